Background: an optimization exercise with open tools, aiming at small area, a short achievable clock period and few clock cycles. Do not read the settings as production practice. RTL that was checked went through simulation tests only; none was proved equivalent to the original. Order is by start time. A run may have started before the one above it ended, and the first run may already hold edits. Not every run is shown, and edits may drop behaviour that the tests do not exercise. Only the layout flow was run in runs 2 to 5, 8 to 10, 14 and 16; the RTL was not checked for function there.

[config.mk]
export PLATFORM = sky130hd
export DESIGN_NAME = cpu_top
export DESIGN_NICKNAME = cpu_top
export VERILOG_FILES = /design/flow/design.v
export SDC_FILE = /design/flow/constraint.sdc
export NUM_CORES = 4
export LEC_CHECK = 0
export CAP_MARGIN = 40
export CELL_PAD_IN_SITES_DETAIL_PLACEMENT = 1
export CELL_PAD_IN_SITES_GLOBAL_PLACEMENT = 2
export CORE_MARGIN = 2
export CORE_UTILIZATION = 25
export PLACE_DENSITY = 0.5
export SLEW_MARGIN = 20
[constraint.sdc]
create_clock -name core_clock -period 10.0 [get_ports {CLK}]
set_input_delay 2.0000 -clock core_clock [delete_from_list [all_inputs] [get_ports {CLK}]]
set_output_delay 2.0000 -clock core_clock [all_outputs]
set_load 0.01 [all_outputs]
[design.v]
`default_nettype none
package mips_pkg;
	typedef logic [31:0] word_t;
	typedef logic [4:0] reg_addr_t;
	typedef enum logic [5:0] {
		RTYPE = 6'h00,
		BEQ   = 6'h04,
		ADDIU = 6'h09,
		LW    = 6'h23,
		SW    = 6'h2b,
		HALT  = 6'h3f
	} opcode_t;
	typedef enum logic [5:0] {
		ADDU = 6'h21,
		SUBU = 6'h23,
		AND  = 6'h24,
		OR   = 6'h25,
		SLT  = 6'h2a
	} funct_t;
	typedef enum logic [2:0] {ALU_ADD, ALU_SUB, ALU_AND, ALU_OR, ALU_SLT} aluop_t;
	typedef enum logic [1:0] {FWD_NONE, FWD_MEM, FWD_WB} fwd_sel_t;
	typedef enum logic [1:0] {ARB_DATA, ARB_INSTR, ARB_DONE} arb_state_t;
	localparam int OP_LSB = 26;
	localparam int RS_LSB = 21;
	localparam int RT_LSB = 16;
	localparam int RD_LSB = 11;
	localparam int FUNCT_LSB = 0;
	localparam int IMM_W = 16;
	localparam word_t NOP_WORD = 32'h0000_0000;
endpackage
`default_nettype wire
`default_nettype none
module register_file (
	input logic CLK,
	input logic nRST,
	input logic wen,
	input mips_pkg::reg_addr_t wsel,
	input mips_pkg::word_t wdat,
	input mips_pkg::reg_addr_t rsel1,
	input mips_pkg::reg_addr_t rsel2,
	output mips_pkg::word_t rdat1,
	output mips_pkg::word_t rdat2
);
	mips_pkg::word_t regs [32];
	always_ff @(posedge CLK, negedge nRST) begin
		if (!nRST) begin
			for (int i = 0; i < 32; i++) begin
				regs[i] <= '0;
			end
		end else if (wen && (wsel != '0)) begin
			regs[wsel] <= wdat;
		end
	end
	assign rdat1 = (wen && (wsel != '0) && (wsel == rsel1)) ? wdat : regs[rsel1];
	assign rdat2 = (wen && (wsel != '0) && (wsel == rsel2)) ? wdat : regs[rsel2];
endmodule
`default_nettype wire
`default_nettype none
module fetch_stage #(
	parameter mips_pkg::word_t PC_INIT = '0
) (
	input logic CLK,
	input logic nRST,
	input logic advance,
	input mips_pkg::word_t instr_word,
	input logic stall,
	input logic branch_taken,
	input mips_pkg::word_t branch_target,
	output mips_pkg::word_t pc,
	output mips_pkg::word_t if_instr,
	output mips_pkg::word_t if_pc
);
	mips_pkg::word_t pc_next;
	assign pc_next = pc + 32'd4;
	always_ff @(posedge CLK, negedge nRST) begin
		if (!nRST) begin
			pc <= PC_INIT;
			if_instr <= mips_pkg::NOP_WORD;
			if_pc <= PC_INIT;
		end else if (advance) begin
			if (branch_taken) begin
				pc <= branch_target;
				if_instr <= mips_pkg::NOP_WORD;
				if_pc <= branch_target;
			end else if (stall) begin
				pc <= pc;
				if_instr <= if_instr;
				if_pc <= if_pc;
			end else begin
				pc <= pc_next;
				if_instr <= instr_word;
				if_pc <= pc;
			end
		end
	end
endmodule
`default_nettype wire
`default_nettype none
module decode_stage (
	input logic CLK,
	input logic nRST,
	input logic advance,
	input mips_pkg::word_t if_instr,
	input mips_pkg::word_t if_pc,
	input logic branch_taken,
	input logic wb_en,
	input mips_pkg::reg_addr_t wb_dest,
	input mips_pkg::word_t wb_data,
	output logic stall,
	output mips_pkg::word_t ex_a,
	output mips_pkg::word_t ex_b,
	output mips_pkg::word_t ex_imm,
	output mips_pkg::word_t ex_pc,
	output mips_pkg::reg_addr_t ex_rs,
	output mips_pkg::reg_addr_t ex_rt,
	output mips_pkg::reg_addr_t ex_dest,
	output mips_pkg::aluop_t ex_aluop,
	output logic ex_use_imm,
	output logic ex_reg_write,
	output logic ex_mem_read,
	output logic ex_mem_write,
	output logic ex_branch,
	output logic ex_halt
);
	logic [5:0] op;
	logic [5:0] fn;
	mips_pkg::reg_addr_t rs, rt, rd, dest;
	mips_pkg::word_t imm_ext, rdat1, rdat2;
	mips_pkg::aluop_t aluop;
	logic use_imm, reg_write, mem_read, mem_write, branch, is_halt;
	logic bubble;
	assign op = if_instr[mips_pkg::OP_LSB +: 6];
	assign fn = if_instr[mips_pkg::FUNCT_LSB +: 6];
	assign rs = if_instr[mips_pkg::RS_LSB +: 5];
	assign rt = if_instr[mips_pkg::RT_LSB +: 5];
	assign rd = if_instr[mips_pkg::RD_LSB +: 5];
	assign imm_ext = {{(32 - mips_pkg::IMM_W){if_instr[mips_pkg::IMM_W - 1]}}, if_instr[mips_pkg::IMM_W - 1:0]};
	register_file u_rf (
		.CLK(CLK),
		.nRST(nRST),
		.wen(wb_en),
		.wsel(wb_dest),
		.wdat(wb_data),
		.rsel1(rs),
		.rsel2(rt),
		.rdat1(rdat1),
		.rdat2(rdat2)
	);
	always_comb begin
		aluop = mips_pkg::ALU_ADD;
		use_imm = 1'b0;
		reg_write = 1'b0;
		mem_read = 1'b0;
		mem_write = 1'b0;
		branch = 1'b0;
		is_halt = 1'b0;
		dest = rt;
		case (op)
			mips_pkg::RTYPE: begin
				dest = rd;
				reg_write = 1'b1;
				case (fn)
					mips_pkg::ADDU: aluop = mips_pkg::ALU_ADD;
					mips_pkg::SUBU: aluop = mips_pkg::ALU_SUB;
					mips_pkg::AND: aluop = mips_pkg::ALU_AND;
					mips_pkg::OR: aluop = mips_pkg::ALU_OR;
					mips_pkg::SLT: aluop = mips_pkg::ALU_SLT;
					default: reg_write = 1'b0;
				endcase
			end
			mips_pkg::ADDIU: begin
				use_imm = 1'b1;
				reg_write = 1'b1;
			end
			mips_pkg::LW: begin
				use_imm = 1'b1;
				reg_write = 1'b1;
				mem_read = 1'b1;
			end
			mips_pkg::SW: begin
				use_imm = 1'b1;
				mem_write = 1'b1;
			end
			mips_pkg::BEQ: begin
				aluop = mips_pkg::ALU_SUB;
				branch = 1'b1;
			end
			mips_pkg::HALT: is_halt = 1'b1;
			default: ;
		endcase
	end
	assign stall = ex_mem_read && (ex_dest != '0) && ((ex_dest == rs) || (ex_dest == rt));
	assign bubble = stall || branch_taken;
	always_ff @(posedge CLK, negedge nRST) begin
		if (!nRST) begin
			ex_a <= '0;
			ex_b <= '0;
			ex_imm <= '0;
			ex_pc <= '0;
			ex_rs <= '0;
			ex_rt <= '0;
			ex_dest <= '0;
			ex_aluop <= mips_pkg::ALU_ADD;
			ex_use_imm <= 1'b0;
			ex_reg_write <= 1'b0;
			ex_mem_read <= 1'b0;
			ex_mem_write <= 1'b0;
			ex_branch <= 1'b0;
			ex_halt <= 1'b0;
		end else if (advance) begin
			ex_a <= rdat1;
			ex_b <= rdat2;
			ex_imm <= imm_ext;
			ex_pc <= if_pc;
			ex_rs <= rs;
			ex_rt <= rt;
			ex_dest <= dest;
			ex_aluop <= aluop;
			ex_use_imm <= use_imm;
			ex_reg_write <= reg_write && !bubble;
			ex_mem_read <= mem_read && !bubble;
			ex_mem_write <= mem_write && !bubble;
			ex_branch <= branch && !bubble;
			ex_halt <= is_halt && !bubble;
		end
	end
endmodule
`default_nettype wire
`default_nettype none
module execute_stage (
	input logic CLK,
	input logic nRST,
	input logic advance,
	input mips_pkg::word_t ex_a,
	input mips_pkg::word_t ex_b,
	input mips_pkg::word_t ex_imm,
	input mips_pkg::word_t ex_pc,
	input mips_pkg::reg_addr_t ex_rs,
	input mips_pkg::reg_addr_t ex_rt,
	input mips_pkg::reg_addr_t ex_dest,
	input mips_pkg::aluop_t ex_aluop,
	input logic ex_use_imm,
	input logic ex_reg_write,
	input logic ex_mem_read,
	input logic ex_mem_write,
	input logic ex_branch,
	input logic ex_halt,
	output mips_pkg::word_t mem_result,
	output mips_pkg::reg_addr_t mem_dest,
	output logic mem_reg_write,
	output logic mem_read,
	output logic mem_write,
	output logic mem_halt,
	output mips_pkg::word_t mem_store_data,
	input logic wb_en,
	input mips_pkg::reg_addr_t wb_dest,
	input mips_pkg::word_t wb_data,
	output logic branch_taken,
	output mips_pkg::word_t branch_target
);
	logic [1:0] sel_a, sel_b;
	mips_pkg::word_t op_a, reg_b, op_b, result;
	function automatic logic [1:0] pick_src(input logic [4:0] src);
		logic [1:0] sel;
		sel = mips_pkg::FWD_NONE;
		if (src != '0) begin
			if (mem_reg_write && !mem_read && (mem_dest == src)) begin
				sel = mips_pkg::FWD_MEM;
			end else if (wb_en && (wb_dest == src)) begin
				sel = mips_pkg::FWD_WB;
			end
		end
		pick_src = sel;
	endfunction
	function automatic logic [31:0] fwd_mux(input logic [1:0] sel, input logic [31:0] latched);
		logic [31:0] val;
		case (sel)
			mips_pkg::FWD_MEM: val = mem_result;
			mips_pkg::FWD_WB: val = wb_data;
			default: val = latched;
		endcase
		fwd_mux = val;
	endfunction
	assign sel_a = pick_src(ex_rs);
	assign sel_b = pick_src(ex_rt);
	assign op_a = fwd_mux(sel_a, ex_a);
	assign reg_b = fwd_mux(sel_b, ex_b);
	assign op_b = ex_use_imm ? ex_imm : reg_b;
	always_comb begin
		case (ex_aluop)
			mips_pkg::ALU_SUB: result = op_a - op_b;
			mips_pkg::ALU_AND: result = op_a & op_b;
			mips_pkg::ALU_OR: result = op_a | op_b;
			mips_pkg::ALU_SLT: result = {31'b0, $signed(op_a) < $signed(op_b)};
			default: result = op_a + op_b;
		endcase
	end
	assign branch_taken = ex_branch && (op_a == reg_b);
	assign branch_target = ex_pc + 32'd4 + {ex_imm[29:0], 2'b00};
	always_ff @(posedge CLK, negedge nRST) begin
		if (!nRST) begin
			mem_result <= '0;
			mem_dest <= '0;
			mem_reg_write <= 1'b0;
			mem_read <= 1'b0;
			mem_write <= 1'b0;
			mem_halt <= 1'b0;
			mem_store_data <= '0;
		end else if (advance) begin
			mem_result <= result;
			mem_dest <= ex_dest;
			mem_reg_write <= ex_reg_write;
			mem_read <= ex_mem_read;
			mem_write <= ex_mem_write;
			mem_halt <= ex_halt;
			mem_store_data <= reg_b;
		end
	end
endmodule
`default_nettype wire
`default_nettype none
module memory_stage (
	input logic CLK,
	input logic nRST,
	input logic advance,
	input mips_pkg::word_t mem_result,
	input mips_pkg::reg_addr_t mem_dest,
	input logic mem_reg_write,
	input logic mem_read,
	input logic mem_write,
	input logic mem_halt,
	input mips_pkg::word_t mem_store_data,
	input mips_pkg::word_t load_word,
	output logic data_ren,
	output logic data_wen,
	output mips_pkg::word_t data_addr,
	output mips_pkg::word_t data_store,
	output logic wb_en,
	output mips_pkg::reg_addr_t wb_dest,
	output mips_pkg::word_t wb_data,
	output logic halt
);
	logic wb_is_load;
	mips_pkg::word_t wb_load, wb_alu;
	assign data_ren = mem_read && !halt;
	assign data_wen = mem_write && !halt;
	assign data_addr = mem_result;
	assign data_store = mem_store_data;
	always_ff @(posedge CLK, negedge nRST) begin
		if (!nRST) begin
			wb_en <= 1'b0;
			wb_dest <= '0;
			wb_is_load <= 1'b0;
			wb_load <= '0;
			wb_alu <= '0;
		end else if (advance) begin
			wb_en <= mem_reg_write;
			wb_dest <= mem_dest;
			wb_is_load <= mem_read;
			wb_load <= load_word;
			wb_alu <= mem_result;
		end
	end
	assign wb_data = wb_is_load ? wb_load : wb_alu;
	always_ff @(posedge CLK, negedge nRST) begin
		if (!nRST) begin
			halt <= 1'b0;
		end else if (mem_halt) begin
			halt <= 1'b1;
		end
	end
endmodule
`default_nettype wire
`default_nettype none
module memory_arbiter (
	input logic CLK,
	input logic nRST,
	input logic data_ren,
	input logic data_wen,
	input mips_pkg::word_t data_addr,
	input mips_pkg::word_t data_store,
	input mips_pkg::word_t pc,
	input logic halt,
	output logic mem_ren,
	output logic mem_wen,
	output mips_pkg::word_t mem_addr,
	output mips_pkg::word_t mem_store,
	input mips_pkg::word_t mem_load,
	input logic mem_ready,
	output mips_pkg::word_t instr_word,
	output mips_pkg::word_t load_word,
	output logic advance
);
	mips_pkg::arb_state_t state, state_next;
	logic data_req;
	assign data_req = data_ren || data_wen;
	always_ff @(posedge CLK, negedge nRST) begin
		if (!nRST) begin
			state <= mips_pkg::ARB_DATA;
		end else begin
			state <= state_next;
		end
	end
	always_comb begin
		state_next = state;
		case (state)
			mips_pkg::ARB_DATA: if (!data_req || mem_ready) state_next = mips_pkg::ARB_INSTR;
			mips_pkg::ARB_INSTR: if (mem_ready) state_next = mips_pkg::ARB_DONE;
			default: state_next = mips_pkg::ARB_DATA;
		endcase
		if (halt) begin
			state_next = state;
		end
	end
	assign mem_ren = !halt && (((state == mips_pkg::ARB_DATA) && data_ren) || (state == mips_pkg::ARB_INSTR));
	assign mem_wen = !halt && (state == mips_pkg::ARB_DATA) && data_wen;
	assign mem_addr = (state == mips_pkg::ARB_DATA) ? data_addr : pc;
	assign mem_store = data_store;
	always_ff @(posedge CLK) begin
		if ((state == mips_pkg::ARB_DATA) && data_ren && mem_ready) begin
			load_word <= mem_load;
		end
		if ((state == mips_pkg::ARB_INSTR) && mem_ready) begin
			instr_word <= mem_load;
		end
	end
	assign advance = (state == mips_pkg::ARB_DONE) && !halt;
endmodule
`default_nettype wire
`default_nettype none
module cpu_top #(
	parameter mips_pkg::word_t PC_INIT = '0
) (
	input logic CLK,
	input logic nRST,
	output logic mem_ren,
	output logic mem_wen,
	output mips_pkg::word_t mem_addr,
	output mips_pkg::word_t mem_store,
	input mips_pkg::word_t mem_load,
	input logic mem_ready,
	output logic halt
);
	logic advance, stall, branch_taken;
	mips_pkg::word_t pc, instr_word, load_word, branch_target;
	mips_pkg::word_t if_instr, if_pc;
	mips_pkg::word_t ex_a, ex_b, ex_imm, ex_pc;
	mips_pkg::reg_addr_t ex_rs, ex_rt, ex_dest;
	mips_pkg::aluop_t ex_aluop;
	logic ex_use_imm, ex_reg_write, ex_mem_read, ex_mem_write, ex_branch, ex_halt;
	mips_pkg::word_t mem_result, mem_store_data;
	mips_pkg::reg_addr_t mem_dest;
	logic mem_reg_write, mem_read, mem_write, mem_halt;
	logic data_ren, data_wen, wb_en;
	mips_pkg::word_t data_addr, data_store, wb_data;
	mips_pkg::reg_addr_t wb_dest;
	fetch_stage #(.PC_INIT(PC_INIT)) u_fetch (
		.CLK(CLK), .nRST(nRST), .advance(advance), .instr_word(instr_word),
		.stall(stall), .branch_taken(branch_taken), .branch_target(branch_target),
		.pc(pc), .if_instr(if_instr), .if_pc(if_pc)
	);
	decode_stage u_decode (
		.CLK(CLK), .nRST(nRST), .advance(advance), .if_instr(if_instr), .if_pc(if_pc),
		.branch_taken(branch_taken), .wb_en(wb_en), .wb_dest(wb_dest), .wb_data(wb_data),
		.stall(stall), .ex_a(ex_a), .ex_b(ex_b), .ex_imm(ex_imm), .ex_pc(ex_pc),
		.ex_rs(ex_rs), .ex_rt(ex_rt), .ex_dest(ex_dest), .ex_aluop(ex_aluop),
		.ex_use_imm(ex_use_imm), .ex_reg_write(ex_reg_write), .ex_mem_read(ex_mem_read),
		.ex_mem_write(ex_mem_write), .ex_branch(ex_branch), .ex_halt(ex_halt)
	);
	execute_stage u_execute (
		.CLK(CLK), .nRST(nRST), .advance(advance), .ex_a(ex_a), .ex_b(ex_b),
		.ex_imm(ex_imm), .ex_pc(ex_pc), .ex_rs(ex_rs), .ex_rt(ex_rt), .ex_dest(ex_dest),
		.ex_aluop(ex_aluop), .ex_use_imm(ex_use_imm), .ex_reg_write(ex_reg_write),
		.ex_mem_read(ex_mem_read), .ex_mem_write(ex_mem_write), .ex_branch(ex_branch),
		.ex_halt(ex_halt), .mem_result(mem_result), .mem_dest(mem_dest),
		.mem_reg_write(mem_reg_write), .mem_read(mem_read), .mem_write(mem_write),
		.mem_halt(mem_halt), .mem_store_data(mem_store_data), .wb_en(wb_en),
		.wb_dest(wb_dest), .wb_data(wb_data), .branch_taken(branch_taken),
		.branch_target(branch_target)
	);
	memory_stage u_memory (
		.CLK(CLK), .nRST(nRST), .advance(advance), .mem_result(mem_result),
		.mem_dest(mem_dest), .mem_reg_write(mem_reg_write), .mem_read(mem_read),
		.mem_write(mem_write), .mem_halt(mem_halt), .mem_store_data(mem_store_data),
		.load_word(load_word), .data_ren(data_ren), .data_wen(data_wen),
		.data_addr(data_addr), .data_store(data_store), .wb_en(wb_en),
		.wb_dest(wb_dest), .wb_data(wb_data), .halt(halt)
	);
	memory_arbiter u_arbiter (
		.CLK(CLK), .nRST(nRST), .data_ren(data_ren), .data_wen(data_wen),
		.data_addr(data_addr), .data_store(data_store), .pc(pc), .halt(halt),
		.mem_ren(mem_ren), .mem_wen(mem_wen), .mem_addr(mem_addr), .mem_store(mem_store),
		.mem_load(mem_load), .mem_ready(mem_ready), .instr_word(instr_word),
		.load_word(load_word), .advance(advance)
	);
endmodule
`default_nettype wire
[run.sh]
#!/bin/bash
# synth_recipe.tcl (not shown) runs the flow's synth.tcl, then flattens the netlist and writes it again
# the make line also repeats each setting of config.mk as NAME=value (left out here)
make -C /OpenROAD-flow-scripts/flow DESIGN_CONFIG=/design/flow/config.mk WORK_HOME=/design/flow/orfs CLKGATE_MAP_FILE= SYNTH_SCRIPT=/design/flow/synth_recipe.tcl finish
==> results.tsv, run 1 <==
stage	metric	value	unit
outcome	outcome	finished clean	
synth	register area share after synthesis	49.3	%
worst_setup_path	Most Frequent Cell on Critical Path	nor3_1	
global_routing	vias in the first global route	71600	
worst_setup_path	CP Cell Sequence	xor2_1 > nor4_1 > and3_1 > ha_2 > nor2b_1 > a221oi_1 > o21ai_0 > ha_1 > nor3_1 > o2111ai_1 > a221oi_1 > o21ai_0 > a21boi_0 > nor3_1 > or4b_2 > a21oi_1 > nor3_1 > o32a_1	
routing	drt first pass iters	7	
timing	fmax	131	MHz
synth	Compound-Gate Fraction of Synth Area	25.8	%
global_routing	Congestion Overflow GR	0	
routing	Post-route DRC	0	
placed_design	routability cong.	0.848	
clock_network	CTS tree	built	
timing	RSZ-0062 raised after global routing	false	
routing	via count	71700	
floorplanning	Die Y	552	um
synth	most numerous cell in the Yosys netlist	dfrtp_1	
worst_setup_path	Startpoint Class	flop	
worst_setup_path	CP Max Fanout	26	
routing	DR iter-0 viols	7868	
layout	NumNets Final	8351	
worst_setup_path	Setup Crit Path Kind	flop to flop	
worst_setup_path	CP startpoint	u_memory.wb_dest[3]	
floorplanning	die width	552	um
synth	Syn Area/Cell	9.09	um2
clock_network	Setup Buffers After CTS	0	
synth	Area contributors post-synth	dfrtp_1 (47%), nand2_1 (6.2%), a21oi_1 (5.2%)	
synth	synthesized cell area	75100	um2
synth	synthesis-stage register bit count	1467	
synth	Top FF cell, synth	dfrtp_1	
clock_network	CTS buffer count	191	
clock_network	H-Tree Depth	4	
layout	synthesis-to-layout area growth	18.4	%
worst_setup_path	crit end category	flop	
timing	worst setup margin	2.35	ns
synth	Synth area leader	dfrtp_1	
synth	post-synth net total	8464	
routing	Routed Antenna Nets	0	
floorplanning	# IOs	102	
routing	number of vias per cell	5.84	
layout	fillers	33800	
hold_path	min-delay src	u_decode.u_rf.regs[0][23]	
worst_setup_path	crit-path max cell delay	0.82	ns
worst_setup_path	Critical Path RT	10.75	ns
synth	Post-Synthesis Cells	8267	
synth	main combinational cell family by area after synthesis	compound AO/OA/AOI/OAI gates	
synth	multiplexer share of the synthesized area	1.99	%
placed_design	Place WS	2.50	ns
synth	Commonest cells post-synth	dfrtp_1 (1403), nand2_1 (1234), nor2_1 (821)	
synth	xor and xnor fraction of the mapped netlist area	1.11	%
timing	Slew @ Worst Pin	1.03	ns
synth	post-synthesis simple-gate area fraction	14.6	%
clock_network	cts hold-fix bufs	0	
routing	final wirelength	471000	um
clock_network	CTS clk-pin slew, worst paths	0.06	ns
timing	fin crit share	76.5	%
floorplanning	Initial Utilization	25.1	%
global_routing	initial antenna violation count	22	
clock_network	clock root buffer master	clkbuf_16	
layout	max reg flops	1024	
worst_setup_path	slowest cell on the critical path	dfrtp_1	
global_routing	global-route wire length before repair	641000	um
global_routing	All-Layer GR Usage	30.0	%
placed_design	Port-buffer cells	101	
timing	Clock Skews	0.0728	ns
synth	yosys warns	7	
synth	post-synth cell types	81	
timing	Slew Limit Fails	0	
clock_network	buffer levels on the longest clock path	4	
floorplanning	# rows	201	
clock_network	post-cts resize count	0	
clock_network	CTS sink count	1467	
placed_design	Detail Placement HPWL	298000	um
timing	final hold viol count	0	
routing	WL/cell	38.4	um
hold_path	HP Class	flop to flop	
layout	Reg with most FFs	u_decode.u_rf.regs	
run	maximum capacitance violations	0	
floorplanning	die area	305000	um2
timing	Period minus WS final	7.65	ns
timing	final setup violation count	0	
timing	Slew HR	31.0	%
worst_setup_path	Worst Path Arrival	8.39	ns
layout	fraction of layout instances using a drive strength above 1	10.5	%
global_routing	largest net degree at the start of global routing	146	
timing	total negative slack	0	ns
synth	adder-cell area share of the yosys netlist	2.73	%
clock_network	Clock Latency Late Sink	0.92	ns
floorplanning	core area	300000	um2
synth	top cell type's share of synthesized area	46.7	%
synth	fraction of registers with async set/reset	95.6	%
synth	Post-synth EDFFs	64	
worst_setup_path	Critical R2R Launch	u_memory.wb_dest[3]	
-- worst max-delay path, delay by kind of cell (launching register included) --
kind | cells | cell delay, ns
AOI/OAI and AO/OA | 8 | 3.20
xor gates and xnor gates | 1 | 0.14
DFF | 1 | 0.82
adders and majority gates | 2 | 0.91
and+or+nand+nor | 7 | 2.42
-- kinds of logic (layout without fill, tap and decap cells) --
family / after synthesis / count (layout)
AO/OA/AOI/OAI: 2949 / 2949
AND/OR/NAND/NOR: 2588 / 2588
flip-flops: 1467 / 1467
buffers and inverters: 865 / 903
adder cells (fa/ha/maj): 162 / 162
multiplexers: 141 / 141
XOR/XNOR: 95 / 95
other: 0 / 10
-- routing by layer --
metal  vias up  track usage [%]  wire length [um]
met5         -           0.0781                27
met4         4             12.9             22700
met3       901             5.14             31000
met2      3225             47.6            213000
met1     37700             40.2            204000
li1      29900                -                 -
-- through the flow --
step                instances  cell area [um2]  util, %  hold WS (ns)
floorplan                8267            75100        -         0.415
global placement        11900            81700     27.3         0.389
detailed placement      11900            82700     27.6         0.393
CTS                     12300            88800     29.7         0.406
global route            12300            88900     29.7         0.415
finish                  12300            88900     29.7         0.408
-- cell type report --
| cell class | count | area [um2] | area share, % |
|---|---|---|---|
| flip-flops and latches | 1467 | 37000 | 41.6 |
| multi-input cells | 5935 | 36000 | 40.4 |
| clock buffers | 283 | 5530 | 6.22 |
| well taps | 3958 | 4950 | 5.57 |
| repair buffers | 441 | 4360 | 4.90 |
| clock inverters | 61 | 622 | 0.699 |
| inverters | 118 | 443 | 0.498 |
| diodes | 10 | 25.0 | 0.0281 |
-- placed cells by master, fill, tap and decap left out, types with 57 or more instances in the layout --
cell,netlist,layout
a21oi_1,783,783
a221oi_1,355,355
a22o_1,355,355
a22oi_1,344,344
buf_4,4,266
clkbuf_16,0,193
clkdlybuf4s50_1,0,100
dfrtp_1,1403,1401
edfxtp_1,64,64
ha_1,159,157
inv_1,118,118
mux2_2,63,63
nand2_1,1234,1226
nand3_1,115,111
nand4_1,147,147
nor2_1,821,741
nor2_4,0,79
o21ai_0,748,748
xnor2_1,57,57
-- final timing paths --
kind | to | slack (ns) | cells past startpoint
setup / recovery | u_execute.mem_result[29] | 2.35 | 18
hold / removal | u_decode.u_rf.regs[0][23] | 0.41 | 0
setup reg to reg | u_execute.mem_result[29] | 2.35 | 18
hold reg to reg | u_decode.u_rf.regs[0][23] | 0.41 | 0
max in group asynchronous | u_decode.u_rf.regs[22][24] | 6.87 | 3
min in group asynchronous | u_execute.mem_result[7] | 1.04 | 1
Testbench counts, summed over its fixed seeds: cycles 97,006.
Power of run 1 is not shown: the default activity estimate is doubtful for this run.
==> inputs of run 2 (changes only) <==
==> design.v (replaced) <==
`default_nettype none
module register_file (
	input logic CLK,
	input logic nRST,
	input logic wen,
	input logic [4:0] wsel,
	input logic [31:0] wdat,
	input logic [4:0] rsel1,
	input logic [4:0] rsel2,
	output logic [31:0] rdat1,
	output logic [31:0] rdat2
);
	logic [31:0] regs [0:31];
	logic [31:0] vld;
	always_ff @(posedge CLK) begin
		if (wen && (wsel != '0)) begin
			regs[wsel] <= wdat;
		end
	end
	always_ff @(posedge CLK, negedge nRST) begin
		if (!nRST) begin
			vld <= '0;
		end else if (wen && (wsel != '0)) begin
			vld[wsel] <= 1'b1;
		end
	end
	assign rdat1 = regs[rsel1] & {32{vld[rsel1]}};
	assign rdat2 = regs[rsel2] & {32{vld[rsel2]}};
endmodule
`default_nettype wire
`default_nettype none
module cpu_top (
	input logic CLK,
	input logic nRST,
	output logic mem_ren,
	output logic mem_wen,
	output logic [31:0] mem_addr,
	output logic [31:0] mem_store,
	input logic [31:0] mem_load,
	input logic mem_ready,
	output logic halt
);
	localparam logic [5:0] OP_RTYPE = 6'h00;
	localparam logic [5:0] OP_BEQ = 6'h04;
	localparam logic [5:0] OP_ADDIU = 6'h09;
	localparam logic [5:0] OP_LW = 6'h23;
	localparam logic [5:0] OP_SW = 6'h2b;
	localparam logic [5:0] OP_HALT = 6'h3f;
	localparam logic [5:0] FN_ADDU = 6'h21;
	localparam logic [5:0] FN_SUBU = 6'h23;
	localparam logic [5:0] FN_AND = 6'h24;
	localparam logic [5:0] FN_OR = 6'h25;
	localparam logic [5:0] FN_SLT = 6'h2a;
	logic [31:2] fa;           
	logic fgo;                 
	logic squash;              
	logic [31:0] ir;
	logic ir_valid;
	logic dpend;               
	logic dact;                
	logic dwe;
	logic [31:0] daddr, sdata;
	logic [4:0] ldst;
	logic [5:0] op, fn;
	logic [4:0] rs, rt, rd;
	logic [31:0] immx;
	logic is_r, r_ok, is_addiu, is_lw, is_sw, is_beq, is_halt, is_mem;
	assign op = ir[31:26];
	assign fn = ir[5:0];
	assign rs = ir[25:21];
	assign rt = ir[20:16];
	assign rd = ir[15:11];
	assign immx = {{16{ir[15]}}, ir[15:0]};
	assign is_r = (op == OP_RTYPE);
	assign r_ok = is_r && ((fn == FN_ADDU) || (fn == FN_SUBU) || (fn == FN_AND)
		|| (fn == FN_OR) || (fn == FN_SLT));
	assign is_addiu = (op == OP_ADDIU);
	assign is_lw = (op == OP_LW);
	assign is_sw = (op == OP_SW);
	assign is_beq = (op == OP_BEQ);
	assign is_halt = (op == OP_HALT);
	assign is_mem = is_lw || is_sw;
	logic x_ok, x_fetch, x_squash, x_mem;
	logic [31:0] ra, rb, bop, bx, sum, result;
	logic [32:0] sum_c;
	logic sub, slt, eq;
	logic rf_wen;
	logic [4:0] rf_wsel;
	logic [31:0] rf_wdat;
	assign x_ok = ir_valid && !dact && !dpend;
	assign x_fetch = x_ok && !is_halt;
	assign x_mem = x_ok && is_mem;
	register_file u_rf (
		.CLK(CLK), .nRST(nRST), .wen(rf_wen), .wsel(rf_wsel), .wdat(rf_wdat),
		.rsel1(rs), .rsel2(rt), .rdat1(ra), .rdat2(rb)
	);
	assign sub = is_r && ((fn == FN_SUBU) || (fn == FN_SLT));
	assign bop = is_r ? rb : immx;
	assign bx = bop ^ {32{sub}};
	assign sum_c = {ra, 1'b1} + {bx, sub};
	assign sum = sum_c[32:1];
	assign slt = (ra[31] != rb[31]) ? ra[31] : sum[31];
	assign eq = (ra == rb);
	always_comb begin
		case (fn)
			FN_AND: result = ra & rb;
			FN_OR: result = ra | rb;
			FN_SLT: result = {31'b0, slt};
			default: result = sum;
		endcase
		if (!is_r) result = sum;
	end
	assign x_squash = x_ok && is_beq && (rs != rt) && eq;
	always_comb begin
		if (dact) begin
			rf_wen = !dwe && mem_ready;
			rf_wsel = ldst;
			rf_wdat = mem_load;
		end else begin
			rf_wen = x_ok && (r_ok || is_addiu);
			rf_wsel = is_r ? rd : rt;
			rf_wdat = result;
		end
	end
	logic f_act, f_done, d_done, sq_now, uncond;
	logic [29:0] fa_seq, fa_tgt, off;
	logic [15:0] imm_src;
	assign f_act = !dact && (fgo || x_fetch);
	assign f_done = f_act && mem_ready;
	assign d_done = dact && mem_ready;
	assign sq_now = squash || x_squash;
	assign uncond = (mem_load[31:26] == OP_BEQ) && (mem_load[25:21] == mem_load[20:16]);
	assign imm_src = sq_now ? ir[15:0] : mem_load[15:0];
	assign off = {{14{imm_src[15]}}, imm_src};
	assign fa_seq = fa + 30'd1;
	assign fa_tgt = fa + off + {29'd0, !sq_now};
	assign mem_ren = dact ? !dwe : (fgo || (ir_valid && !dpend && !is_halt));
	assign mem_wen = dact && dwe;
	assign mem_addr = dact ? daddr : {fa, 2'b00};
	assign mem_store = sdata;
	assign halt = ir_valid && is_halt && !dact && !dpend;
	always_ff @(posedge CLK, negedge nRST) begin
		if (!nRST) begin
			fa <= '0;
			fgo <= 1'b1;
			squash <= 1'b0;
			ir_valid <= 1'b0;
			dpend <= 1'b0;
			dact <= 1'b0;
		end else begin
			if (x_fetch) begin
				ir_valid <= 1'b0;
			end
			if (f_done) begin
				fgo <= sq_now;
				squash <= 1'b0;
				if (sq_now) begin
					fa <= fa_tgt;
				end else begin
					ir_valid <= 1'b1;
					fa <= uncond ? fa_tgt : fa_seq;
					if (dpend || x_mem) begin
						dact <= 1'b1;
						dpend <= 1'b0;
					end
				end
			end else if (f_act) begin
				fgo <= 1'b1;
				squash <= sq_now;
				dpend <= dpend || x_mem;
			end
			if (d_done) begin
				dact <= 1'b0;
			end
		end
	end
	always_ff @(posedge CLK) begin
		if (f_done && !sq_now) begin
			ir <= mem_load;
		end
		if (x_mem) begin
			daddr <= sum;
			sdata <= rb;
			dwe <= is_sw;
			ldst <= rt;
		end
	end
endmodule
`default_nettype wire
==> run 2 against run 1 <==
Effect of this change: still clean; first-iteration DRC count shrank 59%; critical path depth grew 7; clock-buffer cell count shrank 87.
==> results.tsv, run 2 <==
stage	metric	value	unit	change
synth	post-synth net total	3693		-56%
timing	final hold viol count	0		unchanged
worst_setup_path	Startpoint Class	flop		
timing	fin crit share	91.2	%	+15 points
routing	Met1 Wirelength	106000	um	-48%
synth	top cell type's share of synthesized area	55.5	%	+8.8 points
clock_network	buffer levels on the longest clock path	3		-1
global_routing	global-route wire length before repair	324000	um	-49%
synth	Post-Synthesis Cells	3527		-57%
layout	NumNets Final	3912		-53%
routing	uppermost layer routed	met4		
global_routing	All-Layer GR Usage	18.6	%	-11 points
clock_network	Clock Latency Late Sink	0.83	ns	-0.09 ns
synth	Area contributors post-synth	edfxtp_1 (55%), mux4_2 (24%), dfrtp_1 (2.7%)		
global_routing	largest net degree at the start of global routing	69		-53%
layout	fraction of layout instances using a drive strength above 1	31.2	%	+21 points
outcome	outcome	finished clean		
clock_network	H-Tree Depth	4		unchanged
global_routing	vias in the first global route	38200		-47%
worst_setup_path	Critical Path RT	10.69	ns	-0.06 ns
worst_setup_path	CP startpoint	ir[16]		
worst_setup_path	worst r2r dst	fa[29]		
layout	Design Area, Final	72400	um2	-19%
global_routing	initial antenna violation count	7		-68%
synth	post-synth cell types	78		-3.7%
routing	final wirelength	233000	um	-51%
floorplanning	Initial Utilization	25.1	%	about the same
timing	Slew HR	39.6	%	+8.6 points
layout	commonest non-fill, non-tap cell in the layout	edfxtp_1		
floorplanning	core area	243000	um2	-19%
floorplanning	die width	498	um	-9.9%
timing	total negative slack	0	ns	unchanged
clock_network	post-cts resize count	0		unchanged
timing	worst setup margin	0.877	ns	-1.48 ns
worst_setup_path	Worst Path Arrival	9.81	ns	+1.42 ns
layout	max reg flops	1024		unchanged
placed_design	Port-buffer cells	101		unchanged
timing	Slew @ Worst Pin	0.897	ns	-0.136 ns
layout	Reg with most FFs	u_rf.regs		
global_routing	Congestion Overflow GR	0		unchanged
routing	met3 WL	10000	um	-68%
timing	Clock Skews	0.0424	ns	-0.0304 ns
clock_network	CTS clk-pin slew, worst paths	0.06	ns	about the same
synth	Commonest cells post-synth	edfxtp_1 (1126), mux4_2 (652), nor2_1 (166)		
floorplanning	die area	248000	um2	-19%
routing	Routed Antenna Nets	0		unchanged
synth	yosys warns	2		-5
placed_design	Place WS	0.700	ns	-1.80 ns
synth	most numerous cell in the Yosys netlist	edfxtp_1		
routing	drt first pass iters	5		-2
routing	WL/cell	32.9	um	-14%
layout	Final Util	29.8	%	+0.15 points
worst_setup_path	reg-to-reg slack, setup	0.88	ns	-1.48 ns
routing	Post-route DRC	0		unchanged
hold_path	HP Class	flop to flop		
synth	register area share after synthesis	58.6	%	+9.3 points
timing	fmax	110	MHz	-16%
timing	Period minus WS final	9.12	ns	+1.48 ns
floorplanning	Die Y	498	um	-9.9%
layout	synthesis-to-layout area growth	18.9	%	
worst_setup_path	Critical R2R Launch	ir[16]		
floorplanning	# IOs	102		unchanged
clock_network	CTS buffer count	148		-23%
timing	Slew Limit Fails	0		unchanged
routing	routed length on met2	112000	um	-47%
routing	via count	36200		-50%
run	maximum capacitance violations	0		unchanged
clock_network	CTS sink count	1203		-18%
placed_design	placed instance area	67700	um2	-18%
placed_design	routability cong.	0.795		-6.2%
routing	number of vias per cell	5.11		-12%
worst_setup_path	CP Max Fanout	32		+23%
worst_setup_path	crit end category	flop		
synth	Syn Area/Cell	17.3	um2	+90%
synth	Post-synth EDFFs	1126		+1700%
worst_setup_path	Setup crit end	fa[29]		
synth	fraction of registers with async set/reset	5.57	%	-90 points
worst_setup_path	Reg2Reg Depth	25		+7
clock_network	Setup Buffers After CTS	0		unchanged
clock_network	cts hold-fix bufs	0		unchanged
timing	RSZ-0062 raised after global routing	false		
synth	Synth area leader	edfxtp_1		
clock_network	CTS tree	built		
synth	synthesis-stage register bit count	1203		-18%
worst_setup_path	Setup Crit Path Kind	flop to flop		
placed_design	Detail Placement HPWL	154000	um	-48%
routing	DR iter-0 viols	3221		-59%
floorplanning	# rows	181		-10%
layout	most frequent cells in the layout	edfxtp_1 (1126), mux4_2 (652), clkbuf_16 (152)		
synth	synthesized cell area	60900	um2	-19%
synth	Top FF cell, synth	edfxtp_1		
clock_network	clock root buffer master	clkbuf_16		
timing	final setup violation count	0		unchanged
[run 2: cell count changes in the layout (fill, tap and decap cells not counted), moves of 121 or more]
cell / change
a21oi_1: -645
a221oi_1: -349
a22o_1: -352
a22oi_1: -339
buf_4: -121
dfrtp_1: -1336
edfxtp_1: +1062
mux4_2: +652
nand2_1: -1095
nand4_1: -133
nor2_1: -610
o21ai_0: -672
[run 2: cells by family after synthesis]
group / Yosys count / synth area share, %
XOR/XNOR: 100 / 1.46
flip-flops: 1203 / 58.6
buffers and inverters: 356 / 2.21
multiplexers: 772 / 26.2
AO/OA/AOI/OAI: 461 / 4.92
adder cells (fa/ha/maj): 131 / 2.72
AND/OR/NAND/NOR: 504 / 3.89
[run 2: metal layers]
| layer | track usage (%) | vias up |
|---|---|---|
| met5 | 0 | - |
| met4 | 4.20 | 0 |
| met2 | 30.4 | 925 |
| li1 | - | 15000 |
| met3 | 2.68 | 228 |
| met1 | 26.2 | 20000 |
[run 2: cell type report]
| type | instances | area [um2] |
|---|---|---|
| diodes | 3 | 7.51 |
| clock buffers | 196 | 4010 |
| clock inverters | 77 | 657 |
| fillers | 25000 | 170000 |
| inverters | 126 | 473 |
| multi-input cells | 1968 | 24300 |
| flip-flops and latches | 1203 | 35700 |
| well taps | 3202 | 4010 |
| repair buffers | 299 | 3240 |
[run 2: worst min-delay path by stage]
| stage | cells past startpoint | slack [ns] | startpoint | to |
|---|---|---|---|---|
| after floorplan | 1 | 0.44 | u_rf.vld[14] | u_rf.vld[14] |
| after global placement | 1 | 0.47 | u_rf.vld[14] | u_rf.vld[14] |
| after detailed placement | 1 | 0.47 | u_rf.vld[14] | u_rf.vld[14] |
| after CTS | 1 | 0.48 | u_rf.vld[14] | u_rf.vld[14] |
| after global routing | 1 | 0.50 | u_rf.vld[14] | u_rf.vld[14] |
| final | 1 | 0.48 | u_rf.vld[14] | u_rf.vld[14] |
[run 2: critical path: stages (launching register included)]
cell,delay (ns)
edfxtp_1,0.81
mux4_2,0.61
mux4_2,0.52
mux2i_4,0.20
buf_4,0.49
nor2_1,0.26
inv_1,0.11
ha_1,0.27
nor4b_1,0.50
nand4_1,0.17
nor3_1,0.51
a21oi_2,0.26
mux2_2,0.35
fa_1,0.41
a21o_1,0.17
a21o_1,0.21
a2111oi_0,0.59
o211ai_1,0.25
o31a_1,0.35
a32o_1,0.35
a221oi_1,0.61
o2111ai_1,0.21
a21oi_1,0.22
xor2_1,0.17
o21ai_0,0.09
a22o_1,0.20
[run 2: through the flow]
step / cells / hold WS [ns]
CTS: 7070 / 0.482
detailed placement: 6797 / 0.468
global placement: 6761 / 0.467
global route: 7073 / 0.498
finish: 7074 / 0.480
floorplan: 3527 / 0.439
Power of run 2 is not shown: the default activity estimate is doubtful for this run.
==> inputs of run 3 (changes only) <==
--- a/design.v
+++ b/design.v
@@ -11,9 +11,13 @@
 	output logic [31:0] rdat2
 );
-	logic [31:0] regs [0:31];
-	logic [31:0] vld;
+	logic [31:0] regs [1:31];
+	logic [31:1] vld;
+	logic [31:0] rword [0:31];
+	logic [31:0] rvld;
 	always_ff @(posedge CLK) begin
-		if (wen && (wsel != '0)) begin
-			regs[wsel] <= wdat;
+		for (int i = 1; i < 32; i++) begin
+			if (wen && (wsel == 5'(i))) begin
+				regs[i] <= wdat;
+			end
 		end
 	end
@@ -21,10 +25,21 @@
 		if (!nRST) begin
 			vld <= '0;
-		end else if (wen && (wsel != '0)) begin
-			vld[wsel] <= 1'b1;
-		end
-	end
-	assign rdat1 = regs[rsel1] & {32{vld[rsel1]}};
-	assign rdat2 = regs[rsel2] & {32{vld[rsel2]}};
+		end else begin
+			for (int i = 1; i < 32; i++) begin
+				if (wen && (wsel == 5'(i))) begin
+					vld[i] <= 1'b1;
+				end
+			end
+		end
+	end
+	always_comb begin
+		rword[0] = '0;
+		for (int i = 1; i < 32; i++) begin
+			rword[i] = regs[i];
+		end
+	end
+	assign rvld = {vld, 1'b0};
+	assign rdat1 = rword[rsel1] & {32{rvld[rsel1]}};
+	assign rdat2 = rword[rsel2] & {32{rvld[rsel2]}};
 endmodule
 `default_nettype wire
@@ -124,6 +139,5 @@
 	end
 	logic f_act, f_done, d_done, sq_now, uncond;
-	logic [29:0] fa_seq, fa_tgt, off;
-	logic [15:0] imm_src;
+	logic [29:0] fa_seq, fa_ld, fa_br;
 	assign f_act = !dact && (fgo || x_fetch);
 	assign f_done = f_act && mem_ready;
@@ -131,8 +145,7 @@
 	assign sq_now = squash || x_squash;
 	assign uncond = (mem_load[31:26] == OP_BEQ) && (mem_load[25:21] == mem_load[20:16]);
-	assign imm_src = sq_now ? ir[15:0] : mem_load[15:0];
-	assign off = {{14{imm_src[15]}}, imm_src};
 	assign fa_seq = fa + 30'd1;
-	assign fa_tgt = fa + off + {29'd0, !sq_now};
+	assign fa_ld = fa + {{14{mem_load[15]}}, mem_load[15:0]} + 30'd1;
+	assign fa_br = fa + {{14{ir[15]}}, ir[15:0]};
 	assign mem_ren = dact ? !dwe : (fgo || (ir_valid && !dpend && !is_halt));
 	assign mem_wen = dact && dwe;
@@ -156,8 +169,8 @@
 				squash <= 1'b0;
 				if (sq_now) begin
-					fa <= fa_tgt;
+					fa <= fa_br;
 				end else begin
 					ir_valid <= 1'b1;
-					fa <= uncond ? fa_tgt : fa_seq;
+					fa <= uncond ? fa_ld : fa_seq;
 					if (dpend || x_mem) begin
 						dact <= 1'b1;
--- a/config.mk
+++ b/config.mk
@@ -6,4 +6,5 @@
 export NUM_CORES = 4
 export LEC_CHECK = 0
+export ABC_CLOCK_PERIOD_IN_PS = 4000
 export CAP_MARGIN = 40
 export CELL_PAD_IN_SITES_DETAIL_PLACEMENT = 1
@@ -12,3 +13,4 @@
 export CORE_UTILIZATION = 25
 export PLACE_DENSITY = 0.5
+export SETUP_SLACK_MARGIN = 5
 export SLEW_MARGIN = 20
==> run 3 against run 2 <==
Effect of this change: hold slack improved by 0.0075 ns; core utilization increased by 5.5 points; clock-buffer cell count decreased by 18; die area decreased by 7.6%; area after synthesis decreased by 7.7%; first-iteration DRC count increased by 150%; global-route usage increased by 11 points; setup slack improved by 3.1 ns.
==> results.tsv, run 3 <==
stage	metric	value	unit	change
outcome	outcome	finished clean		
routing	Post-route DRC	0		unchanged
timing	Slew @ Worst Pin	0.892	ns	-0.00435 ns
global_routing	grt met2 use	47.7	%	+17 points
clock_network	CTS clk-pin slew, worst paths	0.06	ns	about the same
timing	fmax	167	MHz	+52%
layout	Reg with most FFs	u_rf.regs		
layout	synthesis-to-layout area growth	40.8	%	
layout	Multi-input gate area	23700	um2	-2.4%
run	maximum capacitance violations	0		unchanged
clock_network	clock root buffer master	clkbuf_16		
routing	WL/cell	43.2	um	+31%
clock_network	CTS sink count	1160		-3.6%
timing	Clock Skews	0.0405	ns	-0.00187 ns
floorplanning	core area	224000	um2	-7.6%
layout	NumNets Final	5397		+38%
floorplanning	die width	478	um	-3.9%
synth	top cell type's share of synthesized area	58.4	%	+2.9 points
routing	number of vias per cell	6.09		+19%
routing	drt first pass iters	8		+3
clock_network	CTS buffer count	139		-6.1%
synth	post-synth net total	4534		+23%
floorplanning	# IOs	102		unchanged
timing	final hold viol count	0		unchanged
clock_network	CTS tree	built		
layout	commonest non-fill, non-tap cell in the layout	edfxtp_1		
synth	register area share after synthesis	61.3	%	+2.8 points
global_routing	global-route wire length before repair	466000	um	+44%
global_routing	All-Layer GR Usage	30.0	%	+11 points
global_routing	vias in the first global route	49800		+30%
clock_network	cts hold-fix bufs	0		unchanged
layout	fillers	23400		-6.4%
global_routing	GR met3 Demand/Resource	7.27	%	+4.6 points
worst_setup_path	crit end category	flop		
worst_setup_path	Most Frequent Cell on Critical Path	buf_4		
synth	Synth area leader	edfxtp_1		
worst_setup_path	Critical Path RT	10.57	ns	-0.12 ns
timing	Period minus WS final	6.00	ns	-3.12 ns
placed_design	Place WS	2.29	ns	+1.59 ns
synth	Syn Area/Cell	13.0	um2	-25%
synth	Top FF cell, synth	edfxtp_1		
synth	fraction of registers with async set/reset	5.69	%	+0.12 points
routing	final wirelength	359000	um	+54%
global_routing	gr busiest metal	met2		
timing	total negative slack	0	ns	unchanged
floorplanning	Initial Utilization	25.1	%	about the same
hold_path	HP Class	flop to flop		
timing	worst setup margin	4.00	ns	+3.12 ns
worst_setup_path	Setup Crit Path Kind	flop to flop		
floorplanning	# rows	174		-3.9%
synth	Commonest cells post-synth	edfxtp_1 (1094), a22oi_1 (518), nor2_1 (248)		
synth	Post-Synthesis Cells	4343		+23%
worst_setup_path	Startpoint Class	flop		
clock_network	Clock Latency Late Sink	0.83	ns	about the same
synth	synthesis-stage register bit count	1160		-3.6%
global_routing	Congestion Overflow GR	0		unchanged
clock_network	buffer levels on the longest clock path	3		unchanged
timing	fin crit share	60.0	%	-31 points
worst_setup_path	crit-path max cell delay	0.41	ns	-0.40 ns
synth	yosys warns	4		+2
global_routing	largest net degree at the start of global routing	41		-41%
worst_setup_path	CP Max Fanout	15		-53%
synth	most numerous cell in the Yosys netlist	edfxtp_1		
placed_design	Port-buffer cells	101		unchanged
synth	Post-synth EDFFs	1094		-2.8%
layout	area taken by flip-flops and latches	34500	um2	-3.4%
placed_design	Detail Placement HPWL	221000	um	+44%
layout	fraction of layout instances using a drive strength above 1	31.1	%	-0.071 points
clock_network	H-Tree Depth	4		unchanged
worst_setup_path	slowest cell on the critical path	edfxtp_1		
routing	via count	50600		+40%
timing	final setup violation count	0		unchanged
timing	Slew HR	40.5	%	+0.92 points
floorplanning	Die Y	478	um	-3.9%
global_routing	initial antenna violation count	14		+7
global_routing	GR met1 Demand/Resource	38.1	%	+12 points
worst_setup_path	Worst Path Arrival	6.56	ns	-3.25 ns
timing	RSZ-0062 raised after global routing	true		
layout	most frequent cells in the layout	edfxtp_1 (1094), a22oi_1 (516), buf_4 (452)		
synth	post-synth cell types	89		+14%
synth	synthesized cell area	56300	um2	-7.7%
placed_design	routability cong.	0.885		+11%
timing	Slew Limit Fails	0		unchanged
layout	max reg flops	992		-3.1%
routing	DR iter-0 viols	7954		+150%
routing	Routed Antenna Nets	0		unchanged
floorplanning	die area	229000	um2	-7.6%
synth	Area contributors post-synth	edfxtp_1 (58%), a22oi_1 (6.9%), ha_1 (3.4%)		
[run 3: through the flow]
| stage | hold WS [ns] | util [%] | area (um2) | instances |
|---|---|---|---|---|
| after detailed placement | 0.474 | 28.7 | 64500 | 7487 |
| after floorplan | 0.421 | - | 56900 | 4343 |
| after global routing | 0.515 | 35.3 | 79200 | 8311 |
| after CTS | 0.488 | 34.2 | 76600 | 8183 |
| after global placement | 0.470 | 28.1 | 63100 | 7409 |
| final | 0.487 | 35.3 | 79200 | 8314 |
[run 3: layout make-up]
class                   count  area share, %
diodes                      8         0.0253
clock buffers             178           4.80
clock inverters            71          0.824
inverters                 165          0.786
multi-input cells        2745           29.9
flip-flops and latches   1160           43.6
well taps                2992           4.72
repair buffers            995           15.3
[run 3: path summary, 6_finish.rpt]
| check | depth (start not counted) | endpoint | slack [ns] | startpoint |
|---|---|---|---|---|
| min | 1 | u_rf.vld[10] | 0.49 | u_rf.vld[10] |
| max reg2reg | 29 | u_rf.regs[21][19] | 4.00 | ir[25] |
| max in group asynchronous | 3 | fa[8] | 7.98 | nRST |
| min reg2reg | 1 | u_rf.vld[10] | 0.49 | u_rf.vld[10] |
| min in group asynchronous | 1 | u_rf.vld[20] | 1.06 | nRST |
| max | 29 | u_rf.regs[21][19] | 4.00 | ir[25] |
[run 3: kinds of logic after synthesis]
family          share of synthesized area, %
simple gates                            8.20
flops                                   61.3
fa+ha+maj                               3.50
buf+inv                                 3.06
xor+xnor                                2.09
mux                                     2.21
compound gates                          19.6
[run 3: timing repair]
action,in CTS,in global routing
setup buffers,408,101
pin swaps,145,123
endpoints found under the setup margin,1532,1012
cloned,39,20
resized for setup,634,250
[run 3: metal layers]
metal  wire, um  part of all wire [%]  vias to the layer above
li1           -                     -                    19400
met3      37000                    10                     1078
met1     138000                    38                    26300
met5         13                0.0036                        -
met4      23600                   6.6                        2
met2     160000                    45                     3798
[run 3: critical path, delay by kind of cell, from the launching register on]
family | cells | cell delay (ns)
simple gates | 7 | 1.20
buf+inv | 10 | 1.77
flops | 1 | 0.41
fa+ha+maj | 1 | 0.30
xor+xnor | 1 | 0.17
compound gates | 10 | 1.82
Power of run 3 is not shown: the default activity estimate is doubtful for this run.
==> inputs of run 4 (changes only) <==
--- a/design.v
+++ b/design.v
@@ -13,6 +13,4 @@
 	logic [31:0] regs [1:31];
 	logic [31:1] vld;
-	logic [31:0] rword [0:31];
-	logic [31:0] rvld;
 	always_ff @(posedge CLK) begin
 		for (int i = 1; i < 32; i++) begin
@@ -33,13 +31,17 @@
 		end
 	end
+	logic [31:1] sel1, sel2;
 	always_comb begin
-		rword[0] = '0;
 		for (int i = 1; i < 32; i++) begin
-			rword[i] = regs[i];
-		end
-	end
-	assign rvld = {vld, 1'b0};
-	assign rdat1 = rword[rsel1] & {32{rvld[rsel1]}};
-	assign rdat2 = rword[rsel2] & {32{rvld[rsel2]}};
+			sel1[i] = (rsel1 == 5'(i)) && vld[i];
+			sel2[i] = (rsel2 == 5'(i)) && vld[i];
+		end
+		rdat1 = '0;
+		rdat2 = '0;
+		for (int i = 1; i < 32; i++) begin
+			rdat1 = rdat1 | (regs[i] & {32{sel1[i]}});
+			rdat2 = rdat2 | (regs[i] & {32{sel2[i]}});
+		end
+	end
 endmodule
 `default_nettype wire
@@ -106,8 +108,13 @@
 	assign x_fetch = x_ok && !is_halt;
 	assign x_mem = x_ok && is_mem;
+	logic wb_v;
+	logic [4:0] wb_sel;
+	logic [31:0] wb_dat, rf_a, rf_b;
 	register_file u_rf (
-		.CLK(CLK), .nRST(nRST), .wen(rf_wen), .wsel(rf_wsel), .wdat(rf_wdat),
-		.rsel1(rs), .rsel2(rt), .rdat1(ra), .rdat2(rb)
+		.CLK(CLK), .nRST(nRST), .wen(wb_v), .wsel(wb_sel), .wdat(wb_dat),
+		.rsel1(rs), .rsel2(rt), .rdat1(rf_a), .rdat2(rf_b)
 	);
+	assign ra = (wb_v && (wb_sel == rs)) ? wb_dat : rf_a;
+	assign rb = (wb_v && (wb_sel == rt)) ? wb_dat : rf_b;
 	assign sub = is_r && ((fn == FN_SUBU) || (fn == FN_SLT));
 	assign bop = is_r ? rb : immx;
@@ -129,10 +136,10 @@
 	always_comb begin
 		if (dact) begin
-			rf_wen = !dwe && mem_ready;
+			rf_wen = !dwe && mem_ready && (ldst != '0);
 			rf_wsel = ldst;
 			rf_wdat = mem_load;
 		end else begin
-			rf_wen = x_ok && (r_ok || is_addiu);
 			rf_wsel = is_r ? rd : rt;
+			rf_wen = x_ok && (r_ok || is_addiu) && (rf_wsel != '0);
 			rf_wdat = result;
 		end
@@ -188,5 +195,14 @@
 		end
 	end
+	always_ff @(posedge CLK, negedge nRST) begin
+		if (!nRST) begin
+			wb_v <= 1'b0;
+		end else begin
+			wb_v <= rf_wen;
+		end
+	end
 	always_ff @(posedge CLK) begin
+		wb_sel <= rf_wsel;
+		wb_dat <= rf_wdat;
 		if (f_done && !sq_now) begin
 			ir <= mem_load;
--- a/config.mk
+++ b/config.mk
@@ -13,4 +13,3 @@
 export CORE_UTILIZATION = 25
 export PLACE_DENSITY = 0.5
-export SETUP_SLACK_MARGIN = 5
 export SLEW_MARGIN = 20
==> run 4 against run 3 <==
Effect of this change: core utilization fell by 5.2 points; critical path depth fell by 7; die area rose by 1.9%; highest routed layer unchanged; critical path type unchanged; first-iteration DRC count rose by 2.6%.
==> results.tsv, run 4 <==
stage	metric	value	unit	change
outcome	outcome	finished clean		
timing	Slew @ Worst Pin	0.919	ns	+0.0272 ns
clock_network	CTS clk-pin slew, worst paths	0.06	ns	about the same
global_routing	Congestion Overflow GR	0		unchanged
synth	post-synth net total	4684		+3.3%
synth	most numerous cell in the Yosys netlist	edfxtp_1		
layout	Reg with most FFs	u_rf.regs		
timing	Slew Limit Fails	0		unchanged
layout	NumNets Final	4884		-9.5%
global_routing	vias in the first global route	47500		-4.6%
synth	top cell type's share of synthesized area	57.3	%	-1.1 points
timing	worst setup margin	2.65	ns	-1.35 ns
layout	fillers	24400		+4.1%
routing	Routed Antenna Nets	0		unchanged
synth	fraction of registers with async set/reset	5.59	%	-0.097 points
worst_setup_path	crit end category	flop		
timing	final hold viol count	0		unchanged
floorplanning	# rows	175		+0.57%
synth	Post-synth EDFFs	1094		unchanged
clock_network	H-Tree Depth	4		unchanged
synth	Top FF cell, synth	edfxtp_1		
timing	Period minus WS final	7.35	ns	+1.35 ns
timing	fin crit share	73.5	%	+14 points
routing	DR iter-0 viols	8160		+2.6%
synth	Syn Area/Cell	12.8	um2	-1.5%
synth	synthesis-stage register bit count	1198		+3.3%
clock_network	post-cts resize count	0		-100%
placed_design	Detail Placement HPWL	216000	um	-2.3%
routing	WL/cell	43.3	um	+0.12%
clock_network	Clock Latency Late Sink	0.84	ns	about the same
routing	Post-route DRC	0		unchanged
global_routing	global-route wire length before repair	446000	um	-4.4%
synth	yosys warns	3		-1
timing	Slew HR	38.7	%	-1.8 points
worst_setup_path	Worst Path Arrival	8.03	ns	+1.47 ns
floorplanning	die width	483	um	+0.96%
global_routing	All-Layer GR Usage	28.3	%	-1.7 points
layout	max reg flops	992		unchanged
worst_setup_path	Critical Path RT	10.67	ns	+0.10 ns
layout	fraction of layout instances using a drive strength above 1	13.6	%	-18 points
placed_design	Port-buffer cells	101		unchanged
clock_network	Setup Buffers After CTS	0		-100%
floorplanning	core area	228000	um2	+1.6%
routing	via count	48100		-5.1%
routing	final wirelength	338000	um	-5.8%
floorplanning	Die Y	483	um	+0.96%
layout	fin cells	7820		-5.9%
clock_network	cts hold-fix bufs	0		unchanged
placed_design	dpl cells	7550		+0.84%
timing	final setup violation count	0		unchanged
routing	number of vias per cell	6.15		+0.92%
placed_design	placed instance area	63800	um2	-0.99%
clock_network	buffer levels on the longest clock path	3		unchanged
hold_path	HP Class	flop to flop		
timing	total negative slack	0	ns	unchanged
placed_design	routability cong.	0.896		+1.2%
clock_network	CTS buffer count	145		+4.3%
clock_network	CTS sink count	1198		+3.3%
placed_design	Place WS	2.89	ns	+0.602 ns
run	maximum capacitance violations	0		unchanged
global_routing	initial antenna violation count	25		+11
synth	Commonest cells post-synth	edfxtp_1 (1094), a22oi_1 (440), clkbuf_1 (219)		
routing	drt first pass iters	7		-1
synth	Post-Synthesis Cells	4493		+3.5%
timing	RSZ-0062 raised after global routing	false		
layout	Design Area, Final	68600	um2	-13%
floorplanning	# IOs	102		unchanged
synth	register area share after synthesis	61.5	%	+0.17 points
worst_setup_path	Setup Crit Path Kind	flop to flop		
global_routing	largest net degree at the start of global routing	55		+34%
worst_setup_path	Startpoint Class	flop		
synth	synthesized cell area	57300	um2	+1.9%
layout	most frequent cells in the layout	edfxtp_1 (1094), a22oi_1 (440), a221oi_1 (216)		
clock_network	clock root buffer master	clkbuf_16		
timing	Clock Skews	0.0459	ns	+0.00540 ns
synth	post-synth cell types	88		-1.1%
floorplanning	Initial Utilization	25.2	%	+0.096 points
clock_network	CTS tree	built		
synth	Area contributors post-synth	edfxtp_1 (57%), a22oi_1 (5.8%), ha_1 (3.4%)		
floorplanning	die area	233000	um2	+1.9%
timing	fmax	136	MHz	-18%
synth	Synth area leader	edfxtp_1		
layout	commonest non-fill, non-tap cell in the layout	edfxtp_1		
layout	synthesis-to-layout area growth	19.6	%	
worst_setup_path	CP Max Fanout	19		+4
-- run 4: worst max-delay path, stage by stage (launching register included) --
cell	delay [ns]
edfxtp_1	0.91
nor3b_2	0.48
and3_2	0.78
buf_4	0.62
a221oi_1	0.21
nand3_1	0.11
nor4_1	0.08
a31oi_1	0.28
buf_4	0.25
xor2_1	0.15
o21ai_0	0.10
ha_1	0.39
o21a_1	0.15
o21a_1	0.15
o21a_1	0.13
nor2_1	0.05
o21ai_0	0.26
nand3_1	0.13
a31oi_1	0.19
and4b_4	0.29
o31ai_1	0.49
xor2_1	0.38
a221o_1	0.52
-- run 4: kinds of logic after synthesis --
logic type / count (synthesis) / share of synthesized area (%)
compound gates: 1449 / 19.2
flops: 1198 / 61.5
simple gates: 1024 / 9.31
buf+inv: 448 / 3.02
fa+ha+maj: 156 / 3.43
xor+xnor: 155 / 2.37
mux: 63 / 1.16
-- run 4: metal layers --
metal / GRT usage, % / routed length [um] / vias up / share of wire [%]
li1: - / - / 18600 / -
met1: 38.0 / 138000 / 25200 / 41
met2: 44.1 / 151000 / 3437 / 45
met3: 5.54 / 32600 / 746 / 9.6
met4: 12.6 / 16700 / 4 / 4.9
met5: 0 / 21 / - / 0.0062
-- run 4: area by class of cell --
cell class | instances | area, um2 | share of cell area, %
Clock buffer | 187 | 3920 | 5.72
Clock inverter | 73 | 747 | 1.09
Inverter | 145 | 544 | 0.793
Timing Repair Buffer | 356 | 3640 | 5.31
Multi-Input combinational cell | 2847 | 20700 | 30.2
Antenna cell | 5 | 12.5 | 0.0182
Tap cell | 3009 | 3760 | 5.49
Sequential cell | 1198 | 35300 | 51.4
-- run 4: worst paths after layout --
check	start	endpoint	slack [ns]	depth (start not counted)
min	ldst[4]	wb_sel[4]	0.50	2
min reg2reg	ldst[4]	wb_sel[4]	0.50	2
min in group asynchronous	nRST	fa[22]	1.16	1
max reg2reg	ir[19]	wb_dat[31]	2.65	22
max in group asynchronous	nRST	dact	7.74	2
max	ir[19]	wb_dat[31]	2.65	22
-- run 4: metrics by stage --
step	hold slack [ns]	util (%)
after floorplan	0.421	-
after global placement	0.459	27.6
after detailed placement	0.474	28.0
after CTS	0.492	30.1
after global routing	0.512	30.1
final	0.499	30.1
Power of run 4 is not shown: the default activity estimate is doubtful for this run.
==> inputs of run 5 (changes only) <==
--- a/design.v
+++ b/design.v
@@ -6,6 +6,6 @@
 	input logic [4:0] wsel,
 	input logic [31:0] wdat,
-	input logic [4:0] rsel1,
-	input logic [4:0] rsel2,
+	input logic [31:1] rsel1,
+	input logic [31:1] rsel2,
 	output logic [31:0] rdat1,
 	output logic [31:0] rdat2
@@ -33,8 +33,6 @@
 	logic [31:1] sel1, sel2;
 	always_comb begin
-		for (int i = 1; i < 32; i++) begin
-			sel1[i] = (rsel1 == 5'(i)) && vld[i];
-			sel2[i] = (rsel2 == 5'(i)) && vld[i];
-		end
+		sel1 = rsel1 & vld;
+		sel2 = rsel2 & vld;
 		rdat1 = '0;
 		rdat2 = '0;
@@ -69,11 +67,15 @@
 	localparam logic [5:0] FN_OR = 6'h25;
 	localparam logic [5:0] FN_SLT = 6'h2a;
-	logic [31:2] fa;           
-	logic fgo;                 
+	logic rq_ren, rq_wen;
+	logic rq_dat;              
+	logic [31:0] maddr;
+	logic [31:2] fnext;        
 	logic squash;              
+	logic halt_q;
 	logic [31:0] ir;
 	logic ir_valid;
+	logic [31:1] rs_oh, rt_oh;
+	logic ir_halt;
 	logic dpend;               
-	logic dact;                
 	logic dwe;
 	logic [31:0] daddr, sdata;
@@ -98,5 +100,5 @@
 	assign is_halt = (op == OP_HALT);
 	assign is_mem = is_lw || is_sw;
-	logic x_ok, x_fetch, x_squash, x_mem;
+	logic x_ok, x_squash, x_mem;
 	logic [31:0] ra, rb, bop, bx, sum, result;
 	logic [32:0] sum_c;
@@ -105,6 +107,5 @@
 	logic [4:0] rf_wsel;
 	logic [31:0] rf_wdat;
-	assign x_ok = ir_valid && !dact && !dpend;
-	assign x_fetch = x_ok && !is_halt;
+	assign x_ok = ir_valid && !rq_dat && !dpend && !halt_q;
 	assign x_mem = x_ok && is_mem;
 	logic wb_v;
@@ -113,5 +114,5 @@
 	register_file u_rf (
 		.CLK(CLK), .nRST(nRST), .wen(wb_v), .wsel(wb_sel), .wdat(wb_dat),
-		.rsel1(rs), .rsel2(rt), .rdat1(rf_a), .rdat2(rf_b)
+		.rsel1(rs_oh), .rsel2(rt_oh), .rdat1(rf_a), .rdat2(rf_b)
 	);
 	assign ra = (wb_v && (wb_sel == rs)) ? wb_dat : rf_a;
@@ -135,5 +136,5 @@
 	assign x_squash = x_ok && is_beq && (rs != rt) && eq;
 	always_comb begin
-		if (dact) begin
+		if (rq_dat) begin
 			rf_wen = !dwe && mem_ready && (ldst != '0);
 			rf_wsel = ldst;
@@ -145,51 +146,66 @@
 		end
 	end
-	logic f_act, f_done, d_done, sq_now, uncond;
-	logic [29:0] fa_seq, fa_ld, fa_br;
-	assign f_act = !dact && (fgo || x_fetch);
-	assign f_done = f_act && mem_ready;
-	assign d_done = dact && mem_ready;
+	logic f_done, d_done, sq_now, uncond, ld_halt, dnext, dnext_we;
+	logic [29:0] fa_seq, fa_ld, fa_br, fa_next;
+	logic [31:0] dnext_addr;
+	assign f_done = rq_ren && !rq_dat && mem_ready;
+	assign d_done = rq_dat && mem_ready;
 	assign sq_now = squash || x_squash;
 	assign uncond = (mem_load[31:26] == OP_BEQ) && (mem_load[25:21] == mem_load[20:16]);
-	assign fa_seq = fa + 30'd1;
-	assign fa_ld = fa + {{14{mem_load[15]}}, mem_load[15:0]} + 30'd1;
-	assign fa_br = fa + {{14{ir[15]}}, ir[15:0]};
-	assign mem_ren = dact ? !dwe : (fgo || (ir_valid && !dpend && !is_halt));
-	assign mem_wen = dact && dwe;
-	assign mem_addr = dact ? daddr : {fa, 2'b00};
+	assign ld_halt = (mem_load[31:26] == OP_HALT);
+	assign fa_seq = maddr[31:2] + 30'd1;
+	assign fa_ld = maddr[31:2] + {{14{mem_load[15]}}, mem_load[15:0]} + 30'd1;
+	assign fa_br = maddr[31:2] + {{14{ir[15]}}, ir[15:0]};
+	assign fa_next = uncond ? fa_ld : fa_seq;
+	assign dnext = dpend || x_mem;
+	assign dnext_we = x_mem ? is_sw : dwe;
+	assign dnext_addr = x_mem ? sum : daddr;
+	assign mem_ren = rq_ren;
+	assign mem_wen = rq_wen;
+	assign mem_addr = maddr;
 	assign mem_store = sdata;
-	assign halt = ir_valid && is_halt && !dact && !dpend;
+	assign halt = halt_q;
 	always_ff @(posedge CLK, negedge nRST) begin
 		if (!nRST) begin
-			fa <= '0;
-			fgo <= 1'b1;
+			rq_ren <= 1'b1;
+			rq_wen <= 1'b0;
+			rq_dat <= 1'b0;
+			maddr <= '0;
 			squash <= 1'b0;
+			halt_q <= 1'b0;
 			ir_valid <= 1'b0;
 			dpend <= 1'b0;
-			dact <= 1'b0;
-		end else begin
-			if (x_fetch) begin
+		end else begin
+			if (x_ok) begin
 				ir_valid <= 1'b0;
 			end
 			if (f_done) begin
-				fgo <= sq_now;
 				squash <= 1'b0;
 				if (sq_now) begin
-					fa <= fa_br;
+					maddr <= {fa_br, 2'b00};
 				end else begin
 					ir_valid <= 1'b1;
-					fa <= uncond ? fa_ld : fa_seq;
-					if (dpend || x_mem) begin
-						dact <= 1'b1;
+					if (dnext) begin
+						rq_ren <= !dnext_we;
+						rq_wen <= dnext_we;
+						rq_dat <= 1'b1;
+						maddr <= dnext_addr;
 						dpend <= 1'b0;
+					end else begin
+						rq_ren <= !ld_halt;
+						halt_q <= ld_halt;
+						maddr <= {fa_next, 2'b00};
 					end
 				end
-			end else if (f_act) begin
-				fgo <= 1'b1;
+			end else if (rq_ren && !rq_dat) begin
 				squash <= sq_now;
-				dpend <= dpend || x_mem;
+				dpend <= dnext;
 			end
 			if (d_done) begin
-				dact <= 1'b0;
+				rq_ren <= !ir_halt;
+				rq_wen <= 1'b0;
+				rq_dat <= 1'b0;
+				halt_q <= ir_halt;
+				maddr <= {fnext, 2'b00};
 			end
 		end
@@ -205,6 +221,12 @@
 		wb_sel <= rf_wsel;
 		wb_dat <= rf_wdat;
-		if (f_done && !sq_now) begin
+		if (f_done) begin
 			ir <= mem_load;
+			ir_halt <= ld_halt;
+			fnext <= fa_next;
+			for (int i = 1; i < 32; i++) begin
+				rs_oh[i] <= (mem_load[25:21] == 5'(i));
+				rt_oh[i] <= (mem_load[20:16] == 5'(i));
+			end
 		end
 		if (x_mem) begin
--- a/config.mk
+++ b/config.mk
@@ -6,5 +6,5 @@
 export NUM_CORES = 4
 export LEC_CHECK = 0
-export ABC_CLOCK_PERIOD_IN_PS = 4000
+export ABC_CLOCK_PERIOD_IN_PS = 3500
 export CAP_MARGIN = 40
 export CELL_PAD_IN_SITES_DETAIL_PLACEMENT = 1
@@ -13,3 +13,4 @@
 export CORE_UTILIZATION = 25
 export PLACE_DENSITY = 0.5
+export SETUP_SLACK_MARGIN = 5
 export SLEW_MARGIN = 20
==> run 5 against run 4 <==
Effect of this change: setup slack better by 2.3 ns; die area rose by 6.8%; maximum frequency up 44%; clock skew up 0.0063 ns; sequential cell count increased by 97; critical path depth down 2; core utilization is 2.6 points higher; critical path type unchanged; critical endpoint is now wb_dat[0].
==> results.tsv, run 5 <==
stage	metric	value	unit	change
global_routing	vias in the first global route	51500		+8.5%
global_routing	initial antenna violation count	23		-8.0%
synth	Compound-Gate Fraction of Synth Area	18.9	%	-0.33 points
worst_setup_path	CP Max Fanout	6		-13
worst_setup_path	Reg2Reg Depth	20		-9.1%
worst_setup_path	worst r2r dst	wb_dat[0]		
synth	top cell type's share of synthesized area	56.6	%	-0.72 points
floorplanning	die area	249000	um2	+6.8%
worst_setup_path	CP Cell Sequence	and2_4 > buf_16 > bufbuf_16 > buf_4 > a22oi_2 > nand3_1 > nor3_2 > nand4_1 > o21a_1 > ha_4 > a21o_1 > a21o_1 > a21oi_2 > o21a_1 > inv_1 > nor4b_4 > a2111oi_4 > buf_4 > o311a_4 > a221oi_2		
worst_setup_path	Worst Path Arrival	5.83	ns	-2.20 ns
synth	Post-Synthesis Cells	4868		+8.3%
clock_network	CTS buffer count	156		+7.6%
hold_path	min-delay src	daddr[5]		
synth	post-synthesis simple-gate area fraction	10.2	%	+0.92 points
run	maximum capacitance violations	0		unchanged
routing	final wirelength	367000	um	+8.5%
layout	NumNets Final	5606		+15%
synth	Commonest cells post-synth	edfxtp_1 (1154), a22oi_1 (456), nand3_1 (263)		
synth	synthesis-stage register bit count	1295		+8.1%
synth	Syn Area/Cell	12.6	um2	-1.4%
timing	final hold viol count	0		unchanged
routing	routed length on met2	157000	um	+3.8%
clock_network	CTS sink count	1295		+8.1%
layout	fraction of layout instances using a drive strength above 1	24.3	%	+11 points
floorplanning	Initial Utilization	25.2	%	about the same
outcome	outcome	finished clean		
synth	post-synth cell types	93		+5.7%
routing	Met1 Wirelength	155000	um	+12%
timing	final setup violation count	0		unchanged
hold_path	WHS Path Cells	2		unchanged
floorplanning	core area	243000	um2	+6.9%
timing	Period minus WS final	5.10	ns	-2.26 ns
synth	synthesized cell area	61300	um2	+6.8%
routing	number of vias per cell	6.09		-0.92%
layout	fillers	25700		+5.6%
worst_setup_path	crit end category	flop		
worst_setup_path	reg-to-reg slack, setup	4.90	ns	+2.26 ns
worst_setup_path	Critical Path RT	10.73	ns	+0.06 ns
floorplanning	# rows	181		+3.4%
routing	DR iter-0 viols	8258		+1.2%
global_routing	global-route wire length before repair	477000	um	+6.9%
global_routing	largest net degree at the start of global routing	102		+85%
clock_network	H-Tree Depth	4		unchanged
floorplanning	die width	499	um	+3.3%
synth	post-synth net total	5059		+8.0%
synth	yosys warns	3		unchanged
placed_design	routability cong.	0.858		-4.2%
global_routing	All-Layer GR Usage	28.0	%	-0.27 points
worst_setup_path	crit-path max cell delay	0.48	ns	-0.43 ns
clock_network	buffer levels on the longest clock path	3		unchanged
routing	uppermost layer routed	met5		
clock_network	cts hold-fix bufs	0		unchanged
routing	met3 WL	36500	um	+12%
routing	Routed Antenna Nets	0		unchanged
synth	fraction of registers with async set/reset	5.48	%	-0.11 points
layout	synthesis-to-layout area growth	30.0	%	
clock_network	Clock Latency Late Sink	0.85	ns	about the same
routing	Post-route DRC	0		unchanged
timing	fin crit share	51.0	%	-23 points
worst_setup_path	Critical R2R Launch	rs_oh[2]		
floorplanning	# IOs	102		unchanged
synth	Post-synth EDFFs	1154		+5.5%
synth	xor and xnor fraction of the mapped netlist area	2.19	%	-0.18 points
timing	RSZ-0062 raised after global routing	true		
routing	WL/cell	41.9	um	-3.1%
synth	register area share after synthesis	61.8	%	+0.25 points
layout	max reg flops	992		unchanged
hold_path	Hold Path End	daddr[5]		
global_routing	Congestion Overflow GR	0		unchanged
timing	fmax	196	MHz	+44%
synth	multiplexer share of the synthesized area	0.899	%	-0.26 points
synth	most numerous cell in the Yosys netlist	edfxtp_1		
synth	adder-cell area share of the yosys netlist	3.21	%	-0.22 points
layout	most frequent cells in the layout	edfxtp_1 (1154), a22oi_1 (450), buf_4 (397)		
worst_setup_path	Startpoint Class	flop		
layout	commonest non-fill, non-tap cell in the layout	edfxtp_1		
routing	via count	53300		+11%
timing	Clock Skews	0.0522	ns	+0.00632 ns
timing	Slew Limit Fails	0		unchanged
worst_setup_path	slowest cell on the critical path	edfxtp_1		
clock_network	clock root buffer master	clkbuf_16		
synth	Area contributors post-synth	edfxtp_1 (57%), a22oi_1 (5.6%), ha_1 (3.1%)		
floorplanning	Die Y	499	um	+3.3%
layout	Reg with most FFs	u_rf.regs		
clock_network	CTS clk-pin slew, worst paths	0.06	ns	about the same
synth	Synth area leader	edfxtp_1		
synth	Top FF cell, synth	edfxtp_1		
synth	main combinational cell family by area after synthesis	compound AO/OA/AOI/OAI gates		
placed_design	Detail Placement HPWL	228000	um	+5.3%
worst_setup_path	Setup Crit Path Kind	flop to flop		
timing	Slew @ Worst Pin	0.963	ns	+0.0437 ns
timing	Slew HR	35.8	%	-2.9 points
clock_network	CTS tree	built		
hold_path	HP Class	flop to flop		
routing	drt first pass iters	9		+2
timing	total negative slack	0	ns	unchanged
placed_design	Port-buffer cells	101		unchanged
[run 5: cell count changes after synthesis, sizes merged, moves of 48 or more]
cell	before	now
and2	16	74
and3	76	27
edfxtp	1094	1154
nand3	167	264
nand4	115	163
nor3	75	142
[run 5: logic make-up after synthesis]
kind of cell | after synthesis
DFF | 1295
AOI/OAI and AO/OA | 1529
adders and majority gates | 156
xor gates and xnor gates | 152
buffers and inverters | 456
and+or+nand+nor | 1226
muxes | 54
[run 5: how the worst max path moves through the flow]
stage / from / end / slack [ns] / cells after the start
3_5_place_dp: mem_load[29] / maddr[30] / 3.17 / 13
6_report: rs_oh[2] / wb_dat[0] / 4.90 / 20
3_3_place_gp: mem_load[29] / maddr[30] / 2.66 / 13
5_1_grt: u_rf.vld[24] / wb_dat[28] / 4.81 / 24
4_1_cts: u_rf.vld[28] / wb_dat[0] / 4.98 / 22
2_1_floorplan: halt_q / maddr[16] / 5.03 / 8
[run 5: metrics by stage]
step | utilization (%) | setup slack, ns | std cells | instance area (um2) | hold slack [ns]
after detailed placement | 27.9 | 3.17 | 8131 | 67900 | 0.434
final | 32.7 | 4.90 | 8759 | 79700 | 0.439
after global placement | 27.6 | 2.66 | 8091 | 67200 | 0.426
after floorplan | - | 5.03 | 4868 | 61300 | 0.408
after CTS | 31.6 | 4.98 | 8608 | 76900 | 0.441
after global routing | 32.7 | 4.81 | 8753 | 79700 | 0.461
[run 5: timing repair]
item | CTS | global route
gates cloned | 6 | 10
endpoints found under the setup margin | 106 | 69
setup buffers | 180 | 127
endpoints found under the hold margin | 0 | 0
resized for setup | 509 | 274
pin swaps | 113 | 208
[run 5: final cells by class]
cell class                 count  area (um2)  share of cell area (%)
multi-input combinational   3119       24500                    30.7
antenna                        9        22.5                  0.0283
clock inverter                95         965                    1.21
inverter                     152         578                   0.726
tap                         3202        4010                    5.03
timing repair buffer         691        7570                    9.50
sequential                  1295       37900                    47.5
clock buffer                 196        4210                    5.29
[run 5: critical path: cells and delay by family (launching register included)]
family | cells | cell delay, ns
AOI/OAI and AO/OA | 9 | 1.96
adders and majority gates | 1 | 0.29
DFF | 1 | 0.48
buffers and inverters | 5 | 0.86
and+or+nand+nor | 5 | 1.37
[run 5: per-layer routing]
metal	track usage, %	up-vias
met3	5.64	840
met5	0	-
met2	41.9	3589
met1	39.2	28100
li1	-	20900
met4	11.9	2
Power of run 5 is not shown: the default activity estimate is doubtful for this run.
==> inputs of run 6 (changes only) <==
--- a/design.v
+++ b/design.v
@@ -67,15 +67,12 @@
 	localparam logic [5:0] FN_OR = 6'h25;
 	localparam logic [5:0] FN_SLT = 6'h2a;
-	logic rq_ren, rq_wen;
-	logic rq_dat;              
-	logic [31:0] maddr;
-	logic [31:2] fnext;        
+	logic [31:2] fa;           
+	logic fgo;                 
 	logic squash;              
-	logic halt_q;
 	logic [31:0] ir;
 	logic ir_valid;
 	logic [31:1] rs_oh, rt_oh;
-	logic ir_halt;
 	logic dpend;               
+	logic dact;                
 	logic dwe;
 	logic [31:0] daddr, sdata;
@@ -100,5 +97,5 @@
 	assign is_halt = (op == OP_HALT);
 	assign is_mem = is_lw || is_sw;
-	logic x_ok, x_squash, x_mem;
+	logic x_ok, x_fetch, x_squash, x_mem;
 	logic [31:0] ra, rb, bop, bx, sum, result;
 	logic [32:0] sum_c;
@@ -107,5 +104,6 @@
 	logic [4:0] rf_wsel;
 	logic [31:0] rf_wdat;
-	assign x_ok = ir_valid && !rq_dat && !dpend && !halt_q;
+	assign x_ok = ir_valid && !dact && !dpend;
+	assign x_fetch = x_ok && !is_halt;
 	assign x_mem = x_ok && is_mem;
 	logic wb_v;
@@ -136,5 +134,5 @@
 	assign x_squash = x_ok && is_beq && (rs != rt) && eq;
 	always_comb begin
-		if (rq_dat) begin
+		if (dact) begin
 			rf_wen = !dwe && mem_ready && (ldst != '0);
 			rf_wsel = ldst;
@@ -146,66 +144,51 @@
 		end
 	end
-	logic f_done, d_done, sq_now, uncond, ld_halt, dnext, dnext_we;
-	logic [29:0] fa_seq, fa_ld, fa_br, fa_next;
-	logic [31:0] dnext_addr;
-	assign f_done = rq_ren && !rq_dat && mem_ready;
-	assign d_done = rq_dat && mem_ready;
+	logic f_act, f_done, d_done, sq_now, uncond;
+	logic [29:0] fa_seq, fa_ld, fa_br;
+	assign f_act = !dact && (fgo || x_fetch);
+	assign f_done = f_act && mem_ready;
+	assign d_done = dact && mem_ready;
 	assign sq_now = squash || x_squash;
 	assign uncond = (mem_load[31:26] == OP_BEQ) && (mem_load[25:21] == mem_load[20:16]);
-	assign ld_halt = (mem_load[31:26] == OP_HALT);
-	assign fa_seq = maddr[31:2] + 30'd1;
-	assign fa_ld = maddr[31:2] + {{14{mem_load[15]}}, mem_load[15:0]} + 30'd1;
-	assign fa_br = maddr[31:2] + {{14{ir[15]}}, ir[15:0]};
-	assign fa_next = uncond ? fa_ld : fa_seq;
-	assign dnext = dpend || x_mem;
-	assign dnext_we = x_mem ? is_sw : dwe;
-	assign dnext_addr = x_mem ? sum : daddr;
-	assign mem_ren = rq_ren;
-	assign mem_wen = rq_wen;
-	assign mem_addr = maddr;
+	assign fa_seq = fa + 30'd1;
+	assign fa_ld = fa + {{14{mem_load[15]}}, mem_load[15:0]} + 30'd1;
+	assign fa_br = fa + {{14{ir[15]}}, ir[15:0]};
+	assign mem_ren = dact ? !dwe : (fgo || (ir_valid && !dpend && !is_halt));
+	assign mem_wen = dact && dwe;
+	assign mem_addr = dact ? daddr : {fa, 2'b00};
 	assign mem_store = sdata;
-	assign halt = halt_q;
+	assign halt = ir_valid && is_halt && !dact && !dpend;
 	always_ff @(posedge CLK, negedge nRST) begin
 		if (!nRST) begin
-			rq_ren <= 1'b1;
-			rq_wen <= 1'b0;
-			rq_dat <= 1'b0;
-			maddr <= '0;
+			fa <= '0;
+			fgo <= 1'b1;
 			squash <= 1'b0;
-			halt_q <= 1'b0;
 			ir_valid <= 1'b0;
 			dpend <= 1'b0;
-		end else begin
-			if (x_ok) begin
+			dact <= 1'b0;
+		end else begin
+			if (x_fetch) begin
 				ir_valid <= 1'b0;
 			end
 			if (f_done) begin
+				fgo <= sq_now;
 				squash <= 1'b0;
 				if (sq_now) begin
-					maddr <= {fa_br, 2'b00};
+					fa <= fa_br;
 				end else begin
 					ir_valid <= 1'b1;
-					if (dnext) begin
-						rq_ren <= !dnext_we;
-						rq_wen <= dnext_we;
-						rq_dat <= 1'b1;
-						maddr <= dnext_addr;
+					fa <= uncond ? fa_ld : fa_seq;
+					if (dpend || x_mem) begin
+						dact <= 1'b1;
 						dpend <= 1'b0;
-					end else begin
-						rq_ren <= !ld_halt;
-						halt_q <= ld_halt;
-						maddr <= {fa_next, 2'b00};
 					end
 				end
-			end else if (rq_ren && !rq_dat) begin
+			end else if (f_act) begin
+				fgo <= 1'b1;
 				squash <= sq_now;
-				dpend <= dnext;
+				dpend <= dpend || x_mem;
 			end
 			if (d_done) begin
-				rq_ren <= !ir_halt;
-				rq_wen <= 1'b0;
-				rq_dat <= 1'b0;
-				halt_q <= ir_halt;
-				maddr <= {fnext, 2'b00};
+				dact <= 1'b0;
 			end
 		end
@@ -223,6 +206,4 @@
 		if (f_done) begin
 			ir <= mem_load;
-			ir_halt <= ld_halt;
-			fnext <= fa_next;
 			for (int i = 1; i < 32; i++) begin
 				rs_oh[i] <= (mem_load[25:21] == 5'(i));
==> run 6 against run 5 <==
Effect of this change: still clean; cell area shrank 5.8%; first-iteration DRC count barely moved; wire length rose by 0.13%; critical path depth is 1 higher; clock-buffer cell count is 6 lower; final cell count decreased by 5.6%; global-route usage up 1.3 points; via count decreased by 5.4%; critical path type unchanged; critical endpoint is now daddr[28]; largest cell class unchanged; highest routed layer unchanged.
==> results.tsv, run 6 <==
stage	metric	value	unit	change
routing	WL/cell	44.4	um	+6.1%
layout	Multi-input gate area	22100	um2	-9.7%
layout	most frequent cells in the layout	edfxtp_1 (1156), a22oi_1 (468), buf_4 (315)		
synth	Syn Area/Cell	13.0	um2	+3.3%
timing	Slew HR	37.4	%	+1.6 points
worst_setup_path	crit end category	flop		
worst_setup_path	Worst Path Arrival	5.65	ns	-0.18 ns
floorplanning	Initial Utilization	25.1	%	-0.072 points
global_routing	Congestion Overflow GR	0		unchanged
layout	Reg with most FFs	u_rf.regs		
floorplanning	# rows	178		-1.7%
synth	Compound-Gate Fraction of Synth Area	18.6	%	-0.24 points
timing	Clock Skews	0.0343	ns	-0.0179 ns
layout	fillers	24800		-3.7%
hold_path	HP Class	flop to flop		
clock_network	clock root buffer master	clkbuf_16		
outcome	outcome	finished clean		
timing	RSZ-0062 raised after global routing	true		
timing	Period minus WS final	5.09	ns	-0.00749 ns
placed_design	Place WS	2.97	ns	-0.196 ns
timing	total negative slack	0	ns	unchanged
layout	fraction of layout instances using a drive strength above 1	21.3	%	-3.0 points
floorplanning	core area	235000	um2	-3.5%
clock_network	cts hold-fix bufs	0		unchanged
timing	fmax	197	MHz	+0.15%
synth	Post-synth EDFFs	1156		+0.17%
run	maximum capacitance violations	0		unchanged
timing	final hold viol count	0		unchanged
routing	Routed Antenna Nets	0		unchanged
synth	fraction of registers with async set/reset	5.32	%	-0.17 points
global_routing	All-Layer GR Usage	29.4	%	+1.3 points
layout	synthesis-to-layout area growth	27.2	%	
synth	post-synthesis simple-gate area fraction	8.88	%	-1.4 points
layout	area taken by flip-flops and latches	37200	um2	-1.9%
floorplanning	# IOs	102		unchanged
synth	post-synth net total	4727		-6.6%
synth	Post-Synthesis Cells	4536		-6.8%
synth	xor and xnor fraction of the mapped netlist area	2.30	%	+0.12 points
global_routing	vias in the first global route	48600		-5.7%
synth	top cell type's share of synthesized area	58.9	%	+2.3 points
timing	final setup violation count	0		unchanged
synth	Area contributors post-synth	edfxtp_1 (59%), a22oi_1 (6.0%), ha_1 (3.3%)		
worst_setup_path	CP Max Fanout	10		+4
clock_network	buffer levels on the longest clock path	3		unchanged
floorplanning	die width	490	um	-1.9%
clock_network	H-Tree Depth	4		unchanged
synth	synthesis-stage register bit count	1260		-2.7%
synth	Synth area leader	edfxtp_1		
synth	Commonest cells post-synth	edfxtp_1 (1156), a22oi_1 (469), a221oi_1 (208)		
placed_design	Detail Placement HPWL	219000	um	-3.8%
placed_design	routability cong.	0.873		+1.7%
timing	Slew Limit Fails	0		unchanged
routing	drt first pass iters	9		unchanged
clock_network	CTS buffer count	152		-2.6%
clock_network	CTS sink count	1260		-2.7%
layout	NumNets Final	5172		-7.7%
routing	via count	50500		-5.4%
timing	fin crit share	50.9	%	-0.075 points
global_routing	global-route wire length before repair	471000	um	-1.1%
layout	commonest non-fill, non-tap cell in the layout	edfxtp_1		
timing	worst setup margin	4.91	ns	+0.00749 ns
routing	final wirelength	368000	um	+0.13%
layout	max reg flops	992		unchanged
synth	adder-cell area share of the yosys netlist	3.34	%	+0.13 points
synth	multiplexer share of the synthesized area	1.16	%	+0.26 points
placed_design	Port-buffer cells	101		unchanged
floorplanning	die area	240000	um2	-3.7%
clock_network	CTS clk-pin slew, worst paths	0.06	ns	about the same
synth	main combinational cell family by area after synthesis	compound AO/OA/AOI/OAI gates		
clock_network	CTS tree	built		
global_routing	largest net degree at the start of global routing	54		-47%
routing	Post-route DRC	0		unchanged
synth	yosys warns	3		unchanged
synth	synthesized cell area	59000	um2	-3.8%
synth	Top FF cell, synth	edfxtp_1		
synth	post-synth cell types	78		-16%
synth	register area share after synthesis	63.0	%	+1.2 points
clock_network	Clock Latency Late Sink	0.85	ns	about the same
global_routing	initial antenna violation count	25		+8.7%
floorplanning	Die Y	490	um	-1.9%
worst_setup_path	Setup Crit Path Kind	flop to flop		
timing	Slew @ Worst Pin	0.939	ns	-0.0242 ns
synth	most numerous cell in the Yosys netlist	edfxtp_1		
worst_setup_path	Critical Path RT	10.56	ns	-0.17 ns
worst_setup_path	Startpoint Class	flop		
routing	number of vias per cell	6.10		+0.19%
routing	DR iter-0 viols	8265		+0.085%
[run 6: cell types whose count changed after synthesis, sizes merged, moves of 17 or more]
cell	delta
clkbuf	-21
nand3	-63
mux2	+17
nand4	-17
a211oi	+17
o21ai	-44
nand2	-55
dfxtp	-33
nor3	-19
[run 6: logic make-up (layout without fill, tap and decap cells)]
| family | after synthesis | in the layout |
|---|---|---|
| other | 0 | 14 |
| muxes | 65 | 65 |
| buffers and inverters | 424 | 991 |
| DFF | 1260 | 1260 |
| and+or+nand+nor | 1022 | 1025 |
| AOI/OAI and AO/OA | 1454 | 1454 |
| adders and majority gates | 156 | 156 |
| xor gates and xnor gates | 155 | 155 |
[run 6: cell type report]
type | count | area share (%)
clock buffer | 190 | 5.48
timing repair buffer | 565 | 8.24
inverter | 147 | 0.739
tap | 3150 | 5.25
sequential | 1260 | 49.5
multi-input combinational | 2855 | 29.5
antenna | 14 | 0.0467
clock inverter | 89 | 1.24
[run 6: critical path, cell delays in order, from the launching register on]
cell and delay, ns:
dfrtp_2 0.50, and2_4 0.28, buf_6 0.24, a22o_1 0.28, a221oi_1 0.24, nand4_1 0.15
nor3_2 0.19, a31oi_1 0.12, buf_4 0.22, xnor2_2 0.15, o21ai_2 0.22, ha_4 0.25
a21o_1 0.21, a21oi_2 0.21, o22ai_2 0.14, a311oi_4 0.33, o21bai_4 0.16, nor3_4 0.26
o31ai_4 0.11, buf_4 0.16, a31oi_4 0.22, xnor2_1 0.11
[run 6: repair_timing]
item,CTS,global route
cloned,5,9
pin swaps,70,122
setup endpoints to repair,99,58
gates resized for setup,317,205
setup buffers,111,95
[run 6: path summary, 6_finish.rpt]
| path | cells after the start | startpoint | end | slack (ns) |
|---|---|---|---|---|
| worst min register to register | 2 | ir_valid | ir_valid | 0.48 |
| min in group asynchronous | 1 | nRST | fa[9] | 1.06 |
| worst max register to register | 21 | u_rf.vld[10] | daddr[28] | 4.91 |
| worst max-delay path | 21 | u_rf.vld[10] | daddr[28] | 4.91 |
| max in group asynchronous | 3 | nRST | fgo | 7.88 |
| worst min-delay path | 2 | ir_valid | ir_valid | 0.48 |
[run 6: metal layers]
metal | vias up | part of all wire [%] | routed length, um | global-route usage [%]
met5 | - | 0.025 | 93 | 0
met4 | 14 | 6.0 | 22000 | 14.5
met3 | 923 | 10 | 37500 | 6.05
met2 | 3671 | 44 | 161000 | 45.3
met1 | 26500 | 40 | 147000 | 39.1
li1 | 19400 | - | - | -
[run 6: stage by stage]
step	std cells	util [%]	area [um2]	hold WS [ns]
2_1_floorplan	4536	-	59000	0.438
3_3_place_gp	7723	27.6	64900	0.477
3_5_place_dp	7757	27.9	65500	0.467
4_1_cts	8152	31.1	73000	0.479
5_1_grt	8258	31.9	75000	0.520
6_report	8270	31.9	75000	0.476
Testbench counts for the RTL of run 6, summed over its fixed seeds: cycles 46,604.
Power of run 6 is not shown: the default activity estimate is doubtful for this run.
==> inputs of run 7 (changes only) <==
--- a/config.mk
+++ b/config.mk
@@ -6,11 +6,11 @@
 export NUM_CORES = 4
 export LEC_CHECK = 0
-export ABC_CLOCK_PERIOD_IN_PS = 3500
 export CAP_MARGIN = 40
 export CELL_PAD_IN_SITES_DETAIL_PLACEMENT = 1
 export CELL_PAD_IN_SITES_GLOBAL_PLACEMENT = 2
 export CORE_MARGIN = 2
-export CORE_UTILIZATION = 25
-export PLACE_DENSITY = 0.5
+export CORE_UTILIZATION = 45
+export CTS_BUF_LIST = sky130_fd_sc_hd__clkbuf_4 sky130_fd_sc_hd__clkbuf_8
+export PLACE_DENSITY = 0.6
 export SETUP_SLACK_MARGIN = 5
 export SLEW_MARGIN = 20
==> run 7 against run 6 <==
Effect of this change: still clean on timing, DRC and antenna; synthesized cell count unchanged; highest routed layer unchanged; core utilization is 24 points higher; via count up 4.6%; clock-buffer cell count rose by 89; final cell count down 16%; sequential share of layout area grew 1.8 points; setup slack got worse by 0.21 ns; area after synthesis did not move.
==> results.tsv, run 7 <==
stage	metric	value	unit	change
layout	area taken by flip-flops and latches	37200	um2	about the same
outcome	outcome	finished clean		
layout	max reg flops	992		unchanged
worst_setup_path	CP Buf/Inv Count	4		+1
synth	Synth area leader	edfxtp_1		
routing	final wirelength	332000	um	-9.7%
floorplanning	die width	366	um	-25%
worst_setup_path	CP Max Fanout	26		+16
worst_setup_path	Worst Path Arrival	6.14	ns	+0.49 ns
layout	NumNets Final	5187		+0.29%
floorplanning	die area	134000	um2	-44%
routing	Routed Antenna Nets	0		unchanged
routing	number of vias per cell	7.60		+25%
timing	final setup violation count	0		unchanged
routing	via count	52800		+4.6%
synth	Area contributors post-synth	edfxtp_1 (59%), a22oi_1 (6.0%), ha_1 (3.3%)		
clock_network	CTS buffer count	210		+38%
synth	Post-synth EDFFs	1156		unchanged
timing	fin crit share	52.9	%	+2.1 points
worst_setup_path	crit end category	flop		
synth	post-synth net total	4727		unchanged
synth	Post-Synthesis Cells	4536		unchanged
timing	Slew @ Worst Pin	1.02	ns	+0.0847 ns
layout	most frequent cells in the layout	edfxtp_1 (1156), a22oi_1 (466), buf_4 (262)		
floorplanning	core area	130000	um2	-45%
timing	Slew HR	31.1	%	-6.3 points
global_routing	All-Layer GR Usage	47.6	%	+18 points
routing	drt first pass iters	10		+1
clock_network	clock root buffer master	clkbuf_8		
worst_setup_path	Critical Path RT	10.85	ns	+0.29 ns
clock_network	buffer levels on the longest clock path	3		unchanged
synth	yosys warns	3		unchanged
global_routing	Congestion Overflow GR	0		unchanged
placed_design	Port-buffer cells	101		unchanged
timing	Period minus WS final	5.29	ns	+0.207 ns
worst_setup_path	crit-path max cell delay	0.66	ns	+0.16 ns
routing	Post-route DRC	0		unchanged
floorplanning	Initial Utilization	45.4	%	+20 points
synth	Syn Area/Cell	13.0	um2	unchanged
layout	synthesis-to-layout area growth	22.6	%	
placed_design	Detail Placement HPWL	197000	um	-10%
routing	WL/cell	47.8	um	+7.5%
timing	final hold viol count	0		unchanged
global_routing	global-route wire length before repair	436000	um	-7.5%
timing	total negative slack	0	ns	unchanged
timing	Clock Skews	0.0577	ns	+0.0234 ns
clock_network	H-Tree Depth	4		unchanged
synth	register area share after synthesis	63.0	%	unchanged
clock_network	CTS tree	built		
worst_setup_path	Setup Crit Path Kind	flop to flop		
floorplanning	# IOs	102		unchanged
worst_setup_path	Startpoint Class	flop		
timing	RSZ-0062 raised after global routing	true		
synth	synthesis-stage register bit count	1260		unchanged
hold_path	HP Class	flop to flop		
timing	Slew Limit Fails	0		unchanged
routing	DR iter-0 viols	11400		+38%
worst_setup_path	Most Frequent Cell on Critical Path	buf_4		
layout	Final Util	55.7	%	+24 points
layout	fillers	12800		-48%
synth	fraction of registers with async set/reset	5.32	%	unchanged
global_routing	initial antenna violation count	26		+4.0%
clock_network	Clock Latency Late Sink	0.99	ns	+0.14 ns
global_routing	vias in the first global route	50100		+3.2%
clock_network	CTS sink count	1260		unchanged
floorplanning	Die Y	366	um	-25%
layout	Reg with most FFs	u_rf.regs		
synth	synthesized cell area	59000	um2	unchanged
timing	fmax	189	MHz	-3.9%
timing	hold slack	0.472	ns	-0.00347 ns
synth	Commonest cells post-synth	edfxtp_1 (1156), a22oi_1 (469), a221oi_1 (208)		
layout	commonest non-fill, non-tap cell in the layout	edfxtp_1		
clock_network	CTS clk-pin slew, worst paths	0.06	ns	about the same
synth	most numerous cell in the Yosys netlist	edfxtp_1		
synth	top cell type's share of synthesized area	58.9	%	unchanged
layout	Multi-input gate area	22100	um2	+0.11%
floorplanning	# rows	132		-26%
placed_design	routability cong.	0.984		+13%
synth	Top FF cell, synth	edfxtp_1		
synth	post-synth cell types	78		unchanged
layout	fraction of layout instances using a drive strength above 1	22.4	%	+1.1 points
worst_setup_path	CP Cell Sequence	buf_4 > and2_4 > buf_12 > a22oi_2 > nand4_1 > nor3_2 > nand4_1 > o21a_2 > ha_4 > o21a_1 > o21a_1 > o211ai_1 > o21ai_2 > buf_4 > buf_4 > a21o_1 > a21oi_1 > xnor2_1 > a211oi_1 > a21oi_1		
global_routing	largest net degree at the start of global routing	66		+22%
worst_setup_path	slowest cell on the critical path	xnor2_1		
worst_setup_path	family with the most delay on the worst path	compound AO/OA/AOI/OAI gates		
run	maximum capacitance violations	0		unchanged
[run 7: cell count changes in the layout (fill, tap and decap cells not counted), sizes merged]
cell          previous run  this run
dlymetal6s2s             0         1
inv                    157       159
clkbuf                 198       286
clkinvlp                10         1
bufbuf                   3         4
clkinv                  53        96
buf                    454       408
diode                   14        24
nand3                  202       203
a21o                    53        54
bufinv                  16         9
[run 7: per-layer routing]
layer	share of wire [%]	global-route usage, %	wire length (um)	up-vias
met1	35	60.2	115000	26300
met2	41	66.0	135000	5454
met3	16	19.1	53400	1544
met4	8.7	33.9	28800	20
met5	0.10	0.392	332	-
li1	-	-	-	19500
[run 7: logic make-up after synthesis]
logic type / Yosys count / synth area share (%)
multiplexers: 65 / 1.16
flip-flops: 1260 / 63.0
buffers and inverters: 424 / 2.70
XOR/XNOR: 155 / 2.30
AND/OR/NAND/NOR: 1022 / 8.88
AO/OA/AOI/OAI: 1454 / 18.6
adder cells (fa/ha/maj): 156 / 3.34
[run 7: area by class of cell]
cell class,instances,area share (%)
flip-flops and latches,1260,51.4
multi-input cells,2857,30.6
clock buffers,279,4.77
diodes,24,0.0831
clock inverters,118,1.24
well taps,1742,3.01
inverters,147,0.767
repair buffers,520,8.15
[run 7: worst paths after layout]
| kind | startpoint | to | slack (ns) | depth (start not counted) |
|---|---|---|---|---|
| worst max-delay path | u_rf.vld[3] | wb_dat[8] | 4.71 | 20 |
| worst min-delay path | fa[31] | fa[31] | 0.47 | 1 |
| worst max register to register | u_rf.vld[3] | wb_dat[8] | 4.71 | 20 |
| worst min register to register | fa[31] | fa[31] | 0.47 | 1 |
| max in group asynchronous | nRST | u_rf.vld[27] | 7.87 | 2 |
| min in group asynchronous | nRST | fa[9] | 0.97 | 1 |
[run 7: metrics by stage]
| step | setup slack (ns) | cell area (um2) | cells |
|---|---|---|---|
| 2_1_floorplan | 5.09 | 59000 | 4536 |
| 3_3_place_gp | 3.13 | 62800 | 6277 |
| 3_5_place_dp | 3.43 | 63400 | 6313 |
| 4_1_cts | 4.97 | 69900 | 6798 |
| 5_1_grt | 4.66 | 72300 | 6928 |
| 6_report | 4.71 | 72300 | 6947 |
[run 7: what timing repair did]
| item | CTS | global route |
|---|---|---|
| endpoints found under the setup margin | 108 | 81 |
| pin swaps | 67 | 135 |
| resized for setup | 305 | 247 |
| hold buffers | 0 | 0 |
| setup buffers | 81 | 110 |
| cloned | 7 | 9 |
Power of run 7 is not shown: the default activity estimate is doubtful for this run.
==> inputs of run 8 (changes only) <==
--- a/design.v
+++ b/design.v
@@ -9,5 +9,7 @@
 	input logic [31:1] rsel2,
 	output logic [31:0] rdat1,
-	output logic [31:0] rdat2
+	output logic [31:0] rdat2,
+	output logic rvld1,
+	output logic rvld2
 );
 	logic [31:0] regs [1:31];
@@ -31,15 +33,14 @@
 		end
 	end
-	logic [31:1] sel1, sel2;
 	always_comb begin
-		sel1 = rsel1 & vld;
-		sel2 = rsel2 & vld;
 		rdat1 = '0;
 		rdat2 = '0;
 		for (int i = 1; i < 32; i++) begin
-			rdat1 = rdat1 | (regs[i] & {32{sel1[i]}});
-			rdat2 = rdat2 | (regs[i] & {32{sel2[i]}});
-		end
-	end
+			rdat1 = rdat1 | (regs[i] & {32{rsel1[i]}});
+			rdat2 = rdat2 | (regs[i] & {32{rsel2[i]}});
+		end
+	end
+	assign rvld1 = |(rsel1 & vld);
+	assign rvld2 = |(rsel2 & vld);
 endmodule
 `default_nettype wire
@@ -73,4 +74,5 @@
 	logic ir_valid;
 	logic [31:1] rs_oh, rt_oh;
+	logic ir_halt;             
 	logic dpend;               
 	logic dact;                
@@ -81,5 +83,5 @@
 	logic [4:0] rs, rt, rd;
 	logic [31:0] immx;
-	logic is_r, r_ok, is_addiu, is_lw, is_sw, is_beq, is_halt, is_mem;
+	logic is_r, r_ok, is_addiu, is_lw, is_sw, is_beq, is_mem;
 	assign op = ir[31:26];
 	assign fn = ir[5:0];
@@ -95,5 +97,4 @@
 	assign is_sw = (op == OP_SW);
 	assign is_beq = (op == OP_BEQ);
-	assign is_halt = (op == OP_HALT);
 	assign is_mem = is_lw || is_sw;
 	logic x_ok, x_fetch, x_squash, x_mem;
@@ -105,15 +106,21 @@
 	logic [31:0] rf_wdat;
 	assign x_ok = ir_valid && !dact && !dpend;
-	assign x_fetch = x_ok && !is_halt;
+	assign x_fetch = x_ok && !ir_halt;
 	assign x_mem = x_ok && is_mem;
 	logic wb_v;
 	logic [4:0] wb_sel;
 	logic [31:0] wb_dat, rf_a, rf_b;
+	logic rf_va, rf_vb, byp_a, byp_b, use_a, use_b;
 	register_file u_rf (
 		.CLK(CLK), .nRST(nRST), .wen(wb_v), .wsel(wb_sel), .wdat(wb_dat),
-		.rsel1(rs_oh), .rsel2(rt_oh), .rdat1(rf_a), .rdat2(rf_b)
+		.rsel1(rs_oh), .rsel2(rt_oh), .rdat1(rf_a), .rdat2(rf_b),
+		.rvld1(rf_va), .rvld2(rf_vb)
 	);
-	assign ra = (wb_v && (wb_sel == rs)) ? wb_dat : rf_a;
-	assign rb = (wb_v && (wb_sel == rt)) ? wb_dat : rf_b;
+	assign byp_a = wb_v && (wb_sel == rs);
+	assign byp_b = wb_v && (wb_sel == rt);
+	assign use_a = !byp_a && rf_va;
+	assign use_b = !byp_b && rf_vb;
+	assign ra = ({32{byp_a}} & wb_dat) | ({32{use_a}} & rf_a);
+	assign rb = ({32{byp_b}} & wb_dat) | ({32{use_b}} & rf_b);
 	assign sub = is_r && ((fn == FN_SUBU) || (fn == FN_SLT));
 	assign bop = is_r ? rb : immx;
@@ -154,9 +161,9 @@
 	assign fa_ld = fa + {{14{mem_load[15]}}, mem_load[15:0]} + 30'd1;
 	assign fa_br = fa + {{14{ir[15]}}, ir[15:0]};
-	assign mem_ren = dact ? !dwe : (fgo || (ir_valid && !dpend && !is_halt));
+	assign mem_ren = dact ? !dwe : (fgo || (ir_valid && !dpend && !ir_halt));
 	assign mem_wen = dact && dwe;
 	assign mem_addr = dact ? daddr : {fa, 2'b00};
 	assign mem_store = sdata;
-	assign halt = ir_valid && is_halt && !dact && !dpend;
+	assign halt = ir_valid && ir_halt && !dact && !dpend;
 	always_ff @(posedge CLK, negedge nRST) begin
 		if (!nRST) begin
@@ -201,13 +208,17 @@
 		end
 	end
+	logic [4:0] nx_rs, nx_rt;
+	assign nx_rs = f_done ? mem_load[25:21] : rs;
+	assign nx_rt = f_done ? mem_load[20:16] : rt;
 	always_ff @(posedge CLK) begin
+		for (int i = 1; i < 32; i++) begin
+			rs_oh[i] <= (nx_rs == 5'(i));
+			rt_oh[i] <= (nx_rt == 5'(i));
+		end
 		wb_sel <= rf_wsel;
 		wb_dat <= rf_wdat;
 		if (f_done) begin
 			ir <= mem_load;
-			for (int i = 1; i < 32; i++) begin
-				rs_oh[i] <= (mem_load[25:21] == 5'(i));
-				rt_oh[i] <= (mem_load[20:16] == 5'(i));
-			end
+			ir_halt <= (mem_load[31:26] == OP_HALT);
 		end
 		if (x_mem) begin
==> config.mk (replaced) <==
export PLATFORM = sky130hd
export DESIGN_NAME = cpu_top
export DESIGN_NICKNAME = cpu_top
export VERILOG_FILES = /design/flow/design.v
export SDC_FILE = /design/flow/constraint.sdc
export NUM_CORES = 4
export LEC_CHECK = 0
export ABC_CLOCK_PERIOD_IN_PS = 3500
export CAP_MARGIN = 40
export CELL_PAD_IN_SITES_DETAIL_PLACEMENT = 1
export CELL_PAD_IN_SITES_GLOBAL_PLACEMENT = 2
export CORE_MARGIN = 2
export CORE_UTILIZATION = 25
export PLACE_DENSITY = 0.5
export SETUP_SLACK_MARGIN = 5
export SLEW_MARGIN = 20
==> run 8 against run 7 <==
Effect of this change: still clean; maximum frequency up 2.3%; first-iteration DRC count down 33%; sequential share of layout area down 2.6 points; via count down 5.3%; global-route usage down 19 points; area after synthesis down 0.60%; non-clock buffer count up 60; final cell count up 19%.
==> results.tsv, run 8 <==
stage	metric	value	unit	change
global_routing	vias in the first global route	49000		-2.2%
timing	fin crit share	51.8	%	-1.2 points
synth	Area contributors post-synth	edfxtp_1 (56%), a22oi_1 (8.0%), dfxtp_1 (3.4%)		
synth	post-synthesis simple-gate area fraction	8.23	%	-0.64 points
floorplanning	# IOs	102		unchanged
timing	final hold viol count	0		unchanged
global_routing	Congestion Overflow GR	0		unchanged
timing	RSZ-0062 raised after global routing	true		
synth	Post-synth EDFFs	1095		-5.3%
floorplanning	die width	488	um	+33%
placed_design	Detail Placement HPWL	217000	um	+9.9%
clock_network	cts hold-fix bufs	0		unchanged
global_routing	All-Layer GR Usage	28.8	%	-19 points
synth	adder-cell area share of the yosys netlist	3.36	%	+0.020 points
routing	final wirelength	352000	um	+6.2%
synth	Commonest cells post-synth	edfxtp_1 (1095), a22oi_1 (626), nand3_1 (268)		
synth	Top FF cell, synth	edfxtp_1		
synth	Syn Area/Cell	12.9	um2	-0.65%
placed_design	Port-buffer cells	101		unchanged
synth	main combinational cell family by area after synthesis	compound AO/OA/AOI/OAI gates		
routing	number of vias per cell	6.06		-20%
clock_network	buffer levels on the longest clock path	3		unchanged
timing	Slew HR	38.0	%	+6.9 points
synth	most numerous cell in the Yosys netlist	edfxtp_1		
layout	max reg flops	992		unchanged
routing	drt first pass iters	7		-3
clock_network	H-Tree Depth	4		unchanged
synth	top cell type's share of synthesized area	56.1	%	-2.8 points
routing	via count	50000		-5.3%
global_routing	largest net degree at the start of global routing	58		-12%
layout	fraction of layout instances using a drive strength above 1	22.4	%	about the same
outcome	outcome	finished clean		
run	maximum capacitance violations	0		unchanged
timing	Clock Skews	0.0702	ns	+0.0124 ns
layout	commonest non-fill, non-tap cell in the layout	edfxtp_1		
clock_network	CTS tree	built		
placed_design	routability cong.	0.900		-8.5%
synth	post-synth cell types	85		+9.0%
floorplanning	# rows	177		+34%
routing	DR iter-0 viols	7704		-33%
hold_path	HP Class	flop to flop		
synth	synthesis-stage register bit count	1261		+0.079%
timing	fmax	193	MHz	+2.3%
synth	post-synth net total	4729		+0.042%
routing	Routed Antenna Nets	0		unchanged
floorplanning	die area	238000	um2	+78%
timing	Slew @ Worst Pin	0.926	ns	-0.0972 ns
timing	Period minus WS final	5.18	ns	-0.118 ns
synth	xor and xnor fraction of the mapped netlist area	2.26	%	-0.046 points
global_routing	initial antenna violation count	14		-46%
floorplanning	Die Y	488	um	+33%
clock_network	clock root buffer master	clkbuf_16		
clock_network	Clock Latency Late Sink	0.84	ns	-0.15 ns
worst_setup_path	crit end category	flop		
clock_network	CTS sink count	1261		+0.079%
timing	final setup violation count	0		unchanged
synth	synthesized cell area	58600	um2	-0.60%
worst_setup_path	Startpoint Class	flop		
synth	Synth area leader	edfxtp_1		
synth	fraction of registers with async set/reset	5.31	%	about the same
clock_network	CTS buffer count	149		-29%
worst_setup_path	Worst Path Arrival	5.86	ns	-0.28 ns
timing	total negative slack	0	ns	unchanged
synth	multiplexer share of the synthesized area	1.24	%	+0.082 points
worst_setup_path	Critical Path RT	10.68	ns	-0.17 ns
floorplanning	core area	233000	um2	+79%
layout	most frequent cells in the layout	edfxtp_1 (1095), a22oi_1 (585), buf_4 (309)		
synth	yosys warns	3		unchanged
synth	Compound-Gate Fraction of Synth Area	19.8	%	+1.1 points
synth	Post-Synthesis Cells	4538		+0.044%
floorplanning	Initial Utilization	25.2	%	-20 points
layout	Reg with most FFs	u_rf.regs		
global_routing	global-route wire length before repair	464000	um	+6.5%
worst_setup_path	Setup Crit Path Kind	flop to flop		
synth	register area share after synthesis	62.4	%	-0.63 points
routing	Post-route DRC	0		unchanged
layout	synthesis-to-layout area growth	28.4	%	
routing	WL/cell	42.7	um	-11%
clock_network	CTS clk-pin slew, worst paths	0.07	ns	about the same
timing	Slew Limit Fails	0		unchanged
layout	NumNets Final	5177		-0.19%
worst_setup_path	CP Max Fanout	17		-35%
## run 8: cell types whose count changed after synthesis, sizes merged, moves of 18 or more
cell	before	now
nand4	146	51
a221oi	208	174
a31oi	45	15
edfxtp	1156	1095
o21a	44	17
clkbuf	206	235
nor3	123	56
o211ai	6	24
nand3	201	268
and2	66	14
dfxtp	37	99
buf	71	50
or4	5	70
a22oi	469	626
## run 8: path summary, 6_finish.rpt
path	endpoint	start	cells past startpoint	slack (ns)
max	wb_dat[21]	rs_oh[7]	19	4.82
min	fa[31]	fa[31]	1	0.47
max reg2reg	wb_dat[21]	rs_oh[7]	19	4.82
min reg2reg	fa[31]	fa[31]	1	0.47
max in group asynchronous	dact	nRST	2	7.78
min in group asynchronous	fa[12]	nRST	1	1.17
## run 8: worst max-delay path, cell delays in order, from the launching register on
cell and delay (ns):
dfxtp_2 0.32, buf_6 0.20, buf_12 0.21, a222oi_1 0.58
nand3_1 0.15, or4_4 0.53, a22o_4 0.27, ha_4 0.27
a21oi_4 0.17, o21ai_2 0.08, a21o_1 0.15, a21o_1 0.17
and2_4 0.15, a2111oi_4 0.28, or3b_4 0.25, a211oi_4 0.07
buf_6 0.17, nor3b_4 0.39, xnor2_2 0.17, a221o_1 0.38
## run 8: cell families (layout without fill, tap and decap cells)
group | after synthesis | in the layout
AOI/OAI and AO/OA | 1518 | 1518
DFF | 1261 | 1261
and+or+nand+nor | 947 | 949
buffers and inverters | 436 | 1007
adders and majority gates | 156 | 156
xor gates and xnor gates | 151 | 151
muxes | 69 | 69
other | 0 | 11
## run 8: stage by stage
| stage | setup WS (ns) | cells | instance area, um2 | utilization (%) | hold WS [ns] |
|---|---|---|---|---|---|
| after global routing | 4.67 | 8244 | 75200 | 32.3 | 0.501 |
| after detailed placement | 3.17 | 7699 | 65000 | 27.9 | 0.473 |
| final | 4.82 | 8254 | 75200 | 32.3 | 0.469 |
| after floorplan | 5.14 | 4538 | 58600 | - | 0.424 |
| after global placement | 3.21 | 7659 | 64100 | 27.6 | 0.476 |
| after CTS | 4.84 | 8196 | 74300 | 31.9 | 0.482 |
## run 8: layout make-up
class	count	area, um2
antenna	11	27.5
timing repair buffer	580	6730
clock inverter	85	1090
sequential	1261	36700
fill	24600	158000
inverter	151	576
multi-input combinational	2843	22200
clock buffer	191	4000
tap	3132	3920
## run 8: routing by layer
layer / global-route usage (%) / wire (um) / vias up
met1: 37.2 / 142000 / 26100
li1: - / - / 19400
met3: 6.94 / 32900 / 986
met4: 14.4 / 20700 / 6
met5: 0 / 37 / -
met2: 44.8 / 157000 / 3530
## run 8: repair_timing
action                     in CTS  in global routing
pin swaps                     127                 72
setup endpoints to repair     121                 79
setup buffers                 201                 43
gates cloned                   20                  0
gates resized for setup       441                115
Power of run 8 is not shown: the default activity estimate is doubtful for this run.
==> inputs of run 9 (changes only) <==
--- a/design.v
+++ b/design.v
@@ -73,6 +73,6 @@
 	logic [31:0] ir;
 	logic ir_valid;
-	logic [31:1] rs_oh, rt_oh;
 	logic ir_halt;             
+	logic [31:0] opa, opb;     
 	logic dpend;               
 	logic dact;                
@@ -99,39 +99,24 @@
 	assign is_mem = is_lw || is_sw;
 	logic x_ok, x_fetch, x_squash, x_mem;
-	logic [31:0] ra, rb, bop, bx, sum, result;
+	logic [31:0] bop, bx, sum, result;
 	logic [32:0] sum_c;
 	logic sub, slt, eq;
-	logic rf_wen;
-	logic [4:0] rf_wsel;
+	logic rf_wen, x_wen;
+	logic [4:0] rf_wsel, x_wsel;
 	logic [31:0] rf_wdat;
 	assign x_ok = ir_valid && !dact && !dpend;
 	assign x_fetch = x_ok && !ir_halt;
 	assign x_mem = x_ok && is_mem;
-	logic wb_v;
-	logic [4:0] wb_sel;
-	logic [31:0] wb_dat, rf_a, rf_b;
-	logic rf_va, rf_vb, byp_a, byp_b, use_a, use_b;
-	register_file u_rf (
-		.CLK(CLK), .nRST(nRST), .wen(wb_v), .wsel(wb_sel), .wdat(wb_dat),
-		.rsel1(rs_oh), .rsel2(rt_oh), .rdat1(rf_a), .rdat2(rf_b),
-		.rvld1(rf_va), .rvld2(rf_vb)
-	);
-	assign byp_a = wb_v && (wb_sel == rs);
-	assign byp_b = wb_v && (wb_sel == rt);
-	assign use_a = !byp_a && rf_va;
-	assign use_b = !byp_b && rf_vb;
-	assign ra = ({32{byp_a}} & wb_dat) | ({32{use_a}} & rf_a);
-	assign rb = ({32{byp_b}} & wb_dat) | ({32{use_b}} & rf_b);
 	assign sub = is_r && ((fn == FN_SUBU) || (fn == FN_SLT));
-	assign bop = is_r ? rb : immx;
+	assign bop = is_r ? opb : immx;
 	assign bx = bop ^ {32{sub}};
-	assign sum_c = {ra, 1'b1} + {bx, sub};
+	assign sum_c = {opa, 1'b1} + {bx, sub};
 	assign sum = sum_c[32:1];
-	assign slt = (ra[31] != rb[31]) ? ra[31] : sum[31];
-	assign eq = (ra == rb);
+	assign slt = (opa[31] != opb[31]) ? opa[31] : sum[31];
+	assign eq = (opa == opb);
 	always_comb begin
 		case (fn)
-			FN_AND: result = ra & rb;
-			FN_OR: result = ra | rb;
+			FN_AND: result = opa & opb;
+			FN_OR: result = opa | opb;
 			FN_SLT: result = {31'b0, slt};
 			default: result = sum;
@@ -140,4 +125,6 @@
 	end
 	assign x_squash = x_ok && is_beq && (rs != rt) && eq;
+	assign x_wsel = is_r ? rd : rt;
+	assign x_wen = x_ok && (r_ok || is_addiu) && (x_wsel != '0);
 	always_comb begin
 		if (dact) begin
@@ -146,14 +133,48 @@
 			rf_wdat = mem_load;
 		end else begin
-			rf_wsel = is_r ? rd : rt;
-			rf_wen = x_ok && (r_ok || is_addiu) && (rf_wsel != '0);
+			rf_wen = x_wen;
+			rf_wsel = x_wsel;
 			rf_wdat = result;
 		end
 	end
-	logic f_act, f_done, d_done, sq_now, uncond;
+	logic wb_v;
+	logic [4:0] wb_sel;
+	logic [31:0] wb_dat, rf_a, rf_b, nx_a, nx_b;
+	logic [4:0] ld_rs, ld_rt;
+	logic [31:1] ld_rs_oh, ld_rt_oh;
+	logic rf_va, rf_vb;
+	assign ld_rs = mem_load[25:21];
+	assign ld_rt = mem_load[20:16];
+	always_comb begin
+		for (int i = 1; i < 32; i++) begin
+			ld_rs_oh[i] = (ld_rs == 5'(i));
+			ld_rt_oh[i] = (ld_rt == 5'(i));
+		end
+	end
+	register_file u_rf (
+		.CLK(CLK), .nRST(nRST), .wen(wb_v), .wsel(wb_sel), .wdat(wb_dat),
+		.rsel1(ld_rs_oh), .rsel2(ld_rt_oh), .rdat1(rf_a), .rdat2(rf_b),
+		.rvld1(rf_va), .rvld2(rf_vb)
+	);
+	function automatic logic [31:0] pick(input logic [4:0] r, input logic [31:0] rf,
+			input logic rfv);
+		logic [31:0] v;
+		if (x_wen && (x_wsel == r)) begin
+			v = result;
+		end else if (wb_v && (wb_sel == r)) begin
+			v = wb_dat;
+		end else begin
+			v = rf & {32{rfv}};
+		end
+		pick = v;
+	endfunction
+	assign nx_a = pick(ld_rs, rf_a, rf_va);
+	assign nx_b = pick(ld_rt, rf_b, rf_vb);
+	logic f_act, f_done, d_done, ld_wb, sq_now, uncond;
 	logic [29:0] fa_seq, fa_ld, fa_br;
 	assign f_act = !dact && (fgo || x_fetch);
 	assign f_done = f_act && mem_ready;
 	assign d_done = dact && mem_ready;
+	assign ld_wb = d_done && !dwe && (ldst != '0);
 	assign sq_now = squash || x_squash;
 	assign uncond = (mem_load[31:26] == OP_BEQ) && (mem_load[25:21] == mem_load[20:16]);
@@ -208,12 +229,5 @@
 		end
 	end
-	logic [4:0] nx_rs, nx_rt;
-	assign nx_rs = f_done ? mem_load[25:21] : rs;
-	assign nx_rt = f_done ? mem_load[20:16] : rt;
 	always_ff @(posedge CLK) begin
-		for (int i = 1; i < 32; i++) begin
-			rs_oh[i] <= (nx_rs == 5'(i));
-			rt_oh[i] <= (nx_rt == 5'(i));
-		end
 		wb_sel <= rf_wsel;
 		wb_dat <= rf_wdat;
@@ -221,8 +235,13 @@
 			ir <= mem_load;
 			ir_halt <= (mem_load[31:26] == OP_HALT);
+			opa <= nx_a;
+			opb <= nx_b;
+		end else begin
+			if (ld_wb && (ldst == rs)) opa <= mem_load;
+			if (ld_wb && (ldst == rt)) opb <= mem_load;
 		end
 		if (x_mem) begin
 			daddr <= sum;
-			sdata <= rb;
+			sdata <= opb;
 			dwe <= is_sw;
 			ldst <= rt;
==> flow/run.sh (new file) <==
#!/bin/bash
set -euo pipefail
MARGIN=${MARGIN:-6}
sed -e "s|\"\${@:-finish}\"|SETUP_SLACK_MARGIN=$MARGIN \"\${@:-finish}\"|" standard.sh > standard_margin.sh
grep -q "SETUP_SLACK_MARGIN=$MARGIN" standard_margin.sh
bash standard_margin.sh > flow_make.log 2>&1
==> standard.sh (new file) <==
#!/bin/bash
# synth_recipe.tcl (not shown) runs the flow's synth.tcl, then flattens the netlist and writes it again
# the make line also repeats each setting of config.mk as NAME=value (left out here)
make -C /OpenROAD-flow-scripts/flow DESIGN_CONFIG=/design/flow/config.mk WORK_HOME=/design/flow/orfs CLKGATE_MAP_FILE= SYNTH_SCRIPT=/design/flow/synth_recipe.tcl "${@:-finish}"
--- a/config.mk
+++ b/config.mk
@@ -6,5 +6,4 @@
 export NUM_CORES = 4
 export LEC_CHECK = 0
-export ABC_CLOCK_PERIOD_IN_PS = 3500
 export CAP_MARGIN = 40
 export CELL_PAD_IN_SITES_DETAIL_PLACEMENT = 1
@@ -13,4 +12,3 @@
 export CORE_UTILIZATION = 25
 export PLACE_DENSITY = 0.5
-export SETUP_SLACK_MARGIN = 5
 export SLEW_MARGIN = 20
removed: run.sh
==> run 9 against run 8 <==
Effect of this change: setup slack gained 0.40 ns; area after synthesis increased by 3.8%; maximum frequency up 8.4%; global-route usage grew 1.6 points; still clean; non-clock buffer count rose by 182.
==> results.tsv, run 9 <==
stage	metric	value	unit	change
outcome	outcome	finished clean		
worst_setup_path	crit-path max cell delay	0.54	ns	-0.04 ns
routing	drt first pass iters	8		+1
global_routing	global-route wire length before repair	512000	um	+10%
worst_setup_path	Worst Path Arrival	5.33	ns	-0.53 ns
floorplanning	die area	247000	um2	+3.8%
layout	NumNets Final	5806		+12%
routing	Post-route DRC	0		unchanged
global_routing	Congestion Overflow GR	0		unchanged
global_routing	largest net degree at the start of global routing	98		+69%
timing	Period minus WS final	4.78	ns	-0.401 ns
clock_network	clock root buffer master	clkbuf_16		
layout	Design Area, Final	80600	um2	+7.2%
worst_setup_path	Critical Path RT	10.55	ns	-0.13 ns
worst_setup_path	Startpoint Class	flop		
worst_setup_path	CP Buf/Inv Count	5		+2
layout	max reg flops	992		unchanged
synth	Synth area leader	edfxtp_1		
layout	commonest non-fill, non-tap cell in the layout	edfxtp_1		
clock_network	H-Tree Depth	4		unchanged
synth	yosys warns	3		unchanged
synth	top cell type's share of synthesized area	57.2	%	+1.1 points
clock_network	CTS buffer count	152		+2.0%
placed_design	routability cong.	0.873		-3.0%
timing	Clock Skews	0.0375	ns	-0.0327 ns
global_routing	vias in the first global route	53900		+9.9%
floorplanning	Initial Utilization	25.1	%	-0.097 points
routing	DR iter-0 viols	8612		+12%
timing	final hold viol count	0		unchanged
layout	fillers	25600		+4.3%
synth	Top FF cell, synth	edfxtp_1		
clock_network	buffer levels on the longest clock path	3		unchanged
routing	number of vias per cell	6.08		+0.38%
run	maximum capacitance violations	0		unchanged
routing	WL/cell	43.3	um	+1.5%
timing	Slew HR	34.6	%	-3.4 points
placed_design	Detail Placement HPWL	238000	um	+9.9%
timing	final setup violation count	0		unchanged
layout	most frequent cells in the layout	edfxtp_1 (1159), a22oi_1 (917), nand2_1 (462)		
worst_setup_path	Setup Crit Path Kind	flop to flop		
synth	fraction of registers with async set/reset	5.30	%	-0.0084 points
synth	Syn Area/Cell	12.2	um2	-5.7%
worst_setup_path	CP Max Fanout	8		-9
layout	synthesis-to-layout area growth	32.6	%	
clock_network	cts hold-fix bufs	0		unchanged
timing	worst setup margin	5.22	ns	+0.401 ns
synth	Commonest cells post-synth	edfxtp_1 (1159), a22oi_1 (923), nand2_1 (484)		
clock_network	Clock Latency Late Sink	0.84	ns	about the same
floorplanning	# IOs	102		unchanged
timing	Slew Limit Fails	0		unchanged
layout	Final Util	33.2	%	+0.92 points
synth	register area share after synthesis	61.2	%	-1.2 points
worst_setup_path	slowest cell on the critical path	or4bb_4		
routing	final wirelength	388000	um	+10%
layout	Reg with most FFs	u_rf.regs		
clock_network	CTS clk-pin slew, worst paths	0.06	ns	about the same
synth	post-synth net total	5189		+9.7%
floorplanning	Die Y	497	um	+1.9%
synth	synthesis-stage register bit count	1263		+0.16%
synth	Post-Synthesis Cells	4998		+10%
timing	RSZ-0062 raised after global routing	true		
clock_network	CTS sink count	1263		+0.16%
synth	Post-synth EDFFs	1159		+5.8%
routing	via count	54400		+8.9%
placed_design	Port-buffer cells	101		unchanged
timing	Slew @ Worst Pin	0.973	ns	+0.0469 ns
clock_network	CTS tree	built		
synth	post-synth cell types	81		-4.7%
floorplanning	die width	497	um	+1.9%
timing	total negative slack	0	ns	unchanged
worst_setup_path	CP Cell Sequence	or4bb_4 > or2_4 > buf_12 > xnor2_2 > o21ai_1 > ha_1 > and3_4 > and4_4 > nand3_4 > o21ai_4 > o2111a_1 > o21a_4 > buf_6 > buf_6 > o31a_1 > buf_4 > o211ai_1 > buf_4 > o31a_1		
timing	fin crit share	47.8	%	-4.0 points
global_routing	initial antenna violation count	29		+15
placed_design	placed instance area	68600	um2	+5.6%
floorplanning	core area	243000	um2	+4.2%
hold_path	HP Class	flop to flop		
timing	fmax	209	MHz	+8.4%
layout	fraction of layout instances using a drive strength above 1	25.9	%	+3.5 points
global_routing	All-Layer GR Usage	30.4	%	+1.6 points
synth	synthesized cell area	60800	um2	+3.8%
placed_design	Place WS	2.66	ns	-0.509 ns
floorplanning	# rows	181		+2.3%
worst_setup_path	crit end category	flop		
synth	Area contributors post-synth	edfxtp_1 (57%), a22oi_1 (11%), ha_1 (3.2%)		
worst_setup_path	family with the most delay on the worst path	simple AND/OR/NAND/NOR gates		
synth	most numerous cell in the Yosys netlist	edfxtp_1		
routing	Routed Antenna Nets	0		unchanged
[run 9: cell types whose count changed in the layout (fill, tap and decap cells not counted), sizes merged, moves of 62 or more]
cell / before / now
nand3: 268 / 112
a21oi: 141 / 227
or4: 70 / 8
a22oi: 626 / 923
nor3: 56 / 133
a221oi: 174 / 10
dfxtp: 99 / 37
a22o: 197 / 3
buf: 464 / 699
edfxtp: 1095 / 1159
nand2: 147 / 484
[run 9: repair_timing]
item / in CTS / in global routing
setup endpoints to repair: 218 / 168
resized for setup: 821 / 190
pin swaps: 148 / 108
setup buffers: 271 / 75
cloned: 25 / 2
[run 9: layout make-up]
class                   instances  area (um2)  share of cell area, %
diodes                         11        27.5                 0.0341
clock buffers                 188        4100                   5.08
well taps                    3202        4010                   4.97
multi-input cells            3314       25300                   31.4
flip-flops and latches       1263       37200                   46.2
clock inverters                90         860                   1.07
repair buffers                762        8600                   10.7
inverters                     122         485                  0.602
[run 9: cells by family (layout without fill, tap and decap cells)]
| kind of cell | count (synthesis) | after routing | share of synthesized area, % |
|---|---|---|---|
| adders and majority gates | 156 | 156 | 3.23 |
| xor gates and xnor gates | 178 | 178 | 2.58 |
| AOI/OAI and AO/OA | 1640 | 1640 | 19.4 |
| other | 0 | 11 | 0 |
| and+or+nand+nor | 1259 | 1261 | 9.60 |
| muxes | 79 | 79 | 1.40 |
| buffers and inverters | 423 | 1162 | 2.65 |
| DFF | 1263 | 1263 | 61.2 |
[run 9: metal layers]
layer | routed length, um | vias to the layer above | part of all wire [%] | track usage [%]
li1 | - | 21100 | - | -
met1 | 153000 | 28600 | 39 | 38.9
met2 | 177000 | 3734 | 46 | 48.5
met3 | 35700 | 1025 | 9.2 | 6.61
met4 | 22600 | 12 | 5.8 | 14.8
met5 | 77 | - | 0.020 | 0
[run 9: worst paths after layout]
kind	from	endpoint	slack, ns	depth (start not counted)
worst min-delay path	u_rf.vld[13]	u_rf.vld[13]	0.52	1
worst max register to register	ir[2]	opa[24]	5.22	19
min in group asynchronous	nRST	fa[26]	1.15	1
worst min register to register	u_rf.vld[13]	u_rf.vld[13]	0.52	1
max in group asynchronous	nRST	u_rf.vld[27]	8.15	2
worst max-delay path	ir[2]	opa[24]	5.22	19
[run 9: metrics by stage]
step | hold slack [ns] | std cells
final | 0.525 | 8952
after global routing | 0.527 | 8942
after CTS | 0.506 | 8861
after detailed placement | 0.490 | 8287
after global placement | 0.490 | 8228
after floorplan | 0.434 | 4998
Power of run 9 is not shown: the default activity estimate is doubtful for this run.
==> inputs of run 10 (changes only) <==
==> run.sh (new file) <==
#!/bin/bash
# synth_recipe.tcl (not shown) runs the flow's synth.tcl, then flattens the netlist and writes it again
# the make line also repeats each setting of config.mk as NAME=value (left out here)
make -C /OpenROAD-flow-scripts/flow DESIGN_CONFIG=/design/flow/config.mk WORK_HOME=/design/flow/orfs CLKGATE_MAP_FILE= SYNTH_SCRIPT=/design/flow/synth_recipe.tcl finish
--- a/config.mk
+++ b/config.mk
@@ -6,4 +6,5 @@
 export NUM_CORES = 4
 export LEC_CHECK = 0
+export ABC_CLOCK_PERIOD_IN_PS = 3500
 export CAP_MARGIN = 40
 export CELL_PAD_IN_SITES_DETAIL_PLACEMENT = 1
@@ -12,3 +13,4 @@
 export CORE_UTILIZATION = 25
 export PLACE_DENSITY = 0.5
+export SETUP_SLACK_MARGIN = 5
 export SLEW_MARGIN = 20
removed: flow/run.sh
removed: standard.sh
==> run 10 against run 9 <==
Effect of this change: wire length decreased by 4.1%; sequential share of layout area is 3.6 points higher; first-iteration DRC count is 5.1% lower; via count down 4.4%; still clean; critical path depth shrank 7; setup slack got worse by 0.33 ns; clock-buffer cell count up 6; die area unchanged.
==> results.tsv, run 10 <==
stage	metric	value	unit	change
placed_design	dpl cells	8284		-0.036%
layout	fraction of layout instances using a drive strength above 1	16.8	%	-9.2 points
synth	fraction of registers with async set/reset	5.30	%	unchanged
layout	fillers	26000		+1.4%
layout	NumNets Final	5516		-5.0%
synth	Post-Synthesis Cells	4998		unchanged
timing	hold slack	0.514	ns	-0.0114 ns
global_routing	largest net degree at the start of global routing	51		-48%
worst_setup_path	Critical Path RT	10.63	ns	+0.08 ns
synth	Top FF cell, synth	edfxtp_1		
floorplanning	die width	497	um	unchanged
global_routing	All-Layer GR Usage	29.1	%	-1.3 points
worst_setup_path	Setup Crit Path Kind	input port to flop		
worst_setup_path	CP Buf/Inv Count	4		-1
worst_setup_path	crit end category	flop		
worst_setup_path	Critical R2R Launch	ir[4]		
timing	final setup violation count	0		unchanged
synth	post-synth net total	5189		unchanged
routing	drt first pass iters	8		unchanged
placed_design	Detail Placement HPWL	240000	um	+0.65%
synth	yosys warns	3		unchanged
clock_network	CTS buffer count	151		-0.66%
synth	most numerous cell in the Yosys netlist	edfxtp_1		
synth	Post-synth EDFFs	1159		unchanged
floorplanning	core area	243000	um2	unchanged
placed_design	Port-buffer cells	101		unchanged
synth	Area contributors post-synth	edfxtp_1 (57%), a22oi_1 (11%), ha_1 (3.2%)		
timing	fmax	196	MHz	-6.5%
global_routing	Congestion Overflow GR	0		unchanged
layout	synthesis-to-layout area growth	23.1	%	
clock_network	CTS sink count	1263		unchanged
synth	Commonest cells post-synth	edfxtp_1 (1159), a22oi_1 (923), nand2_1 (484)		
clock_network	cts hold-fix bufs	0		unchanged
placed_design	routability cong.	0.873		about the same
synth	post-synth cell types	81		unchanged
clock_network	CTS tree	built		
worst_setup_path	CP startpoint	mem_load[23]		
worst_setup_path	CP Max Fanout	17		+9
outcome	outcome	finished clean		
synth	register area share after synthesis	61.2	%	unchanged
synth	synthesized cell area	60800	um2	unchanged
clock_network	buffer levels on the longest clock path	3		unchanged
routing	final wirelength	372000	um	-4.1%
synth	Syn Area/Cell	12.2	um2	unchanged
worst_setup_path	Startpoint Class	input port		
timing	Clock Skews	0.0350	ns	-0.00251 ns
timing	fin crit share	51.1	%	+3.3 points
timing	Period minus WS final	5.11	ns	+0.329 ns
timing	Slew @ Worst Pin	0.980	ns	+0.00679 ns
layout	commonest non-fill, non-tap cell in the layout	edfxtp_1		
timing	total negative slack	0	ns	unchanged
timing	final hold viol count	0		unchanged
worst_setup_path	Most Frequent Cell on Critical Path	buf_4		
worst_setup_path	reg-to-reg slack, setup	5.17	ns	-0.05 ns
routing	number of vias per cell	6.01		-1.2%
layout	Reg with most FFs	u_rf.regs		
clock_network	H-Tree Depth	4		unchanged
global_routing	global-route wire length before repair	489000	um	-4.4%
routing	DR iter-0 viols	8176		-5.1%
hold_path	min-delay src	u_rf.vld[30]		
worst_setup_path	worst r2r dst	opb[30]		
layout	max reg flops	992		unchanged
clock_network	Clock Latency Late Sink	0.84	ns	about the same
synth	top cell type's share of synthesized area	57.2	%	unchanged
floorplanning	Initial Utilization	25.1	%	unchanged
hold_path	WHS Path Cells	1		unchanged
worst_setup_path	family with the most delay on the worst path	buffers and inverters		
timing	Slew Limit Fails	0		unchanged
timing	Slew HR	34.2	%	-0.46 points
layout	fin cells	8663		-3.2%
routing	via count	52000		-4.4%
floorplanning	# rows	181		unchanged
global_routing	vias in the first global route	51300		-4.7%
clock_network	clock root buffer master	clkbuf_16		
worst_setup_path	Worst Path Arrival	5.74	ns	+0.41 ns
worst_setup_path	crit-path max cell delay	0.62	ns	+0.08 ns
floorplanning	# IOs	102		unchanged
worst_setup_path	Reg2Reg Depth	16		-3
global_routing	initial antenna violation count	21		-28%
routing	Routed Antenna Nets	0		unchanged
worst_setup_path	slowest cell on the critical path	buf_4		
floorplanning	Die Y	497	um	unchanged
synth	Synth area leader	edfxtp_1		
floorplanning	die area	247000	um2	unchanged
hold_path	Hold Path End	u_rf.vld[30]		
worst_setup_path	CP Cell Sequence	clkdlybuf4s50_1 > buf_8 > or3b_2 > nor2_4 > buf_4 > a22oi_1 > nand3_1 > nor3_1 > buf_4 > a21oi_4 > a21oi_1 > a221oi_2		
layout	most frequent cells in the layout	edfxtp_1 (1159), a22oi_1 (923), nand2_1 (481)		
routing	Post-route DRC	0		unchanged
run	maximum capacitance violations	0		unchanged
hold_path	HP Class	flop to flop		
clock_network	CTS clk-pin slew, worst paths	0.06	ns	about the same
timing	RSZ-0062 raised after global routing	true		
routing	WL/cell	42.9	um	-0.91%
synth	synthesis-stage register bit count	1263		unchanged
run 10: cell types whose count changed in the layout (fill, tap and decap cells not counted), sizes merged, moves of 2 or more:
cell	delta
buf	-328
bufbuf	-13
bufinv	-2
clkbuf	+3
clkdlybuf4s15	+3
clkdlybuf4s50	+50
clkinv	-6
diode	-4
dlymetal6s2s	+3
inv	+5
run 10: how the worst max path moves through the flow:
stage                   end  cells after the start
floorplan            opa[0]                      2
global placement    opa[22]                     11
detailed placement  opa[22]                     12
CTS                 opa[22]                     13
global route        opa[22]                     12
finish              opa[22]                     12
run 10: per-stage QoR:
| stage | area, um2 | worst slack [ns] | utilization [%] |
|---|---|---|---|
| 2_1_floorplan | 60800 | 3.90 | - |
| 3_3_place_gp | 67400 | 2.28 | 27.8 |
| 6_report | 74900 | 4.89 | 30.9 |
| 3_5_place_dp | 68500 | 2.74 | 28.2 |
| 5_1_grt | 74900 | 4.94 | 30.9 |
| 4_1_cts | 74200 | 4.88 | 30.6 |
run 10: cell type report:
type	count	area [um2]	area share [%]
diodes	7	17.5	0.0234
clock buffers	194	4070	5.43
clock inverters	88	881	1.18
inverters	122	458	0.612
multi-input cells	3313	23300	31.1
flip-flops and latches	1263	37200	49.7
well taps	3202	4010	5.35
repair buffers	474	4920	6.57
run 10: timing repair:
action,4_1_cts,5_1_grt
cloned,1,1
setup buffers,42,39
resized for setup,108,69
pin swaps,28,24
setup endpoints to repair,129,64
run 10: cells by family (layout without fill, tap and decap cells):
group / count (synthesis) / count (layout) / synth area share, %
adder cells (fa/ha/maj): 156 / 156 / 3.23
AO/OA/AOI/OAI: 1640 / 1640 / 19.4
buffers and inverters: 423 / 878 / 2.65
XOR/XNOR: 178 / 178 / 2.58
other: 0 / 7 / 0
flip-flops: 1263 / 1263 / 61.2
AND/OR/NAND/NOR: 1259 / 1260 / 9.60
multiplexers: 79 / 79 / 1.40
run 10: layer usage:
metal / vias to the layer above / part of all wire (%) / GRT usage (%)
met5: - / 0.073 / 0.560
met3: 801 / 8.8 / 6.04
met2: 3245 / 46 / 46.7
li1: 20500 / - / -
met1: 27500 / 41 / 38.1
met4: 14 / 4.7 / 11.7
Power of run 10 is not shown: the default activity estimate is doubtful for this run.
==> inputs of run 11 (changes only) <==
==> design.v: back to that of run 6 <==
--- a/config.mk
+++ b/config.mk
@@ -6,6 +6,5 @@
 export NUM_CORES = 4
 export LEC_CHECK = 0
-export ABC_CLOCK_PERIOD_IN_PS = 3500
-export CAP_MARGIN = 40
+export CAP_MARGIN = 10
 export CELL_PAD_IN_SITES_DETAIL_PLACEMENT = 1
 export CELL_PAD_IN_SITES_GLOBAL_PLACEMENT = 2
@@ -14,3 +13,4 @@
 export PLACE_DENSITY = 0.5
 export SETUP_SLACK_MARGIN = 5
-export SLEW_MARGIN = 20
+export SLEW_MARGIN = 10
+export TNS_END_PERCENT = 10
==> run 11 against run 10 <==
Effect of this change: hold slack got worse by 0.037 ns; sequential share of layout area up 0.47 points; critical endpoint is now fa[30]; wire length fell by 0.82%; core utilization rose by 0.63 points; area after synthesis fell by 3.1%; critical path depth grew 5.
==> results.tsv, run 11 <==
stage	metric	value	unit	change
outcome	outcome	finished clean		
clock_network	CTS sink count	1260		-0.24%
hold_path	min-delay src	ir_valid		
placed_design	Detail Placement HPWL	216000	um	-10%
clock_network	CTS clk-pin slew, worst paths	0.05	ns	about the same
synth	post-synth net total	4727		-8.9%
floorplanning	die area	240000	um2	-3.1%
routing	DR iter-0 viols	8405		+2.8%
layout	fillers	24900		-4.3%
layout	Design Area, Final	74000	um2	-1.2%
worst_setup_path	Startpoint Class	flop		
worst_setup_path	Critical R2R Launch	rs_oh[11]		
placed_design	Place WS	2.87	ns	+0.132 ns
worst_setup_path	CP startpoint	rs_oh[11]		
timing	worst setup margin	4.79	ns	-0.109 ns
synth	Synth area leader	edfxtp_1		
routing	Met1 Wirelength	148000	um	-2.3%
worst_setup_path	crit end category	flop		
timing	fin crit share	52.1	%	+1.1 points
worst_setup_path	reg-to-reg slack, setup	4.79	ns	-0.38 ns
worst_setup_path	crit-path max cell delay	0.65	ns	+0.03 ns
timing	RSZ-0062 raised after global routing	true		
synth	post-synth cell types	78		-3.7%
placed_design	placed instance area	64900	um2	-5.3%
routing	drt first pass iters	7		-1
layout	commonest non-fill, non-tap cell in the layout	edfxtp_1		
hold_path	HP Class	flop to flop		
routing	WL/cell	44.9	um	+4.6%
clock_network	Clock Latency Late Sink	0.84	ns	about the same
worst_setup_path	Reg2Reg Depth	17		+1
global_routing	All-Layer GR Usage	29.8	%	+0.69 points
global_routing	global-route wire length before repair	477000	um	-2.6%
layout	fraction of layout instances using a drive strength above 1	19.8	%	+3.1 points
global_routing	largest net degree at the start of global routing	60		+18%
global_routing	vias in the first global route	48500		-5.4%
layout	Reg with most FFs	u_rf.regs		
routing	routed length on met2	160000	um	-5.6%
timing	Clock Skews	0.0237	ns	-0.0113 ns
layout	fin cells	8212		-5.2%
timing	total negative slack	0	ns	unchanged
worst_setup_path	Worst Path Arrival	5.97	ns	+0.23 ns
global_routing	Congestion Overflow GR	0		unchanged
layout	NumNets Final	5118		-7.2%
routing	uppermost layer routed	met5		
timing	final setup violation count	0		unchanged
layout	synthesis-to-layout area growth	25.5	%	
routing	Post-route DRC	0		unchanged
worst_setup_path	slowest cell on the critical path	or4b_2		
timing	Slew @ Worst Pin	1.45	ns	+0.471 ns
run	maximum capacitance violations	0		unchanged
timing	Slew Limit Fails	0		unchanged
clock_network	cts hold-fix bufs	0		unchanged
synth	synthesis-stage register bit count	1260		-0.24%
timing	Period minus WS final	5.21	ns	+0.109 ns
clock_network	CTS buffer count	152		+0.66%
hold_path	WHS Path Cells	2		+1
synth	fraction of registers with async set/reset	5.32	%	+0.013 points
floorplanning	Die Y	490	um	-1.5%
synth	Commonest cells post-synth	edfxtp_1 (1156), a22oi_1 (469), a221oi_1 (208)		
floorplanning	core area	235000	um2	-3.1%
floorplanning	# IOs	102		unchanged
routing	final wirelength	369000	um	-0.82%
timing	fmax	192	MHz	-2.1%
floorplanning	Initial Utilization	25.1	%	about the same
worst_setup_path	CP Max Fanout	22		+5
clock_network	H-Tree Depth	4		unchanged
synth	Syn Area/Cell	13.0	um2	+6.8%
clock_network	clock root buffer master	clkbuf_16		
layout	max reg flops	992		unchanged
synth	Post-synth EDFFs	1156		-0.26%
worst_setup_path	Critical Path RT	10.76	ns	+0.13 ns
routing	via count	50500		-3.0%
synth	synthesized cell area	59000	um2	-3.1%
worst_setup_path	CP Cell Sequence	and2_2 > buf_8 > a22o_1 > a221oi_1 > nand3_1 > nor3_1 > nand4_1 > o21a_4 > ha_1 > nor4_4 > nand4_1 > nor3_4 > a21o_4 > buf_12 > nand2_4 > or4b_2 > nand3_1		
floorplanning	# rows	178		-1.7%
synth	register area share after synthesis	63.0	%	+1.8 points
synth	Top FF cell, synth	edfxtp_1		
worst_setup_path	Setup Crit Path Kind	flop to flop		
synth	most numerous cell in the Yosys netlist	edfxtp_1		
global_routing	initial antenna violation count	29		+38%
timing	final hold viol count	0		unchanged
clock_network	CTS tree	built		
routing	Routed Antenna Nets	0		unchanged
floorplanning	die width	490	um	-1.5%
layout	most frequent cells in the layout	edfxtp_1 (1156), a22oi_1 (466), buf_4 (290)		
placed_design	Port-buffer cells	101		unchanged
placed_design	dpl cells	7723		-6.8%
synth	yosys warns	3		unchanged
routing	met3 WL	36800	um	+13%
synth	Area contributors post-synth	edfxtp_1 (59%), a22oi_1 (6.0%), ha_1 (3.3%)		
timing	Slew HR	3.27	%	-31 points
synth	top cell type's share of synthesized area	58.9	%	+1.7 points
synth	Post-Synthesis Cells	4536		-9.2%
routing	number of vias per cell	6.14		+2.3%
placed_design	routability cong.	0.873		about the same
clock_network	buffer levels on the longest clock path	3		unchanged
[run 11: final cells by class]
type / count / area (um2) / area share, %
multi-input cells: 2854 / 21800 / 29.5
clock buffers: 200 / 4160 / 5.62
repair buffers: 512 / 5410 / 7.31
well taps: 3150 / 3940 / 5.33
inverters: 147 / 558 / 0.754
flip-flops and latches: 1260 / 37200 / 50.2
diodes: 11 / 27.5 / 0.0372
clock inverters: 78 / 923 / 1.25
[run 11: what timing repair did]
item,in CTS,in global routing
gates cloned,9,4
gates resized for setup,331,125
endpoints found under the setup margin,97,72
setup buffers,119,68
pin swaps,62,71
[run 11: logic make-up (layout without fill, tap and decap cells)]
group	count (synthesis)	in the layout	share of synthesized area, %
AO/OA/AOI/OAI	1454	1454	18.6
flip-flops	1260	1260	63.0
AND/OR/NAND/NOR	1022	1024	8.88
buffers and inverters	424	937	2.70
adder cells (fa/ha/maj)	156	156	3.34
XOR/XNOR	155	155	2.30
multiplexers	65	65	1.16
other	0	11	0
[run 11: path summary, 6_finish.rpt]
path / end
min: ir_valid
max: fa[30]
max reg2reg: fa[30]
min in group asynchronous: fa[8]
max in group asynchronous: u_rf.vld[10]
min reg2reg: ir_valid
[run 11: metal layers]
layer | vias up | global-route usage, %
met4 | 18 | 16.2
li1 | 19300 | -
met5 | - | 0.161
met1 | 26500 | 39.3
met2 | 3680 | 45.3
met3 | 971 | 6.62
[run 11: stage by stage]
stage,hold slack [ns],util (%)
after floorplan,0.438,-
after global placement,0.477,27.6
after detailed placement,0.473,27.6
after CTS,0.485,30.9
after global routing,0.527,31.5
final,0.476,31.5
[run 11: worst max-delay path: cells and delay by family (launching register included)]
family          cells  cell delay (ns)
flops               1             0.41
fa+ha+maj           1             0.33
buf+inv             2             0.32
compound gates      4             1.02
simple gates       10             2.93
Testbench counts for the RTL of run 11, summed over its fixed seeds: cycles 46,604.
Power of run 11 is not shown: the default activity estimate is doubtful for this run.
==> inputs of run 12 (changes only) <==
--- a/config.mk
+++ b/config.mk
@@ -6,11 +6,13 @@
 export NUM_CORES = 4
 export LEC_CHECK = 0
-export CAP_MARGIN = 10
+export CAP_MARGIN = 40
 export CELL_PAD_IN_SITES_DETAIL_PLACEMENT = 1
 export CELL_PAD_IN_SITES_GLOBAL_PLACEMENT = 2
 export CORE_MARGIN = 2
 export CORE_UTILIZATION = 25
+export CTS_CLUSTER_DIAMETER = 80
+export CTS_CLUSTER_SIZE = 20
 export PLACE_DENSITY = 0.5
 export SETUP_SLACK_MARGIN = 5
-export SLEW_MARGIN = 10
+export SLEW_MARGIN = 20
 export TNS_END_PERCENT = 10
==> run 12 against run 11 <==
Effect of this change: still clean; setup slack improved by 0.056 ns; hold slack improved by 0.0025 ns; area after synthesis unchanged; wire length decreased by 2.2%; register-to-register slack better by 0.06 ns; first-iteration DRC count decreased by 6.1%; via count shrank 1.5%; core utilization is 0.64 points lower; maximum frequency rose by 1.1%; die area did not move.
==> results.tsv, run 12 <==
stage	metric	value	unit	change
routing	drt first pass iters	6		-1
routing	Routed Antenna Nets	0		unchanged
timing	total negative slack	0	ns	unchanged
worst_setup_path	slowest cell on the critical path	or4b_2		
placed_design	Place WS	2.97	ns	+0.0979 ns
layout	most frequent cells in the layout	edfxtp_1 (1156), a22oi_1 (468), buf_4 (289)		
global_routing	largest net degree at the start of global routing	54		-10%
synth	synthesis-stage register bit count	1260		unchanged
worst_setup_path	Setup Crit Path Kind	flop to flop		
global_routing	initial antenna violation count	22		-24%
synth	synthesized cell area	59000	um2	unchanged
worst_setup_path	CP Max Fanout	26		+18%
routing	number of vias per cell	6.11		-0.50%
clock_network	H-Tree Depth	3		-1
synth	Synth area leader	edfxtp_1		
timing	Slew Limit Fails	0		unchanged
layout	synthesis-to-layout area growth	23.0	%	
clock_network	buffer levels on the longest clock path	3		unchanged
timing	final setup violation count	0		unchanged
clock_network	CTS clk-pin slew, worst paths	0.09	ns	+0.04 ns
clock_network	clock root buffer master	clkbuf_16		
synth	post-synth net total	4727		unchanged
worst_setup_path	CP Cell Sequence	and2_4 > buf_12 > a22o_1 > a221oi_1 > nand4_1 > nor3_1 > nand4_1 > o21a_4 > ha_1 > nor4_4 > nand4_1 > nor3_4 > a21o_4 > nand2_2 > or4b_2 > nand3_1		
placed_design	Port-buffer cells	101		unchanged
clock_network	cts hold-fix bufs	0		unchanged
synth	Post-synth EDFFs	1156		unchanged
timing	final hold viol count	0		unchanged
timing	fmax	194	MHz	+1.1%
worst_setup_path	crit end category	flop		
synth	register area share after synthesis	63.0	%	unchanged
timing	Slew HR	36.9	%	+34 points
global_routing	All-Layer GR Usage	29.1	%	-0.71 points
timing	Clock Skews	0.0618	ns	+0.0381 ns
floorplanning	die width	490	um	unchanged
global_routing	vias in the first global route	48000		-1.2%
routing	via count	49700		-1.5%
timing	fin crit share	51.6	%	-0.56 points
layout	Final Util	30.9	%	-0.64 points
synth	fraction of registers with async set/reset	5.32	%	unchanged
timing	RSZ-0062 raised after global routing	true		
synth	most numerous cell in the Yosys netlist	edfxtp_1		
layout	max reg flops	992		unchanged
synth	Area contributors post-synth	edfxtp_1 (59%), a22oi_1 (6.0%), ha_1 (3.3%)		
synth	post-synth cell types	78		unchanged
worst_setup_path	Critical Path RT	10.69	ns	-0.07 ns
layout	Reg with most FFs	u_rf.regs		
global_routing	global-route wire length before repair	467000	um	-2.0%
floorplanning	# IOs	102		unchanged
timing	worst setup margin	4.84	ns	+0.0556 ns
layout	NumNets Final	5081		-0.72%
floorplanning	core area	235000	um2	unchanged
routing	WL/cell	44.4	um	-1.2%
floorplanning	Die Y	490	um	unchanged
synth	Top FF cell, synth	edfxtp_1		
worst_setup_path	CP Buf/Inv Count	1		-1
synth	top cell type's share of synthesized area	58.9	%	unchanged
worst_setup_path	crit-path max cell delay	0.67	ns	+0.02 ns
floorplanning	die area	240000	um2	unchanged
synth	Syn Area/Cell	13.0	um2	unchanged
timing	Period minus WS final	5.16	ns	-0.0556 ns
outcome	outcome	finished clean		
placed_design	routability cong.	0.873		unchanged
run	maximum capacitance violations	0		unchanged
worst_setup_path	Most Frequent Cell on Critical Path	nand4_1		
worst_setup_path	Startpoint Class	flop		
routing	Post-route DRC	0		unchanged
global_routing	Congestion Overflow GR	0		unchanged
routing	DR iter-0 viols	7891		-6.1%
synth	yosys warns	3		unchanged
timing	Slew @ Worst Pin	0.947	ns	-0.504 ns
clock_network	CTS tree	built		
routing	final wirelength	361000	um	-2.2%
layout	fraction of layout instances using a drive strength above 1	19.1	%	-0.72 points
layout	commonest non-fill, non-tap cell in the layout	edfxtp_1		
worst_setup_path	reg-to-reg slack, setup	4.84	ns	+0.06 ns
hold_path	HP Class	flop to flop		
synth	Commonest cells post-synth	edfxtp_1 (1156), a22oi_1 (469), a221oi_1 (208)		
clock_network	CTS buffer count	97		-36%
clock_network	CTS sink count	1260		unchanged
floorplanning	Initial Utilization	25.1	%	unchanged
synth	Post-Synthesis Cells	4536		unchanged
worst_setup_path	family with the most delay on the worst path	simple AND/OR/NAND/NOR gates		
floorplanning	# rows	178		unchanged
clock_network	Clock Latency Late Sink	0.81	ns	-0.03 ns
worst_setup_path	Worst Path Arrival	5.85	ns	-0.12 ns
placed_design	Detail Placement HPWL	219000	um	+1.6%
-- run 12: cell counts after synthesis --
Identical to the previous run, type by type.
-- run 12: through the flow --
stage / hold WS, ns / instances / instance area [um2]
floorplan: 0.438 / 4536 / 59000
global placement: 0.477 / 7723 / 64900
detailed placement: 0.467 / 7757 / 65500
CTS: 0.481 / 8027 / 70900
global route: 0.521 / 8121 / 72500
finish: 0.479 / 8129 / 72500
-- run 12: repair_timing --
item | in CTS | in global routing
setup buffers | 88 | 90
cloned | 4 | 2
pin swaps | 57 | 105
gates resized for setup | 294 | 156
endpoints found under the setup margin | 98 | 75
-- run 12: cell type report --
type                    instances  area, um2
clock buffers                 107       2460
fillers                     24900     162000
clock inverters                71        866
flip-flops and latches       1260      37200
multi-input cells            2854      21800
inverters                     147        554
well taps                    3150       3940
repair buffers                530       5730
diodes                         10       25.0
-- run 12: worst paths after layout --
check                      startpoint  endpoint  cells after the start
setup / recovery             rs_oh[6]    fa[30]                     16
hold / removal               ir_valid  ir_valid                      2
setup reg to reg             rs_oh[6]    fa[30]                     16
hold reg to reg              ir_valid  ir_valid                      2
max in group asynchronous        nRST       fgo                      3
min in group asynchronous        nRST     fa[9]                      1
-- run 12: worst register-to-register path: cells and delay by family, from the launching register on --
| family | cells | cell delay [ns] |
|---|---|---|
| AO/OA/AOI/OAI | 4 | 1.14 |
| buffers and inverters | 1 | 0.22 |
| AND/OR/NAND/NOR | 10 | 2.91 |
| flip-flops | 1 | 0.44 |
| adder cells (fa/ha/maj) | 1 | 0.33 |
-- run 12: cell families (layout without fill, tap and decap cells) --
kind of cell | count (synthesis) | in the layout | synth area share, %
adder cells (fa/ha/maj) | 156 | 156 | 3.34
AO/OA/AOI/OAI | 1454 | 1454 | 18.6
XOR/XNOR | 155 | 155 | 2.30
buffers and inverters | 424 | 855 | 2.70
flip-flops | 1260 | 1260 | 63.0
multiplexers | 65 | 65 | 1.16
AND/OR/NAND/NOR | 1022 | 1024 | 8.88
other | 0 | 10 | 0
-- run 12: layer usage --
metal	GRT usage, %	share of wire (%)
met1	38.7	41
met2	45.3	44
met3	5.80	9.5
met4	13.8	5.4
met5	0.141	0.020
Power of run 12 is not shown: the default activity estimate is doubtful for this run.
==> inputs of run 13 (changes only) <==
--- a/config.mk
+++ b/config.mk
@@ -12,5 +12,5 @@
 export CORE_UTILIZATION = 25
 export CTS_CLUSTER_DIAMETER = 80
-export CTS_CLUSTER_SIZE = 20
+export CTS_CLUSTER_SIZE = 30
 export PLACE_DENSITY = 0.5
 export SETUP_SLACK_MARGIN = 5
==> run 13 against run 12 <==
Effect of this change: first-iteration DRC count grew 4.8%; non-clock buffer count increased by 15; clock skew grew 0.014 ns; highest routed layer unchanged; clock-buffer cell count decreased by 8; hold slack got worse by 0.0015 ns; final cell count increased by 0.15%; area after synthesis is the same.
==> results.tsv, run 13 <==
stage	metric	value	unit	change
timing	Period minus WS final	5.18	ns	+0.0250 ns
floorplanning	# IOs	102		unchanged
timing	final hold viol count	0		unchanged
timing	total negative slack	0	ns	unchanged
global_routing	global-route wire length before repair	467000	um	about the same
clock_network	CTS clk-pin slew, worst paths	0.09	ns	about the same
timing	fmax	193	MHz	-0.48%
routing	final wirelength	363000	um	+0.49%
layout	fin cells	8141		+0.15%
worst_setup_path	Startpoint Class	flop		
global_routing	initial antenna violation count	25		+14%
synth	register area share after synthesis	63.0	%	unchanged
timing	Clock Skews	0.0762	ns	+0.0144 ns
placed_design	Port-buffer cells	101		unchanged
worst_setup_path	Critical Path RT	10.50	ns	-0.19 ns
routing	WL/cell	44.6	um	+0.34%
routing	via count	49900		+0.34%
floorplanning	die area	240000	um2	unchanged
timing	Slew Limit Fails	0		unchanged
clock_network	Clock Latency Late Sink	0.83	ns	+0.02 ns
clock_network	H-Tree Depth	3		unchanged
timing	RSZ-0062 raised after global routing	true		
placed_design	dpl cells	7757		unchanged
worst_setup_path	CP Max Fanout	18		-31%
floorplanning	die width	490	um	unchanged
synth	Post-Synthesis Cells	4536		unchanged
clock_network	CTS buffer count	94		-3.1%
clock_network	clock root buffer master	clkbuf_16		
worst_setup_path	Worst Path Arrival	5.68	ns	-0.17 ns
layout	NumNets Final	5094		+0.26%
worst_setup_path	crit end category	flop		
routing	number of vias per cell	6.13		+0.19%
worst_setup_path	Setup Crit Path Kind	flop to flop		
synth	yosys warns	3		unchanged
placed_design	Detail Placement HPWL	219000	um	unchanged
layout	fraction of layout instances using a drive strength above 1	19.4	%	+0.28 points
synth	most numerous cell in the Yosys netlist	edfxtp_1		
synth	Area contributors post-synth	edfxtp_1 (59%), a22oi_1 (6.0%), ha_1 (3.3%)		
synth	post-synth cell types	78		unchanged
placed_design	routability cong.	0.873		unchanged
hold_path	HP Class	flop to flop		
synth	Syn Area/Cell	13.0	um2	unchanged
floorplanning	core area	235000	um2	unchanged
synth	fraction of registers with async set/reset	5.32	%	unchanged
synth	post-synth net total	4727		unchanged
clock_network	CTS tree	built		
layout	Reg with most FFs	u_rf.regs		
clock_network	CTS sink count	1260		unchanged
synth	Commonest cells post-synth	edfxtp_1 (1156), a22oi_1 (469), a221oi_1 (208)		
global_routing	vias in the first global route	47800		-0.35%
routing	DR iter-0 viols	8270		+4.8%
synth	top cell type's share of synthesized area	58.9	%	unchanged
floorplanning	# rows	178		unchanged
timing	fin crit share	51.8	%	+0.25 points
layout	fillers	24800		-0.12%
outcome	outcome	finished clean		
routing	Post-route DRC	0		unchanged
layout	max reg flops	992		unchanged
timing	final setup violation count	0		unchanged
timing	Slew HR	37.5	%	+0.65 points
timing	Slew @ Worst Pin	0.937	ns	-0.00979 ns
global_routing	Congestion Overflow GR	0		unchanged
routing	drt first pass iters	7		+1
synth	synthesized cell area	59000	um2	unchanged
layout	most frequent cells in the layout	edfxtp_1 (1156), a22oi_1 (466), buf_4 (308)		
run	maximum capacitance violations	0		unchanged
layout	synthesis-to-layout area growth	23.4	%	
floorplanning	Die Y	490	um	unchanged
synth	Synth area leader	edfxtp_1		
floorplanning	Initial Utilization	25.1	%	unchanged
global_routing	largest net degree at the start of global routing	54		unchanged
synth	synthesis-stage register bit count	1260		unchanged
synth	Top FF cell, synth	edfxtp_1		
routing	Routed Antenna Nets	0		unchanged
global_routing	All-Layer GR Usage	29.1	%	about the same
clock_network	buffer levels on the longest clock path	3		unchanged
timing	hold slack	0.477	ns	-0.00153 ns
synth	Post-synth EDFFs	1156		unchanged
layout	commonest non-fill, non-tap cell in the layout	edfxtp_1		
run 13: cell count changes in the layout (fill, tap and decap cells not counted), moves of 4 or more:
cell | before | now
buf_4 | 289 | 308
inv_12 | 3 | 15
clkinv_8 | 7 | 16
inv_6 | 16 | 8
buf_6 | 29 | 23
clkinv_2 | 9 | 3
bufinv_16 | 9 | 4
clkbuf_1 | 10 | 5
inv_8 | 10 | 15
diode_2 | 10 | 6
inv_16 | 1 | 5
run 13: logic make-up after synthesis:
group | after synthesis | synth area share [%]
compound gates | 1454 | 18.6
fa+ha+maj | 156 | 3.34
buf+inv | 424 | 2.70
xor+xnor | 155 | 2.30
mux | 65 | 1.16
flops | 1260 | 63.0
simple gates | 1022 | 8.88
run 13: layout make-up:
cell class,count,area (um2),share of cell area (%)
inverters,147,554,0.762
well taps,3150,3940,5.42
flip-flops and latches,1260,37200,51.1
clock inverters,79,1090,1.49
clock buffers,99,2370,3.26
multi-input cells,2855,21800,29.9
repair buffers,545,5870,8.06
diodes,6,15.0,0.0206
run 13: final timing paths:
path | from | endpoint | slack, ns | depth (start not counted)
hold / removal | ir_valid | ir_valid | 0.48 | 2
max in group asynchronous | nRST | fgo | 7.83 | 3
setup / recovery | u_rf.vld[11] | daddr[30] | 4.82 | 19
setup reg to reg | u_rf.vld[11] | daddr[30] | 4.82 | 19
min in group asynchronous | nRST | fa[9] | 1.14 | 1
hold reg to reg | ir_valid | ir_valid | 0.48 | 2
run 13: metal layers:
layer	vias up	track usage, %	share of wire [%]
met5	-	0.121	0.037
met4	16	13.3	5.4
met3	851	5.74	9.8
met2	3527	45.3	44
met1	26300	38.9	40
li1	19200	-	-
run 13: through the flow:
| step | cell area [um2] | util (%) | setup WS, ns |
|---|---|---|---|
| after detailed placement | 65500 | 27.9 | 2.97 |
| after global routing | 72700 | 31.0 | 4.73 |
| after CTS | 71100 | 30.3 | 4.93 |
| after global placement | 64900 | 27.6 | 2.79 |
| after floorplan | 59000 | - | 5.09 |
| final | 72800 | 31.0 | 4.82 |
run 13: worst max-delay path, cell delays in order, from the launching register on:
cell,delay (ns)
dfrtp_1,0.42
and2_2,0.19
buf_6,0.20
a22o_1,0.27
a221oi_1,0.26
nand3_1,0.19
nor3_2,0.21
a31oi_2,0.20
xnor2_1,0.19
o21ai_1,0.17
ha_2,0.34
a2111oi_1,0.41
o2bb2ai_1,0.23
o21ai_4,0.17
a311oi_4,0.30
o21bai_4,0.16
nor3_4,0.26
o31ai_4,0.12
a221oi_2,0.37
xnor2_1,0.13
run 13: timing repair:
| action | in CTS | in global routing |
|---|---|---|
| cloned | 4 | 6 |
| setup buffers | 92 | 98 |
| resized for setup | 294 | 149 |
| hold buffers | 0 | 0 |
| pin swaps | 59 | 90 |
| setup endpoints to repair | 98 | 73 |
Power of run 13 is not shown: the default activity estimate is doubtful for this run.
==> inputs of run 14 (changes only) <==
==> design.v (replaced) <==
`default_nettype none
module register_file (
	input logic CLK,
	input logic nRST,
	input logic wen,
	input logic [4:0] wsel,
	input logic [31:0] wdat,
	input logic [31:1] rsel1,
	input logic [31:1] rsel2,
	output logic [31:0] rdat1,
	output logic [31:0] rdat2,
	output logic rvld1,
	output logic rvld2
);
	logic [31:0] regs [1:31];
	logic [31:1] vld;
	always_ff @(posedge CLK) begin
		for (int i = 1; i < 32; i++) begin
			if (wen && (wsel == 5'(i))) begin
				regs[i] <= wdat;
			end
		end
	end
	always_ff @(posedge CLK, negedge nRST) begin
		if (!nRST) begin
			vld <= '0;
		end else begin
			for (int i = 1; i < 32; i++) begin
				if (wen && (wsel == 5'(i))) begin
					vld[i] <= 1'b1;
				end
			end
		end
	end
	always_comb begin
		rdat1 = '0;
		rdat2 = '0;
		for (int i = 1; i < 32; i++) begin
			rdat1 = rdat1 | (regs[i] & {32{rsel1[i]}});
			rdat2 = rdat2 | (regs[i] & {32{rsel2[i]}});
		end
	end
	assign rvld1 = |(rsel1 & vld);
	assign rvld2 = |(rsel2 & vld);
endmodule
`default_nettype wire
`default_nettype none
module cpu_top (
	input logic CLK,
	input logic nRST,
	output logic mem_ren,
	output logic mem_wen,
	output logic [31:0] mem_addr,
	output logic [31:0] mem_store,
	input logic [31:0] mem_load,
	input logic mem_ready,
	output logic halt
);
	localparam logic [5:0] OP_RTYPE = 6'h00;
	localparam logic [5:0] OP_BEQ = 6'h04;
	localparam logic [5:0] OP_ADDIU = 6'h09;
	localparam logic [5:0] OP_LW = 6'h23;
	localparam logic [5:0] OP_SW = 6'h2b;
	localparam logic [5:0] OP_HALT = 6'h3f;
	localparam logic [5:0] FN_ADDU = 6'h21;
	localparam logic [5:0] FN_SUBU = 6'h23;
	localparam logic [5:0] FN_AND = 6'h24;
	localparam logic [5:0] FN_OR = 6'h25;
	localparam logic [5:0] FN_SLT = 6'h2a;
	logic [31:2] fa;           
	logic fgo;                 
	logic [31:0] ir;
	logic ir_valid;
	logic ir_halt;             
	logic [31:0] opa, opb;     
	logic dpend;               
	logic dact;                
	logic dwe;
	logic [31:0] daddr, sdata;
	logic [4:0] ldst;
	logic [5:0] op, fn;
	logic [4:0] rs, rt, rd;
	logic [31:0] immx;
	logic is_r, r_ok, is_addiu, is_lw, is_sw, is_beq, is_mem;
	assign op = ir[31:26];
	assign fn = ir[5:0];
	assign rs = ir[25:21];
	assign rt = ir[20:16];
	assign rd = ir[15:11];
	assign immx = {{16{ir[15]}}, ir[15:0]};
	assign is_r = (op == OP_RTYPE);
	assign r_ok = is_r && ((fn == FN_ADDU) || (fn == FN_SUBU) || (fn == FN_AND)
		|| (fn == FN_OR) || (fn == FN_SLT));
	assign is_addiu = (op == OP_ADDIU);
	assign is_lw = (op == OP_LW);
	assign is_sw = (op == OP_SW);
	assign is_beq = (op == OP_BEQ);
	assign is_mem = is_lw || is_sw;
	logic x_ok, x_fetch, x_taken, x_mem;
	logic [31:0] bop, bx, sum, result;
	logic [32:0] sum_c;
	logic sub, slt, eq;
	logic rf_wen, x_wen;
	logic [4:0] rf_wsel, x_wsel;
	logic [31:0] rf_wdat;
	assign x_ok = ir_valid && !dact && !dpend;
	assign x_fetch = x_ok && !ir_halt && !x_taken;
	assign x_mem = x_ok && is_mem;
	assign sub = is_r && ((fn == FN_SUBU) || (fn == FN_SLT));
	assign bop = is_r ? opb : immx;
	assign bx = bop ^ {32{sub}};
	assign sum_c = {opa, 1'b1} + {bx, sub};
	assign sum = sum_c[32:1];
	assign slt = (opa[31] != opb[31]) ? opa[31] : sum[31];
	assign eq = (opa == opb);
	always_comb begin
		case (fn)
			FN_AND: result = opa & opb;
			FN_OR: result = opa | opb;
			FN_SLT: result = {31'b0, slt};
			default: result = sum;
		endcase
		if (!is_r) result = sum;
	end
	assign x_taken = x_ok && is_beq && (rs != rt) && eq;
	assign x_wsel = is_r ? rd : rt;
	assign x_wen = x_ok && (r_ok || is_addiu) && (x_wsel != '0);
	always_comb begin
		if (dact) begin
			rf_wen = !dwe && mem_ready && (ldst != '0);
			rf_wsel = ldst;
			rf_wdat = mem_load;
		end else begin
			rf_wen = x_wen;
			rf_wsel = x_wsel;
			rf_wdat = result;
		end
	end
	logic wb_v;
	logic [4:0] wb_sel;
	logic [31:0] wb_dat, rf_a, rf_b, nx_a, nx_b;
	logic [4:0] ld_rs, ld_rt;
	logic [31:1] ld_rs_oh, ld_rt_oh;
	logic rf_va, rf_vb;
	assign ld_rs = mem_load[25:21];
	assign ld_rt = mem_load[20:16];
	always_comb begin
		for (int i = 1; i < 32; i++) begin
			ld_rs_oh[i] = (ld_rs == 5'(i));
			ld_rt_oh[i] = (ld_rt == 5'(i));
		end
	end
	register_file u_rf (
		.CLK(CLK), .nRST(nRST), .wen(wb_v), .wsel(wb_sel), .wdat(wb_dat),
		.rsel1(ld_rs_oh), .rsel2(ld_rt_oh), .rdat1(rf_a), .rdat2(rf_b),
		.rvld1(rf_va), .rvld2(rf_vb)
	);
	function automatic logic [31:0] pick(input logic [4:0] r, input logic [31:0] rf,
			input logic rfv);
		logic [31:0] v;
		if (x_wen && (x_wsel == r)) begin
			v = result;
		end else if (wb_v && (wb_sel == r)) begin
			v = wb_dat;
		end else begin
			v = rf & {32{rfv}};
		end
		pick = v;
	endfunction
	assign nx_a = pick(ld_rs, rf_a, rf_va);
	assign nx_b = pick(ld_rt, rf_b, rf_vb);
	logic f_act, f_done, d_done, ld_wb, uncond;
	logic [29:0] fa_seq, fa_ld, fa_br;
	assign f_act = !dact && (fgo || x_fetch);
	assign f_done = f_act && mem_ready;
	assign d_done = dact && mem_ready;
	assign ld_wb = d_done && !dwe && (ldst != '0);
	assign uncond = (mem_load[31:26] == OP_BEQ) && (mem_load[25:21] == mem_load[20:16]);
	assign fa_seq = fa + 30'd1;
	assign fa_ld = fa + {{14{mem_load[15]}}, mem_load[15:0]} + 30'd1;
	assign fa_br = fa + {{14{ir[15]}}, ir[15:0]};
	assign mem_ren = dact ? !dwe : (fgo || x_fetch);
	assign mem_wen = dact && dwe;
	assign mem_addr = dact ? daddr : {fa, 2'b00};
	assign mem_store = sdata;
	assign halt = ir_valid && ir_halt && !dact && !dpend;
	always_ff @(posedge CLK, negedge nRST) begin
		if (!nRST) begin
			fa <= '0;
			fgo <= 1'b1;
			ir_valid <= 1'b0;
			dpend <= 1'b0;
			dact <= 1'b0;
		end else begin
			if (x_fetch || x_taken) begin
				ir_valid <= 1'b0;
			end
			if (x_taken) begin
				fa <= fa_br;
				fgo <= 1'b1;
			end
			if (f_done) begin
				fgo <= 1'b0;
				ir_valid <= 1'b1;
				fa <= uncond ? fa_ld : fa_seq;
				if (dpend || x_mem) begin
					dact <= 1'b1;
					dpend <= 1'b0;
				end
			end else if (f_act) begin
				fgo <= 1'b1;
				dpend <= dpend || x_mem;
			end
			if (d_done) begin
				dact <= 1'b0;
			end
		end
	end
	always_ff @(posedge CLK, negedge nRST) begin
		if (!nRST) begin
			wb_v <= 1'b0;
		end else begin
			wb_v <= rf_wen;
		end
	end
	always_ff @(posedge CLK) begin
		wb_sel <= rf_wsel;
		wb_dat <= rf_wdat;
		if (f_done) begin
			ir <= mem_load;
			ir_halt <= (mem_load[31:26] == OP_HALT);
			opa <= nx_a;
			opb <= nx_b;
		end else begin
			if (ld_wb && (ldst == rs)) opa <= mem_load;
			if (ld_wb && (ldst == rt)) opb <= mem_load;
		end
		if (x_mem) begin
			daddr <= sum;
			sdata <= opb;
			dwe <= is_sw;
			ldst <= rt;
		end
	end
endmodule
`default_nettype wire
--- a/config.mk
+++ b/config.mk
@@ -11,6 +11,6 @@
 export CORE_MARGIN = 2
 export CORE_UTILIZATION = 25
-export CTS_CLUSTER_DIAMETER = 80
-export CTS_CLUSTER_SIZE = 30
+export CTS_CLUSTER_DIAMETER = 100
+export CTS_CLUSTER_SIZE = 22
 export PLACE_DENSITY = 0.5
 export SETUP_SLACK_MARGIN = 5
==> run 14 against run 13 <==
Effect of this change: critical path type is now input port to flop; setup slack worse by 0.036 ns; critical path depth shrank 5; still clean on timing, DRC and antenna; die area is 3.8% higher.
==> results.tsv, run 14 <==
stage	metric	value	unit	change
outcome	outcome	finished clean		
floorplanning	die area	249000	um2	+3.8%
timing	Clock Skews	0.0590	ns	-0.0172 ns
synth	post-synth cell types	89		+14%
synth	register area share after synthesis	60.8	%	-2.2 points
timing	Slew Limit Fails	0		unchanged
worst_setup_path	Critical R2R Launch	ir[30]		
timing	total negative slack	0	ns	unchanged
layout	fraction of layout instances using a drive strength above 1	15.8	%	-3.6 points
layout	fin cells	8642		+6.2%
worst_setup_path	CP startpoint	mem_load[22]		
run	maximum capacitance violations	0		unchanged
routing	number of vias per cell	5.99		-2.2%
synth	top cell type's share of synthesized area	56.8	%	-2.0 points
clock_network	CTS tree	built		
synth	Commonest cells post-synth	edfxtp_1 (1159), a22oi_1 (914), nand2_1 (521)		
clock_network	Clock Latency Late Sink	0.79	ns	-0.04 ns
synth	synthesis-stage register bit count	1262		+0.16%
layout	fillers	26200		+5.6%
routing	final wirelength	360000	um	-0.65%
global_routing	Congestion Overflow GR	0		unchanged
layout	NumNets Final	5581		+9.6%
global_routing	initial antenna violation count	21		-16%
clock_network	CTS clk-pin slew, worst paths	0.09	ns	about the same
synth	post-synth net total	5280		+12%
clock_network	cts hold-fix bufs	0		unchanged
layout	most frequent cells in the layout	edfxtp_1 (1159), a22oi_1 (914), nand2_1 (517)		
synth	Area contributors post-synth	edfxtp_1 (57%), a22oi_1 (11%), nand2_1 (3.2%)		
placed_design	Detail Placement HPWL	234000	um	+6.6%
routing	drt first pass iters	9		+2
layout	Reg with most FFs	u_rf.regs		
worst_setup_path	Worst Path Arrival	5.80	ns	+0.12 ns
floorplanning	Die Y	499	um	+1.9%
synth	most numerous cell in the Yosys netlist	edfxtp_1		
placed_design	routability cong.	0.891		+2.0%
routing	WL/cell	41.7	um	-6.4%
worst_setup_path	Startpoint Class	input port		
clock_network	CTS buffer count	76		-19%
floorplanning	die width	499	um	+1.9%
layout	Final Util	30.0	%	-1.0 points
timing	Period minus WS final	5.22	ns	+0.0363 ns
clock_network	buffer levels on the longest clock path	3		unchanged
global_routing	vias in the first global route	51500		+7.6%
hold_path	HP Class	flop to flop		
routing	Routed Antenna Nets	0		unchanged
synth	Synth area leader	edfxtp_1		
timing	Slew @ Worst Pin	1.05	ns	+0.117 ns
synth	yosys warns	3		unchanged
global_routing	global-route wire length before repair	478000	um	+2.3%
worst_setup_path	crit end category	flop		
layout	synthesis-to-layout area growth	19.1	%	
floorplanning	# IOs	102		unchanged
synth	Syn Area/Cell	12.0	um2	-7.4%
placed_design	Port-buffer cells	101		unchanged
clock_network	clock root buffer master	clkbuf_16		
synth	fraction of registers with async set/reset	5.23	%	-0.088 points
routing	via count	51800		+3.9%
global_routing	largest net degree at the start of global routing	76		+41%
timing	final setup violation count	0		unchanged
synth	synthesized cell area	61200	um2	+3.8%
timing	Slew HR	29.2	%	-8.3 points
layout	commonest non-fill, non-tap cell in the layout	edfxtp_1		
clock_network	CTS sink count	1262		+0.16%
synth	Post-Synthesis Cells	5089		+12%
timing	fmax	192	MHz	-0.70%
synth	Post-synth EDFFs	1159		+0.26%
routing	DR iter-0 viols	7424		-10%
hold_path	min-delay src	ir_valid		
floorplanning	core area	243000	um2	+3.6%
timing	final hold viol count	0		unchanged
placed_design	dpl cells	8386		+8.1%
routing	Post-route DRC	0		unchanged
floorplanning	# rows	181		+1.7%
clock_network	H-Tree Depth	3		unchanged
timing	fin crit share	52.2	%	+0.36 points
synth	Top FF cell, synth	edfxtp_1		
timing	RSZ-0062 raised after global routing	true		
worst_setup_path	Critical Path RT	10.58	ns	+0.08 ns
floorplanning	Initial Utilization	25.1	%	+0.056 points
global_routing	All-Layer GR Usage	28.0	%	-1.1 points
layout	max reg flops	992		unchanged
worst_setup_path	CP Max Fanout	14		-4
worst_setup_path	Setup Crit Path Kind	input port to flop		
## run 14: cell families (layout without fill, tap and decap cells)
group | Yosys count | count (layout) | synth area share (%)
AOI/OAI and AO/OA | 1698 | 1698 | 19.7
xor gates and xnor gates | 176 | 176 | 2.54
adders and majority gates | 156 | 156 | 3.21
buffers and inverters | 424 | 771 | 2.64
DFF | 1262 | 1262 | 60.8
muxes | 65 | 65 | 1.18
other | 0 | 4 | 0
and+or+nand+nor | 1308 | 1308 | 9.96
## run 14: path summary, 6_finish.rpt
path,depth (start not counted),slack (ns),to
setup / recovery,14,4.78,opa[9]
hold / removal,1,0.52,ir_valid
setup reg to reg,17,4.88,opa[30]
hold reg to reg,1,0.52,ir_valid
max in group asynchronous,2,7.74,dact
min in group asynchronous,1,1.20,fa[25]
## run 14: stage by stage
stage	instance area, um2	setup slack, ns	hold slack [ns]
finish	72900	4.78	0.523
global route	72900	4.68	0.540
CTS	72300	4.67	0.514
detailed placement	68800	2.99	0.495
global placement	67700	2.68	0.485
floorplan	61200	3.74	0.454
## run 14: final cells by class
| cell class | instances | area [um2] | share of cell area, % |
|---|---|---|---|
| Antenna cell | 4 | 10.0 | 0.0137 |
| Clock inverter | 34 | 430 | 0.590 |
| Inverter | 120 | 457 | 0.626 |
| Timing Repair Buffer | 527 | 5040 | 6.91 |
| Clock buffer | 90 | 2040 | 2.79 |
| Multi-Input combinational cell | 3403 | 23800 | 32.6 |
| Sequential cell | 1262 | 37200 | 51.0 |
| Tap cell | 3202 | 4010 | 5.49 |
## run 14: critical path, stage by stage
cell and delay, ns:
clkdlybuf4s50_1 0.46, buf_4 0.25, or3b_4 0.50, nor2_4 0.42, buf_8 0.24, buf_16 0.17, buf_4 0.28, buf_4 0.30
a22oi_1 0.13, nand2_1 0.08, nor3_1 0.06, a21oi_1 0.41, a211oi_1 0.16, o31ai_1 0.28
## run 14: per-layer routing
metal | vias to the layer above | track usage (%) | wire length, um
met5 | - | 0 | 21
met4 | 4 | 12.3 | 18700
met3 | 751 | 5.98 | 30700
met2 | 3069 | 45.2 | 165000
met1 | 27300 | 36.0 | 146000
li1 | 20700 | - | -
## run 14: timing repair
action / in CTS / in global routing
setup buffers: 82 / 40
endpoints found under the setup margin: 125 / 73
hold endpoints to repair: 0 / 0
gates cloned: 1 / 0
gates resized for setup: 111 / 53
pin swaps: 29 / 14
Power of run 14 is not shown: the default activity estimate is doubtful for this run.
==> inputs of run 15 (changes only) <==
==> design.v: back to that of run 6 <==
==> run 15 against run 14 <==
Effect of this change: die area down 3.7%; sequential share of layout area up 0.96 points; critical path type is now flop to flop; maximum frequency decreased by 0.17%; register-to-register slack lost 0.11 ns; core utilization grew 0.47 points; via count shrank 3.7%; sequential cell count decreased by 2.
==> results.tsv, run 15 <==
stage	metric	value	unit	change
layout	Multi-input gate area	21700	um2	-8.5%
run	maximum capacitance violations	0		unchanged
layout	fillers	25000		-4.8%
global_routing	vias in the first global route	47600		-7.4%
routing	final wirelength	362000	um	+0.38%
synth	Post-Synthesis Cells	4536		-11%
worst_setup_path	family with the most delay on the worst path	compound AO/OA/AOI/OAI gates		
worst_setup_path	Startpoint Class	flop		
worst_setup_path	crit-path max cell delay	0.42	ns	-0.08 ns
layout	commonest non-fill, non-tap cell in the layout	edfxtp_1		
timing	total negative slack	0	ns	unchanged
routing	Routed Antenna Nets	0		unchanged
worst_setup_path	slowest cell on the critical path	dfrtp_1		
timing	final setup violation count	0		unchanged
synth	post-synth net total	4727		-10%
floorplanning	core area	235000	um2	-3.5%
clock_network	CTS sink count	1260		-0.16%
outcome	outcome	finished clean		
hold_path	WHS Path Cells	1		unchanged
clock_network	CTS tree	built		
hold_path	min-delay src	fa[31]		
worst_setup_path	Reg2Reg Depth	20		+3
synth	synthesized cell area	59000	um2	-3.7%
placed_design	Detail Placement HPWL	219000	um	-6.2%
timing	RSZ-0062 raised after global routing	true		
timing	fmax	191	MHz	-0.17%
worst_setup_path	WP depth	20		+6
synth	Top FF cell, synth	edfxtp_1		
worst_setup_path	Setup Crit Path Kind	flop to flop		
worst_setup_path	crit end category	flop		
worst_setup_path	Critical R2R Launch	u_rf.vld[3]		
worst_setup_path	Setup crit end	daddr[30]		
synth	Synth area leader	edfxtp_1		
floorplanning	# rows	178		-1.7%
worst_setup_path	CP Buf/Inv Count	2		-4
layout	area taken by flip-flops and latches	37200	um2	-0.13%
synth	post-synth cell types	78		-12%
placed_design	routability cong.	0.873		-2.0%
synth	Commonest cells post-synth	edfxtp_1 (1156), a22oi_1 (469), a221oi_1 (208)		
routing	via count	49900		-3.7%
global_routing	initial antenna violation count	21		unchanged
synth	Area contributors post-synth	edfxtp_1 (59%), a22oi_1 (6.0%), ha_1 (3.3%)		
hold_path	HP Class	flop to flop		
clock_network	cts hold-fix bufs	0		unchanged
timing	Slew HR	38.1	%	+8.9 points
clock_network	buffer levels on the longest clock path	3		unchanged
synth	yosys warns	3		unchanged
floorplanning	die width	490	um	-1.9%
worst_setup_path	CP Max Fanout	33		+19
timing	Clock Skews	0.0555	ns	-0.00352 ns
clock_network	Clock Latency Late Sink	0.78	ns	about the same
synth	top cell type's share of synthesized area	58.9	%	+2.0 points
clock_network	clock root buffer master	clkbuf_16		
routing	WL/cell	44.8	um	+7.4%
clock_network	CTS buffer count	76		unchanged
routing	drt first pass iters	9		unchanged
layout	NumNets Final	5060		-9.3%
worst_setup_path	reg-to-reg slack, setup	4.77	ns	-0.11 ns
floorplanning	Initial Utilization	25.1	%	-0.056 points
worst_setup_path	CP Cell Sequence	and2_2 > buf_12 > a221oi_2 > nand4_1 > nor3_4 > a21oi_4 > xnor2_2 > o21ai_2 > ha_4 > buf_6 > o21a_1 > o21a_1 > o2bb2ai_1 > o21ai_4 > a311oi_4 > o21bai_4 > nor3_4 > o31ai_4 > a221oi_2 > xnor2_1		
timing	Slew Limit Fails	0		unchanged
synth	synthesis-stage register bit count	1260		-0.16%
worst_setup_path	Critical Path RT	10.50	ns	-0.08 ns
worst_setup_path	CP startpoint	u_rf.vld[3]		
floorplanning	die area	240000	um2	-3.7%
worst_setup_path	Worst Path Arrival	5.73	ns	-0.07 ns
routing	number of vias per cell	6.18		+3.1%
synth	fraction of registers with async set/reset	5.32	%	+0.088 points
synth	Post-synth EDFFs	1156		-0.26%
global_routing	Congestion Overflow GR	0		unchanged
timing	final hold viol count	0		unchanged
timing	Period minus WS final	5.23	ns	+0.00874 ns
layout	fraction of layout instances using a drive strength above 1	18.1	%	+2.2 points
synth	most numerous cell in the Yosys netlist	edfxtp_1		
timing	fin crit share	52.3	%	+0.087 points
routing	DR iter-0 viols	8292		+12%
placed_design	Port-buffer cells	101		unchanged
layout	synthesis-to-layout area growth	21.3	%	
layout	Reg with most FFs	u_rf.regs		
floorplanning	# IOs	102		unchanged
worst_setup_path	worst r2r dst	daddr[30]		
clock_network	CTS clk-pin slew, worst paths	0.10	ns	about the same
floorplanning	Die Y	490	um	-1.9%
global_routing	largest net degree at the start of global routing	54		-29%
timing	Slew @ Worst Pin	0.928	ns	-0.126 ns
clock_network	H-Tree Depth	3		unchanged
layout	most frequent cells in the layout	edfxtp_1 (1156), a22oi_1 (467), buf_4 (294)		
synth	register area share after synthesis	63.0	%	+2.2 points
synth	Syn Area/Cell	13.0	um2	+8.0%
layout	max reg flops	992		unchanged
routing	Post-route DRC	0		unchanged
global_routing	global-route wire length before repair	466000	um	-2.6%
global_routing	All-Layer GR Usage	29.0	%	+0.97 points
run 15: cell count changes in the layout (fill, tap and decap cells not counted), sizes merged, moves of 53 or more:
cell,before,now
a22o,9,200
nand3,119,202
a221oi,4,208
and2,14,67
nand4,62,146
o21ai,154,95
a22oi,914,469
a21oi,244,156
nor2,245,192
nand2,521,140
run 15: logic make-up (layout without fill, tap and decap cells):
group | after synthesis | in the layout | synth area share (%)
AO/OA/AOI/OAI | 1454 | 1454 | 18.6
flip-flops | 1260 | 1260 | 63.0
AND/OR/NAND/NOR | 1022 | 1024 | 8.88
buffers and inverters | 424 | 801 | 2.70
adder cells (fa/ha/maj) | 156 | 156 | 3.34
XOR/XNOR | 155 | 155 | 2.30
multiplexers | 65 | 65 | 1.16
other | 0 | 11 | 0
run 15: worst min path at each step:
stage	endpoint	slack, ns
floorplan	wb_sel[4]	0.44
CTS	ir_valid	0.49
global placement	ir_valid	0.48
global route	ir_valid	0.53
finish	fa[31]	0.49
detailed placement	ir_valid	0.47
run 15: final cells by class:
class	instances	share of cell area [%]
Antenna cell	11	0.0385
Clock inverter	25	0.432
Tap cell	3150	5.51
Sequential cell	1260	52.0
Timing Repair Buffer	530	7.91
Clock buffer	99	2.96
Multi-Input combinational cell	2854	30.4
Inverter	147	0.775
run 15: metal layers:
layer	vias up	part of all wire [%]	track usage (%)
met5	-	0.014	0
met4	8	5.3	12.9
met3	827	9.6	5.43
met2	3593	44	45.3
met1	26400	41	39.0
li1	19000	-	-
run 15: through the flow:
| stage | utilization (%) | instance area, um2 | worst slack, ns | std cells | hold slack (ns) |
|---|---|---|---|---|---|
| 6_report | 30.4 | 71500 | 4.77 | 8076 | 0.486 |
| 5_1_grt | 30.4 | 71500 | 4.69 | 8067 | 0.531 |
| 4_1_cts | 29.8 | 70000 | 4.93 | 7972 | 0.490 |
| 3_5_place_dp | 27.9 | 65500 | 2.97 | 7757 | 0.467 |
| 3_3_place_gp | 27.6 | 64900 | 2.79 | 7723 | 0.477 |
| 2_1_floorplan | - | 59000 | 5.09 | 4536 | 0.438 |
run 15: repair_timing:
action	4_1_cts	5_1_grt
setup buffers	87	87
gates resized for setup	294	139
pin swaps	63	86
gates cloned	4	5
endpoints found under the setup margin	98	77
hold endpoints to repair	0	0
Testbench counts for the RTL of run 15, summed over its fixed seeds: cycles 46,604.
Power of run 15 is not shown: the default activity estimate is doubtful for this run.
==> inputs of run 16 (changes only) <==
==> design.v: back to that of run 14 <==
==> flow/run.sh (new file) <==
#!/bin/bash
set -euo pipefail
MARGIN=${MARGIN:-6}
sed -e "s|\"\${@:-finish}\"|SETUP_SLACK_MARGIN=$MARGIN \"\${@:-finish}\"|" standard.sh > standard_margin.sh
grep -q "SETUP_SLACK_MARGIN=$MARGIN" standard_margin.sh
bash standard_margin.sh > flow_make.log 2>&1
==> standard.sh (new file) <==
#!/bin/bash
# synth_recipe.tcl (not shown) runs the flow's synth.tcl, then flattens the netlist and writes it again
# the make line also repeats each setting of config.mk as NAME=value (left out here)
make -C /OpenROAD-flow-scripts/flow DESIGN_CONFIG=/design/flow/config.mk WORK_HOME=/design/flow/orfs CLKGATE_MAP_FILE= SYNTH_SCRIPT=/design/flow/synth_recipe.tcl "${@:-finish}"
--- a/config.mk
+++ b/config.mk
@@ -14,5 +14,4 @@
 export CTS_CLUSTER_SIZE = 22
 export PLACE_DENSITY = 0.5
-export SETUP_SLACK_MARGIN = 5
 export SLEW_MARGIN = 20
 export TNS_END_PERCENT = 10
removed: run.sh
==> run 16 against run 15 <==
Effect of this change: die area rose by 3.8%; sequential cell count rose by 2; final cell count rose by 9.8%; clock-buffer cell count fell by 9; global-route usage fell by 0.083 points; highest routed layer unchanged.
==> results.tsv, run 16 <==
stage	metric	value	unit	change
outcome	outcome	finished clean		
synth	register area share after synthesis	60.8	%	-2.2 points
hold_path	HP Class	flop to flop		
worst_setup_path	CP Max Fanout	5		-85%
layout	fillers	26100		+4.4%
worst_setup_path	slowest cell on the critical path	edfxtp_1		
synth	Syn Area/Cell	12.0	um2	-7.4%
timing	fin crit share	50.8	%	-1.5 points
timing	Clock Skews	0.0794	ns	+0.0239 ns
timing	final setup violation count	0		unchanged
synth	synthesized cell area	61200	um2	+3.8%
routing	final wirelength	374000	um	+3.3%
global_routing	largest net degree at the start of global routing	77		+43%
worst_setup_path	CP Buf/Inv Count	2		unchanged
clock_network	Clock Latency Late Sink	0.81	ns	+0.03 ns
floorplanning	# IOs	102		unchanged
synth	yosys warns	3		unchanged
routing	DR iter-0 viols	8362		+0.84%
global_routing	initial antenna violation count	23		+9.5%
timing	RSZ-0062 raised after global routing	true		
clock_network	buffer levels on the longest clock path	3		unchanged
timing	Slew HR	38.5	%	+0.35 points
synth	post-synth cell types	89		+14%
clock_network	CTS buffer count	79		+3.9%
synth	synthesis-stage register bit count	1262		+0.16%
floorplanning	die width	499	um	+1.9%
synth	most numerous cell in the Yosys netlist	edfxtp_1		
timing	total negative slack	0	ns	unchanged
timing	Period minus WS final	5.08	ns	-0.147 ns
synth	Post-synth EDFFs	1159		+0.26%
worst_setup_path	crit-path max cell delay	0.56	ns	+0.14 ns
floorplanning	# rows	181		+1.7%
synth	top cell type's share of synthesized area	56.8	%	-2.0 points
worst_setup_path	crit end category	output pin		
synth	Post-Synthesis Cells	5089		+12%
timing	fmax	197	MHz	+2.9%
run	maximum capacitance violations	0		unchanged
worst_setup_path	family with the most delay on the worst path	simple AND/OR/NAND/NOR gates		
clock_network	CTS clk-pin slew, worst paths	0.08	ns	-0.02 ns
floorplanning	core area	243000	um2	+3.6%
placed_design	routability cong.	0.898		+2.9%
worst_setup_path	Worst Path Arrival	3.08	ns	-2.65 ns
worst_setup_path	Startpoint Class	flop		
layout	max reg flops	992		unchanged
global_routing	All-Layer GR Usage	28.9	%	-0.083 points
clock_network	H-Tree Depth	3		unchanged
global_routing	vias in the first global route	52600		+10%
synth	Synth area leader	edfxtp_1		
floorplanning	Initial Utilization	25.1	%	+0.056 points
clock_network	CTS sink count	1262		+0.16%
floorplanning	Die Y	499	um	+1.9%
routing	Routed Antenna Nets	0		unchanged
synth	fraction of registers with async set/reset	5.23	%	-0.088 points
layout	most frequent cells in the layout	edfxtp_1 (1159), a22oi_1 (907), nand2_1 (508)		
synth	Commonest cells post-synth	edfxtp_1 (1159), a22oi_1 (914), nand2_1 (521)		
layout	commonest non-fill, non-tap cell in the layout	edfxtp_1		
layout	fraction of layout instances using a drive strength above 1	21.8	%	+3.7 points
global_routing	Congestion Overflow GR	0		unchanged
timing	final hold viol count	0		unchanged
routing	WL/cell	42.2	um	-5.9%
worst_setup_path	CP Cell Sequence	nor2_1 > nand2_1 > nor4_2 > buf_4 > a21o_1 > a31oi_1 > buf_2		
global_routing	global-route wire length before repair	491000	um	+5.4%
worst_setup_path	Setup Crit Path Kind	flop to output pin		
layout	Reg with most FFs	u_rf.regs		
timing	Slew @ Worst Pin	0.916	ns	-0.0129 ns
placed_design	Detail Placement HPWL	231000	um	+5.3%
synth	Top FF cell, synth	edfxtp_1		
clock_network	CTS tree	built		
routing	drt first pass iters	9		unchanged
routing	Post-route DRC	0		unchanged
timing	Slew Limit Fails	0		unchanged
worst_setup_path	Critical Path RT	8.00	ns	-2.50 ns
floorplanning	die area	249000	um2	+3.8%
synth	Area contributors post-synth	edfxtp_1 (57%), a22oi_1 (11%), nand2_1 (3.2%)		
routing	via count	53300		+6.8%
layout	synthesis-to-layout area growth	25.9	%	
clock_network	clock root buffer master	clkbuf_16		
routing	number of vias per cell	6.01		-2.7%
placed_design	Port-buffer cells	101		unchanged
synth	post-synth net total	5280		+12%
layout	NumNets Final	5799		+15%
run 16: changes by cell type after synthesis, moves of 83 or more:
cell and delta:
a22o_1 -191, nand2_1 +381, nand3_1 -83, a21oi_1 +88
nand4_1 -84, a22oi_1 +445, a221oi_1 -204
run 16: metrics by stage:
| stage | instance area (um2) | worst slack (ns) | cells | hold slack, ns | util (%) |
|---|---|---|---|---|---|
| after floorplan | 61300 | 5.60 | 5089 | 0.454 | - |
| after detailed placement | 68800 | 2.92 | 8370 | 0.495 | 28.2 |
| final | 77100 | 4.92 | 8866 | 0.516 | 31.7 |
| after CTS | 75900 | 4.88 | 8790 | 0.517 | 31.2 |
| after global placement | 67800 | 2.61 | 8315 | 0.487 | 27.8 |
| after global routing | 77100 | 4.92 | 8860 | 0.527 | 31.7 |
run 16: repair_timing:
item | in CTS | in global routing
gates cloned | 18 | 2
resized for setup | 429 | 157
setup buffers | 273 | 60
setup endpoints to repair | 278 | 181
pin swaps | 92 | 58
hold buffers | 0 | 0
run 16: cell families (layout without fill, tap and decap cells):
family	Yosys count	after routing	share of synthesized area [%]
compound gates	1698	1699	19.7
simple gates	1308	1309	9.96
other cells	0	8	0
flops	1262	1262	60.8
buf+inv	424	989	2.64
fa+ha+maj	156	156	3.21
xor+xnor	176	176	2.54
mux	65	65	1.18
run 16: metal layers:
layer / part of all wire (%) / vias to the layer above / GRT usage, %
met3: 9.1 / 892 / 6.12
met4: 5.8 / 14 / 14.0
met5: 0.024 / - / 0
met1: 40 / 27800 / 37.8
li1: - / 21200 / -
met2: 45 / 3463 / 45.4
run 16: area by class of cell:
| class | count | area, um2 | area share, % |
|---|---|---|---|
| sequential | 1262 | 37200 | 48.3 |
| multi-input combinational | 3405 | 24900 | 32.3 |
| timing repair buffer | 740 | 7960 | 10.3 |
| tap | 3202 | 4010 | 5.20 |
| clock buffer | 90 | 2020 | 2.62 |
| clock inverter | 39 | 475 | 0.617 |
| inverter | 120 | 470 | 0.610 |
| antenna | 8 | 20.0 | 0.0260 |
run 16: path summary, 6_finish.rpt:
| check | start | endpoint | slack, ns | cells after the start |
|---|---|---|---|---|
| max reg2reg | ir[28] | opa[24] | 5.43 | 20 |
| max in group asynchronous | nRST | dact | 7.62 | 2 |
| min in group asynchronous | nRST | fa[25] | 1.18 | 1 |
| min reg2reg | ir_valid | ir_valid | 0.52 | 1 |
| max | ir[31] | mem_ren | 4.92 | 7 |
| min | ir_valid | ir_valid | 0.52 | 1 |
Power of run 16 is not shown: the default activity estimate is doubtful for this run.
==> inputs of run 17 (changes only) <==
==> design.v: back to that of run 6 <==
==> run.sh (new file) <==
#!/bin/bash
# synth_recipe.tcl (not shown) runs the flow's synth.tcl, then flattens the netlist and writes it again
# the make line also repeats each setting of config.mk as NAME=value (left out here)
make -C /OpenROAD-flow-scripts/flow DESIGN_CONFIG=/design/flow/config.mk WORK_HOME=/design/flow/orfs CLKGATE_MAP_FILE= SYNTH_SCRIPT=/design/flow/synth_recipe.tcl finish
--- a/config.mk
+++ b/config.mk
@@ -12,6 +12,7 @@
 export CORE_UTILIZATION = 25
 export CTS_CLUSTER_DIAMETER = 100
-export CTS_CLUSTER_SIZE = 22
+export CTS_CLUSTER_SIZE = 26
 export PLACE_DENSITY = 0.5
+export SETUP_SLACK_MARGIN = 5
 export SLEW_MARGIN = 20
 export TNS_END_PERCENT = 10
removed: flow/run.sh
removed: standard.sh
==> run 17 against run 16 <==
Effect of this change: clock-buffer cell count decreased by 5; core utilization decreased by 1.4 points; global-route usage increased by 0.075 points; via count decreased by 7.1%; maximum frequency decreased by 3.4%; highest routed layer unchanged.
==> results.tsv, run 17 <==
stage	metric	value	unit	change
placed_design	placed instance area	65500	um2	-4.8%
worst_setup_path	Critical Path RT	10.63	ns	+2.63 ns
synth	Post-synth EDFFs	1156		-0.26%
synth	Top FF cell, synth	edfxtp_1		
layout	max reg flops	992		unchanged
worst_setup_path	WP depth	21		+14
hold_path	WHS Path Cells	2		+1
synth	top cell type's share of synthesized area	58.9	%	+2.0 points
layout	synthesis-to-layout area growth	20.7	%	
layout	Reg with most FFs	u_rf.regs		
global_routing	Congestion Overflow GR	0		unchanged
global_routing	All-Layer GR Usage	29.0	%	+0.075 points
timing	final hold viol count	0		unchanged
routing	WL/cell	44.9	um	+6.4%
timing	total negative slack	0	ns	unchanged
run	maximum capacitance violations	0		unchanged
worst_setup_path	crit end category	flop		
synth	Commonest cells post-synth	edfxtp_1 (1156), a22oi_1 (469), a221oi_1 (208)		
worst_setup_path	CP Buf/Inv Count	3		+1
layout	most frequent cells in the layout	edfxtp_1 (1156), a22oi_1 (468), buf_4 (271)		
global_routing	initial antenna violation count	28		+22%
timing	RSZ-0062 raised after global routing	true		
hold_path	HP Class	flop to flop		
routing	Post-route DRC	0		unchanged
worst_setup_path	crit-path max cell delay	0.46	ns	-0.10 ns
layout	NumNets Final	5027		-13%
floorplanning	die area	240000	um2	-3.7%
timing	Slew Limit Fails	0		unchanged
synth	most numerous cell in the Yosys netlist	edfxtp_1		
routing	Routed Antenna Nets	0		unchanged
worst_setup_path	Setup Crit Path Kind	flop to flop		
synth	Post-Synthesis Cells	4536		-11%
global_routing	vias in the first global route	47500		-9.6%
worst_setup_path	Worst Path Arrival	5.89	ns	+2.81 ns
timing	Slew @ Worst Pin	0.949	ns	+0.0333 ns
timing	fin crit share	52.6	%	+1.8 points
timing	final setup violation count	0		unchanged
clock_network	buffer levels on the longest clock path	3		unchanged
clock_network	CTS clk-pin slew, worst paths	0.11	ns	+0.03 ns
layout	commonest non-fill, non-tap cell in the layout	edfxtp_1		
floorplanning	# IOs	102		unchanged
outcome	outcome	finished clean		
routing	number of vias per cell	6.16		+2.5%
placed_design	routability cong.	0.873		-2.8%
worst_setup_path	CP Max Fanout	24		+19
synth	synthesized cell area	59000	um2	-3.7%
floorplanning	die width	490	um	-1.9%
clock_network	CTS tree	built		
layout	fraction of layout instances using a drive strength above 1	17.5	%	-4.3 points
worst_setup_path	Reg2Reg Depth	21		+5.0%
synth	Synth area leader	edfxtp_1		
synth	yosys warns	3		unchanged
layout	Design Area, Final	71100	um2	-7.7%
clock_network	cts hold-fix bufs	0		unchanged
global_routing	largest net degree at the start of global routing	54		-30%
worst_setup_path	Startpoint Class	flop		
clock_network	H-Tree Depth	3		unchanged
clock_network	Clock Latency Late Sink	0.78	ns	-0.03 ns
timing	Slew HR	36.7	%	-1.7 points
worst_setup_path	family with the most delay on the worst path	compound AO/OA/AOI/OAI gates		
clock_network	clock root buffer master	clkbuf_16		
routing	final wirelength	361000	um	-3.5%
synth	Area contributors post-synth	edfxtp_1 (59%), a22oi_1 (6.0%), ha_1 (3.3%)		
timing	fmax	190	MHz	-3.4%
synth	register area share after synthesis	63.0	%	+2.2 points
clock_network	CTS buffer count	69		-13%
floorplanning	Die Y	490	um	-1.9%
routing	DR iter-0 viols	8554		+2.3%
worst_setup_path	CP Cell Sequence	and2_4 > buf_8 > a22o_1 > a221oi_1 > nand3_1 > nor3_1 > nand4_1 > o21a_1 > ha_2 > o2111ai_4 > a41o_1 > a31oi_2 > o211ai_1 > and3_4 > buf_12 > a21oi_4 > o21ai_4 > buf_12 > o41ai_4 > xnor2_2 > a221o_1		
placed_design	Detail Placement HPWL	219000	um	-5.0%
worst_setup_path	Most Frequent Cell on Critical Path	buf_12		
global_routing	global-route wire length before repair	465000	um	-5.2%
synth	post-synth cell types	78		-12%
routing	drt first pass iters	7		-2
timing	Clock Skews	0.0616	ns	-0.0178 ns
synth	synthesis-stage register bit count	1260		-0.16%
routing	via count	49500		-7.1%
synth	post-synth net total	4727		-10%
floorplanning	core area	235000	um2	-3.5%
placed_design	Port-buffer cells	101		unchanged
timing	Period minus WS final	5.26	ns	+0.180 ns
synth	Syn Area/Cell	13.0	um2	+8.0%
floorplanning	Initial Utilization	25.1	%	-0.056 points
worst_setup_path	slowest cell on the critical path	edfxtp_1		
floorplanning	# rows	178		-1.7%
synth	fraction of registers with async set/reset	5.32	%	+0.088 points
clock_network	CTS sink count	1260		-0.16%
[run 17: through the flow]
stage	util [%]	instances	worst slack, ns	hold slack (ns)
final	30.3	8039	4.74	0.488
after global routing	30.3	8031	4.71	0.531
after CTS	29.7	7966	4.93	0.492
after detailed placement	27.9	7757	2.97	0.467
after global placement	27.6	7723	2.79	0.477
after floorplan	-	4536	5.09	0.438
[run 17: area by class of cell]
cell class / instances / area, um2
fill: 24900 / 164000
antenna: 9 / 22.5
timing repair buffer: 504 / 5430
sequential: 1260 / 37200
tap: 3150 / 3940
inverter: 147 / 554
clock buffer: 85 / 1820
clock inverter: 30 / 420
multi-input combinational: 2854 / 21800
[run 17: repair_timing]
| action | 4_1_cts | 5_1_grt |
|---|---|---|
| setup buffers | 90 | 60 |
| gates cloned | 4 | 4 |
| resized for setup | 300 | 125 |
| endpoints found under the setup margin | 99 | 78 |
| pin swaps | 60 | 81 |
[run 17: worst paths after layout]
path,end,startpoint,slack [ns]
max,wb_dat[31],rs_oh[22],4.74
min,ir_valid,ir_valid,0.49
max reg2reg,wb_dat[31],rs_oh[22],4.74
min reg2reg,ir_valid,ir_valid,0.49
max in group asynchronous,fgo,nRST,7.82
min in group asynchronous,fa[10],nRST,1.17
[run 17: per-layer routing]
metal | track usage [%] | share of wire (%) | up-vias
met3 | 5.12 | 9.2 | 842
li1 | - | - | 19000
met2 | 45.4 | 44 | 3515
met4 | 13.1 | 5.4 | 10
met5 | 0 | 0.019 | -
met1 | 39.0 | 41 | 26200
[run 17: cells by family (layout without fill, tap and decap cells)]
logic type                 after synthesis  count (layout)  share of synthesized area [%]
xor gates and xnor gates               155             155                           2.30
other                                    0               9                              0
buffers and inverters                  424             766                           2.70
AOI/OAI and AO/OA                     1454            1454                           18.6
DFF                                   1260            1260                           63.0
and+or+nand+nor                       1022            1024                           8.88
muxes                                   65              65                           1.16
adders and majority gates              156             156                           3.34
[run 17: worst register-to-register path: stages (launching register included)]
cell and delay, ns:
edfxtp_1 0.46, and2_4 0.31, buf_8 0.29, a22o_1 0.34
a221oi_1 0.21, nand3_1 0.10, nor3_1 0.28, nand4_1 0.15
o21a_1 0.22, ha_2 0.39, o2111ai_4 0.15, a41o_1 0.27
a31oi_2 0.22, o211ai_1 0.16, and3_4 0.23, buf_12 0.13
a21oi_4 0.18, o21ai_4 0.08, buf_12 0.16, o41ai_4 0.36
xnor2_2 0.15, a221o_1 0.31
Testbench counts for the RTL of run 17, summed over its fixed seeds: cycles 46,604.
Power of run 17 is not shown: the default activity estimate is doubtful for this run.
==> inputs of run 18 (changes only) <==
--- a/config.mk
+++ b/config.mk
@@ -12,6 +12,6 @@
 export CORE_UTILIZATION = 25
 export CTS_CLUSTER_DIAMETER = 100
-export CTS_CLUSTER_SIZE = 26
-export PLACE_DENSITY = 0.5
+export CTS_CLUSTER_SIZE = 22
+export PLACE_DENSITY = 0.65
 export SETUP_SLACK_MARGIN = 5
 export SLEW_MARGIN = 20
==> run 18 against run 17 <==
Effect of this change: setup slack worse by 0.0082 ns; clock-buffer cell count is 19 higher; sequential cell count stayed put; global-route usage is 2.2 points lower; wire length is 7.6% lower; first-iteration DRC count is 16% higher.
==> results.tsv, run 18 <==
stage	metric	value	unit	change
worst_setup_path	Critical Path RT	10.64	ns	about the same
routing	drt first pass iters	10		+3
layout	area taken by flip-flops and latches	37200	um2	about the same
timing	Clock Skews	0.0416	ns	-0.0200 ns
timing	fin crit share	52.7	%	+0.082 points
clock_network	CTS tree	built		
layout	Reg with most FFs	u_rf.regs		
synth	Post-synth EDFFs	1156		unchanged
synth	fraction of registers with async set/reset	5.32	%	unchanged
floorplanning	Initial Utilization	25.1	%	unchanged
clock_network	CTS sink count	1260		unchanged
routing	number of vias per cell	6.32		+2.6%
synth	Area contributors post-synth	edfxtp_1 (59%), a22oi_1 (6.0%), ha_1 (3.3%)		
placed_design	Detail Placement HPWL	208000	um	-5.1%
clock_network	CTS buffer count	71		+2.9%
synth	synthesized cell area	59000	um2	unchanged
global_routing	Congestion Overflow GR	0		unchanged
floorplanning	core area	235000	um2	unchanged
synth	register area share after synthesis	63.0	%	unchanged
layout	fin cells	8024		-0.19%
synth	most numerous cell in the Yosys netlist	edfxtp_1		
global_routing	vias in the first global route	48700		+2.4%
synth	post-synth net total	4727		unchanged
timing	final setup violation count	0		unchanged
layout	commonest non-fill, non-tap cell in the layout	edfxtp_1		
layout	Multi-input gate area	21800	um2	+0.10%
floorplanning	# IOs	102		unchanged
synth	yosys warns	3		unchanged
routing	WL/cell	41.5	um	-7.5%
worst_setup_path	Startpoint Class	flop		
outcome	outcome	finished clean		
worst_setup_path	crit end category	flop		
clock_network	clock root buffer master	clkbuf_16		
routing	Post-route DRC	0		unchanged
floorplanning	die area	240000	um2	unchanged
layout	fraction of layout instances using a drive strength above 1	17.0	%	-0.57 points
clock_network	H-Tree Depth	3		unchanged
placed_design	Port-buffer cells	101		unchanged
hold_path	HP Class	flop to flop		
layout	fillers	25200		+1.0%
timing	fmax	190	MHz	-0.16%
layout	most frequent cells in the layout	edfxtp_1 (1156), a22oi_1 (469), buf_4 (249)		
synth	post-synth cell types	78		unchanged
timing	Slew Limit Fails	0		unchanged
layout	NumNets Final	5013		-0.28%
synth	Syn Area/Cell	13.0	um2	unchanged
layout	max reg flops	992		unchanged
floorplanning	Die Y	490	um	unchanged
global_routing	All-Layer GR Usage	26.8	%	-2.2 points
timing	final hold viol count	0		unchanged
synth	Post-Synthesis Cells	4536		unchanged
global_routing	largest net degree at the start of global routing	53		-1.9%
placed_design	routability cong.	0.975		+12%
floorplanning	# rows	178		unchanged
synth	Top FF cell, synth	edfxtp_1		
timing	RSZ-0062 raised after global routing	true		
worst_setup_path	Setup Crit Path Kind	flop to flop		
routing	via count	50800		+2.4%
routing	final wirelength	333000	um	-7.6%
routing	Routed Antenna Nets	0		unchanged
placed_design	dpl cells	7769		+0.15%
clock_network	buffer levels on the longest clock path	3		unchanged
global_routing	global-route wire length before repair	440000	um	-5.4%
synth	Commonest cells post-synth	edfxtp_1 (1156), a22oi_1 (469), a221oi_1 (208)		
run	maximum capacitance violations	0		unchanged
routing	DR iter-0 viols	9892		+16%
layout	synthesis-to-layout area growth	20.2	%	
timing	Period minus WS final	5.27	ns	+0.00816 ns
synth	synthesis-stage register bit count	1260		unchanged
global_routing	initial antenna violation count	19		-32%
timing	Slew HR	34.6	%	-2.2 points
worst_setup_path	CP Max Fanout	19		-21%
clock_network	Clock Latency Late Sink	0.75	ns	-0.03 ns
clock_network	cts hold-fix bufs	0		unchanged
timing	Slew @ Worst Pin	0.982	ns	+0.0327 ns
clock_network	CTS clk-pin slew, worst paths	0.11	ns	about the same
floorplanning	die width	490	um	unchanged
synth	Synth area leader	edfxtp_1		
synth	top cell type's share of synthesized area	58.9	%	unchanged
timing	total negative slack	0	ns	unchanged
worst_setup_path	Worst Path Arrival	5.91	ns	+0.02 ns
run 18: cell type report:
type / instances / area share (%)
sequential: 1260 / 52.4
clock inverter: 14 / 0.261
multi-input combinational: 2854 / 30.8
timing repair buffer: 488 / 7.39
inverter: 147 / 0.787
tap: 3150 / 5.56
clock buffer: 104 / 2.79
antenna: 7 / 0.0247
run 18: repair_timing:
action	in CTS	in global routing
setup buffers	69	53
gates cloned	4	1
resized for setup	241	136
pin swaps	47	70
endpoints found under the setup margin	96	74
run 18: cells by family (layout without fill, tap and decap cells):
kind of cell             count (synthesis)  count (layout)  synth area share (%)
AO/OA/AOI/OAI                         1454            1455                  18.6
flip-flops                            1260            1260                  63.0
other                                    0               7                     0
buffers and inverters                  424             753                  2.70
multiplexers                            65              65                  1.16
AND/OR/NAND/NOR                       1022            1023                  8.88
adder cells (fa/ha/maj)                156             156                  3.34
XOR/XNOR                               155             155                  2.30
run 18: worst paths after layout:
path,slack [ns],to,startpoint,cells past startpoint
worst max-delay path,4.73,wb_dat[30],u_rf.vld[11],21
worst min-delay path,0.48,fa[31],fa[31],1
worst max register to register,4.73,wb_dat[30],u_rf.vld[11],21
worst min register to register,0.48,fa[31],fa[31],1
max in group asynchronous,7.71,u_rf.vld[30],nRST,2
min in group asynchronous,1.23,wb_v,nRST,1
run 18: metal layers:
metal	vias up	share of wire [%]	wire (um)	global-route usage, %
li1	18900	-	-	-
met1	26000	37	123000	34.4
met2	4582	42	140000	39.5
met3	1193	14	45500	8.25
met4	12	7.4	24600	16.3
met5	-	0.025	84	0
run 18: metrics by stage:
| stage | hold slack, ns | cell area, um2 | worst slack (ns) | util [%] |
|---|---|---|---|---|
| global route | 0.503 | 70900 | 4.61 | 30.2 |
| CTS | 0.475 | 69700 | 4.90 | 29.7 |
| floorplan | 0.438 | 59000 | 5.09 | - |
| finish | 0.477 | 70900 | 4.73 | 30.2 |
| global placement | 0.450 | 64800 | 2.97 | 27.6 |
| detailed placement | 0.458 | 65900 | 3.26 | 28.1 |
run 18: worst max-delay path: stages, from the launching register on:
cell and delay (ns):
dfrtp_1 0.44, and2_2 0.21, buf_6 0.21, a22o_1 0.28, a221oi_1 0.20, nand3_1 0.18, nor3_2 0.22, a31oi_2 0.17
xnor2_1 0.19, o21ai_1 0.17, ha_1 0.31, a2111oi_1 0.53, o2bb2ai_1 0.18, o21ai_2 0.14, a311oi_4 0.32, o21bai_4 0.17
nor3_4 0.29, o31ai_4 0.12, a221oi_2 0.27, buf_4 0.18, and3b_1 0.19, nor3_2 0.06
Power of run 18 is not shown: the default activity estimate is doubtful for this run.

## port drivers added, routing unchanged
How much do the figures lean on ideal ports? The routed layouts below were timed once more, with nothing changed but the port constraints. Step 1 sets driving cells, clkbuf_16 on the clock port and buf_2 on the other inputs (assumed; they add their load-dependent delay and slew). Step 2 moves the port delays by t, midway between the first and last clock arrival at a register: inputs arrive t later, outputs are due t later. That takes back most of the time a late clock gives input paths. Three values: no drivers, after step 1, after step 2; two values: the first two.
run | t, ns | setup slack, ns | worst slew at a driven data input, ns | pins driven straight from the clock port
run 1 | 0.983 | 2.354 / 2.354 / 2.354 | 0.09 | 1
run 2 | 0.895 | 0.877 / 0.877 / 0.877 | 0.05 | 1
run 3 | 0.913 | 4.001 / 4.001 / 4.001 | 0.13 | 1
run 4 | 0.905 | 2.649 / 2.649 / 2.649 | 0.07 | 1
run 5 | 0.924 | 4.904 / 4.904 / 4.272 | 0.05 | 1
run 6 | 0.922 | 4.912 / 4.912 / 4.302 | 0.12 | 1
run 7 | 1.046 | 4.705 / 4.705 / 4.225 | 0.04 | 1
run 8 | 0.900 | 4.823 / 4.823 / 4.386 | 0.07 | 1
run 9 | 0.907 | 5.224 / 5.224 / 4.751 | 0.09 | 1
run 10 | 0.918 | 4.895 / 4.962 / 4.044 | 0.06 | 1
run 11 | 0.921 | 4.786 / 4.786 / 4.156 | 0.12 | 1
run 12 | 0.871 | 4.842 / 4.842 / 4.224 | 0.12 | 1
run 13 | 0.879 | 4.817 / 4.817 / 4.206 | 0.13 | 1
run 14 | 0.842 | 4.780 / 4.792 / 3.994 | 0.09 | 1
run 15 | 0.841 | 4.772 / 4.772 / 4.126 | 0.13 | 1
run 16 | 0.863 | 4.918 / 4.826 / 4.495 | 0.11 | 1
run 17 | 0.837 | 4.739 / 4.739 / 4.148 | 0.12 | 1
run 18 | 0.822 | 4.730 / 4.730 / 4.238 | 0.07 | 1
After both steps setup and hold are still met in every run listed. The setup slack of run 10, which loses most, moves by +0.067 ns with the drivers and by -0.851 ns with both steps.
